Source: an optimization exercise on an open RTL-to-GDS flow (aim: small area and a short achievable clock period). Production flows keep margins and buffers that such runs may drop. At most, simulation tests tie the RTL to the original design; equivalence was not proved. Runs are listed by start time; runs that overlapped did not see each other's results, and the first one shown may already differ from the original design. The series may have gaps, and a smaller design here may also do less where the tests do not look. The RTL of runs 3 and 4 was laid out without a check of its function.

$ cat run.sh
#!/bin/bash
# synth_recipe.tcl (not shown) runs the flow's synth.tcl, then flattens the netlist and writes it again
# the make line also repeats each setting of config.mk as NAME=value (left out here)
make -C /OpenROAD-flow-scripts/flow DESIGN_CONFIG=/design/flow/config.mk WORK_HOME=/design/flow/orfs CLKGATE_MAP_FILE= SYNTH_SCRIPT=/design/flow/synth_recipe.tcl finish
$ cat config.mk
export PLATFORM = sky130hd
export DESIGN_NAME = processor_top
export DESIGN_NICKNAME = processor_top
export VERILOG_FILES = /design/flow/design.v
export SDC_FILE = /design/flow/constraint.sdc
export NUM_CORES = 4
export LEC_CHECK = 0
export CAP_MARGIN = 20
export CORE_MARGIN = 2
export CORE_UTILIZATION = 40
export SETUP_SLACK_MARGIN = 0.3
export SLEW_MARGIN = 20
$ cat constraint.sdc
create_clock -name core_clock -period 8.0 [get_ports {clk}]
set_input_delay 1.6000 -clock core_clock [delete_from_list [all_inputs] [get_ports {clk}]]
set_output_delay 1.6000 -clock core_clock [all_outputs]
set_load 0.01 [all_outputs]
$ cat design.v
`timescale 1ns/1ps
package proc_pkg;
	typedef logic [32-1:0] word_t;
	typedef logic [$clog2(16)-1:0] reg_idx_t;
	typedef enum logic [3:0] {
		OP_NOP = 4'd0,
		OP_ADDI = 4'd1,
		OP_ADD = 4'd2,
		OP_SUB = 4'd3,
		OP_AND = 4'd4,
		OP_OR = 4'd5,
		OP_XOR = 4'd6,
		OP_HALT = 4'd13,
		OP_OUT = 4'd15
	} opcode_e;
	typedef enum logic [2:0] {
		ALU_ADD = 3'd0,
		ALU_SUB = 3'd1,
		ALU_AND = 3'd2,
		ALU_OR = 3'd3,
		ALU_XOR = 3'd4
	} alu_op_e;
	typedef struct packed {
		opcode_e opcode;
		reg_idx_t ra;
		reg_idx_t rb;
		reg_idx_t rd;
		logic [15:0] unused;
	} r_fmt_t;
	typedef struct packed {
		opcode_e opcode;
		reg_idx_t ra;
		logic [3:0] unused;
		reg_idx_t rd;
		logic [15:0] imm;
	} i_fmt_t;
	typedef union packed {
		r_fmt_t r_fmt;
		i_fmt_t i_fmt;
	} instr_u;
endpackage
`timescale 1ns/1ps
module regfile (
	input logic clk,
	input logic arst_n,
	input proc_pkg::reg_idx_t ra_idx,
	input proc_pkg::reg_idx_t rb_idx,
	output proc_pkg::word_t ra_data,
	output proc_pkg::word_t rb_data,
	input logic wr_en,
	input proc_pkg::reg_idx_t wr_idx,
	input proc_pkg::word_t wr_data
);
	proc_pkg::word_t regs [16];
	always_ff @(posedge clk or negedge arst_n) begin
		if (!arst_n) begin
			for (int i = 0; i < 16; i++) begin
				regs[i] <= '0;
			end
		end else if (wr_en && (wr_idx != '0)) begin
			regs[wr_idx] <= wr_data;
		end
	end
	always_comb begin
		if (ra_idx == '0) begin
			ra_data = '0;
		end else begin
			ra_data = regs[ra_idx];
		end
	end
	always_comb begin
		if (rb_idx == '0) begin
			rb_data = '0;
		end else begin
			rb_data = regs[rb_idx];
		end
	end
endmodule
`timescale 1ns/1ps
module alu (
	input proc_pkg::alu_op_e op,
	input proc_pkg::word_t a,
	input proc_pkg::word_t b,
	output proc_pkg::word_t y
);
	always_comb begin
		case (op)
			proc_pkg::ALU_ADD: begin
				y = a + b;
			end
			proc_pkg::ALU_SUB: begin
				y = a - b;
			end
			proc_pkg::ALU_AND: begin
				y = a & b;
			end
			proc_pkg::ALU_OR: begin
				y = a | b;
			end
			proc_pkg::ALU_XOR: begin
				y = a ^ b;
			end
			default: begin
				y = '0;
			end
		endcase
	end
endmodule
`timescale 1ns/1ps
module prog_mem (
	input logic clk,
	input logic host_we,
	input logic [$clog2(16)-1:0] host_addr,
	input proc_pkg::word_t host_wdata,
	output proc_pkg::word_t host_rdata,
	input logic [$clog2(16)-1:0] core_addr,
	output proc_pkg::word_t core_rdata
);
	proc_pkg::word_t mem [16];
	always_ff @(posedge clk) begin
		if (host_we) begin
			mem[host_addr] <= host_wdata;
		end
	end
	assign host_rdata = mem[host_addr];
	assign core_rdata = mem[core_addr];
endmodule
`timescale 1ns/1ps
module proc_core (
	input logic clk,
	input logic arst_n,
	input logic start,
	output logic [$clog2(16)-1:0] prog_core_addr,
	input proc_pkg::word_t prog_core_rdata,
	output proc_pkg::reg_idx_t rf_ra_idx,
	output proc_pkg::reg_idx_t rf_rb_idx,
	input proc_pkg::word_t rf_ra_data,
	input proc_pkg::word_t rf_rb_data,
	output logic rf_wr_en,
	output proc_pkg::reg_idx_t rf_wr_idx,
	output proc_pkg::word_t rf_wr_data,
	output logic busy,
	output logic halted,
	output logic [$clog2(16)-1:0] pc,
	output proc_pkg::word_t result,
	output logic result_valid
);
	localparam int PC_W = $clog2(16);
	proc_pkg::instr_u instr;
	proc_pkg::alu_op_e alu_op;
	proc_pkg::word_t alu_b;
	proc_pkg::word_t alu_y;
	logic is_arith;
	logic use_imm;
	logic is_out;
	logic is_halt;
	logic [PC_W-1:0] pc_next;
	assign prog_core_addr = pc;
	assign instr = prog_core_rdata;
	always_comb begin
		alu_op = proc_pkg::ALU_ADD;
		is_arith = 1'b0;
		use_imm = 1'b0;
		is_out = 1'b0;
		is_halt = 1'b0;
		case (instr.r_fmt.opcode)
			proc_pkg::OP_ADDI: begin
				is_arith = 1'b1;
				use_imm = 1'b1;
			end
			proc_pkg::OP_ADD: is_arith = 1'b1;
			proc_pkg::OP_SUB: begin
				alu_op = proc_pkg::ALU_SUB;
				is_arith = 1'b1;
			end
			proc_pkg::OP_AND: begin
				alu_op = proc_pkg::ALU_AND;
				is_arith = 1'b1;
			end
			proc_pkg::OP_OR: begin
				alu_op = proc_pkg::ALU_OR;
				is_arith = 1'b1;
			end
			proc_pkg::OP_XOR: begin
				alu_op = proc_pkg::ALU_XOR;
				is_arith = 1'b1;
			end
			proc_pkg::OP_HALT: is_halt = 1'b1;
			proc_pkg::OP_OUT: is_out = 1'b1;
			default: ;
		endcase
	end
	assign alu_b = use_imm ? proc_pkg::word_t'(instr.i_fmt.imm) : rf_rb_data;
	alu u_alu (
		.op(alu_op),
		.a(rf_ra_data),
		.b(alu_b),
		.y(alu_y)
	);
	assign rf_ra_idx = instr.r_fmt.ra;
	assign rf_rb_idx = instr.r_fmt.rb;
	assign rf_wr_idx = instr.i_fmt.rd;
	assign rf_wr_data = alu_y;
	assign rf_wr_en = busy && is_arith;
	assign pc_next = (pc == PC_W'(16 - 1)) ? '0 : pc + 1'b1;
	always_ff @(posedge clk or negedge arst_n) begin
		if (!arst_n) begin
			busy <= 1'b0;
			halted <= 1'b0;
			pc <= '0;
			result <= '0;
			result_valid <= 1'b0;
		end else begin
			result_valid <= 1'b0;
			if (busy) begin
				if (is_halt) begin
					busy <= 1'b0;
					halted <= 1'b1;
				end else begin
					pc <= pc_next;
				end
				if (is_out) begin
					result <= rf_ra_data;
					result_valid <= 1'b1;
				end
			end else if (start) begin
				busy <= 1'b1;
				halted <= 1'b0;
				pc <= '0;
			end
		end
	end
endmodule
`timescale 1ns/1ps
module apb_host_regs (
	input logic clk,
	input logic arst_n,
	input logic psel,
	input logic penable,
	input logic pwrite,
	input logic [7:0] paddr,
	input proc_pkg::word_t pwdata,
	output proc_pkg::word_t prdata,
	output logic pready,
	output logic pslverr,
	output logic prog_host_we,
	output logic [$clog2(16)-1:0] prog_host_addr,
	output proc_pkg::word_t prog_host_wdata,
	input proc_pkg::word_t prog_host_rdata,
	output logic start,
	input logic busy,
	input logic halted,
	input logic [$clog2(16)-1:0] pc,
	input proc_pkg::word_t result
);
	localparam int PC_W = $clog2(16);
	localparam int PROG_BYTES = 4 * 16;
	logic access;
	logic wr_access;
	logic rd_access;
	logic hit_ctrl;
	logic hit_status;
	logic hit_result;
	logic hit_prog;
	logic [7:0] prog_off;
	proc_pkg::word_t status_word;
	proc_pkg::word_t result_q;
	assign access = psel && penable;
	assign wr_access = access && pwrite;
	assign rd_access = access && !pwrite;
	assign pready = access;
	assign hit_ctrl = (paddr == 8'h00);
	assign hit_status = (paddr == 8'h04);
	assign hit_result = (paddr == 8'h08);
	assign prog_off = paddr - 8'h40;
	assign hit_prog = (paddr >= 8'h40)
		&& (int'(paddr) < int'(8'h40) + PROG_BYTES)
		&& (paddr[1:0] == 2'b00);
	assign pslverr = access && (!(hit_ctrl || hit_status || hit_result || hit_prog)
		|| (pwrite && (hit_status || hit_result || (hit_prog && busy))));
	assign prog_host_addr = prog_off[PC_W+1:2];
	assign prog_host_wdata = pwdata;
	assign prog_host_we = wr_access && hit_prog && !busy;
	assign start = wr_access && hit_ctrl && pwdata[0] && !busy;
	always_comb begin
		status_word = '0;
		status_word[0] = busy;
		status_word[1] = halted;
		status_word[8 +: PC_W] = pc;
	end
	always_ff @(posedge clk or negedge arst_n) begin
		if (!arst_n) begin
			result_q <= '0;
		end else begin
			result_q <= result;
		end
	end
	always_comb begin
		prdata = '0;
		if (rd_access) begin
			if (hit_status) begin
				prdata = status_word;
			end else if (hit_result) begin
				prdata = result_q;
			end else if (hit_prog) begin
				prdata = prog_host_rdata;
			end
		end
	end
endmodule
`timescale 1ns/1ps
module processor_top (
	input logic clk,
	input logic arst_n,
	input logic psel,
	input logic penable,
	input logic pwrite,
	input logic [7:0] paddr,
	input proc_pkg::word_t pwdata,
	output proc_pkg::word_t prdata,
	output logic pready,
	output logic pslverr,
	output proc_pkg::word_t result,
	output logic result_valid
);
	localparam int PC_W = $clog2(16);
	logic start;
	logic busy;
	logic halted;
	logic [PC_W-1:0] pc;
	proc_pkg::reg_idx_t rf_ra_idx;
	proc_pkg::reg_idx_t rf_rb_idx;
	proc_pkg::word_t rf_ra_data;
	proc_pkg::word_t rf_rb_data;
	logic rf_wr_en;
	proc_pkg::reg_idx_t rf_wr_idx;
	proc_pkg::word_t rf_wr_data;
	logic prog_host_we;
	logic [PC_W-1:0] prog_host_addr;
	proc_pkg::word_t prog_host_wdata;
	proc_pkg::word_t prog_host_rdata;
	logic [PC_W-1:0] prog_core_addr;
	proc_pkg::word_t prog_core_rdata;
	apb_host_regs u_apb_host_regs (
		.clk(clk),
		.arst_n(arst_n),
		.psel(psel),
		.penable(penable),
		.pwrite(pwrite),
		.paddr(paddr),
		.pwdata(pwdata),
		.prdata(prdata),
		.pready(pready),
		.pslverr(pslverr),
		.prog_host_we(prog_host_we),
		.prog_host_addr(prog_host_addr),
		.prog_host_wdata(prog_host_wdata),
		.prog_host_rdata(prog_host_rdata),
		.start(start),
		.busy(busy),
		.halted(halted),
		.pc(pc),
		.result(result)
	);
	prog_mem u_prog_mem (
		.clk(clk),
		.host_we(prog_host_we),
		.host_addr(prog_host_addr),
		.host_wdata(prog_host_wdata),
		.host_rdata(prog_host_rdata),
		.core_addr(prog_core_addr),
		.core_rdata(prog_core_rdata)
	);
	proc_core u_proc_core (
		.clk(clk),
		.arst_n(arst_n),
		.start(start),
		.prog_core_addr(prog_core_addr),
		.prog_core_rdata(prog_core_rdata),
		.rf_ra_idx(rf_ra_idx),
		.rf_rb_idx(rf_rb_idx),
		.rf_ra_data(rf_ra_data),
		.rf_rb_data(rf_rb_data),
		.rf_wr_en(rf_wr_en),
		.rf_wr_idx(rf_wr_idx),
		.rf_wr_data(rf_wr_data),
		.busy(busy),
		.halted(halted),
		.pc(pc),
		.result(result),
		.result_valid(result_valid)
	);
	regfile u_regfile (
		.clk(clk),
		.arst_n(arst_n),
		.ra_idx(rf_ra_idx),
		.rb_idx(rf_rb_idx),
		.ra_data(rf_ra_data),
		.rb_data(rf_rb_data),
		.wr_en(rf_wr_en),
		.wr_idx(rf_wr_idx),
		.wr_data(rf_wr_data)
	);
endmodule
==> results.json, run 1 <==
{
  "dp_hpwl_um": 149000,
  "rsz0062_at_grt": "yes",
  "nets": 5048,
  "tns_ps": 0,
  "clk_pin_slew_ps": 70,
  "fin_crit_ps": 7620,
  "synth-main-ff-cell": "dfrtp_1",
  "crit_path_max_fanout": 18,
  "synth.largest_area_cell": "edfxtp_1",
  "ys_seq_area_share_pct": 53.5,
  "hp-class": "reg2reg",
  "routabilityCongestion": 1.01,
  "synthTopCellsByArea": "edfxtp_1 28%, dfrtp_1 25%, mux4_2 13%",
  "syn_avg_cell_area_um2": 11.8,
  "cts_made_buffers": 111,
  "antenna_left": 0,
  "port_buffers": 111,
  "synth_top_cell_area_share_pct": 28.2,
  "cts_sinks": 1063,
  "dieWidth_um": 373,
  "yosysWarnings": 6,
  "final_util_pct": 47.5,
  "die_area_mm2": 0.139,
  "layout_common_cells": "636 x nand2_1, 547 x dfrtp_1, 522 x o21ai_0, 512 x edfxtp_1, 362 x buf_4",
  "hold_depth": 0,
  "syn_inst": 4634,
  "cts_tree": "built",
  "status": "complete, no violations",
  "drt_iter0_markers": 6727,
  "htreeDepth": 3,
  "grt_pass1_vias": 42500,
  "num_rows": 135,
  "fin_ws_ps": 378,
  "layout_commonest_cell": "nand2_1",
  "finalInstanceArea_mm2": 0.0643,
  "grt_pass1_wl_um": 315000,
  "critPathTopFamily": "compound AO/OA/AOI/OAI gates",
  "path_buf_inv": 6,
  "syn_to_final_growth_pct": 17.9,
  "synth-simple-area-share_pct": 9.46,
  "synth-compound-area-share_pct": 16.1,
  "critical_path_depth": 31,
  "synth_mux_area_share_pct": 14.2,
  "initial_core_util_pct": 40.3,
  "drc": 0,
  "netlist_area_mm2": 0.0545,
  "synth_cell_types": 93,
  "core_mm2": 0.135,
  "setup_violations": 0,
  "grt_usage_pct": 31.2,
  "wl_per_cell_um": 32.7,
  "worstPathArrival_ps": 8240,
  "io_pins": 112,
  "antenna_found_initial": 10,
  "placedInstanceArea_mm2": 0.0594,
  "crit_top_cell": "buf_4",
  "hold_violations": 0,
  "reg2reg_depth": 31,
  "critPathSlowestCell": "mux4_2",
  "worst_setup_path_end_kind": "flop",
  "tightestPinTransition_ps": 1150,
  "synthAdderAreaFrac_pct": 2.26,
  "clkLatencyLatePin_ps": 790,
  "criticalPathCategory": "reg2reg",
  "start_kind": "flop",
  "slew_headroom_pct": 22.5,
  "cp.required_ps": 8620,
  "synth_comb_area_leader": "compound AO/OA/AOI/OAI gates",
  "vias": 44200,
  "routed_wirelength_um": 222000,
  "ctsLongestPathBuffers": 3,
  "synth_fp_nets": 4777,
  "viasPerCell": 6.51,
  "maxSlewViolCount": 0,
  "synth_enable_flop_cells": 512,
  "cts_root_buf": "clkbuf_16",
  "max_stage_delay_ps": 540,
  "fin_skew_ps": 73.0,
  "gr-total-overflow": 0,
  "synth_xor_xnor_area_share_pct": 0.916,
  "async_reset_ff_share_pct": 51.8,
  "cts_hold_buf": 0,
  "fin_crit_sh_pct": 95.3,
  "place_ws_ps": 51.8,
  "dr.pass1.iters": 7,
  "max_freq_mhz": 131,
  "cap_violations": 0,
  "die_h_um": 373,
  "final_layout_size_suffix_gt1_share_pct": 22.1,
  "grt_max_degree": 159,
  "ys_ff_latch": 1063
}
[flip-flops by register name, indices dropped and copies added, names as in the netlist]
register	cells
u_proc_core.pc	4
u_apb_host_regs.result_q	32
u_regfile.regs	480
u_proc_core.halted	1
u_prog_mem.mem	512
u_proc_core.result_valid	1
u_proc_core.busy	1
u_proc_core.result	32
[area by class of cell]
| type | count | area (um2) |
|---|---|---|
| fill | 12000 | 71000 |
| sequential | 1063 | 29200 |
| multi-input combinational | 3110 | 24200 |
| timing repair buffer | 518 | 4670 |
| clock buffer | 138 | 2970 |
| tap | 1781 | 2230 |
| clock inverter | 68 | 576 |
| inverter | 101 | 379 |
| antenna | 2 | 5.00 |
[synth_stat cells (all sizes together) (48+ instances only)]
master / n
a21oi: 216
a22oi: 275
buf: 96
clkbuf: 266
dfrtp: 551
edfxtp: 512
ha: 97
inv: 101
mux2i: 48
mux4: 308
nand2: 657
nand3: 88
nand4: 65
nor2: 248
o21ai: 546
xnor2: 48
[final timing paths]
kind,startpoint,end,slack [ps]
worst max-delay path,u_proc_core.pc[0],u_regfile.regs[8][31],380
worst min-delay path,u_proc_core.result[20],u_apb_host_regs.result_q[20],410
worst max register to register,u_proc_core.pc[0],u_regfile.regs[8][31],380
worst min register to register,u_proc_core.result[20],u_apb_host_regs.result_q[20],410
max in group asynchronous,arst_n,u_regfile.regs[10][26],5520
min in group asynchronous,arst_n,u_regfile.regs[2][3],840
[logic make-up (layout without fill, tap and decap cells)]
logic type,Yosys count,count (layout)
AO/OA/AOI/OAI,1369,1370
flip-flops,1063,1063
other,0,2
buffers and inverters,463,825
AND/OR/NAND/NOR,1199,1199
multiplexers,385,386
adder cells (fa/ha/maj),98,98
XOR/XNOR,57,57
[metrics by stage]
stage | std cells | hold slack [ps]
2_1_floorplan | 4634 | 434
3_3_place_gp | 6508 | 388
3_5_place_dp | 6508 | 397
4_1_cts | 6727 | 411
5_1_grt | 6779 | 422
6_report | 6781 | 410
[repair_timing]
action	CTS	global route
endpoints found under the setup margin	60	89
gates cloned	1	5
setup buffers	12	44
pin swaps	4	14
gates resized for setup	29	108
[layer usage]
metal | wire length (um) | vias up | track usage (%)
met4 | 13500 | 14 | 16.2
met3 | 26200 | 723 | 8.50
met2 | 97900 | 3024 | 47.5
met1 | 84100 | 22200 | 40.9
met5 | 99 | - | 0
li1 | - | 18200 | -
Power of run 1 is not shown: the default activity estimate is doubtful for this run.
==> run 2, diff against run 1 <==
--- a/design.v
+++ b/design.v
@@ -53,55 +53,42 @@
 );
 	proc_pkg::word_t regs [16];
-	always_ff @(posedge clk or negedge arst_n) begin
-		if (!arst_n) begin
-			for (int i = 0; i < 16; i++) begin
-				regs[i] <= '0;
+	logic [16-1:0] valid;
+	always_ff @(posedge clk) begin
+		for (int i = 1; i < 16; i++) begin
+			if (wr_en && (wr_idx == i)) begin
+				regs[i] <= wr_data;
 			end
-		end else if (wr_en && (wr_idx != '0)) begin
-			regs[wr_idx] <= wr_data;
 		end
 	end
-	always_comb begin
-		if (ra_idx == '0) begin
-			ra_data = '0;
-		end else begin
-			ra_data = regs[ra_idx];
-		end
-	end
-	always_comb begin
-		if (rb_idx == '0) begin
-			rb_data = '0;
+	always_ff @(posedge clk or negedge arst_n) begin
+		if (!arst_n) begin
+			valid <= '0;
 		end else begin
-			rb_data = regs[rb_idx];
+			for (int i = 1; i < 16; i++) begin
+				if (wr_en && (wr_idx == i)) begin
+					valid[i] <= 1'b1;
+				end
+			end
 		end
 	end
+	assign ra_data = valid[ra_idx] ? regs[ra_idx] : '0;
+	assign rb_data = valid[rb_idx] ? regs[rb_idx] : '0;
 endmodule
 `timescale 1ns/1ps
 module alu (
-	input proc_pkg::alu_op_e op,
+	input logic sub,
+	input logic [1:0] sel,
 	input proc_pkg::word_t a,
 	input proc_pkg::word_t b,
 	output proc_pkg::word_t y
 );
+	proc_pkg::word_t sum;
+	assign sum = a + (b ^ {32{sub}}) + {31'b0, sub};
 	always_comb begin
-		case (op)
-			proc_pkg::ALU_ADD: begin
-				y = a + b;
-			end
-			proc_pkg::ALU_SUB: begin
-				y = a - b;
-			end
-			proc_pkg::ALU_AND: begin
-				y = a & b;
-			end
-			proc_pkg::ALU_OR: begin
-				y = a | b;
-			end
-			proc_pkg::ALU_XOR: begin
-				y = a ^ b;
-			end
-			default: begin
-				y = '0;
-			end
+		case (sel)
+			2'd0: y = sum;
+			2'd1: y = a & b;
+			2'd2: y = a | b;
+			default: y = a ^ b;
 		endcase
 	end
@@ -143,65 +130,53 @@
 	output logic halted,
 	output logic [$clog2(16)-1:0] pc,
+	output logic busy_nx,
+	output logic halted_nx,
+	output logic [$clog2(16)-1:0] pc_nx,
 	output proc_pkg::word_t result,
 	output logic result_valid
 );
 	localparam int PC_W = $clog2(16);
-	proc_pkg::instr_u instr;
-	proc_pkg::alu_op_e alu_op;
-	proc_pkg::word_t alu_b;
-	proc_pkg::word_t alu_y;
+	proc_pkg::word_t ir;
+	logic [3:0] op;
 	logic is_arith;
-	logic use_imm;
 	logic is_out;
 	logic is_halt;
-	logic [PC_W-1:0] pc_next;
-	assign prog_core_addr = pc;
-	assign instr = prog_core_rdata;
+	logic sub;
+	logic [1:0] sel;
+	proc_pkg::word_t alu_b;
+	logic [PC_W-1:0] pc_inc;
+	assign op = ir[31:28];
+	assign is_arith = (op >= 4'd1) && (op <= 4'd6);
+	assign is_out = (op == 4'd15);
+	assign is_halt = (op == 4'd13);
+	assign sub = (op == 4'd3);
 	always_comb begin
-		alu_op = proc_pkg::ALU_ADD;
-		is_arith = 1'b0;
-		use_imm = 1'b0;
-		is_out = 1'b0;
-		is_halt = 1'b0;
-		case (instr.r_fmt.opcode)
-			proc_pkg::OP_ADDI: begin
-				is_arith = 1'b1;
-				use_imm = 1'b1;
-			end
-			proc_pkg::OP_ADD: is_arith = 1'b1;
-			proc_pkg::OP_SUB: begin
-				alu_op = proc_pkg::ALU_SUB;
-				is_arith = 1'b1;
-			end
-			proc_pkg::OP_AND: begin
-				alu_op = proc_pkg::ALU_AND;
-				is_arith = 1'b1;
-			end
-			proc_pkg::OP_OR: begin
-				alu_op = proc_pkg::ALU_OR;
-				is_arith = 1'b1;
-			end
-			proc_pkg::OP_XOR: begin
-				alu_op = proc_pkg::ALU_XOR;
-				is_arith = 1'b1;
-			end
-			proc_pkg::OP_HALT: is_halt = 1'b1;
-			proc_pkg::OP_OUT: is_out = 1'b1;
-			default: ;
+		case (op[2:0])
+			3'd4: sel = 2'd1;
+			3'd5: sel = 2'd2;
+			3'd6: sel = 2'd3;
+			default: sel = 2'd0;
 		endcase
 	end
-	assign alu_b = use_imm ? proc_pkg::word_t'(instr.i_fmt.imm) : rf_rb_data;
+	assign alu_b = (op == 4'd1) ? {16'b0, ir[15:0]} : rf_rb_data;
 	alu u_alu (
-		.op(alu_op),
+		.sub(sub),
+		.sel(sel),
 		.a(rf_ra_data),
 		.b(alu_b),
-		.y(alu_y)
+		.y(rf_wr_data)
 	);
-	assign rf_ra_idx = instr.r_fmt.ra;
-	assign rf_rb_idx = instr.r_fmt.rb;
-	assign rf_wr_idx = instr.i_fmt.rd;
-	assign rf_wr_data = alu_y;
+	assign rf_ra_idx = ir[27:24];
+	assign rf_rb_idx = ir[23:20];
+	assign rf_wr_idx = ir[19:16];
 	assign rf_wr_en = busy && is_arith;
-	assign pc_next = (pc == PC_W'(16 - 1)) ? '0 : pc + 1'b1;
+	assign pc_inc = pc + 1'b1;
+	assign busy_nx = busy && !is_halt;
+	assign halted_nx = halted || (busy && is_halt);
+	assign pc_nx = busy_nx ? pc_inc : pc;
+	assign prog_core_addr = busy ? pc_inc : '0;
+	always_ff @(posedge clk) begin
+		ir <= prog_core_rdata;
+	end
 	always_ff @(posedge clk or negedge arst_n) begin
 		if (!arst_n) begin
@@ -212,16 +187,12 @@
 			result_valid <= 1'b0;
 		end else begin
-			result_valid <= 1'b0;
+			result_valid <= busy && is_out;
+			if (busy && is_out) begin
+				result <= rf_ra_data;
+			end
 			if (busy) begin
-				if (is_halt) begin
-					busy <= 1'b0;
-					halted <= 1'b1;
-				end else begin
-					pc <= pc_next;
-				end
-				if (is_out) begin
-					result <= rf_ra_data;
-					result_valid <= 1'b1;
-				end
+				busy <= busy_nx;
+				halted <= halted_nx;
+				pc <= pc_nx;
 			end else if (start) begin
 				busy <= 1'b1;
@@ -235,5 +206,4 @@
 module apb_host_regs (
 	input logic clk,
-	input logic arst_n,
 	input logic psel,
 	input logic penable,
@@ -250,62 +220,49 @@
 	output logic start,
 	input logic busy,
-	input logic halted,
-	input logic [$clog2(16)-1:0] pc,
+	input logic busy_nx,
+	input logic halted_nx,
+	input logic [$clog2(16)-1:0] pc_nx,
 	input proc_pkg::word_t result
 );
 	localparam int PC_W = $clog2(16);
-	localparam int PROG_BYTES = 4 * 16;
 	logic access;
-	logic wr_access;
-	logic rd_access;
 	logic hit_ctrl;
 	logic hit_status;
 	logic hit_result;
 	logic hit_prog;
-	logic [7:0] prog_off;
-	proc_pkg::word_t status_word;
-	proc_pkg::word_t result_q;
+	proc_pkg::word_t rd_nx;
+	proc_pkg::word_t rd_q;
+	logic err_nx;
+	logic err_q;
 	assign access = psel && penable;
-	assign wr_access = access && pwrite;
-	assign rd_access = access && !pwrite;
-	assign pready = access;
 	assign hit_ctrl = (paddr == 8'h00);
 	assign hit_status = (paddr == 8'h04);
 	assign hit_result = (paddr == 8'h08);
-	assign prog_off = paddr - 8'h40;
-	assign hit_prog = (paddr >= 8'h40)
-		&& (int'(paddr) < int'(8'h40) + PROG_BYTES)
-		&& (paddr[1:0] == 2'b00);
-	assign pslverr = access && (!(hit_ctrl || hit_status || hit_result || hit_prog)
-		|| (pwrite && (hit_status || hit_result || (hit_prog && busy))));
-	assign prog_host_addr = prog_off[PC_W+1:2];
+	assign hit_prog = (paddr[7:6] == 2'b01) && (paddr[1:0] == 2'b00);
+	assign prog_host_addr = paddr[PC_W+1:2];
 	assign prog_host_wdata = pwdata;
-	assign prog_host_we = wr_access && hit_prog && !busy;
-	assign start = wr_access && hit_ctrl && pwdata[0] && !busy;
+	assign prog_host_we = access && pwrite && hit_prog && !busy;
+	assign start = access && pwrite && hit_ctrl && pwdata[0] && !busy;
 	always_comb begin
-		status_word = '0;
-		status_word[0] = busy;
-		status_word[1] = halted;
-		status_word[8 +: PC_W] = pc;
-	end
-	always_ff @(posedge clk or negedge arst_n) begin
-		if (!arst_n) begin
-			result_q <= '0;
-		end else begin
-			result_q <= result;
+		rd_nx = '0;
+		if (hit_status) begin
+			rd_nx[0] = busy_nx;
+			rd_nx[1] = halted_nx;
+			rd_nx[8 +: PC_W] = pc_nx;
+		end else if (hit_result) begin
+			rd_nx = result;
+		end else if (hit_prog) begin
+			rd_nx = prog_host_rdata;
 		end
 	end
-	always_comb begin
-		prdata = '0;
-		if (rd_access) begin
-			if (hit_status) begin
-				prdata = status_word;
-			end else if (hit_result) begin
-				prdata = result_q;
-			end else if (hit_prog) begin
-				prdata = prog_host_rdata;
-			end
-		end
+	assign err_nx = !(hit_ctrl || hit_status || hit_result || hit_prog)
+		|| (pwrite && (hit_status || hit_result || (hit_prog && busy_nx)));
+	always_ff @(posedge clk) begin
+		rd_q <= rd_nx;
+		err_q <= err_nx;
 	end
+	assign prdata = rd_q;
+	assign pslverr = err_q;
+	assign pready = 1'b1;
 endmodule
 `timescale 1ns/1ps
@@ -329,4 +286,7 @@
 	logic halted;
 	logic [PC_W-1:0] pc;
+	logic busy_nx;
+	logic halted_nx;
+	logic [PC_W-1:0] pc_nx;
 	proc_pkg::reg_idx_t rf_ra_idx;
 	proc_pkg::reg_idx_t rf_rb_idx;
@@ -344,5 +304,4 @@
 	apb_host_regs u_apb_host_regs (
 		.clk(clk),
-		.arst_n(arst_n),
 		.psel(psel),
 		.penable(penable),
@@ -359,6 +318,7 @@
 		.start(start),
 		.busy(busy),
-		.halted(halted),
-		.pc(pc),
+		.busy_nx(busy_nx),
+		.halted_nx(halted_nx),
+		.pc_nx(pc_nx),
 		.result(result)
 	);
@@ -388,4 +348,7 @@
 		.halted(halted),
 		.pc(pc),
+		.busy_nx(busy_nx),
+		.halted_nx(halted_nx),
+		.pc_nx(pc_nx),
 		.result(result),
 		.result_valid(result_valid)
==> run 2 against run 1 <==
Routed wire length shrank 16%. Largest cell class unchanged. Sequential cell count grew 48. Synthesized cell count shrank 16%. Final area shrank 7.0%. Non-clock buffer count shrank 261. Utilization shrank 1.4 points. Die area shrank 4.1%. Still clean on timing, DRC and antenna. Global-route usage shrank 3.8 points.
==> results.json, run 2 <==
{
  "netlist_area_mm2": 0.0522,
  "wl_per_cell_um": 32.1,
  "fin_skew_ps": 27.7,
  "syn_avg_cell_area_um2": 13.5,
  "worst_setup_path_end_kind": "flop",
  "worstPathArrival_ps": 7300,
  "final_util_pct": 46.1,
  "setup_violations": 0,
  "slew_headroom_pct": 20.4,
  "synth.largest_area_cell": "edfxtp_1",
  "crit_path_max_fanout": 19,
  "maxSlewViolCount": 0,
  "ys_ff_latch": 1111,
  "clk_pin_slew_ps": 60,
  "clkLatencyLatePin_ps": 760,
  "tightestPinTransition_ps": 1180,
  "port_buffers": 110,
  "viasPerCell": 6.64,
  "met2_usage_pct": 41.6,
  "io_pins": 112,
  "async_reset_ff_share_pct": 4.86,
  "status": "complete, no violations",
  "grt_pass1_wl_um": 264000,
  "die_h_um": 365,
  "die_area_mm2": 0.134,
  "synth_cell_types": 85,
  "grt_max_degree": 168,
  "routabilityCongestion": 0.966,
  "num_rows": 132,
  "max_freq_mhz": 145,
  "ctsLongestPathBuffers": 3,
  "cts_setup_buffers": 0,
  "tns_ps": 0,
  "top_regs": "u_prog_mem.mem: 512 flops, u_regfile.regs: 480 flops",
  "final_layout_size_suffix_gt1_share_pct": 15.0,
  "core_mm2": 0.130,
  "layout_commonest_cell": "edfxtp_1",
  "antenna_left": 0,
  "hp-class": "reg2reg",
  "cts_sinks": 1111,
  "dp_hpwl_um": 109000,
  "cts_hold_buf": 0,
  "drt_iter0_markers": 6614,
  "synth-main-ff-cell": "edfxtp_1",
  "cap_violations": 0,
  "routed_wirelength_um": 186000,
  "top_register": "u_prog_mem.mem",
  "fin_crit_ps": 6910,
  "dieWidth_um": 365,
  "cts_made_buffers": 113,
  "synth_fp_nets": 4014,
  "grt_usage_pct": 27.5,
  "cts_tree": "built",
  "nets": 4080,
  "antenna_found_initial": 6,
  "initial_core_util_pct": 40.3,
  "start_kind": "flop",
  "vias": 38400,
  "cp.required_ps": 8400,
  "synth_enable_flop_cells": 992,
  "criticalPathCategory": "reg2reg",
  "layout_common_cells": "992 x edfxtp_1, 358 x nand2_1, 235 x a22oi_1, 176 x a21oi_1, 166 x mux4_2",
  "gr-total-overflow": 0,
  "ys_seq_area_share_pct": 62.1,
  "hold_violations": 0,
  "drc": 0,
  "syn_to_final_growth_pct": 14.4,
  "grt_pass1_vias": 37200,
  "synth_top_cells_by_count": "992 x edfxtp_1, 361 x nand2_1, 250 x clkbuf_1",
  "cts_root_buf": "clkbuf_16",
  "grt_use_met3_pct": 7.67,
  "post_cts_resize_count": 0,
  "dr.pass1.iters": 10,
  "busiest_layer": "met2",
  "syn_inst": 3873,
  "use_met1_pct": 37.4,
  "largest_register_ffs": 512,
  "synthTopCellsByArea": "edfxtp_1 57%, mux4_2 7.2%, a22oi_1 3.4%",
  "yosysMostFrequentCell": "edfxtp_1",
  "synth_top_cell_area_share_pct": 57.0,
  "rsz0062_at_grt": "no",
  "fin_crit_sh_pct": 86.4,
  "htreeDepth": 3,
  "yosysWarnings": 38
}
[run 2: final timing paths]
path	from	cells after the start	slack, ps	endpoint
max in group asynchronous	arst_n	2	6190	u_proc_core.pc[0]
hold reg to reg	u_proc_core.result[28]	2	510	u_proc_core.result[28]
min in group asynchronous	arst_n	2	1100	u_regfile.valid[13]
setup / recovery	u_proc_core.ir[21]	21	1090	u_regfile.regs[5][21]
hold / removal	u_proc_core.result[28]	2	510	u_proc_core.result[28]
setup reg to reg	u_proc_core.ir[21]	21	1090	u_regfile.regs[5][21]
[run 2: area by class of cell]
type                       count  area (um2)
clock inverter                58         601
fill                       11300       69900
timing repair buffer         257        2240
inverter                      88         330
sequential                  1111       32400
multi-input combinational   2368       18700
antenna                        3        7.51
tap                         1742        2180
clock buffer                 156        3240
[run 2: critical path, cell delays in order (launching register included)]
cell and delay, ps:
dfxtp_1 750, nand2b_1 360, nor3b_2 860, buf_4 370, a21oi_1 90, nand4_1 100
o22ai_1 100, o21ai_0 380, xnor2_1 210, inv_1 70, ha_1 220, a21o_1 180
a21o_1 180, a21o_1 210, a21o_1 190, a221oi_1 270, buf_4 190, a2bb2oi_1 310
o2111ai_1 320, nand3_1 180, nand3_1 110, a21oi_1 860
[run 2: through the flow]
| step | worst slack (ps) | area [um2] | hold slack, ps | std cells |
|---|---|---|---|---|
| after floorplan | 2580 | 52200 | 447 | 3873 |
| final | 1090 | 59800 | 510 | 5783 |
| after detailed placement | 1030 | 55900 | 497 | 5563 |
| after global placement | 1230 | 55900 | 488 | 5563 |
| after global routing | 688 | 59800 | 536 | 5780 |
| after CTS | 977 | 59700 | 513 | 5777 |
[run 2: routing by layer]
metal  part of all wire [%]  routed length [um]
met1                     39               72700
met2                     44               82000
met3                     12               22900
met4                    4.4                8120
met5                  0.031                  57
[run 2: cells by family after synthesis]
kind of cell / Yosys count / share of synthesized area, %
adder cells (fa/ha/maj): 96 / 2.31
AND/OR/NAND/NOR: 842 / 7.94
AO/OA/AOI/OAI: 1178 / 16.1
other: 1 / 0.00718
XOR/XNOR: 55 / 0.922
buffers and inverters: 394 / 2.92
flip-flops: 1111 / 62.1
multiplexers: 196 / 7.75
Power of run 2 is not shown: the default activity estimate is doubtful for this run.
==> run 3, diff against run 2 <==
--- a/design.v
+++ b/design.v
@@ -72,10 +72,22 @@
 		end
 	end
-	assign ra_data = valid[ra_idx] ? regs[ra_idx] : '0;
-	assign rb_data = valid[rb_idx] ? regs[rb_idx] : '0;
+	logic [16-1:0] sel_a;
+	logic [16-1:0] sel_b;
+	always_comb begin
+		ra_data = '0;
+		rb_data = '0;
+		for (int i = 1; i < 16; i++) begin
+			sel_a[i] = valid[i] && (ra_idx == i);
+			sel_b[i] = valid[i] && (rb_idx == i);
+			ra_data = ra_data | (regs[i] & {32{sel_a[i]}});
+			rb_data = rb_data | (regs[i] & {32{sel_b[i]}});
+		end
+		sel_a[0] = 1'b0;
+		sel_b[0] = 1'b0;
+	end
 endmodule
 `timescale 1ns/1ps
 module alu (
-	input logic sub,
+	input logic cin,
 	input logic [1:0] sel,
 	input proc_pkg::word_t a,
@@ -84,5 +96,5 @@
 );
 	proc_pkg::word_t sum;
-	assign sum = a + (b ^ {32{sub}}) + {31'b0, sub};
+	assign sum = a + b + {31'b0, cin};
 	always_comb begin
 		case (sel)
@@ -102,5 +114,6 @@
 	output proc_pkg::word_t host_rdata,
 	input logic [$clog2(16)-1:0] core_addr,
-	output proc_pkg::word_t core_rdata
+	output proc_pkg::word_t core_rdata,
+	output proc_pkg::word_t word0
 );
 	proc_pkg::word_t mem [16];
@@ -110,6 +123,13 @@
 		end
 	end
-	assign host_rdata = mem[host_addr];
-	assign core_rdata = mem[core_addr];
+	always_comb begin
+		host_rdata = '0;
+		core_rdata = '0;
+		for (int i = 0; i < 16; i++) begin
+			host_rdata = host_rdata | (mem[i] & {32{host_addr == i}});
+			core_rdata = core_rdata | (mem[i] & {32{core_addr == i}});
+		end
+	end
+	assign word0 = mem[0];
 endmodule
 `timescale 1ns/1ps
@@ -120,4 +140,5 @@
 	output logic [$clog2(16)-1:0] prog_core_addr,
 	input proc_pkg::word_t prog_core_rdata,
+	input proc_pkg::word_t prog_word0,
 	output proc_pkg::reg_idx_t rf_ra_idx,
 	output proc_pkg::reg_idx_t rf_rb_idx,
@@ -137,20 +158,26 @@
 );
 	localparam int PC_W = $clog2(16);
-	proc_pkg::word_t ir;
-	logic [3:0] op;
+	proc_pkg::word_t nir;
+	logic [3:0] ex_op;
+	proc_pkg::reg_idx_t ex_rd;
+	proc_pkg::word_t ex_a;
+	proc_pkg::word_t ex_b;
+	logic ex_sub;
+	proc_pkg::word_t src;
+	logic [3:0] src_op;
 	logic is_arith;
 	logic is_out;
 	logic is_halt;
-	logic sub;
 	logic [1:0] sel;
-	proc_pkg::word_t alu_b;
+	logic fwd_a;
+	logic fwd_b;
+	proc_pkg::word_t opa;
+	proc_pkg::word_t opb;
 	logic [PC_W-1:0] pc_inc;
-	assign op = ir[31:28];
-	assign is_arith = (op >= 4'd1) && (op <= 4'd6);
-	assign is_out = (op == 4'd15);
-	assign is_halt = (op == 4'd13);
-	assign sub = (op == 4'd3);
+	assign is_arith = (ex_op >= 4'd1) && (ex_op <= 4'd6);
+	assign is_out = (ex_op == 4'd15);
+	assign is_halt = (ex_op == 4'd13);
 	always_comb begin
-		case (op[2:0])
+		case (ex_op[2:0])
 			3'd4: sel = 2'd1;
 			3'd5: sel = 2'd2;
@@ -159,23 +186,39 @@
 		endcase
 	end
-	assign alu_b = (op == 4'd1) ? {16'b0, ir[15:0]} : rf_rb_data;
 	alu u_alu (
-		.sub(sub),
+		.cin(ex_sub),
 		.sel(sel),
-		.a(rf_ra_data),
-		.b(alu_b),
+		.a(ex_a),
+		.b(ex_b),
 		.y(rf_wr_data)
 	);
-	assign rf_ra_idx = ir[27:24];
-	assign rf_rb_idx = ir[23:20];
-	assign rf_wr_idx = ir[19:16];
+	assign rf_wr_idx = ex_rd;
 	assign rf_wr_en = busy && is_arith;
+	assign src = busy ? nir : prog_word0;
+	assign src_op = src[31:28];
+	assign rf_ra_idx = src[27:24];
+	assign rf_rb_idx = src[23:20];
+	assign fwd_a = rf_wr_en && (ex_rd == src[27:24]) && (ex_rd != '0);
+	assign fwd_b = rf_wr_en && (ex_rd == src[23:20]) && (ex_rd != '0);
+	assign opa = fwd_a ? rf_wr_data : rf_ra_data;
+	assign opb = fwd_b ? rf_wr_data : rf_rb_data;
 	assign pc_inc = pc + 1'b1;
 	assign busy_nx = busy && !is_halt;
 	assign halted_nx = halted || (busy && is_halt);
 	assign pc_nx = busy_nx ? pc_inc : pc;
-	assign prog_core_addr = busy ? pc_inc : '0;
+	assign prog_core_addr = busy ? PC_W'(pc + 2'd2) : PC_W'(1);
 	always_ff @(posedge clk) begin
-		ir <= prog_core_rdata;
+		nir <= prog_core_rdata;
+		ex_op <= src_op;
+		ex_rd <= src[19:16];
+		ex_a <= opa;
+		if (src_op == 4'd1) begin
+			ex_b <= {16'b0, src[15:0]};
+		end else if (src_op == 4'd3) begin
+			ex_b <= ~opb;
+		end else begin
+			ex_b <= opb;
+		end
+		ex_sub <= (src_op == 4'd3);
 	end
 	always_ff @(posedge clk or negedge arst_n) begin
@@ -189,5 +232,5 @@
 			result_valid <= busy && is_out;
 			if (busy && is_out) begin
-				result <= rf_ra_data;
+				result <= ex_a;
 			end
 			if (busy) begin
@@ -302,4 +345,5 @@
 	logic [PC_W-1:0] prog_core_addr;
 	proc_pkg::word_t prog_core_rdata;
+	proc_pkg::word_t prog_word0;
 	apb_host_regs u_apb_host_regs (
 		.clk(clk),
@@ -330,5 +374,6 @@
 		.host_rdata(prog_host_rdata),
 		.core_addr(prog_core_addr),
-		.core_rdata(prog_core_rdata)
+		.core_rdata(prog_core_rdata),
+		.word0(prog_word0)
 	);
 	proc_core u_proc_core (
@@ -338,4 +383,5 @@
 		.prog_core_addr(prog_core_addr),
 		.prog_core_rdata(prog_core_rdata),
+		.prog_word0(prog_word0),
 		.rf_ra_idx(rf_ra_idx),
 		.rf_rb_idx(rf_rb_idx),
--- a/config.mk
+++ b/config.mk
@@ -9,4 +9,4 @@
 export CORE_MARGIN = 2
 export CORE_UTILIZATION = 40
-export SETUP_SLACK_MARGIN = 0.3
+export SETUP_SLACK_MARGIN = 5.0
 export SLEW_MARGIN = 20
==> run 3 against run 2 <==
Via count grew 11%. Global-route usage grew 6.1 points. Register-to-register slack gained 3500 ps. Non-clock buffer count grew 250. Die area shrank 1.4%. Worst setup slack gained 3500 ps. Routed wire length grew 24%. Sequential cell count grew 73. Final area grew 8.9%. Critical path type unchanged.
==> results.json, run 3 <==
{
  "status": "complete, no violations",
  "hold_violations": 0,
  "die_h_um": 363,
  "cts_sinks": 1184,
  "synth-main-ff-cell": "edfxtp_1",
  "htreeDepth": 3,
  "syn_inst": 3756,
  "synthTopCellsByArea": "edfxtp_1 58%, a22oi_1 5.7%, dfxtp_1 5.4%",
  "port_buffers": 110,
  "maxSlewViolCount": 0,
  "ctsLongestPathBuffers": 3,
  "final_cells": 5883,
  "core_mm2": 0.128,
  "cts_tree": "built",
  "synth_cell_types": 87,
  "worstPathArrival_ps": 3960,
  "placed_cells": 5372,
  "criticalPathCategory": "reg2reg",
  "synth.largest_area_cell": "edfxtp_1",
  "dr.pass1.iters": 10,
  "netlist_area_mm2": 0.0515,
  "vias": 42500,
  "synth_enable_flop_cells": 992,
  "grt_pass1_wl_um": 310000,
  "die_area_mm2": 0.132,
  "ys_ff_latch": 1184,
  "fill_cells": 10500,
  "viasPerCell": 7.22,
  "layout_commonest_cell": "edfxtp_1",
  "max_freq_mhz": 289,
  "drc": 0,
  "top_regs": "u_prog_mem.mem: 512 flops, u_regfile.regs: 480 flops",
  "setup_violations": 0,
  "dp_hpwl_um": 122000,
  "initial_core_util_pct": 40.3,
  "tns_ps": 0,
  "async_reset_ff_share_pct": 4.56,
  "antenna_found_initial": 16,
  "final_layout_size_suffix_gt1_share_pct": 28.2,
  "routabilityCongestion": 0.939,
  "grt_pass1_vias": 40100,
  "slew_headroom_pct": 25.0,
  "yosysWarnings": 6,
  "nets": 4223,
  "gr-total-overflow": 0,
  "cp.required_ps": 8510,
  "top_register": "u_prog_mem.mem",
  "syn_to_final_growth_pct": 26.4,
  "num_rows": 131,
  "drt_iter0_markers": 8622,
  "fin_crit_sh_pct": 43.2,
  "tightestPinTransition_ps": 1120,
  "ys_seq_area_share_pct": 65.9,
  "syn_avg_cell_area_um2": 13.7,
  "rsz0062_at_grt": "yes",
  "clk_pin_slew_ps": 70,
  "crit_path_max_fanout": 8,
  "dieWidth_um": 363,
  "cts_root_buf": "clkbuf_16",
  "synth_fp_nets": 3869,
  "fin_crit_ps": 3460,
  "synth_top_cells_by_count": "992 x edfxtp_1, 392 x a22oi_1, 254 x a22o_1",
  "antenna_left": 0,
  "cts_made_buffers": 121,
  "synth_top_cell_area_share_pct": 57.9,
  "wl_per_cell_um": 39.1,
  "hp-class": "reg2reg",
  "start_kind": "flop",
  "clkLatencyLatePin_ps": 770,
  "worst_setup_path_end_kind": "flop",
  "cts_hold_buf": 0,
  "grt_usage_pct": 33.6,
  "yosysMostFrequentCell": "edfxtp_1",
  "cap_violations": 0,
  "routed_wirelength_um": 230000,
  "fin_skew_ps": 34.9,
  "largest_register_ffs": 512,
  "io_pins": 112,
  "grt_max_degree": 52,
  "layout_common_cells": "992 x edfxtp_1, 391 x a22oi_1, 250 x a22o_1, 226 x buf_4, 134 x clkbuf_16"
}
==> run 3: cell count changes after synthesis, moves of 97 or more <==
cell      delta
a22oi_1    +157
nor2b_1    -119
a211oi_1   -146
a221oi_1   +184
nand2_1    -243
mux4_2     -166
a22o_1     +183
a31oi_1     -97
==> run 3: cells by family (layout without fill, tap and decap cells) <==
logic type / after synthesis / count (layout) / share of synthesized area (%)
AO/OA/AOI/OAI: 1327 / 1327 / 20.4
flip-flops: 1184 / 1184 / 65.9
AND/OR/NAND/NOR: 663 / 664 / 6.70
buffers and inverters: 400 / 861 / 3.12
multiplexers: 86 / 86 / 1.79
adder cells (fa/ha/maj): 68 / 68 / 1.68
XOR/XNOR: 27 / 27 / 0.459
other: 1 / 4 / 0.00728
==> run 3: layer usage <==
layer	GRT usage, %	part of all wire, %	wire, um
met4	22.4	8.1	18600
met5	0	0.076	175
met2	49.8	43	98700
met3	11.3	15	34600
met1	41.5	34	78200
==> run 3: critical path: stages, from the launching register on <==
cell and delay [ps]:
dfxtp_4 370, fa_2 410, inv_2 80, fa_2 220
nor2b_2 60, o211ai_1 320, a21oi_2 110, buf_6 140
buf_4 140, buf_4 150, nor3b_2 210, xor2_1 220
a32o_2 380, clkinvlp_4 210, buf_6 170
==> run 3: per-stage QoR <==
| step | cell area (um2) | hold slack [ps] | setup slack (ps) | util (%) |
|---|---|---|---|---|
| 4_1_cts | 63800 | 495 | 4750 | 49.9 |
| 2_1_floorplan | 53200 | 433 | 3910 | - |
| 6_report | 65100 | 492 | 4540 | 51.0 |
| 3_5_place_dp | 56000 | 472 | 2790 | 43.8 |
| 5_1_grt | 65100 | 502 | 4560 | 51.0 |
| 3_3_place_gp | 55900 | 466 | 2760 | 43.8 |
==> run 3: repair_timing <==
action	CTS	global route
pin swaps	113	59
setup buffers	182	61
endpoints found under the hold margin	0	0
resized for setup	731	153
cloned	22	12
endpoints found under the setup margin	1562	698
==> run 3: cell type report <==
type	count	area [um2]	area share, %
timing repair inverter	7	50.0	0.0769
clock inverter	75	862	1.32
sequential	1184	34100	52.3
inverter	116	502	0.771
timing repair buffer	507	5590	8.59
antenna	3	7.51	0.0115
tap	1662	2080	3.20
clock buffer	156	3330	5.12
multi-input combinational	2173	18600	28.6
==> run 3: path summary, 6_finish.rpt <==
| path | startpoint | endpoint | slack (ps) | cells after the start |
|---|---|---|---|---|
| max in group asynchronous | arst_n | u_proc_core.result[13] | 6180 | 2 |
| min in group asynchronous | arst_n | u_regfile.valid[15] | 650 | 1 |
| hold / removal | u_proc_core.nir[18] | u_proc_core.ex_rd[2] | 490 | 1 |
| setup / recovery | u_proc_core.ex_a[0] | u_regfile.regs[11][10] | 4540 | 14 |
| hold reg to reg | u_proc_core.nir[18] | u_proc_core.ex_rd[2] | 490 | 1 |
| setup reg to reg | u_proc_core.ex_a[0] | u_regfile.regs[11][10] | 4540 | 14 |
Power of run 3 is not shown: the default activity estimate is doubtful for this run.
==> run 4, diff against run 3 <==
--- a/config.mk
+++ b/config.mk
@@ -9,4 +9,4 @@
 export CORE_MARGIN = 2
 export CORE_UTILIZATION = 40
-export SETUP_SLACK_MARGIN = 5.0
+export SETUP_SLACK_MARGIN = 4.0
 export SLEW_MARGIN = 20
==> run 4 against run 3 <==
Highest routed layer unchanged. Final cell count down 4.6%. Still clean. Non-clock buffer count is 254 lower. Critical endpoint is now u_proc_core.ex_b[13]. Utilization fell by 4.4 points. Register-to-register slack worse by 540 ps. Largest cell class unchanged. Worst setup slack worse by 540 ps. Synthesized cell count did not move. First-iteration DRC count is 1.5% higher.
==> results.json, run 4 <==
{
  "hold_depth": 2,
  "criticalPathCategory": "reg2reg",
  "max_stage_delay_ps": 630,
  "routed_wirelength_um": 214000,
  "syn_avg_cell_area_um2": 13.7,
  "layout_common_cells": "992 x edfxtp_1, 392 x a22oi_1, 254 x a22o_1, 225 x a221oi_1, 134 x dfxtp_1",
  "cts_sinks": 1184,
  "largest_register_ffs": 512,
  "start_kind": "flop",
  "final_layout_size_suffix_gt1_share_pct": 13.5,
  "top_regs": "u_prog_mem.mem: 512 flops, u_regfile.regs: 480 flops",
  "crit_path_start": "u_proc_core.busy",
  "cts_tree": "built",
  "reg2reg_depth": 12,
  "async_reset_ff_share_pct": 4.56,
  "grt_pass1_wl_um": 294000,
  "synth_fp_nets": 3869,
  "synth-main-ff-cell": "edfxtp_1",
  "die_h_um": 363,
  "antenna_left": 0,
  "initial_core_util_pct": 40.3,
  "dp_hpwl_um": 118000,
  "antenna_found_initial": 16,
  "synth_top_cells_by_count": "992 x edfxtp_1, 392 x a22oi_1, 254 x a22o_1",
  "cts_hold_buf": 0,
  "slew_headroom_pct": 31.2,
  "critPathSlowestCell": "dfrtp_4",
  "fin_crit_ps": 4000,
  "nets": 3956,
  "cap_violations": 0,
  "drt_iter0_markers": 8755,
  "ys_ff_latch": 1184,
  "tightestPinTransition_ps": 1030,
  "gr-total-overflow": 0,
  "fin_crit_sh_pct": 49.9,
  "synth_cell_types": 87,
  "rsz0062_at_grt": "no",
  "worst_setup_path_end_kind": "flop",
  "vias": 41000,
  "synth_enable_flop_cells": 992,
  "num_rows": 131,
  "rrSetupSlack_ps": 4000,
  "worstPathArrival_ps": 4630,
  "ys_seq_area_share_pct": 65.9,
  "syn_inst": 3756,
  "grt_pass1_vias": 38200,
  "yosysMostFrequentCell": "edfxtp_1",
  "maxSlewViolCount": 0,
  "top_register": "u_prog_mem.mem",
  "holdWs_ps": 483,
  "ctsLongestPathBuffers": 3,
  "yosysWarnings": 6,
  "clkLatencyLatePin_ps": 750,
  "htreeDepth": 3,
  "drc": 0,
  "cts_root_buf": "clkbuf_16",
  "path_buf_inv": 3,
  "die_area_mm2": 0.132,
  "netlist_area_mm2": 0.0515,
  "synth_top_cell_area_share_pct": 57.9,
  "core_mm2": 0.128,
  "setup_violations": 0,
  "crit_path_max_fanout": 27,
  "viasPerCell": 7.30,
  "fin_skew_ps": 29.6,
  "dr.pass1.iters": 9,
  "clk_pin_slew_ps": 60,
  "grt_usage_pct": 31.6,
  "layout_commonest_cell": "edfxtp_1",
  "syn_to_final_growth_pct": 15.6,
  "io_pins": 112,
  "r2r_start": "u_proc_core.busy",
  "hp-class": "reg2reg",
  "dieWidth_um": 363,
  "hold_violations": 0,
  "routabilityCongestion": 0.928,
  "min_from": "u_regfile.valid[13]",
  "synth.largest_area_cell": "edfxtp_1",
  "synthTopCellsByArea": "edfxtp_1 58%, a22oi_1 5.7%, dfxtp_1 5.4%",
  "port_buffers": 110,
  "critPathTopFamily": "simple AND/OR/NAND/NOR gates",
  "reg2reg_to": "u_proc_core.ex_b[13]",
  "grt_max_degree": 60,
  "worstPathCellList": "buf_12, or3b_2, nand2_1, buf_4, and3_1, buf_6, a222oi_1, and3_1, nand4_1, o21a_1, nand2_1, a22o_1",
  "max_freq_mhz": 250,
  "tns_ps": 0,
  "cp.required_ps": 8630,
  "cts_made_buffers": 115,
  "status": "complete, no violations",
  "wl_per_cell_um": 38.2,
  "hold_end": "u_regfile.valid[13]"
}
==> run 4: cell counts after synthesis <==
Identical to the previous run, type by type.
==> run 4: logic make-up after synthesis <==
| family | after synthesis | synth area share, % |
|---|---|---|
| AOI/OAI and AO/OA | 1327 | 20.4 |
| DFF | 1184 | 65.9 |
| and+or+nand+nor | 663 | 6.70 |
| buffers and inverters | 400 | 3.12 |
| muxes | 86 | 1.79 |
| adders and majority gates | 68 | 1.68 |
| xor gates and xnor gates | 27 | 0.459 |
| other | 1 | 0.00728 |
==> run 4: tightest hold or removal path, cell delays in order, from the launching register on <==
cell and delay, ps:
dfrtp_1 340, inv_1 50, o21ai_0 60
==> run 4: repair_timing <==
| action | in CTS | in global routing |
|---|---|---|
| setup buffers | 17 | 5 |
| gates resized for setup | 19 | 17 |
| pin swaps | 10 | 3 |
| cloned | 1 | 0 |
| endpoints found under the setup margin | 207 | 133 |
==> run 4: metrics by stage <==
step | cells | cell area (um2) | utilization, % | worst slack [ps]
2_1_floorplan | 3756 | 51600 | - | 3320
3_3_place_gp | 5365 | 55100 | 43.1 | 2310
3_5_place_dp | 5365 | 55100 | 43.1 | 2330
4_1_cts | 5600 | 59400 | 46.5 | 4010
5_1_grt | 5606 | 59500 | 46.6 | 4020
6_report | 5610 | 59500 | 46.6 | 4000
==> run 4: area by class of cell <==
| class | instances | area (um2) |
|---|---|---|
| Fill cell | 11000 | 68200 |
| Tap cell | 1662 | 2080 |
| Timing Repair Buffer | 253 | 2230 |
| Inverter | 116 | 435 |
| Antenna cell | 5 | 12.5 |
| Clock inverter | 55 | 684 |
| Multi-Input combinational cell | 2173 | 16700 |
| Sequential cell | 1184 | 33900 |
| Clock buffer | 162 | 3390 |
==> run 4: worst max path at each step <==
| stage | to | slack (ps) | cells after the start |
|---|---|---|---|
| floorplan | u_prog_mem.mem[12][0] | 3320 | 5 |
| global placement | u_apb_host_regs.rd_q[0] | 2310 | 8 |
| detailed placement | u_apb_host_regs.rd_q[1] | 2330 | 8 |
| CTS | u_proc_core.ex_b[12] | 4010 | 9 |
| global route | u_regfile.regs[2][28] | 4020 | 11 |
| finish | u_proc_core.ex_b[13] | 4000 | 12 |
==> run 4: routing by layer <==
metal	track usage, %	vias up	wire length, um
met1	40.4	20100	74800
met5	0.296	-	138
met3	10.4	970	32000
li1	-	15800	-
met4	16.5	13	14100
met2	47.8	4100	93100
Power of run 4 is not shown: the default activity estimate is doubtful for this run.
==> run 5, diff against run 4 <==
--- a/design.v
+++ b/design.v
@@ -115,5 +115,6 @@
 	input logic [$clog2(16)-1:0] core_addr,
 	output proc_pkg::word_t core_rdata,
-	output proc_pkg::word_t word0
+	output proc_pkg::word_t word0,
+	output proc_pkg::word_t word1
 );
 	proc_pkg::word_t mem [16];
@@ -132,4 +133,5 @@
 	end
 	assign word0 = mem[0];
+	assign word1 = mem[1];
 endmodule
 `timescale 1ns/1ps
@@ -141,4 +143,6 @@
 	input proc_pkg::word_t prog_core_rdata,
 	input proc_pkg::word_t prog_word0,
+	input proc_pkg::word_t prog_word1,
+	input logic access,
 	output proc_pkg::reg_idx_t rf_ra_idx,
 	output proc_pkg::reg_idx_t rf_rb_idx,
@@ -195,5 +199,5 @@
 	assign rf_wr_idx = ex_rd;
 	assign rf_wr_en = busy && is_arith;
-	assign src = busy ? nir : prog_word0;
+	assign src = nir;
 	assign src_op = src[31:28];
 	assign rf_ra_idx = src[27:24];
@@ -207,7 +211,13 @@
 	assign halted_nx = halted || (busy && is_halt);
 	assign pc_nx = busy_nx ? pc_inc : pc;
-	assign prog_core_addr = busy ? PC_W'(pc + 2'd2) : PC_W'(1);
+	assign prog_core_addr = PC_W'(pc + 2'd2);
 	always_ff @(posedge clk) begin
-		nir <= prog_core_rdata;
+		if (busy_nx) begin
+			nir <= prog_core_rdata;
+		end else if (access) begin
+			nir <= prog_word1;
+		end else begin
+			nir <= prog_word0;
+		end
 		ex_op <= src_op;
 		ex_rd <= src[19:16];
@@ -346,4 +356,5 @@
 	proc_pkg::word_t prog_core_rdata;
 	proc_pkg::word_t prog_word0;
+	proc_pkg::word_t prog_word1;
 	apb_host_regs u_apb_host_regs (
 		.clk(clk),
@@ -375,5 +386,6 @@
 		.core_addr(prog_core_addr),
 		.core_rdata(prog_core_rdata),
-		.word0(prog_word0)
+		.word0(prog_word0),
+		.word1(prog_word1)
 	);
 	proc_core u_proc_core (
@@ -384,4 +396,6 @@
 		.prog_core_rdata(prog_core_rdata),
 		.prog_word0(prog_word0),
+		.prog_word1(prog_word1),
+		.access(psel && penable),
 		.rf_ra_idx(rf_ra_idx),
 		.rf_rb_idx(rf_rb_idx),
--- a/config.mk
+++ b/config.mk
@@ -6,7 +6,11 @@
 export NUM_CORES = 4
 export LEC_CHECK = 0
+export ABC_AREA = 1
 export CAP_MARGIN = 20
 export CORE_MARGIN = 2
-export CORE_UTILIZATION = 40
-export SETUP_SLACK_MARGIN = 4.0
+export CORE_UTILIZATION = 60
+export CTS_BUF_LIST = sky130_fd_sc_hd__clkbuf_16
+export CTS_CLUSTER_DIAMETER = 100
+export CTS_CLUSTER_SIZE = 25
+export SETUP_SLACK_MARGIN = 5.0
 export SLEW_MARGIN = 20
==> run 5 against run 4 <==
Fmax is 27% higher. Critical path type unchanged. Sequential cell count stayed put. Area after synthesis is 5.9% higher. Final area is 3.4% higher. Critical endpoint is now u_proc_core.ex_a[17]. Non-clock buffer count is 120 higher. Worst setup slack better by 850 ps. Final cell count is 23% higher. Hold slack worse by 150 ps. Register-to-register slack better by 850 ps. First-iteration DRC count is 6.8% higher.
==> results.json, run 5 <==
{
  "fin_crit_sh_pct": 39.3,
  "drc": 0,
  "synthTopCellsByArea": "edfxtp_1 55%, nand2_1 9.1%, inv_1 5.2%",
  "top_regs": "u_prog_mem.mem: 512 flops, u_regfile.regs: 480 flops",
  "grt_max_degree": 58,
  "port_buffers": 110,
  "dieWidth_um": 305,
  "layout_commonest_cell": "nand2_1",
  "htreeDepth": 2,
  "synth_cell_types": 62,
  "worstPathCellList": "inv_1, nand2_1, inv_1, nand2_1, buf_4, inv_1, buf_4, nand2_1, nand2_1, a221oi_1, o2111ai_1, nand2_1, o21ai_0",
  "crit_path_max_fanout": 17,
  "status": "complete, no violations",
  "grt_pass1_vias": 45500,
  "cts_tree": "built",
  "syn_avg_cell_area_um2": 10.0,
  "fill_cells": 6911,
  "wl_per_cell_um": 34.0,
  "die_h_um": 305,
  "synth.largest_area_cell": "edfxtp_1",
  "path_buf_inv": 5,
  "viasPerCell": 6.93,
  "largest_register_ffs": 512,
  "cts_hold_buf": 0,
  "tns_ps": 0,
  "synth_top_cell_area_share_pct": 54.6,
  "num_rows": 110,
  "slew_headroom_pct": 24.2,
  "critPathTopFamily": "buffers and inverters",
  "placedInstanceArea_mm2": 0.0576,
  "initial_core_util_pct": 60.6,
  "cp.required_ps": 8570,
  "grt_usage_pct": 49.4,
  "antenna_left": 0,
  "fin_crit_ps": 3140,
  "max_freq_mhz": 318,
  "clk_pin_slew_ps": 100,
  "maxSlewViolCount": 0,
  "criticalPathCategory": "reg2reg",
  "ctsLongestPathBuffers": 3,
  "gr-total-overflow": 0,
  "ys_ff_latch": 1184,
  "synth_enable_flop_cells": 992,
  "synth-main-ff-cell": "edfxtp_1",
  "clkLatencyLatePin_ps": 740,
  "nets": 5774,
  "max_stage_delay_ps": 450,
  "netlist_area_mm2": 0.0545,
  "top_register": "u_prog_mem.mem",
  "rsz0062_at_grt": "yes",
  "crit_top_cell": "nand2_1",
  "yosysMostFrequentCell": "nand2_1",
  "routabilityCongestion": 0.999,
  "cap_violations": 0,
  "async_reset_ff_share_pct": 4.56,
  "synth_top_cells_by_count": "1315 x nand2_1, 992 x edfxtp_1, 755 x inv_1",
  "grt_pass1_wl_um": 324000,
  "finalInstanceArea_mm2": 0.0615,
  "worstPathArrival_ps": 3710,
  "antenna_found_initial": 13,
  "final_layout_size_suffix_gt1_share_pct": 11.2,
  "drt_iter0_markers": 9354,
  "cts_root_buf": "clkbuf_16",
  "die_area_mm2": 0.0933,
  "yosysWarnings": 6,
  "critPathSlowestCell": "dfxtp_1",
  "fin_skew_ps": 49.8,
  "synth_fp_nets": 5548,
  "tightestPinTransition_ps": 1130,
  "syn_inst": 5432,
  "cts_sinks": 1184,
  "start_kind": "flop",
  "hp-class": "reg2reg",
  "dr.pass1.iters": 14,
  "vias": 47700,
  "worst_setup_path_end_kind": "flop",
  "final_util_pct": 68.4,
  "syn_to_final_growth_pct": 12.8,
  "ys_seq_area_share_pct": 62.2,
  "io_pins": 112,
  "layout_common_cells": "1295 x nand2_1, 992 x edfxtp_1, 756 x inv_1, 318 x o21ai_0, 255 x nor2_1",
  "core_mm2": 0.0900,
  "setup_violations": 0,
  "routed_wirelength_um": 234000,
  "dp_hpwl_um": 147000,
  "hold_violations": 0,
  "cts_made_buffers": 54
}
run 5: changes by cell type after synthesis, moves of 98 or more:
cell,change
a221oi_1,-115
o21ai_0,+248
a22o_1,-229
nand2_1,+1197
inv_1,+640
nor2_1,+208
nand3_1,+98
o22ai_1,+177
a22oi_1,-371
run 5: metal layers:
layer | share of wire, % | global-route usage, % | vias to the layer above
met1 | 31 | 57.9 | 22300
met3 | 15 | 15.9 | 1348
met4 | 11 | 44.7 | 20
li1 | - | - | 19500
met5 | 0.088 | 0 | -
met2 | 42 | 72.8 | 4633
run 5: worst paths after layout:
| path | from | slack, ps | depth (start not counted) | endpoint |
|---|---|---|---|---|
| worst max-delay path | u_proc_core.nir[24] | 4860 | 13 | u_proc_core.ex_a[17] |
| worst min-delay path | u_proc_core.nir[17] | 340 | 0 | u_proc_core.ex_rd[1] |
| worst max register to register | u_proc_core.nir[24] | 4860 | 13 | u_proc_core.ex_a[17] |
| worst min register to register | u_proc_core.nir[17] | 340 | 0 | u_proc_core.ex_rd[1] |
| max in group asynchronous | arst_n | 6440 | 2 | u_proc_core.result[10] |
| min in group asynchronous | arst_n | 990 | 2 | u_proc_core.result[22] |
run 5: through the flow:
stage	hold slack (ps)	std cells	setup slack (ps)
floorplan	310	5432	4520
global placement	310	6638	2910
detailed placement	314	6640	2850
CTS	337	6856	4990
global route	352	6882	4900
finish	336	6890	4860
run 5: repair_timing:
item                                     CTS  global route
gates cloned                               7             3
gates resized for setup                  418           115
pin swaps                                 31            14
endpoints found under the setup margin  1005           424
setup buffers                            108            20
run 5: cells by family after synthesis:
logic type / Yosys count / share of synthesized area [%]
flip-flops: 1184 / 62.2
XOR/XNOR: 5 / 0.0803
AO/OA/AOI/OAI: 1081 / 12.9
buffers and inverters: 996 / 7.11
AND/OR/NAND/NOR: 2090 / 16.0
multiplexers: 4 / 0.0826
adder cells (fa/ha/maj): 71 / 1.66
other: 1 / 0.00688
run 5: area by class of cell:
| type | instances | area (um2) | share of cell area (%) |
|---|---|---|---|
| timing repair buffer | 373 | 3790 | 6.16 |
| inverter | 790 | 3130 | 5.09 |
| tap | 1176 | 1470 | 2.39 |
| antenna | 11 | 27.5 | 0.0447 |
| multi-input combinational | 3253 | 17500 | 28.5 |
| sequential | 1184 | 34000 | 55.2 |
| timing repair inverter | 2 | 15.0 | 0.0244 |
| clock buffer | 55 | 1380 | 2.24 |
| clock inverter | 46 | 209 | 0.340 |
Power of run 5 is not shown: the default activity estimate is doubtful for this run.
==> run 6, diff against run 5 <==
--- a/design.v
+++ b/design.v
@@ -95,12 +95,35 @@
 	output proc_pkg::word_t y
 );
+	proc_pkg::word_t p;
+	proc_pkg::word_t g;
+	proc_pkg::word_t c;
 	proc_pkg::word_t sum;
-	assign sum = a + b + {31'b0, cin};
+	logic [31:0] gg [6];
+	logic [31:0] pp [6];
+	assign p = a ^ b;
+	assign g = a & b;
+	always_comb begin
+		gg[0] = g;
+		pp[0] = p;
+		gg[0][0] = g[0] | (p[0] & cin);
+		for (int l = 0; l < 5; l++) begin
+			gg[l+1] = gg[l];
+			pp[l+1] = pp[l];
+			for (int i = 0; i < 32; i++) begin
+				if (((i >> l) & 1) == 1) begin
+					gg[l+1][i] = gg[l][i] | (pp[l][i] & gg[l][((i >> l) << l) - 1]);
+					pp[l+1][i] = pp[l][i] & pp[l][((i >> l) << l) - 1];
+				end
+			end
+		end
+		c = {gg[5][30:0], cin};
+	end
+	assign sum = p ^ c;
 	always_comb begin
 		case (sel)
 			2'd0: y = sum;
-			2'd1: y = a & b;
-			2'd2: y = a | b;
-			default: y = a ^ b;
+			2'd1: y = g;
+			2'd2: y = p | g;
+			default: y = p;
 		endcase
 	end
==> run 6 against run 5 <==
Still clean on timing, DRC and antenna. Clock-buffer cell count fell by 2. Area after synthesis fell by 0.95%. Synthesized cell count fell by 3.6%. Sequential cell count did not move. Sequential share of layout area rose by 0.80 points. Routed wire length fell by 0.55%. Via count fell by 2.4%.
==> results.json, run 6 <==
{
  "r2r_start": "u_proc_core.pc[1]",
  "initial_core_util_pct": 60.3,
  "async_reset_ff_share_pct": 4.56,
  "final_util_pct": 67.7,
  "htreeDepth": 2,
  "rrSetupSlack_ps": 4850,
  "yosysMostFrequentCell": "nand2_1",
  "antenna_left": 0,
  "layout_common_cells": "1104 x nand2_1, 992 x edfxtp_1, 723 x inv_1, 273 x o21ai_0, 266 x nor2_1",
  "syn_inst": 5239,
  "core_mm2": 0.0896,
  "drt_iter0_markers": 8732,
  "clkLatencyLatePin_ps": 720,
  "synth-main-ff-cell": "edfxtp_1",
  "layout_commonest_cell": "nand2_1",
  "antenna_found_initial": 19,
  "largest_register_ffs": 512,
  "vias": 46600,
  "rsz0062_at_grt": "yes",
  "tns_ps": 0,
  "cts_tree": "built",
  "synth.largest_area_cell": "edfxtp_1",
  "fin_crit_sh_pct": 39.4,
  "setup_violations": 0,
  "ys_ff_latch": 1184,
  "cts_made_buffers": 53,
  "status": "complete, no violations",
  "grt_pass1_vias": 43400,
  "ys_seq_area_share_pct": 62.8,
  "routed_wirelength_um": 233000,
  "top_register": "u_prog_mem.mem",
  "reg2reg_to": "u_proc_core.nir[8]",
  "clk_pin_slew_ps": 110,
  "gr-total-overflow": 0,
  "dieWidth_um": 304,
  "io_pins": 112,
  "cap_violations": 0,
  "fin_ws_ps": 4850,
  "cts_sinks": 1184,
  "maxSlewViolCount": 0,
  "placed_cells": 6449,
  "grt_use_met3_pct": 15.0,
  "grt_max_degree": 56,
  "syn_to_final_growth_pct": 12.4,
  "die_h_um": 304,
  "syn_avg_cell_area_um2": 10.3,
  "nets": 5564,
  "use_met1_pct": 58.3,
  "routabilityCongestion": 1.02,
  "tightestPinTransition_ps": 1010,
  "cp.required_ps": 8530,
  "start_kind": "flop",
  "hp-class": "reg2reg",
  "die_area_mm2": 0.0924,
  "fin_crit_ps": 3150,
  "yosysWarnings": 8,
  "hold_depth": 0,
  "worst_setup_path_end_kind": "flop",
  "min_from": "u_proc_core.nir[18]",
  "viasPerCell": 6.97,
  "max_freq_mhz": 317,
  "grt_pass1_wl_um": 320000,
  "hold_violations": 0,
  "ctsLongestPathBuffers": 3,
  "fill_cells": 6827,
  "port_buffers": 110,
  "drc": 0,
  "synth_cell_types": 63,
  "criticalPathCategory": "reg2reg",
  "dp_hpwl_um": 144000,
  "worstPathArrival_ps": 3690,
  "cts_root_buf": "clkbuf_16",
  "synth_enable_flop_cells": 992,
  "num_rows": 110,
  "hold_end": "u_proc_core.ex_rd[2]",
  "slew_headroom_pct": 32.6,
  "busiest_layer": "met2",
  "met2_usage_pct": 72.9,
  "final_cells": 6679,
  "final_layout_size_suffix_gt1_share_pct": 11.4,
  "netlist_area_mm2": 0.0540,
  "synth_top_cell_area_share_pct": 55.1,
  "synth_fp_nets": 5359,
  "synth_top_cells_by_count": "1122 x nand2_1, 992 x edfxtp_1, 715 x inv_1",
  "reg2reg_depth": 12,
  "fin_skew_ps": 36.7,
  "grt_usage_pct": 49.4,
  "synthTopCellsByArea": "edfxtp_1 55%, nand2_1 7.8%, dfxtp_1 5.1%",
  "wl_per_cell_um": 34.8,
  "top_regs": "u_prog_mem.mem: 512 flops, u_regfile.regs: 480 flops",
  "place_ws_ps": 3030,
  "dr.pass1.iters": 9,
  "crit_path_max_fanout": 29
}
run 6: cell types whose count changed after synthesis, moves of 14 or more:
cell,previous run,this run
o2111ai_1,60,45
a211oi_1,78,101
nand2_1,1315,1122
nand4_1,106,120
inv_1,755,715
o22ai_1,203,228
o21ai_0,332,280
clkbuf_1,111,90
run 6: critical path, cell delays in order (launching register included):
cell	delay (ps)
dfrtp_1	440
inv_1	130
ha_1	180
buf_6	440
inv_1	110
nor2_2	140
buf_6	350
inv_4	260
o21ai_0	210
a21oi_1	60
nand3_1	110
nor2_1	40
nor2_1	480
run 6: area by class of cell:
class	instances	area (um2)	area share, %
antenna	14	35.0	0.0577
clock buffer	53	1330	2.19
clock inverter	47	219	0.361
inverter	759	3020	4.97
multi-input combinational	3093	17100	28.2
sequential	1184	34000	56.0
tap	1176	1470	2.42
timing repair buffer	353	3470	5.72
run 6: worst max path at each step:
stage                     slack, ps                    end         startpoint  depth (start not counted)
after global routing           4920     u_proc_core.nir[8]  u_proc_core.pc[1]                         11
after floorplan                4700  u_prog_mem.mem[10][0]           paddr[1]                          6
after CTS                      4950    u_proc_core.nir[27]  u_proc_core.pc[1]                         15
after global placement         3070  u_prog_mem.mem[5][22]           paddr[1]                          8
after detailed placement       3030  u_prog_mem.mem[0][27]           paddr[1]                          8
final                          4850     u_proc_core.nir[8]  u_proc_core.pc[1]                         12
run 6: layer usage:
metal | up-vias | part of all wire, %
met1 | 21700 | 31
li1 | 18900 | -
met4 | 8 | 12
met3 | 1384 | 14
met2 | 4552 | 42
met5 | - | 0.028
run 6: cell families after synthesis:
family / synth area share (%)
AO/OA/AOI/OAI: 13.0
XOR/XNOR: 0.0973
adder cells (fa/ha/maj): 1.82
buffers and inverters: 7.04
flip-flops: 62.8
other: 0.00694
AND/OR/NAND/NOR: 15.3
run 6: through the flow:
step | instance area (um2) | hold WS [ps]
2_1_floorplan | 54200 | 310
3_3_place_gp | 56900 | 312
3_5_place_dp | 56900 | 312
4_1_cts | 60000 | 337
5_1_grt | 60700 | 344
6_report | 60700 | 338
run 6: repair_timing:
| action | CTS | global route |
|---|---|---|
| pin swaps | 19 | 19 |
| setup buffers | 73 | 35 |
| hold buffers | 0 | 0 |
| gates resized for setup | 399 | 117 |
| gates cloned | 6 | 2 |
| setup endpoints to repair | 1255 | 677 |
Power of run 6 is not shown: the default activity estimate is doubtful for this run.
==> run 7, diff against run 6 <==
==> flow/run.sh (new file) <==
#!/bin/bash
set -euo pipefail
export BUFFER_PORTS_ARGS="-buffer_cell sky130_fd_sc_hd__buf_1"
bash standard.sh finish > standard.log 2>&1
==> standard.sh (new file) <==
#!/bin/bash
# synth_recipe.tcl (not shown) runs the flow's synth.tcl, then flattens the netlist and writes it again
# the make line also repeats each setting of config.mk as NAME=value (left out here)
make -C /OpenROAD-flow-scripts/flow DESIGN_CONFIG=/design/flow/config.mk WORK_HOME=/design/flow/orfs CLKGATE_MAP_FILE= SYNTH_SCRIPT=/design/flow/synth_recipe.tcl "${@:-finish}"
removed: run.sh
==> run 7 against run 6 <==
Still clean on timing, DRC and antenna. Global-route usage fell by 0.91 points. First-iteration DRC count fell by 11%. Area after synthesis did not move. Utilization fell by 1.2 points. Final area fell by 1.7%. Clock-buffer cell count rose by 2. Fmax rose by 1.5%. Final cell count fell by 0.69%. Hold slack barely moved. Sequential share of layout area rose by 0.87 points. Clock skew fell by 11 ps. Critical path type unchanged. Highest routed layer unchanged.
==> results.json, run 7 <==
{
  "status": "complete, no violations",
  "hold_depth": 0,
  "synth.largest_area_cell": "edfxtp_1",
  "antenna_left": 0,
  "rsz0062_at_grt": "yes",
  "syn_avg_cell_area_um2": 10.3,
  "port_buffers": 110,
  "num_rows": 110,
  "slew_headroom_pct": 19.9,
  "largest_register_ffs": 512,
  "finalInstanceArea_mm2": 0.0597,
  "die_h_um": 304,
  "ctsLongestPathBuffers": 3,
  "grt_pass1_vias": 42400,
  "layout_common_cells": "1109 x nand2_1, 992 x edfxtp_1, 726 x inv_1, 269 x o21ai_0, 262 x nor2_1",
  "htreeDepth": 2,
  "synthTopCellsByArea": "edfxtp_1 55%, nand2_1 7.8%, dfxtp_1 5.1%",
  "layout_commonest_cell": "nand2_1",
  "final_cells": 6633,
  "routed_wirelength_um": 228000,
  "hp-class": "reg2reg",
  "worst_setup_path_end_kind": "flop",
  "max_freq_mhz": 322,
  "core_mm2": 0.0896,
  "fin_crit_sh_pct": 38.8,
  "async_reset_ff_share_pct": 4.56,
  "nets": 5521,
  "grt_usage_pct": 48.5,
  "cap_violations": 0,
  "grt_pass1_wl_um": 314000,
  "final_util_pct": 66.6,
  "rrSetupSlack_ps": 4900,
  "initial_core_util_pct": 60.3,
  "clk_pin_slew_ps": 100,
  "synth_top_cell_area_share_pct": 55.1,
  "reg2reg_depth": 12,
  "r2r_start": "u_proc_core.pc[1]",
  "synth_top_cells_by_count": "1122 x nand2_1, 992 x edfxtp_1, 715 x inv_1",
  "dieWidth_um": 304,
  "clkLatencyLatePin_ps": 720,
  "cts_made_buffers": 53,
  "cts_hold_buf": 0,
  "synth-main-ff-cell": "edfxtp_1",
  "ys_ff_latch": 1184,
  "grt_use_met3_pct": 13.3,
  "drc": 0,
  "io_pins": 112,
  "antenna_found_initial": 19,
  "worstPathArrival_ps": 3690,
  "met2_usage_pct": 72.1,
  "final_layout_size_suffix_gt1_share_pct": 9.97,
  "cts_sinks": 1184,
  "tns_ps": 0,
  "use_met1_pct": 58.6,
  "maxSlewViolCount": 0,
  "fin_crit_ps": 3100,
  "grt_max_degree": 62,
  "die_area_mm2": 0.0924,
  "crit_path_max_fanout": 29,
  "syn_to_final_growth_pct": 10.4,
  "crit_path_start": "u_proc_core.pc[1]",
  "synth_fp_nets": 5359,
  "hold_violations": 0,
  "viasPerCell": 6.87,
  "top_register": "u_prog_mem.mem",
  "placed_cells": 6446,
  "tightestPinTransition_ps": 1200,
  "dp_hpwl_um": 141000,
  "synth_cell_types": 63,
  "cts_tree": "built",
  "min_from": "u_proc_core.nir[17]",
  "placedInstanceArea_mm2": 0.0562,
  "top_regs": "u_prog_mem.mem: 512 flops, u_regfile.regs: 480 flops",
  "wl_per_cell_um": 34.4,
  "gr-total-overflow": 0,
  "synth_enable_flop_cells": 992,
  "syn_inst": 5239,
  "yosysMostFrequentCell": "nand2_1",
  "drt_iter0_markers": 7809,
  "busiest_layer": "met2",
  "fin_skew_ps": 25.5,
  "routabilityCongestion": 1.01,
  "dr.pass1.iters": 9,
  "cp.required_ps": 8590,
  "vias": 45600,
  "yosysWarnings": 8,
  "netlist_area_mm2": 0.0540,
  "ys_seq_area_share_pct": 62.8,
  "cts_root_buf": "clkbuf_16",
  "start_kind": "flop",
  "criticalPathCategory": "reg2reg",
  "setup_violations": 0
}
[run 7: final cells by class]
class | instances | area [um2]
Timing Repair Buffer | 309 | 2400
Inverter | 759 | 3030
Fill cell | 7071 | 29900
Clock inverter | 45 | 213
Multi-Input combinational cell | 3093 | 17200
Timing Repair inverter | 1 | 5.00
Sequential cell | 1184 | 33900
Clock buffer | 55 | 1380
Tap cell | 1176 | 1470
Antenna cell | 11 | 27.5
[run 7: layer usage]
layer | vias up | wire length [um] | share of wire [%]
met5 | - | 121 | 0.053
li1 | 18800 | - | -
met1 | 21400 | 72800 | 32
met3 | 1143 | 32700 | 14
met2 | 4223 | 97600 | 43
met4 | 18 | 24700 | 11
[run 7: worst paths after layout]
check,end
setup / recovery,u_proc_core.nir[1]
hold / removal,u_proc_core.ex_rd[1]
setup reg to reg,u_proc_core.nir[1]
hold reg to reg,u_proc_core.ex_rd[1]
max in group asynchronous,u_proc_core.result[8]
min in group asynchronous,u_regfile.valid[6]
[run 7: metrics by stage]
| stage | worst slack, ps | hold slack [ps] |
|---|---|---|
| CTS | 4970 | 340 |
| floorplan | 4700 | 310 |
| finish | 4900 | 338 |
| detailed placement | 3420 | 314 |
| global route | 4960 | 349 |
| global placement | 3410 | 310 |
[run 7: logic make-up (layout without fill, tap and decap cells)]
family	after synthesis	in the layout	synth area share (%)
flops	1184	1184	62.8
other cells	1	12	0.00694
compound gates	1082	1082	13.0
xor+xnor	6	6	0.0973
simple gates	1928	1929	15.3
fa+ha+maj	75	75	1.82
buf+inv	963	1169	7.04
[run 7: critical path: stages (launching register included)]
cell,delay (ps)
dfrtp_1,440
inv_1,130
ha_1,180
buf_6,380
inv_1,130
nor2_2,150
buf_6,420
inv_1,340
o22ai_1,240
nor2_1,80
nand3_1,80
nor2_1,50
a31oi_2,320
[run 7: timing repair]
item | CTS | global route
setup buffers | 38 | 35
hold endpoints to repair | 0 | 0
setup endpoints to repair | 1202 | 623
gates cloned | 1 | 2
resized for setup | 183 | 134
pin swaps | 17 | 15
Power of run 7 is not shown: the default activity estimate is doubtful for this run.
==> run 8, diff against run 7 <==
==> flow/run.sh (replaced) <==
#!/bin/bash
set -euo pipefail
export BUFFER_PORTS_ARGS="-buffer_cell sky130_fd_sc_hd__buf_2"
bash standard.sh finish > standard.log 2>&1
==> run 8 against run 7 <==
Clock-buffer cell count unchanged. Synthesized cell count unchanged. Hold slack improved by 1.3 ps. Critical path type is now reg2out. Register-to-register slack better by 50 ps. Non-clock buffer count rose by 27.
==> results.json, run 8 <==
{
  "synthTopCellsByArea": "edfxtp_1 55%, nand2_1 7.8%, dfxtp_1 5.1%",
  "port_buffers": 110,
  "tightestPinTransition_ps": 1080,
  "layout.area.seq_mm2": 0.0340,
  "multi_input_area_mm2": 0.0172,
  "max_stage_delay_ps": 580,
  "die_h_um": 304,
  "crit_path_max_fanout": 1,
  "synth_fp_nets": 5359,
  "ys_seq_area_share_pct": 62.8,
  "nets": 5551,
  "grt_pass1_wl_um": 314000,
  "grt_pass1_vias": 42600,
  "min_from": "u_proc_core.nir[17]",
  "layout_commonest_cell": "nand2_1",
  "hold_violations": 0,
  "antenna_found_initial": 16,
  "path_buf_inv": 1,
  "ctsLongestPathBuffers": 3,
  "syn_avg_cell_area_um2": 10.3,
  "dp_hpwl_um": 143000,
  "synth.largest_area_cell": "edfxtp_1",
  "syn_inst": 5239,
  "fill_cells": 7012,
  "tns_ps": 0,
  "top_register": "u_prog_mem.mem",
  "antenna_left": 0,
  "slew_headroom_pct": 27.7,
  "fin_skew_ps": 32.0,
  "fin_crit_sh_pct": 39.2,
  "async_reset_ff_share_pct": 4.56,
  "maxSlewViolCount": 0,
  "drc": 0,
  "cts_sinks": 1184,
  "synth-main-ff-cell": "edfxtp_1",
  "cap_violations": 0,
  "routed_wirelength_um": 227000,
  "clkLatencyLatePin_ps": 730,
  "num_rows": 110,
  "r2r_start": "u_proc_core.nir[24]",
  "hold_end": "u_proc_core.ex_rd[1]",
  "synth_enable_flop_cells": 992,
  "rrSetupSlack_ps": 4950,
  "clk_pin_slew_ps": 100,
  "setup_violations": 0,
  "vias": 45700,
  "cts_tree": "built",
  "ys_ff_latch": 1184,
  "initial_core_util_pct": 60.3,
  "dr.pass1.iters": 9,
  "max_freq_mhz": 319,
  "gr-total-overflow": 0,
  "dieWidth_um": 304,
  "wl_per_cell_um": 34.2,
  "yosysWarnings": 8,
  "critPathSlowestCell": "dfxtp_2",
  "worstPathCellList": "buf_2",
  "critPathTopFamily": "flip-flops",
  "grt_usage_pct": 48.6,
  "cp.required_ps": 6400,
  "synth_top_cell_area_share_pct": 55.1,
  "io_pins": 112,
  "drt_iter0_markers": 8073,
  "cts_hold_buf": 0,
  "start_kind": "flop",
  "status": "complete, no violations",
  "cts_root_buf": "clkbuf_16",
  "layout_common_cells": "1109 x nand2_1, 992 x edfxtp_1, 723 x inv_1, 273 x o21ai_0, 261 x nor2_1",
  "synth_cell_types": 63,
  "synth_top_cells_by_count": "1122 x nand2_1, 992 x edfxtp_1, 715 x inv_1",
  "rsz0062_at_grt": "yes",
  "top_regs": "u_prog_mem.mem: 512 flops, u_regfile.regs: 480 flops",
  "criticalPathCategory": "reg2out",
  "worst_setup_path_end_kind": "primary output",
  "syn_to_final_growth_pct": 10.6,
  "die_area_mm2": 0.0924,
  "grt_max_degree": 60,
  "htreeDepth": 2,
  "hp-class": "reg2reg",
  "largest_register_ffs": 512,
  "reg2reg_depth": 13,
  "worstPathArrival_ps": 1540,
  "viasPerCell": 6.86,
  "yosysMostFrequentCell": "nand2_1",
  "netlist_area_mm2": 0.0540,
  "hold_depth": 0,
  "reg2reg_to": "u_proc_core.ex_a[10]",
  "final_layout_size_suffix_gt1_share_pct": 12.5,
  "core_mm2": 0.0896,
  "cts_made_buffers": 53,
  "fin_crit_ps": 3140,
  "routabilityCongestion": 0.977
}
-- run 8: metrics by stage --
step           util [%]  hold slack (ps)  std cells  worst slack [ps]  area (um2)
6_report           66.7              339       6656              4860       59800
5_1_grt            66.7              342       6652              4850       59800
4_1_cts            65.9              340       6620              4980       59100
3_5_place_dp       62.9              318       6447              3450       56300
3_3_place_gp       62.9              310       6447              3430       56300
2_1_floorplan         -              310       5239              4700       54200
-- run 8: cell families after synthesis --
family          after synthesis  share of synthesized area [%]
fa+ha+maj                    75                           1.82
xor+xnor                      6                         0.0973
buf+inv                     963                           7.04
compound gates             1082                           13.0
other cells                   1                        0.00694
flops                      1184                           62.8
simple gates               1928                           15.3
-- run 8: metal layers --
layer | up-vias | share of wire (%) | global-route usage [%]
met4 | 14 | 12 | 43.0
met5 | - | 0.043 | 0
met2 | 4137 | 43 | 73.1
met3 | 1203 | 14 | 12.7
li1 | 18800 | - | -
met1 | 21500 | 32 | 58.1
-- run 8: final cells by class --
class                           instances  area share (%)
Tap cell                             1176            2.46
Inverter                              759            5.05
Clock buffer                           55            2.30
Timing Repair Buffer                  336            4.26
Clock inverter                         45           0.312
Timing Repair inverter                  3          0.0377
Antenna cell                            4          0.0167
Multi-Input combinational cell       3094            28.7
Sequential cell                      1184            56.8
-- run 8: timing repair --
| action | in CTS | in global routing |
|---|---|---|
| pin swaps | 25 | 11 |
| setup endpoints to repair | 965 | 534 |
| gates resized for setup | 160 | 122 |
| gates cloned | 4 | 1 |
| setup buffers | 69 | 31 |
-- run 8: how the worst max path moves through the flow --
| stage | start | endpoint | slack [ps] | depth (start not counted) |
|---|---|---|---|---|
| 2_1_floorplan | paddr[1] | u_prog_mem.mem[10][0] | 4700 | 6 |
| 3_3_place_gp | paddr[1] | u_prog_mem.mem[9][20] | 3430 | 8 |
| 3_5_place_dp | paddr[1] | u_prog_mem.mem[3][30] | 3450 | 8 |
| 4_1_cts | u_proc_core.pc[1] | u_proc_core.nir[27] | 4980 | 15 |
| 5_1_grt | u_apb_host_regs.rd_q[7] | prdata[7] | 4850 | 1 |
| 6_report | u_apb_host_regs.rd_q[7] | prdata[7] | 4860 | 1 |
Power of run 8 is not shown: the default activity estimate is doubtful for this run.
==> run 9, diff against run 8 <==
--- a/design.v
+++ b/design.v
@@ -52,10 +52,10 @@
 	input proc_pkg::word_t wr_data
 );
-	proc_pkg::word_t regs [16];
+	proc_pkg::word_t regs_n [16];
 	logic [16-1:0] valid;
 	always_ff @(posedge clk) begin
 		for (int i = 1; i < 16; i++) begin
 			if (wr_en && (wr_idx == i)) begin
-				regs[i] <= wr_data;
+				regs_n[i] <= ~wr_data;
 			end
 		end
@@ -80,6 +80,6 @@
 			sel_a[i] = valid[i] && (ra_idx == i);
 			sel_b[i] = valid[i] && (rb_idx == i);
-			ra_data = ra_data | (regs[i] & {32{sel_a[i]}});
-			rb_data = rb_data | (regs[i] & {32{sel_b[i]}});
+			ra_data = ra_data | (~regs_n[i] & {32{sel_a[i]}});
+			rb_data = rb_data | (~regs_n[i] & {32{sel_b[i]}});
 		end
 		sel_a[0] = 1'b0;
@@ -141,8 +141,8 @@
 	output proc_pkg::word_t word1
 );
-	proc_pkg::word_t mem [16];
+	proc_pkg::word_t mem_n [16];
 	always_ff @(posedge clk) begin
 		if (host_we) begin
-			mem[host_addr] <= host_wdata;
+			mem_n[host_addr] <= ~host_wdata;
 		end
 	end
@@ -151,10 +151,10 @@
 		core_rdata = '0;
 		for (int i = 0; i < 16; i++) begin
-			host_rdata = host_rdata | (mem[i] & {32{host_addr == i}});
-			core_rdata = core_rdata | (mem[i] & {32{core_addr == i}});
+			host_rdata = host_rdata | (~mem_n[i] & {32{host_addr == i}});
+			core_rdata = core_rdata | (~mem_n[i] & {32{core_addr == i}});
 		end
 	end
-	assign word0 = mem[0];
-	assign word1 = mem[1];
+	assign word0 = ~mem_n[0];
+	assign word1 = ~mem_n[1];
 endmodule
 `timescale 1ns/1ps
==> flow/run.sh (replaced) <==
#!/bin/bash
set -euo pipefail
export BUFFER_PORTS_ARGS="-buffer_cell sky130_fd_sc_hd__buf_1"
bash standard.sh finish > standard.log 2>&1
==> run 9 against run 8 <==
Hold slack got worse by 4.6 ps. Synthesized cell count decreased by 11%. Final cell count decreased by 10%. Clock-buffer cell count down 1. Non-clock buffer count decreased by 52. Area after synthesis fell by 3.3%. Register-to-register slack worse by 140 ps. First-iteration DRC count decreased by 9.0%. Critical path type is now reg2reg.
==> results.json, run 9 <==
{
  "tightestPinTransition_ps": 848,
  "max_freq_mhz": 314,
  "ctsLongestPathBuffers": 3,
  "worstPathArrival_ps": 3700,
  "drc": 0,
  "num_rows": 108,
  "layout_commonest_cell": "edfxtp_1",
  "cap_violations": 0,
  "synthTopCellsByArea": "edfxtp_1 57%, o22ai_1 7.5%, dfxtp_1 5.3%",
  "syn_to_final_growth_pct": 9.29,
  "dp_hpwl_um": 122000,
  "die_h_um": 299,
  "gr-total-overflow": 0,
  "wl_per_cell_um": 34.8,
  "vias": 42500,
  "status": "complete, no violations",
  "nets": 4876,
  "viasPerCell": 7.12,
  "crit_path_max_fanout": 20,
  "htreeDepth": 2,
  "cts_tree": "built",
  "synth-compound-area-share_pct": 13.8,
  "fin_crit_ps": 3190,
  "synth_fp_nets": 4769,
  "core_mm2": 0.0865,
  "top_register": "u_prog_mem.mem_n",
  "crit_path_start": "u_proc_core.nir[25]",
  "final_util_pct": 66.0,
  "dieWidth_um": 299,
  "synthAdderAreaFrac_pct": 1.88,
  "yosysWarnings": 8,
  "layout_common_cells": "992 x edfxtp_1, 627 x o22ai_1, 540 x nand2_1, 410 x nor2_1, 377 x inv_1",
  "top_regs": "u_prog_mem.mem_n: 512 flops, u_regfile.regs_n: 480 flops",
  "antenna_left": 0,
  "synth_top_cell_area_share_pct": 57.0,
  "yosysMostFrequentCell": "edfxtp_1",
  "cts_root_buf": "clkbuf_16",
  "cp.required_ps": 8510,
  "routabilityCongestion": 0.989,
  "maxSlewViolCount": 0,
  "drt_iter0_markers": 7348,
  "synth_cell_types": 66,
  "grt_usage_pct": 45.6,
  "rrSetupSlack_ps": 4810,
  "async_reset_ff_share_pct": 4.56,
  "synth_top_cells_by_count": "992 x edfxtp_1, 627 x o22ai_1, 577 x nand2_1",
  "io_pins": 112,
  "grt_pass1_vias": 40400,
  "endpoint": "u_proc_core.ex_a[5]",
  "setup_violations": 0,
  "tns_ps": 0,
  "syn_inst": 4649,
  "ys_ff_latch": 1184,
  "synth-simple-area-share_pct": 14.5,
  "clk_pin_slew_ps": 100,
  "r2r_start": "u_proc_core.nir[25]",
  "fin_skew_ps": 24.1,
  "rsz0062_at_grt": "yes",
  "slew_headroom_pct": 43.2,
  "grt_max_degree": 55,
  "worst_setup_path_end_kind": "flop",
  "clkLatencyLatePin_ps": 680,
  "synth_comb_area_leader": "simple AND/OR/NAND/NOR gates",
  "synth_xor_xnor_area_share_pct": 0.101,
  "fin_crit_sh_pct": 39.8,
  "synth-main-ff-cell": "edfxtp_1",
  "largest_register_ffs": 512,
  "port_buffers": 110,
  "hold_violations": 0,
  "antenna_found_initial": 13,
  "start_kind": "flop",
  "routed_wirelength_um": 207000,
  "cts_made_buffers": 53,
  "synth_enable_flop_cells": 992,
  "synth.largest_area_cell": "edfxtp_1",
  "reg2reg_depth": 9,
  "hp-class": "reg2reg",
  "criticalPathCategory": "reg2reg",
  "synth_mux_area_share_pct": 0,
  "syn_avg_cell_area_um2": 11.2,
  "ys_seq_area_share_pct": 64.9,
  "dr.pass1.iters": 7,
  "final_layout_size_suffix_gt1_share_pct": 12.7,
  "die_area_mm2": 0.0894,
  "initial_core_util_pct": 60.4,
  "netlist_area_mm2": 0.0522,
  "reg2reg_to": "u_proc_core.ex_a[5]",
  "grt_pass1_wl_um": 288000,
  "cts_sinks": 1184
}
[run 9: cell count changes in the layout (fill, tap and decap cells not counted), sizes merged, moves of 101 or more]
cell | previous run | this run
nand2 | 1137 | 593
a221oi | 111 | 0
inv | 766 | 397
o22ai | 228 | 629
nand3 | 249 | 137
or2 | 22 | 185
nor2 | 328 | 457
nor4 | 13 | 114
[run 9: how the worst min path moves through the flow]
stage	cells past startpoint	from	endpoint	slack, ps
floorplan	0	u_proc_core.nir[16]	u_proc_core.ex_rd[0]	310
finish	0	u_proc_core.nir[19]	u_proc_core.ex_rd[3]	330
detailed placement	0	u_proc_core.nir[16]	u_proc_core.ex_rd[0]	310
CTS	0	u_proc_core.nir[16]	u_proc_core.ex_rd[0]	330
global placement	0	u_proc_core.nir[19]	u_proc_core.ex_rd[3]	310
global route	0	u_proc_core.nir[19]	u_proc_core.ex_rd[3]	340
[run 9: final cells by class]
class                   instances  area, um2
repair buffers                284       2100
clock buffers                  54       1350
flip-flops and latches       1184      33900
multi-input cells            2871      16700
fillers                      6615      29400
diodes                          6       15.0
inverters                     362       1390
clock inverters                42        165
well taps                    1155       1450
[run 9: per-layer routing]
layer  routed length (um)  global-route usage, %  vias up
met5                   60                      0        -
met4                19400                   35.0       12
met3                28100                   11.5     1012
met2                91700                   69.6     3843
met1                68000                   56.0    20200
li1                     -                      -    17400
[run 9: logic make-up (layout without fill, tap and decap cells)]
kind of cell / Yosys count / after routing
other cells: 1 / 7
compound gates: 1154 / 1154
simple gates: 1634 / 1635
flops: 1184 / 1184
xor+xnor: 6 / 6
buf+inv: 595 / 742
fa+ha+maj: 75 / 75
[run 9: critical path, stage by stage (launching register included)]
cell and delay (ps):
dfxtp_1 400, inv_1 90, nor2_1 500, nand3_2 590, buf_4 480, inv_1 140
a21oi_1 70, o2111ai_1 120, nor4_1 80, a21oi_1 540
[run 9: repair_timing]
item / 4_1_cts / 5_1_grt
setup buffers: 28 / 28
gates cloned: 1 / 2
endpoints found under the setup margin: 794 / 470
hold buffers: 0 / 0
pin swaps: 18 / 15
gates resized for setup: 126 / 85
[run 9: through the flow]
| step | cells | cell area, um2 | hold WS, ps | setup WS [ps] |
|---|---|---|---|---|
| 2_1_floorplan | 4649 | 52300 | 310 | 4280 |
| 3_3_place_gp | 5792 | 54100 | 311 | 3050 |
| 3_5_place_dp | 5797 | 54200 | 312 | 3770 |
| 4_1_cts | 5922 | 56500 | 335 | 4770 |
| 5_1_grt | 5954 | 57100 | 342 | 4850 |
| 6_report | 5958 | 57100 | 335 | 4810 |
Power of run 9 is not shown: the default activity estimate is doubtful for this run.
==> run 10, diff against run 9 <==
--- a/config.mk
+++ b/config.mk
@@ -9,5 +9,5 @@
 export CAP_MARGIN = 20
 export CORE_MARGIN = 2
-export CORE_UTILIZATION = 60
+export CORE_UTILIZATION = 50
 export CTS_BUF_LIST = sky130_fd_sc_hd__clkbuf_16
 export CTS_CLUSTER_DIAMETER = 100
==> run 10 against run 9 <==
Clock-buffer cell count is 1 higher. Global-route usage fell by 6.2 points. Routed wire length is 3.6% higher. Fmax rose by 4.6%. Critical path type is now in2reg. Critical endpoint is now u_prog_mem.mem_n[7][29].
==> results.json, run 10 <==
{
  "grt_usage_pct": 39.3,
  "layout.area.seq_mm2": 0.0340,
  "criticalPathCategory": "in2reg",
  "reg2reg_depth": 10,
  "dp_hpwl_um": 132000,
  "num_rows": 118,
  "crit_path_max_fanout": 14,
  "cap_violations": 0,
  "cts_root_buf": "clkbuf_16",
  "fin_crit_ps": 3050,
  "cts_made_buffers": 53,
  "maxSlewViolCount": 0,
  "routed_wirelength_um": 215000,
  "hp-class": "reg2reg",
  "grt_pass1_vias": 39000,
  "antenna_found_initial": 12,
  "layout_common_cells": "992 x edfxtp_1, 627 x o22ai_1, 540 x nand2_1, 413 x nor2_1, 366 x inv_1",
  "fin_skew_ps": 23.3,
  "htreeDepth": 2,
  "tns_ps": 0,
  "tightestPinTransition_ps": 1150,
  "cts_tree": "built",
  "ys_ff_latch": 1184,
  "start_kind": "input pin",
  "syn_inst": 4649,
  "synth_enable_flop_cells": 992,
  "antenna_left": 0,
  "grt_pass1_wl_um": 298000,
  "synth.largest_area_cell": "edfxtp_1",
  "yosysWarnings": 8,
  "synth-main-ff-cell": "edfxtp_1",
  "drt_iter0_markers": 7495,
  "port_buffers": 110,
  "layout_commonest_cell": "edfxtp_1",
  "slew_headroom_pct": 22.6,
  "initial_core_util_pct": 50.5,
  "worstPathArrival_ps": 3470,
  "drc": 0,
  "fin_crit_sh_pct": 38.1,
  "yosysMostFrequentCell": "edfxtp_1",
  "synth_top_cell_area_share_pct": 57.0,
  "core_mm2": 0.103,
  "syn_to_final_growth_pct": 10.8,
  "top_regs": "u_prog_mem.mem_n: 512 flops, u_regfile.regs_n: 480 flops",
  "viasPerCell": 6.87,
  "gr-total-overflow": 0,
  "ctsLongestPathBuffers": 3,
  "synthTopCellsByArea": "edfxtp_1 57%, o22ai_1 7.5%, dfxtp_1 5.3%",
  "vias": 42700,
  "hold_depth": 0,
  "multi_input_area_mm2": 0.0166,
  "max_freq_mhz": 328,
  "worst_setup_path_end_kind": "flop",
  "synth_top_cells_by_count": "992 x edfxtp_1, 627 x o22ai_1, 577 x nand2_1",
  "grt_max_degree": 55,
  "netlist_area_mm2": 0.0522,
  "status": "complete, no violations",
  "syn_avg_cell_area_um2": 11.2,
  "final_layout_size_suffix_gt1_share_pct": 14.0,
  "setup_violations": 0,
  "largest_register_ffs": 512,
  "hold_violations": 0,
  "cp.required_ps": 8430,
  "wl_per_cell_um": 34.6,
  "cts_hold_buf": 0,
  "clk_pin_slew_ps": 100,
  "rsz0062_at_grt": "yes",
  "routabilityCongestion": 0.983,
  "synth_fp_nets": 4769,
  "cts_sinks": 1184,
  "async_reset_ff_share_pct": 4.56,
  "io_pins": 112,
  "die_h_um": 327,
  "dieWidth_um": 327,
  "top_register": "u_prog_mem.mem_n",
  "clkLatencyLatePin_ps": 720,
  "nets": 4899,
  "fill_cells": 8734,
  "die_area_mm2": 0.107,
  "ys_seq_area_share_pct": 64.9,
  "synth_cell_types": 66,
  "dr.pass1.iters": 9
}
run 10: cell counts after synthesis:
No cell type changed its count.
run 10: critical path, stage by stage:
cell and delay, ps:
buf_1 110, nor4_4 560, nand4_1 220, buf_4 240, buf_4 230, nor2_4 290, buf_16 200
run 10: final timing paths:
path / start / slack [ps] / to
setup / recovery: paddr[1] / 4950 / u_prog_mem.mem_n[7][29]
hold / removal: u_proc_core.nir[16] / 340 / u_proc_core.ex_rd[0]
setup reg to reg: u_proc_core.ex_op[2] / 4980 / u_proc_core.ex_b[7]
hold reg to reg: u_proc_core.nir[16] / 340 / u_proc_core.ex_rd[0]
max in group asynchronous: arst_n / 6340 / u_proc_core.result[26]
min in group asynchronous: arst_n / 1010 / u_regfile.valid[6]
run 10: through the flow:
step / setup slack (ps) / cell area [um2] / cells / hold WS [ps] / utilization (%)
after global placement: 3220 / 54400 / 6011 / 312 / 52.5
after floorplan: 4280 / 52300 / 4649 / 310 / -
after global routing: 4870 / 57800 / 6205 / 347 / 55.9
final: 4950 / 57800 / 6208 / 343 / 55.9
after CTS: 4900 / 57400 / 6190 / 344 / 55.4
after detailed placement: 3280 / 54500 / 6018 / 320 / 52.7
run 10: final cells by class:
class                      instances  share of cell area (%)
antenna                            4                  0.0173
clock buffer                      55                    2.38
tap                             1380                    2.98
clock inverter                    45                   0.314
sequential                      1184                    58.7
multi-input combinational       2880                    28.8
timing repair buffer             297                    4.40
inverter                         362                    2.42
timing repair inverter             1                  0.0130
run 10: repair_timing:
item                                   4_1_cts  5_1_grt
resized for setup                          120       92
endpoints found under the hold margin        0        0
pin swaps                                   27       10
setup endpoints to repair                 1147      342
setup buffers                               61       13
gates cloned                                11        1
run 10: cells by family after synthesis:
family                   after synthesis  share of synthesized area (%)
other                                  1                        0.00718
AND/OR/NAND/NOR                     1634                           14.5
buffers and inverters                595                           4.80
AO/OA/AOI/OAI                       1154                           13.8
flip-flops                          1184                           64.9
adder cells (fa/ha/maj)               75                           1.88
XOR/XNOR                               6                          0.101
run 10: metal layers:
metal	share of wire, %	track usage (%)	up-vias	routed length (um)
met3	15	12.1	718	31700
met5	0.035	0	-	75
met2	43	58.6	3801	92200
li1	-	-	17400	-
met4	6.6	19.6	14	14200
met1	36	52.2	20700	76600
Power of run 10 is not shown: the default activity estimate is doubtful for this run.
==> run 11, diff against run 10 <==
--- a/config.mk
+++ b/config.mk
@@ -9,8 +9,8 @@
 export CAP_MARGIN = 20
 export CORE_MARGIN = 2
-export CORE_UTILIZATION = 50
+export CORE_UTILIZATION = 60
 export CTS_BUF_LIST = sky130_fd_sc_hd__clkbuf_16
 export CTS_CLUSTER_DIAMETER = 100
-export CTS_CLUSTER_SIZE = 25
+export CTS_CLUSTER_SIZE = 20
 export SETUP_SLACK_MARGIN = 5.0
 export SLEW_MARGIN = 20
==> run 11 against run 10 <==
Global-route usage grew 6.5 points. Routed wire length shrank 3.5%. Hold slack got worse by 10 ps. First-iteration DRC count is 0.51% lower. Clock skew up 6.9 ps. Via count down 0.22%. Final cell count fell by 3.6%. Utilization up 11 points. Critical path depth is 2 higher. Area after synthesis unchanged. Worst setup slack got worse by 97 ps. Largest cell class unchanged.
==> results.json, run 11 <==
{
  "status": "complete, no violations",
  "hp-class": "reg2reg",
  "ys_seq_area_share_pct": 64.9,
  "synth_top_cell_area_share_pct": 57.0,
  "syn_to_final_growth_pct": 10.3,
  "synth-main-ff-cell": "edfxtp_1",
  "dp_hpwl_um": 122000,
  "nets": 4890,
  "netlist_area_mm2": 0.0522,
  "io_pins": 112,
  "hold_violations": 0,
  "synth_fp_nets": 4769,
  "fin_skew_ps": 30.2,
  "routabilityCongestion": 0.989,
  "dieWidth_um": 299,
  "largest_register_ffs": 512,
  "final_util_pct": 66.6,
  "synth_top_cells_by_count": "992 x edfxtp_1, 627 x o22ai_1, 577 x nand2_1",
  "wl_per_cell_um": 34.6,
  "top_register": "u_prog_mem.mem_n",
  "rsz0062_at_grt": "yes",
  "antenna_found_initial": 12,
  "die_area_mm2": 0.0894,
  "synth.largest_area_cell": "edfxtp_1",
  "max_freq_mhz": 318,
  "fin_crit_ps": 3140,
  "cts_sinks": 1184,
  "tightestPinTransition_ps": 1050,
  "final_layout_size_suffix_gt1_share_pct": 13.0,
  "initial_core_util_pct": 60.4,
  "tns_ps": 0,
  "wl_met1_um": 67900,
  "crit_path_max_fanout": 27,
  "port_buffers": 110,
  "clk_pin_slew_ps": 90,
  "cap_violations": 0,
  "cts_made_buffers": 69,
  "synth_enable_flop_cells": 992,
  "antenna_left": 0,
  "cts_tree": "built",
  "syn_avg_cell_area_um2": 11.2,
  "ctsLongestPathBuffers": 3,
  "yosysWarnings": 8,
  "setup_violations": 0,
  "finalInstanceArea_mm2": 0.0576,
  "gr-total-overflow": 0,
  "routed_wirelength_um": 207000,
  "fin_crit_sh_pct": 39.3,
  "criticalPathCategory": "reg2reg",
  "yosysMostFrequentCell": "edfxtp_1",
  "viasPerCell": 7.11,
  "slew_headroom_pct": 30.3,
  "cts_root_buf": "clkbuf_16",
  "num_rows": 108,
  "synthTopCellsByArea": "edfxtp_1 57%, o22ai_1 7.5%, dfxtp_1 5.3%",
  "die_h_um": 299,
  "grt_pass1_wl_um": 289000,
  "htreeDepth": 3,
  "met2_length_um": 91500,
  "placedInstanceArea_mm2": 0.0542,
  "start_kind": "flop",
  "grt_max_degree": 55,
  "layout_commonest_cell": "edfxtp_1",
  "async_reset_ff_share_pct": 4.56,
  "cts_hold_buf": 0,
  "top_layer": "met5",
  "drt_iter0_markers": 7457,
  "ys_ff_latch": 1184,
  "dr.pass1.iters": 8,
  "syn_inst": 4649,
  "cp.required_ps": 8470,
  "grt_pass1_vias": 40600,
  "grt_usage_pct": 45.8,
  "top_regs": "u_prog_mem.mem_n: 512 flops, u_regfile.regs_n: 480 flops",
  "final_cells": 5987,
  "synth_cell_types": 66,
  "layout_common_cells": "992 x edfxtp_1, 627 x o22ai_1, 541 x nand2_1, 409 x nor2_1, 385 x inv_1",
  "clkLatencyLatePin_ps": 680,
  "core_mm2": 0.0865,
  "worst_setup_path_end_kind": "flop",
  "worstPathArrival_ps": 3610,
  "met3_length_um": 27900,
  "placed_cells": 5797,
  "drc": 0,
  "vias": 42600,
  "maxSlewViolCount": 0
}
==> run 11: cell counts after synthesis <==
Identical to the previous run, type by type.
==> run 11: cell families (layout without fill, tap and decap cells) <==
group                    Yosys count  in the layout  synth area share, %
AND/OR/NAND/NOR                 1634           1635                 14.5
XOR/XNOR                           6              6                0.101
flip-flops                      1184           1184                 64.9
adder cells (fa/ha/maj)           75             75                 1.88
buffers and inverters            595            771                 4.80
other                              1              7              0.00718
AO/OA/AOI/OAI                   1154           1154                 13.8
==> run 11: final timing paths <==
check	startpoint	depth (start not counted)	slack (ps)	endpoint
setup / recovery	u_proc_core.ex_op[1]	9	4860	u_proc_core.ex_a[3]
hold / removal	u_proc_core.nir[16]	0	330	u_proc_core.ex_rd[0]
setup reg to reg	u_proc_core.ex_op[1]	9	4860	u_proc_core.ex_a[3]
hold reg to reg	u_proc_core.nir[16]	0	330	u_proc_core.ex_rd[0]
max in group asynchronous	arst_n	2	6300	u_proc_core.result[30]
min in group asynchronous	arst_n	2	1090	u_proc_core.result[22]
==> run 11: critical path: stages (launching register included) <==
cell,delay (ps)
dfxtp_2,520
nand2_1,130
inv_2,100
nor2_4,70
inv_2,470
nand3b_1,140
nand3_1,110
a31o_2,240
clkinvlp_4,220
a22oi_2,880
==> run 11: layout make-up <==
cell class / instances / area (um2)
flip-flops and latches: 1184 / 33900
fillers: 6562 / 28900
multi-input cells: 2871 / 16700
repair buffers: 282 / 2060
clock buffers: 72 / 1800
well taps: 1155 / 1450
inverters: 362 / 1410
clock inverters: 55 / 246
diodes: 6 / 15.0
==> run 11: what timing repair did <==
action	in CTS	in global routing
resized for setup	129	85
gates cloned	1	1
setup buffers	29	26
endpoints found under the setup margin	803	483
pin swaps	18	17
==> run 11: metal layers <==
metal  vias up  track usage [%]
met5         -                0
li1      17500                -
met2      3883             69.5
met1     20200             55.7
met4        12             37.3
met3      1032             11.9
==> run 11: through the flow <==
stage	hold WS (ps)	setup slack [ps]
3_3_place_gp	311	3050
2_1_floorplan	310	4280
3_5_place_dp	312	3770
6_report	333	4860
4_1_cts	331	4750
5_1_grt	338	4850
Power of run 11 is not shown: the default activity estimate is doubtful for this run.
==> run 12, diff against run 11 <==
--- a/design.v
+++ b/design.v
@@ -189,5 +189,5 @@
 	proc_pkg::reg_idx_t ex_rd;
 	proc_pkg::word_t ex_a;
-	proc_pkg::word_t ex_b;
+	proc_pkg::word_t ex_b_n;
 	logic ex_sub;
 	proc_pkg::word_t src;
@@ -217,5 +217,5 @@
 		.sel(sel),
 		.a(ex_a),
-		.b(ex_b),
+		.b(~ex_b_n),
 		.y(rf_wr_data)
 	);
@@ -247,9 +247,9 @@
 		ex_a <= opa;
 		if (src_op == 4'd1) begin
-			ex_b <= {16'b0, src[15:0]};
+			ex_b_n <= ~{16'b0, src[15:0]};
 		end else if (src_op == 4'd3) begin
-			ex_b <= ~opb;
+			ex_b_n <= opb;
 		end else begin
-			ex_b <= opb;
+			ex_b_n <= ~opb;
 		end
 		ex_sub <= (src_op == 4'd3);
--- a/config.mk
+++ b/config.mk
@@ -9,8 +9,8 @@
 export CAP_MARGIN = 20
 export CORE_MARGIN = 2
-export CORE_UTILIZATION = 60
+export CORE_UTILIZATION = 50
 export CTS_BUF_LIST = sky130_fd_sc_hd__clkbuf_16
 export CTS_CLUSTER_DIAMETER = 100
-export CTS_CLUSTER_SIZE = 20
+export CTS_CLUSTER_SIZE = 25
 export SETUP_SLACK_MARGIN = 5.0
 export SLEW_MARGIN = 20
==> run 12 against run 11 <==
Area after synthesis shrank 0.52%. Register-to-register slack better by 50 ps. Critical endpoint is now u_apb_host_regs.rd_q[20]. Still clean. Final area is 0.44% lower. Fmax increased by 0.29%.
==> results.json, run 12 <==
{
  "fin_crit_ps": 3130,
  "port_buffers": 110,
  "drc": 0,
  "cp.required_ps": 8570,
  "top_register": "u_prog_mem.mem_n",
  "max_freq_mhz": 319,
  "top_regs": "u_prog_mem.mem_n: 512 flops, u_regfile.regs_n: 480 flops",
  "dp_hpwl_um": 133000,
  "cts_root_buf": "clkbuf_16",
  "ctsLongestPathBuffers": 3,
  "path_buf_inv": 3,
  "worst_setup_path_end_kind": "flop",
  "yosysMostFrequentCell": "edfxtp_1",
  "cap_violations": 0,
  "syn_to_final_growth_pct": 10.4,
  "grt_max_degree": 55,
  "cts_sinks": 1184,
  "critPathSlowestCell": "nand4_1",
  "slew_headroom_pct": 35.3,
  "worstPathArrival_ps": 3710,
  "r2r_start": "u_proc_core.pc[1]",
  "cts_made_buffers": 54,
  "clkLatencyLatePin_ps": 720,
  "syn_avg_cell_area_um2": 11.1,
  "routabilityCongestion": 0.967,
  "synthTopCellsByArea": "edfxtp_1 57%, o22ai_1 8.0%, dfxtp_1 5.3%",
  "critPathTopFamily": "simple AND/OR/NAND/NOR gates",
  "die_area_mm2": 0.106,
  "maxSlewViolCount": 0,
  "dr.pass1.iters": 6,
  "status": "complete, no violations",
  "grt_pass1_vias": 39800,
  "antenna_found_initial": 6,
  "start_kind": "input pin",
  "dieWidth_um": 326,
  "final_layout_size_suffix_gt1_share_pct": 11.6,
  "ys_ff_latch": 1184,
  "worstPathCellList": "buf_2, nand2_1, nor2_1, inv_1, buf_8, or2_2, o21ai_0, nor2_1, nand4_1, nand2_1, o21ai_0",
  "max_stage_delay_ps": 510,
  "initial_core_util_pct": 50.3,
  "synth_cell_types": 60,
  "crit_path_start": "paddr[5]",
  "setup_violations": 0,
  "cts_hold_buf": 0,
  "grt_usage_pct": 39.7,
  "synth_top_cells_by_count": "992 x edfxtp_1, 661 x o22ai_1, 574 x nand2_1",
  "synth.largest_area_cell": "edfxtp_1",
  "antenna_left": 0,
  "tns_ps": 0,
  "fill_cells": 8908,
  "core_mm2": 0.103,
  "htreeDepth": 2,
  "async_reset_ff_share_pct": 4.56,
  "tightestPinTransition_ps": 969,
  "hp-class": "reg2reg",
  "netlist_area_mm2": 0.0519,
  "nets": 4898,
  "largest_register_ffs": 512,
  "synth_fp_nets": 4787,
  "syn_inst": 4667,
  "synth_top_cell_area_share_pct": 57.3,
  "fin_crit_sh_pct": 39.2,
  "synth_enable_flop_cells": 992,
  "crit_path_max_fanout": 33,
  "rsz0062_at_grt": "yes",
  "clk_pin_slew_ps": 100,
  "layout_commonest_cell": "edfxtp_1",
  "routed_wirelength_um": 217000,
  "wl_per_cell_um": 34.9,
  "criticalPathCategory": "in2reg",
  "ys_seq_area_share_pct": 65.3,
  "min_from": "u_proc_core.nir[18]",
  "gr-total-overflow": 0,
  "io_pins": 112,
  "vias": 42400,
  "fin_skew_ps": 47.5,
  "drt_iter0_markers": 6725,
  "yosysWarnings": 8,
  "layout_common_cells": "992 x edfxtp_1, 659 x o22ai_1, 533 x nand2_1, 439 x nor2_1, 416 x inv_1",
  "hold_violations": 0,
  "viasPerCell": 6.82,
  "die_h_um": 326,
  "cts_tree": "built",
  "synth-main-ff-cell": "edfxtp_1",
  "num_rows": 118,
  "grt_pass1_wl_um": 299000
}
run 12: per-stage QoR:
| step | utilization [%] | hold WS, ps | area [um2] | instances | worst slack, ps |
|---|---|---|---|---|---|
| floorplan | - | 310 | 52100 | 4667 | 4390 |
| global placement | 52.4 | 310 | 54200 | 6033 | 3430 |
| detailed placement | 52.6 | 312 | 54400 | 6040 | 3480 |
| CTS | 54.9 | 334 | 56700 | 6178 | 4830 |
| global route | 55.5 | 338 | 57300 | 6204 | 4900 |
| finish | 55.5 | 334 | 57300 | 6207 | 4870 |
run 12: worst register-to-register path, stage by stage, from the launching register on:
cell and delay [ps]:
dfrtp_1 440, ha_1 230, inv_1 50, nand2_1 40, nand2_1 90, nor2_1 120
nand2_1 90, buf_4 550, or2_2 270, o21ai_0 90, nor4_1 590, a31oi_1 330
run 12: worst paths after layout:
kind,depth (start not counted),slack [ps],end
setup / recovery,11,4870,u_apb_host_regs.rd_q[20]
hold / removal,0,330,u_proc_core.ex_rd[2]
setup reg to reg,11,4910,u_proc_core.nir[0]
hold reg to reg,0,330,u_proc_core.ex_rd[2]
max in group asynchronous,2,6270,u_proc_core.result[14]
min in group asynchronous,2,1050,u_proc_core.result[21]
run 12: kinds of logic after synthesis:
group | synth area share, %
adders and majority gates | 1.89
AOI/OAI and AO/OA | 14.0
buffers and inverters | 5.00
DFF | 65.3
muxes | 0.0385
xor gates and xnor gates | 0.152
and+or+nand+nor | 13.7
other | 0.00722
run 12: repair_timing:
item                                    in CTS  in global routing
endpoints found under the setup margin    1178                482
setup buffers                               35                 25
pin swaps                                   25                 17
cloned                                       1                  1
gates resized for setup                    104                116
hold endpoints to repair                     0                  0
run 12: metal layers:
metal | up-vias | share of wire (%) | global-route usage (%)
met5 | - | 0.026 | 0
met4 | 8 | 8.3 | 25.9
met3 | 874 | 13 | 9.79
met2 | 3599 | 44 | 61.2
met1 | 20400 | 35 | 50.1
li1 | 17400 | - | -
run 12: layout make-up:
type                       count  area (um2)  area share, %
sequential                  1184       33900           59.2
multi-input combinational   2849       16200           28.3
timing repair buffer         290        2250           3.93
tap                         1380        1730           3.01
inverter                     398        1550           2.70
clock buffer                  57        1430           2.49
clock inverter                45         200          0.349
timing repair inverter         1        7.51         0.0131
antenna                        3        7.51         0.0131
Power of run 12 is not shown: the default activity estimate is doubtful for this run.
==> run 13, diff against run 12 <==
--- a/design.v
+++ b/design.v
@@ -189,5 +189,5 @@
 	proc_pkg::reg_idx_t ex_rd;
 	proc_pkg::word_t ex_a;
-	proc_pkg::word_t ex_b_n;
+	proc_pkg::word_t ex_b;
 	logic ex_sub;
 	proc_pkg::word_t src;
@@ -217,5 +217,5 @@
 		.sel(sel),
 		.a(ex_a),
-		.b(~ex_b_n),
+		.b(ex_b),
 		.y(rf_wr_data)
 	);
@@ -247,9 +247,9 @@
 		ex_a <= opa;
 		if (src_op == 4'd1) begin
-			ex_b_n <= ~{16'b0, src[15:0]};
+			ex_b <= {16'b0, src[15:0]};
 		end else if (src_op == 4'd3) begin
-			ex_b_n <= opb;
+			ex_b <= ~opb;
 		end else begin
-			ex_b_n <= ~opb;
+			ex_b <= opb;
 		end
 		ex_sub <= (src_op == 4'd3);
--- a/config.mk
+++ b/config.mk
@@ -9,5 +9,5 @@
 export CAP_MARGIN = 20
 export CORE_MARGIN = 2
-export CORE_UTILIZATION = 50
+export CORE_UTILIZATION = 45
 export CTS_BUF_LIST = sky130_fd_sc_hd__clkbuf_16
 export CTS_CLUSTER_DIAMETER = 100
==> run 13 against run 12 <==
Clock skew up 12 ps. Die area up 12%. Still clean. Critical path type unchanged. Area after synthesis up 0.52%. Critical endpoint is now u_apb_host_regs.rd_q[19].
==> results.json, run 13 <==
{
  "crit_path_max_fanout": 34,
  "synth.largest_area_cell": "edfxtp_1",
  "tightestPinTransition_ps": 1060,
  "cts_tree": "built",
  "gr-total-overflow": 0,
  "use_met1_pct": 46.3,
  "io_pins": 112,
  "worst_setup_path_end_kind": "flop",
  "busiest_layer": "met2",
  "hold_violations": 0,
  "path_buf_inv": 3,
  "vias": 42700,
  "async_reset_ff_share_pct": 4.56,
  "ys_ff_latch": 1184,
  "cap_violations": 0,
  "grt_usage_pct": 35.4,
  "antenna_left": 0,
  "worstPathCellList": "clkbuf_2, inv_1, nor2_4, nand2_2, buf_4, o221ai_1, nor4_2, nand4_1, o21ai_0, nand2_1",
  "port_buffers": 110,
  "synth_top_cells_by_count": "992 x edfxtp_1, 627 x o22ai_1, 577 x nand2_1",
  "critPathSlowestCell": "buf_4",
  "max_stage_delay_ps": 510,
  "synth_top_cell_area_share_pct": 57.0,
  "grt_pass1_wl_um": 296000,
  "fin_skew_ps": 59.4,
  "synth_fp_nets": 4769,
  "ctsLongestPathBuffers": 3,
  "layout_common_cells": "992 x edfxtp_1, 627 x o22ai_1, 538 x nand2_1, 413 x nor2_1, 371 x inv_1",
  "rsz0062_at_grt": "yes",
  "hp-class": "reg2reg",
  "initial_core_util_pct": 45.5,
  "routabilityCongestion": 0.952,
  "dr.pass1.iters": 6,
  "clk_pin_slew_ps": 100,
  "final_util_pct": 50.5,
  "critPathTopFamily": "simple AND/OR/NAND/NOR gates",
  "top_register": "u_prog_mem.mem_n",
  "r2r_start": "u_proc_core.ex_a[0]",
  "synth-main-ff-cell": "edfxtp_1",
  "met2_usage_pct": 52.7,
  "drt_iter0_markers": 7173,
  "viasPerCell": 6.74,
  "layout_commonest_cell": "edfxtp_1",
  "grt_max_degree": 55,
  "start_kind": "input pin",
  "syn_to_final_growth_pct": 10.9,
  "largest_register_ffs": 512,
  "syn_avg_cell_area_um2": 11.2,
  "antenna_found_initial": 8,
  "cp.required_ps": 8630,
  "drc": 0,
  "grt_use_met3_pct": 11.0,
  "ys_seq_area_share_pct": 64.9,
  "final_layout_size_suffix_gt1_share_pct": 13.6,
  "criticalPathCategory": "in2reg",
  "top_regs": "u_prog_mem.mem_n: 512 flops, u_regfile.regs_n: 480 flops",
  "die_h_um": 345,
  "yosysWarnings": 8,
  "routed_wirelength_um": 215000,
  "cts_made_buffers": 53,
  "cts_root_buf": "clkbuf_16",
  "yosysMostFrequentCell": "edfxtp_1",
  "core_mm2": 0.115,
  "max_freq_mhz": 331,
  "dp_hpwl_um": 128000,
  "placed_cells": 6150,
  "worstPathArrival_ps": 3660,
  "final_cells": 6333,
  "crit_path_start": "paddr[3]",
  "min_from": "u_proc_core.nir[16]",
  "maxSlewViolCount": 0,
  "wl_per_cell_um": 34.0,
  "synth_comb_area_leader": "simple AND/OR/NAND/NOR gates",
  "clkLatencyLatePin_ps": 740,
  "syn_inst": 4649,
  "netlist_area_mm2": 0.0522,
  "nets": 4893,
  "grt_pass1_vias": 39500,
  "synthTopCellsByArea": "edfxtp_1 57%, o22ai_1 7.5%, dfxtp_1 5.3%",
  "htreeDepth": 2,
  "synth-simple-area-share_pct": 14.5,
  "dieWidth_um": 345,
  "synth_xor_xnor_area_share_pct": 0.101,
  "slew_headroom_pct": 28.9,
  "synth_cell_types": 66,
  "synth-compound-area-share_pct": 13.8,
  "die_area_mm2": 0.119,
  "tns_ps": 0,
  "cts_sinks": 1184,
  "synthAdderAreaFrac_pct": 1.88,
  "setup_violations": 0,
  "num_rows": 124,
  "fin_crit_ps": 3030,
  "synth_mux_area_share_pct": 0,
  "fin_crit_sh_pct": 37.8,
  "synth_enable_flop_cells": 992,
  "status": "complete, no violations"
}
==> run 13: layout make-up <==
cell class                 instances  area, um2
antenna                            3       7.51
clock buffer                      55       1380
clock inverter                    45        208
fill                            9950      56800
inverter                         362       1400
multi-input combinational       2873      16600
sequential                      1184      34000
tap                             1512       1890
timing repair buffer             298       2470
timing repair inverter             1       7.51
==> run 13: metal layers <==
metal,vias up,part of all wire (%)
li1,17400,-
met1,20700,36
met2,3727,43
met3,856,15
met4,14,6.7
met5,-,0.040
==> run 13: path summary, 6_finish.rpt <==
check	end	slack, ps	depth (start not counted)
setup / recovery	u_apb_host_regs.rd_q[19]	4970	10
hold / removal	u_proc_core.ex_rd[0]	340	0
setup reg to reg	u_regfile.regs_n[15][16]	4990	16
hold reg to reg	u_proc_core.ex_rd[0]	340	0
max in group asynchronous	u_proc_core.result[26]	6280	2
min in group asynchronous	u_regfile.valid[6]	1030	2
==> run 13: what timing repair did <==
item | in CTS | in global routing
setup endpoints to repair | 1229 | 515
hold buffers | 0 | 0
endpoints found under the hold margin | 0 | 0
setup buffers | 57 | 18
pin swaps | 30 | 12
cloned | 4 | 1
gates resized for setup | 112 | 81
==> run 13: logic make-up after synthesis <==
family | count (synthesis)
compound gates | 1154
flops | 1184
simple gates | 1634
fa+ha+maj | 75
xor+xnor | 6
buf+inv | 595
other cells | 1
==> run 13: metrics by stage <==
step | hold WS, ps | instance area [um2] | setup WS [ps]
finish | 338 | 57900 | 4970
global route | 354 | 57900 | 4880
CTS | 339 | 57500 | 4970
detailed placement | 315 | 54800 | 3580
global placement | 311 | 54500 | 3420
floorplan | 310 | 52300 | 4280
Power of run 13 is not shown: the default activity estimate is doubtful for this run.
==> run 14, diff against run 13 <==
--- a/design.v
+++ b/design.v
@@ -189,5 +189,5 @@
 	proc_pkg::reg_idx_t ex_rd;
 	proc_pkg::word_t ex_a;
-	proc_pkg::word_t ex_b;
+	proc_pkg::word_t ex_b_n;
 	logic ex_sub;
 	proc_pkg::word_t src;
@@ -217,5 +217,5 @@
 		.sel(sel),
 		.a(ex_a),
-		.b(ex_b),
+		.b(~ex_b_n),
 		.y(rf_wr_data)
 	);
@@ -247,9 +247,9 @@
 		ex_a <= opa;
 		if (src_op == 4'd1) begin
-			ex_b <= {16'b0, src[15:0]};
+			ex_b_n <= ~{16'b0, src[15:0]};
 		end else if (src_op == 4'd3) begin
-			ex_b <= ~opb;
+			ex_b_n <= opb;
 		end else begin
-			ex_b <= opb;
+			ex_b_n <= ~opb;
 		end
 		ex_sub <= (src_op == 4'd3);
==> run.sh (new file) <==
#!/bin/bash
# synth_recipe.tcl (not shown) runs the flow's synth.tcl, then flattens the netlist and writes it again
# the make line also repeats each setting of config.mk as NAME=value (left out here)
make -C /OpenROAD-flow-scripts/flow DESIGN_CONFIG=/design/flow/config.mk WORK_HOME=/design/flow/orfs CLKGATE_MAP_FILE= SYNTH_SCRIPT=/design/flow/synth_recipe.tcl finish
removed: flow/run.sh
removed: standard.sh
==> run 14 against run 13 <==
First-iteration DRC count is 6.9% higher. Sequential share of layout area fell by 1.2 points. Routed wire length down 0.51%. Non-clock buffer count up 67. Register-to-register slack worse by 20 ps. Utilization rose by 1.2 points. Fmax down 0.32%. Area after synthesis is 0.52% lower. Final area rose by 2.1%. Final cell count rose by 1.3%. Hold slack got worse by 3.2 ps. Die area is 0.51% lower.
==> results.json, run 14 <==
{
  "ctsLongestPathBuffers": 3,
  "core_mm2": 0.114,
  "final_layout_size_suffix_gt1_share_pct": 13.9,
  "hold_violations": 0,
  "placedInstanceArea_mm2": 0.0552,
  "cts_hold_buf": 0,
  "largest_register_ffs": 512,
  "synth.largest_area_cell": "edfxtp_1",
  "r2r_start": "u_proc_core.pc[1]",
  "critPathSlowestCell": "dfrtp_2",
  "syn_to_final_growth_pct": 13.9,
  "finalInstanceArea_mm2": 0.0591,
  "port_buffers": 110,
  "layout_commonest_cell": "edfxtp_1",
  "antenna_found_initial": 14,
  "drc": 0,
  "yosysWarnings": 8,
  "max_stage_delay_ps": 530,
  "netlist_area_mm2": 0.0519,
  "layout_common_cells": "992 x edfxtp_1, 661 x o22ai_1, 528 x nand2_1, 436 x nor2_1, 410 x inv_1",
  "synth_top_cell_area_share_pct": 57.3,
  "setup_violations": 0,
  "ys_seq_area_share_pct": 65.3,
  "worstPathArrival_ps": 1440,
  "cap_violations": 0,
  "cts_root_buf": "clkbuf_16",
  "clk_pin_slew_ps": 110,
  "clkLatencyLatePin_ps": 740,
  "cts_sinks": 1184,
  "io_pins": 112,
  "fin_skew_ps": 47.0,
  "worstPathCellList": "buf_6",
  "grt_pass1_vias": 40200,
  "num_rows": 124,
  "crit_path_start": "u_proc_core.result[11]",
  "criticalPathCategory": "reg2out",
  "synth-main-ff-cell": "edfxtp_1",
  "fin_crit_ps": 3040,
  "hp-class": "reg2reg",
  "tns_ps": 0,
  "synth_enable_flop_cells": 992,
  "top_regs": "u_prog_mem.mem_n: 512 flops, u_regfile.regs_n: 480 flops",
  "cp.required_ps": 6400,
  "status": "complete, no violations",
  "antenna_left": 0,
  "fin_crit_sh_pct": 37.9,
  "critical_path_depth": 1,
  "path_buf_inv": 1,
  "routabilityCongestion": 0.940,
  "top_register": "u_prog_mem.mem_n",
  "reg2reg_depth": 8,
  "wl_per_cell_um": 33.4,
  "nets": 4974,
  "worst_setup_path_end_kind": "primary output",
  "drt_iter0_markers": 7668,
  "cts_made_buffers": 54,
  "critPathTopFamily": "flip-flops",
  "synth_cell_types": 60,
  "maxSlewViolCount": 0,
  "crit_path_max_fanout": 3,
  "cts_tree": "built",
  "max_freq_mhz": 329,
  "routed_wirelength_um": 214000,
  "synth_fp_nets": 4787,
  "die_h_um": 344,
  "tightestPinTransition_ps": 1030,
  "async_reset_ff_share_pct": 4.56,
  "slew_headroom_pct": 31.0,
  "grt_max_degree": 46,
  "hold_depth": 0,
  "grt_usage_pct": 35.0,
  "vias": 42800,
  "grt_pass1_wl_um": 294000,
  "yosysMostFrequentCell": "edfxtp_1",
  "syn_inst": 4667,
  "initial_core_util_pct": 45.4,
  "viasPerCell": 6.68,
  "start_kind": "flop",
  "dr.pass1.iters": 7,
  "die_area_mm2": 0.118,
  "ys_ff_latch": 1184,
  "htreeDepth": 2,
  "synth_top_cells_by_count": "992 x edfxtp_1, 661 x o22ai_1, 574 x nand2_1",
  "synthTopCellsByArea": "edfxtp_1 57%, o22ai_1 8.0%, dfxtp_1 5.3%",
  "gr-total-overflow": 0,
  "dieWidth_um": 344,
  "min_from": "u_proc_core.nir[16]",
  "dp_hpwl_um": 124000,
  "syn_avg_cell_area_um2": 11.1,
  "rsz0062_at_grt": "yes"
}
## run 14: cell types whose count changed after synthesis, moves of 10 or more
cell      before  now
o22ai_1      627  661
o221ai_1      52   62
o211ai_1      27   16
nand4_1       34   22
nand3b_1      12    1
o21ai_1       22   10
inv_1        342  391
or4_1         15    0
nor2_1       448  478
nor4_1       113   99
o21ai_0      193  205
or2_2        159  105
nor3_1        81  136
## run 14: per-stage QoR
step           hold WS (ps)  cells  worst slack [ps]  utilization (%)
2_1_floorplan           310   4667              4390                -
3_3_place_gp            313   6168              3180             48.2
3_5_place_dp            315   6173              3160             48.3
4_1_cts                 337   6356              4980             51.0
5_1_grt                 341   6410              4870             51.7
6_report                334   6414              4960             51.7
## run 14: cell type report
cell class / instances / area (um2)
Tap cell: 1512 / 1890
Timing Repair Buffer: 365 / 3740
Inverter: 398 / 1550
Clock buffer: 56 / 1400
Clock inverter: 44 / 220
Sequential cell: 1184 / 34000
Timing Repair inverter: 1 / 7.51
Multi-Input combinational cell: 2850 / 16400
Fill cell: 9919 / 55200
Antenna cell: 4 / 10.0
## run 14: kinds of logic (layout without fill, tap and decap cells)
logic type / after synthesis / count (layout) / share of synthesized area (%)
compound gates: 1166 / 1166 / 14.0
simple gates: 1596 / 1597 / 13.7
xor+xnor: 9 / 9 / 0.152
buf+inv: 634 / 864 / 5.00
fa+ha+maj: 75 / 75 / 1.89
mux: 2 / 2 / 0.0385
flops: 1184 / 1184 / 65.3
other cells: 1 / 5 / 0.00722
## run 14: path summary, 6_finish.rpt
check                                          to  slack, ps
max                                    result[11]       4960
min                          u_proc_core.ex_rd[0]        330
max reg2reg                    u_proc_core.nir[4]       4970
min reg2reg                  u_proc_core.ex_rd[0]        330
max in group asynchronous  u_proc_core.result[12]       6220
min in group asynchronous  u_proc_core.result[27]        720
## run 14: metal layers
| metal | GRT usage [%] | part of all wire (%) |
|---|---|---|
| met1 | 44.2 | 35 |
| met2 | 55.2 | 44 |
| met3 | 9.46 | 14 |
| met4 | 18.6 | 6.8 |
| met5 | 0 | 0.021 |
## run 14: repair_timing
| action | in CTS | in global routing |
|---|---|---|
| setup endpoints to repair | 1432 | 578 |
| pin swaps | 26 | 24 |
| cloned | 9 | 5 |
| resized for setup | 317 | 137 |
| setup buffers | 74 | 49 |
Power of run 14 is not shown: the default activity estimate is doubtful for this run.
==> run 15, diff against run 14 <==
==> flow/run.sh (new file) <==
#!/bin/bash
set -euo pipefail
export BUFFER_PORTS_ARGS="-buffer_cell sky130_fd_sc_hd__buf_1"
bash standard.sh finish > standard.log 2>&1
==> standard.sh (new file) <==
#!/bin/bash
# synth_recipe.tcl (not shown) runs the flow's synth.tcl, then flattens the netlist and writes it again
# the make line also repeats each setting of config.mk as NAME=value (left out here)
make -C /OpenROAD-flow-scripts/flow DESIGN_CONFIG=/design/flow/config.mk WORK_HOME=/design/flow/orfs CLKGATE_MAP_FILE= SYNTH_SCRIPT=/design/flow/synth_recipe.tcl "${@:-finish}"
removed: run.sh
==> run 15 against run 14 <==
Critical path depth unchanged. Final cell count decreased by 1.4%. Non-clock buffer count decreased by 85. Sequential share of layout area increased by 2.0 points. Final area decreased by 3.4%. Routed wire length decreased by 3.6%. Critical endpoint unchanged.
==> results.json, run 15 <==
{
  "dieWidth_um": 344,
  "nets": 4887,
  "ys_seq_area_share_pct": 65.3,
  "path_buf_inv": 1,
  "setup_violations": 0,
  "status": "complete, no violations",
  "synthTopCellsByArea": "edfxtp_1 57%, o22ai_1 8.0%, dfxtp_1 5.3%",
  "antenna_found_initial": 9,
  "die_area_mm2": 0.118,
  "synth_fp_nets": 4787,
  "yosysMostFrequentCell": "edfxtp_1",
  "layout_common_cells": "992 x edfxtp_1, 661 x o22ai_1, 530 x nand2_1, 438 x nor2_1, 419 x inv_1",
  "dp_hpwl_um": 121000,
  "async_reset_ff_share_pct": 4.56,
  "routed_wirelength_um": 206000,
  "synth.largest_area_cell": "edfxtp_1",
  "worst_setup_path_end_kind": "primary output",
  "max_stage_delay_ps": 520,
  "maxSlewViolCount": 0,
  "wl_per_cell_um": 32.6,
  "yosysWarnings": 8,
  "antenna_left": 0,
  "drc": 0,
  "layout_commonest_cell": "edfxtp_1",
  "rrSetupSlack_ps": 5010,
  "num_rows": 124,
  "critPathSlowestCell": "dfrtp_2",
  "synth_top_cell_area_share_pct": 57.3,
  "rsz0062_at_grt": "yes",
  "slew_headroom_pct": 30.0,
  "r2r_start": "u_proc_core.ex_a[0]",
  "grt_pass1_wl_um": 286000,
  "largest_register_ffs": 512,
  "initial_core_util_pct": 45.4,
  "netlist_area_mm2": 0.0519,
  "max_freq_mhz": 332,
  "top_regs": "u_prog_mem.mem_n: 512 flops, u_regfile.regs_n: 480 flops",
  "viasPerCell": 6.63,
  "syn_to_final_growth_pct": 10.0,
  "fin_crit_sh_pct": 37.6,
  "clk_pin_slew_ps": 110,
  "cap_violations": 0,
  "clkLatencyLatePin_ps": 710,
  "grt_pass1_vias": 39600,
  "cts_sinks": 1184,
  "ys_ff_latch": 1184,
  "top_register": "u_prog_mem.mem_n",
  "grt_usage_pct": 34.1,
  "ctsLongestPathBuffers": 3,
  "drt_iter0_markers": 7198,
  "hold_violations": 0,
  "cts_root_buf": "clkbuf_16",
  "syn_avg_cell_area_um2": 11.1,
  "reg2reg_to": "u_proc_core.ex_b_n[16]",
  "cts_tree": "built",
  "start_kind": "flop",
  "cts_hold_buf": 0,
  "synth_enable_flop_cells": 992,
  "cts_made_buffers": 53,
  "worstPathCellList": "clkbuf_2",
  "core_mm2": 0.114,
  "gr-total-overflow": 0,
  "tns_ps": 0,
  "port_buffers": 110,
  "cp.required_ps": 6400,
  "io_pins": 112,
  "critPathTopFamily": "flip-flops",
  "reg2reg_depth": 18,
  "criticalPathCategory": "reg2out",
  "tightestPinTransition_ps": 1050,
  "die_h_um": 344,
  "grt_max_degree": 62,
  "dr.pass1.iters": 7,
  "synth_cell_types": 60,
  "htreeDepth": 2,
  "hp-class": "reg2reg",
  "vias": 41900,
  "synth_top_cells_by_count": "992 x edfxtp_1, 661 x o22ai_1, 574 x nand2_1",
  "min_from": "u_proc_core.nir[16]",
  "syn_inst": 4667,
  "fin_skew_ps": 41.9,
  "hold_depth": 0,
  "routabilityCongestion": 0.934,
  "worstPathArrival_ps": 1410,
  "fin_crit_ps": 3010,
  "final_layout_size_suffix_gt1_share_pct": 11.4,
  "crit_path_max_fanout": 3,
  "hold_end": "u_proc_core.ex_rd[0]",
  "synth-main-ff-cell": "edfxtp_1"
}
run 15: cell counts after synthesis:
Identical to the previous run, type by type.
run 15: cell type report:
class	count	area (um2)
fillers	10200	57200
flip-flops and latches	1184	33900
inverters	398	1530
well taps	1512	1890
repair inverters	1	7.51
clock inverters	44	186
multi-input cells	2849	16200
diodes	6	15.0
repair buffers	280	2060
clock buffers	53	1330
run 15: what timing repair did:
action,4_1_cts,5_1_grt
setup endpoints to repair,1292,557
resized for setup,94,125
setup buffers,30,18
hold endpoints to repair,0,0
pin swaps,17,15
gates cloned,0,1
run 15: layer usage:
metal / routed length, um / track usage (%) / up-vias / share of wire, %
li1: - / - / 17400 / -
met1: 73800 / 43.4 / 20200 / 36
met2: 92400 / 53.3 / 3505 / 45
met3: 27700 / 9.35 / 768 / 13
met4: 12300 / 17.6 / 8 / 6.0
met5: 152 / 0.641 / - / 0.074
run 15: kinds of logic (layout without fill, tap and decap cells):
logic type | count (synthesis) | count (layout) | share of synthesized area (%)
AO/OA/AOI/OAI | 1166 | 1166 | 14.0
XOR/XNOR | 9 | 9 | 0.152
adder cells (fa/ha/maj) | 75 | 75 | 1.89
buffers and inverters | 634 | 776 | 5.00
flip-flops | 1184 | 1184 | 65.3
multiplexers | 2 | 2 | 0.0385
other | 1 | 7 | 0.00722
AND/OR/NAND/NOR | 1596 | 1596 | 13.7
run 15: per-stage QoR:
stage	util [%]	instances	area, um2	setup WS (ps)	hold WS [ps]
6_report	50.0	6327	57100	4990	335
5_1_grt	50.0	6321	57100	4890	339
4_1_cts	49.4	6302	56500	4980	335
3_5_place_dp	47.6	6175	54500	3560	312
3_3_place_gp	47.6	6174	54400	3610	314
2_1_floorplan	-	4667	52100	4390	310
run 15: how the worst max path moves through the flow:
stage | startpoint | endpoint | slack (ps) | depth (start not counted)
after detailed placement | paddr[5] | u_prog_mem.mem_n[2][16] | 3560 | 5
after global routing | u_proc_core.ex_a[0] | u_proc_core.ex_b_n[16] | 4890 | 18
after CTS | u_proc_core.pc[1] | u_proc_core.nir[8] | 4980 | 10
final | u_proc_core.result[11] | result[11] | 4990 | 1
after floorplan | paddr[1] | u_prog_mem.mem_n[13][0] | 4390 | 5
after global placement | paddr[5] | u_prog_mem.mem_n[2][30] | 3610 | 5
Power of run 15 is not shown: the default activity estimate is doubtful for this run.
==> run 16, diff against run 15 <==
--- a/design.v
+++ b/design.v
@@ -136,8 +136,6 @@
 	input proc_pkg::word_t host_wdata,
 	output proc_pkg::word_t host_rdata,
-	input logic [$clog2(16)-1:0] core_addr,
-	output proc_pkg::word_t core_rdata,
-	output proc_pkg::word_t word0,
-	output proc_pkg::word_t word1
+	input logic [16-1:0] core_sel,
+	output proc_pkg::word_t core_rdata
 );
 	proc_pkg::word_t mem_n [16];
@@ -152,9 +150,7 @@
 		for (int i = 0; i < 16; i++) begin
 			host_rdata = host_rdata | (~mem_n[i] & {32{host_addr == i}});
-			core_rdata = core_rdata | (~mem_n[i] & {32{core_addr == i}});
+			core_rdata = core_rdata | (~mem_n[i] & {32{core_sel[i]}});
 		end
 	end
-	assign word0 = ~mem_n[0];
-	assign word1 = ~mem_n[1];
 endmodule
 `timescale 1ns/1ps
@@ -163,9 +159,8 @@
 	input logic arst_n,
 	input logic start,
-	output logic [$clog2(16)-1:0] prog_core_addr,
+	output logic [16-1:0] prog_core_sel,
 	input proc_pkg::word_t prog_core_rdata,
-	input proc_pkg::word_t prog_word0,
-	input proc_pkg::word_t prog_word1,
-	input logic access,
+	input logic psel,
+	input logic penable,
 	output proc_pkg::reg_idx_t rf_ra_idx,
 	output proc_pkg::reg_idx_t rf_rb_idx,
@@ -186,4 +181,6 @@
 	localparam int PC_W = $clog2(16);
 	proc_pkg::word_t nir;
+	logic setup_q;
+	logic [PC_W-1:0] fetch_addr;
 	logic [3:0] ex_op;
 	proc_pkg::reg_idx_t ex_rd;
@@ -234,13 +231,19 @@
 	assign halted_nx = halted || (busy && is_halt);
 	assign pc_nx = busy_nx ? pc_inc : pc;
-	assign prog_core_addr = PC_W'(pc + 2'd2);
-	always_ff @(posedge clk) begin
+	always_comb begin
 		if (busy_nx) begin
-			nir <= prog_core_rdata;
-		end else if (access) begin
-			nir <= prog_word1;
+			fetch_addr = PC_W'(pc + 2'd2);
+		end else if (setup_q) begin
+			fetch_addr = PC_W'(1);
 		end else begin
-			nir <= prog_word0;
+			fetch_addr = '0;
+		end
+		for (int i = 0; i < 16; i++) begin
+			prog_core_sel[i] = (fetch_addr == i);
 		end
+	end
+	always_ff @(posedge clk) begin
+		setup_q <= psel && !penable;
+		nir <= prog_core_rdata;
 		ex_op <= src_op;
 		ex_rd <= src[19:16];
@@ -376,8 +379,6 @@
 	proc_pkg::word_t prog_host_wdata;
 	proc_pkg::word_t prog_host_rdata;
-	logic [PC_W-1:0] prog_core_addr;
+	logic [16-1:0] prog_core_sel;
 	proc_pkg::word_t prog_core_rdata;
-	proc_pkg::word_t prog_word0;
-	proc_pkg::word_t prog_word1;
 	apb_host_regs u_apb_host_regs (
 		.clk(clk),
@@ -407,8 +408,6 @@
 		.host_wdata(prog_host_wdata),
 		.host_rdata(prog_host_rdata),
-		.core_addr(prog_core_addr),
-		.core_rdata(prog_core_rdata),
-		.word0(prog_word0),
-		.word1(prog_word1)
+		.core_sel(prog_core_sel),
+		.core_rdata(prog_core_rdata)
 	);
 	proc_core u_proc_core (
@@ -416,9 +415,8 @@
 		.arst_n(arst_n),
 		.start(start),
-		.prog_core_addr(prog_core_addr),
+		.prog_core_sel(prog_core_sel),
 		.prog_core_rdata(prog_core_rdata),
-		.prog_word0(prog_word0),
-		.prog_word1(prog_word1),
-		.access(psel && penable),
+		.psel(psel),
+		.penable(penable),
 		.rf_ra_idx(rf_ra_idx),
 		.rf_rb_idx(rf_rb_idx),
==> run 16 against run 15 <==
Clock-buffer cell count up 2. Sequential cell count increased by 1. Routed wire length is 0.53% lower. Largest cell class unchanged. Utilization up 0.57 points. Final cell count fell by 0.43%. Sequential share of layout area decreased by 0.38 points. Synthesized cell count decreased by 1.5%. Register-to-register slack got worse by 50 ps. Worst setup slack worse by 66 ps. Clock skew decreased by 16 ps.
==> results.json, run 16 <==
{
  "fin_skew_ps": 26.1,
  "yosysWarnings": 8,
  "gr-total-overflow": 0,
  "synth_top_cells_by_count": "992 x edfxtp_1, 608 x nand2_1, 601 x o22ai_1",
  "drc": 0,
  "core_mm2": 0.114,
  "synth.largest_area_cell": "edfxtp_1",
  "grt_usage_pct": 34.2,
  "synth-compound-area-share_pct": 13.5,
  "worst_setup_path_end_kind": "flop",
  "dr.pass1.iters": 6,
  "setup_violations": 0,
  "synth-simple-area-share_pct": 13.8,
  "antenna_left": 0,
  "fin_crit_sh_pct": 38.5,
  "top_regs": "u_prog_mem.mem_n: 512 flops, u_regfile.regs_n: 480 flops",
  "ys_seq_area_share_pct": 65.9,
  "synthAdderAreaFrac_pct": 1.84,
  "netlist_area_mm2": 0.0515,
  "grt_max_degree": 66,
  "drt_iter0_markers": 7326,
  "cts_hold_buf": 0,
  "synth_mux_area_share_pct": 0,
  "vias": 41300,
  "io_pins": 112,
  "synth_xor_xnor_area_share_pct": 0.153,
  "synth_comb_area_leader": "simple AND/OR/NAND/NOR gates",
  "cts_made_buffers": 53,
  "die_area_mm2": 0.117,
  "wl_per_cell_um": 32.6,
  "slew_headroom_pct": 30.9,
  "initial_core_util_pct": 45.2,
  "cts_sinks": 1185,
  "syn_inst": 4595,
  "syn_avg_cell_area_um2": 11.2,
  "worstPathArrival_ps": 3680,
  "tightestPinTransition_ps": 1030,
  "grt_pass1_vias": 38900,
  "dp_hpwl_um": 123000,
  "port_buffers": 110,
  "synth_enable_flop_cells": 992,
  "rsz0062_at_grt": "yes",
  "clkLatencyLatePin_ps": 720,
  "synth_top_cell_area_share_pct": 57.9,
  "synthTopCellsByArea": "edfxtp_1 58%, o22ai_1 7.3%, dfxtp_1 5.4%",
  "place_ws_ps": 3160,
  "htreeDepth": 2,
  "ys_ff_latch": 1185,
  "crit_path_max_fanout": 14,
  "tns_ps": 0,
  "max_freq_mhz": 325,
  "cts_root_buf": "clkbuf_16",
  "dieWidth_um": 342,
  "fin_crit_ps": 3080,
  "cts_tree": "built",
  "largest_register_ffs": 512,
  "async_reset_ff_share_pct": 4.56,
  "cap_violations": 0,
  "layout_common_cells": "992 x edfxtp_1, 597 x o22ai_1, 569 x nand2_1, 426 x inv_1, 357 x nor2_1",
  "routed_wirelength_um": 205000,
  "top_register": "u_prog_mem.mem_n",
  "fin_ws_ps": 4920,
  "criticalPathCategory": "in2reg",
  "hp-class": "reg2reg",
  "ctsLongestPathBuffers": 3,
  "syn_to_final_growth_pct": 11.8,
  "maxSlewViolCount": 0,
  "antenna_found_initial": 10,
  "final_layout_size_suffix_gt1_share_pct": 13.0,
  "num_rows": 124,
  "grt_pass1_wl_um": 285000,
  "routabilityCongestion": 0.942,
  "synth_fp_nets": 4712,
  "clk_pin_slew_ps": 100,
  "nets": 4854,
  "start_kind": "input pin",
  "hold_violations": 0,
  "synth-main-ff-cell": "edfxtp_1",
  "status": "complete, no violations",
  "layout_commonest_cell": "edfxtp_1",
  "cp.required_ps": 8600,
  "yosysMostFrequentCell": "edfxtp_1",
  "die_h_um": 342,
  "synth_cell_types": 54,
  "viasPerCell": 6.55
}
## run 16: area by class of cell
class,count,area (um2)
diodes,6,15.0
clock buffers,55,1380
clock inverters,45,186
fillers,10100,56300
inverters,420,1670
multi-input cells,2773,16100
flip-flops and latches,1185,34000
well taps,1512,1890
repair buffers,303,2360
repair inverters,1,7.51
## run 16: metal layers
metal	vias to the layer above	track usage [%]	routed length, um
met5	-	0	39
li1	17200	-	-
met4	6	14.8	10900
met3	688	7.50	26500
met2	3337	54.7	94000
met1	20100	45.0	73800
## run 16: final timing paths
check | start | endpoint | slack [ps] | depth (start not counted)
worst max-delay path | paddr[5] | u_apb_host_regs.rd_q[2] | 4920 | 11
worst min-delay path | u_proc_core.nir[18] | u_proc_core.ex_rd[2] | 340 | 0
worst max register to register | u_proc_core.ex_sub | u_regfile.regs_n[3][16] | 4960 | 17
worst min register to register | u_proc_core.nir[18] | u_proc_core.ex_rd[2] | 340 | 0
max in group asynchronous | arst_n | u_proc_core.result[22] | 6320 | 2
min in group asynchronous | arst_n | u_proc_core.result[0] | 1040 | 2
## run 16: logic make-up after synthesis
kind of cell	after synthesis
compound gates	1101
xor+xnor	9
fa+ha+maj	72
buf+inv	638
flops	1185
other cells	1
simple gates	1589
## run 16: critical path, cell delays in order
cell,delay (ps)
buf_2,190
nand2_2,160
inv_1,100
nand2_2,170
buf_12,210
clkinvlp_4,200
nand2_1,100
o221ai_1,200
nor3_1,220
nand3_1,260
a22o_1,250
## run 16: repair_timing
item	CTS	global route
gates resized for setup	164	108
setup buffers	54	27
gates cloned	2	1
setup endpoints to repair	955	607
pin swaps	28	14
## run 16: stage by stage
stage / cells / hold WS, ps / util, % / instance area (um2)
finish: 6300 / 335 / 50.5 / 57600
global route: 6295 / 353 / 50.5 / 57500
CTS: 6266 / 335 / 50.0 / 56900
detailed placement: 6110 / 312 / 47.6 / 54300
global placement: 6109 / 312 / 47.6 / 54200
floorplan: 4595 / 310 / - / 51800
Power of run 16 is not shown: the default activity estimate is doubtful for this run.

[afterwards: timing with drivers on the ports]
Ports are ideal in the flow. The routed layouts listed here were re-timed in OpenROAD. Step 1 sets driving cells, clkbuf_16 on the clock port and buf_2 on the other inputs (assumed; they add their load-dependent delay and slew). Step 2, shift: input delay + t, output delay - t, t = (earliest + latest rising clock arrival at the registers) / 2. This alone moves slack from input paths to output paths. Slacks: ideal / step 1 / step 2; pairs: ideal / step 1.
| run | shift t [ns] | setup slack, ns | worst setup path after step 2 | latest minus earliest clock arrival (ns) | worst register clock-pin slew, ns |
|---|---|---|---|---|---|
| run 1 | 0.834 | 0.378 / 0.378 / 0.378 | register to register | 0.073 / 0.073 | 0.07 / 0.07 |
| run 2 | 0.822 | 1.091 / 1.091 / 1.091 | register to register | 0.031 / 0.031 | 0.07 / 0.07 |
| run 3 | 0.837 | 4.544 / 4.544 / 4.120 | input to register | 0.036 / 0.036 | 0.07 / 0.07 |
| run 4 | 0.814 | 4.005 / 4.005 / 3.321 | input to register | 0.034 / 0.034 | 0.07 / 0.07 |
| run 5 | 0.784 | 4.859 / 4.859 / 4.233 | input to register | 0.053 / 0.053 | 0.11 / 0.11 |
| run 6 | 0.772 | 4.849 / 4.849 / 4.256 | input to register | 0.040 / 0.039 | 0.11 / 0.11 |
| run 7 | 0.781 | 4.896 / 4.893 / 4.280 | input to register | 0.026 / 0.026 | 0.11 / 0.11 |
| run 8 | 0.797 | 4.862 / 4.787 / 4.222 | input to register | 0.041 / 0.041 | 0.12 / 0.12 |
| run 9 | 0.742 | 4.813 / 4.813 / 4.260 | input to register | 0.026 / 0.026 | 0.11 / 0.11 |
| run 10 | 0.790 | 4.954 / 4.920 / 4.219 | input to register | 0.027 / 0.028 | 0.11 / 0.11 |
| run 11 | 0.741 | 4.857 / 4.857 / 4.289 | input to register | 0.037 / 0.036 | 0.09 / 0.09 |
| run 12 | 0.776 | 4.866 / 4.907 / 4.131 | input to register | 0.051 / 0.051 | 0.12 / 0.12 |
| run 13 | 0.792 | 4.975 / 4.902 / 4.237 | input to register | 0.063 / 0.062 | 0.11 / 0.11 |
| run 14 | 0.790 | 4.965 / 4.889 / 4.250 | input to register | 0.051 / 0.051 | 0.11 / 0.11 |
| run 15 | 0.764 | 4.988 / 4.914 / 4.286 | input to register | 0.043 / 0.043 | 0.11 / 0.11 |
| run 16 | 0.776 | 4.922 / 4.934 / 4.197 | input to register | 0.030 / 0.029 | 0.12 / 0.12 |
After both steps every run listed still meets setup and hold. The setup slack of run 13, which loses most, moves by -0.073 ns with the drivers and by -0.738 ns with both steps.
